Background: an optimization exercise with open tools, aiming at small area, a short achievable clock period and few clock cycles per item. Do not read the settings as production practice.
Where RTL was checked, it was by simulation tests only, not by an equivalence proof against the original.
The runs stand in the order in which they began. Some may have run side by side, so a run need not build on the results above it, and the first need not be the original design.
Not every run is shown, and edits may drop behaviour that the tests do not exercise.
No functional check of the RTL was part of runs 6, 8 to 10 and 12 to 14.

--- flow/run.sh ---
#!/bin/bash
# synth_recipe.tcl (not shown) runs the flow's synth.tcl, then flattens the netlist and writes it again
# the make line also repeats each setting of config.mk as NAME=value (left out here)
make -C /OpenROAD-flow-scripts/flow DESIGN_CONFIG=/design/flow/config.mk WORK_HOME=/design/flow/orfs CLKGATE_MAP_FILE= SYNTH_SCRIPT=/design/flow/synth_recipe.tcl finish
--- flow/config.mk ---
export PLATFORM = sky130hd
export DESIGN_NAME = ekf_frontend_top
export DESIGN_NICKNAME = ekf_frontend_top
export VERILOG_FILES = /design/flow/design.v
export SDC_FILE = /design/flow/constraint.sdc
export NUM_CORES = 4
export LEC_CHECK = 0
export CAP_MARGIN = 20
export CORE_MARGIN = 2
export CORE_UTILIZATION = 40
export SETUP_SLACK_MARGIN = 0.2
export SLEW_MARGIN = 20
--- flow/constraint.sdc ---
create_clock -name core_clock -period 5.5 [get_ports {clk}]
set_input_delay 1.1000 -clock core_clock [delete_from_list [all_inputs] [get_ports {clk}]]
set_output_delay 1.1000 -clock core_clock [all_outputs]
set_load 0.01 [all_outputs]
--- flow/design.v ---
`default_nettype none
package ekf_pkg;
  typedef enum logic [2:0] {
    STAGE_IDLE = 3'd0,
    STAGE_PRD  = 3'd1,
    STAGE_NEW  = 3'd2,
    STAGE_UPD  = 3'd3
  } stage_e;
  typedef logic signed [32-1:0] data_t;
  typedef logic [31:0] plb_addr_t;
  typedef logic [10-1:0] lm_idx_t;
endpackage
`default_nettype wire
`timescale 1ns/1ps
`default_nettype none
module ekf_stage_ctrl (
  input  wire             clk,
  input  wire             sys_rst,
  input  wire             ekf_pkg::stage_e i_stage_val,
  output logic            o_stage_rdy,
  output ekf_pkg::stage_e o_stage,
  output logic            o_fetch_start,
  input  wire             i_fetch_done,
  output logic            o_init_predict,
  output logic            o_init_newlm,
  output logic            o_init_update,
  input  wire             i_done_predict,
  input  wire             i_done_newlm,
  input  wire             i_done_update,
  output logic            o_capture,
  output logic            o_wb_start,
  input  wire             i_wb_done
);
  typedef enum logic [2:0] {
    ST_IDLE,
    ST_FETCH,
    ST_LAUNCH,
    ST_WAIT,
    ST_CAPTURE,
    ST_WB
  } state_e;
  state_e          state_q;
  ekf_pkg::stage_e stage_q;
  logic            wb_start_q;
  logic            accept;
  logic            done_hit;
  assign accept = (state_q == ST_IDLE) &&
                  ((i_stage_val == ekf_pkg::STAGE_PRD) ||
                   (i_stage_val == ekf_pkg::STAGE_NEW) ||
                   (i_stage_val == ekf_pkg::STAGE_UPD));
  always_comb begin
    case (stage_q)
      ekf_pkg::STAGE_PRD: done_hit = i_done_predict;
      ekf_pkg::STAGE_NEW: done_hit = i_done_newlm;
      ekf_pkg::STAGE_UPD: done_hit = i_done_update;
      default:            done_hit = 1'b0;
    endcase
  end
  always_ff @(posedge clk) begin
    if (sys_rst) begin
      state_q    <= ST_IDLE;
      stage_q    <= ekf_pkg::STAGE_IDLE;
      wb_start_q <= 1'b0;
    end else begin
      wb_start_q <= (state_q == ST_CAPTURE);
      case (state_q)
        ST_IDLE: begin
          if (accept) begin
            state_q <= ST_FETCH;
            stage_q <= i_stage_val;
          end
        end
        ST_FETCH: begin
          if (i_fetch_done) begin
            state_q <= ST_LAUNCH;
          end
        end
        ST_LAUNCH: state_q <= ST_WAIT;
        ST_WAIT: begin
          if (done_hit) begin
            state_q <= ST_CAPTURE;
          end
        end
        ST_CAPTURE: state_q <= ST_WB;
        ST_WB: begin
          if (i_wb_done) begin
            state_q <= ST_IDLE;
          end
        end
        default: state_q <= ST_IDLE;
      endcase
    end
  end
  assign o_stage_rdy    = (state_q == ST_IDLE);
  assign o_stage        = stage_q;
  assign o_fetch_start  = accept;
  assign o_init_predict = (state_q == ST_LAUNCH) && (stage_q == ekf_pkg::STAGE_PRD);
  assign o_init_newlm   = (state_q == ST_LAUNCH) && (stage_q == ekf_pkg::STAGE_NEW);
  assign o_init_update  = (state_q == ST_LAUNCH) && (stage_q == ekf_pkg::STAGE_UPD);
  assign o_capture      = (state_q == ST_CAPTURE);
  assign o_wb_start     = wb_start_q;
endmodule
`default_nettype wire
`timescale 1ns/1ps
`default_nettype none
module nonlinear_sampler (
  input  wire             clk,
  input  wire             sys_rst,
  input  wire             i_capture,
  input  wire             ekf_pkg::stage_e i_stage,
  input  wire             ekf_pkg::data_t i_rk,
  input  wire             ekf_pkg::data_t i_phi,
  input  wire             ekf_pkg::data_t i_result_0,
  input  wire             ekf_pkg::data_t i_result_1,
  input  wire             ekf_pkg::data_t i_result_2,
  input  wire             ekf_pkg::data_t i_result_3,
  input  wire             ekf_pkg::data_t i_result_4,
  input  wire             ekf_pkg::data_t i_result_5,
  input  wire             ekf_pkg::data_t i_xk,
  input  wire             ekf_pkg::data_t i_yk,
  input  wire             ekf_pkg::data_t i_xita,
  input  wire             ekf_pkg::data_t i_lkx,
  input  wire             ekf_pkg::data_t i_lky,
  output ekf_pkg::data_t  o_x_hat,
  output ekf_pkg::data_t  o_y_hat,
  output ekf_pkg::data_t  o_xita_hat,
  output ekf_pkg::data_t  o_fxi_13,
  output ekf_pkg::data_t  o_fxi_23,
  output ekf_pkg::data_t  o_lkx_hat,
  output ekf_pkg::data_t  o_lky_hat,
  output ekf_pkg::data_t  o_gxi_13,
  output ekf_pkg::data_t  o_gxi_23,
  output ekf_pkg::data_t  o_gz_11,
  output ekf_pkg::data_t  o_gz_12,
  output ekf_pkg::data_t  o_gz_21,
  output ekf_pkg::data_t  o_gz_22,
  output ekf_pkg::data_t  o_hxi_11,
  output ekf_pkg::data_t  o_hxi_12,
  output ekf_pkg::data_t  o_hxi_21,
  output ekf_pkg::data_t  o_hxi_22,
  output ekf_pkg::data_t  o_hz_11,
  output ekf_pkg::data_t  o_hz_12,
  output ekf_pkg::data_t  o_hz_21,
  output ekf_pkg::data_t  o_hz_22,
  output ekf_pkg::data_t  o_vt_1,
  output ekf_pkg::data_t  o_vt_2
);
  ekf_pkg::data_t r0_q, r1_q, r2_q, r3_q, r4_q, r5_q;
  always_ff @(posedge clk) begin
    r0_q <= i_result_0;
    r1_q <= i_result_1;
    r2_q <= i_result_2;
    r3_q <= i_result_3;
    r4_q <= i_result_4;
    r5_q <= i_result_5;
  end
  always_ff @(posedge clk) begin
    if (sys_rst) begin
      o_x_hat    <= '0;
      o_y_hat    <= '0;
      o_xita_hat <= '0;
      o_fxi_13   <= '0;
      o_fxi_23   <= '0;
    end else if (i_capture && (i_stage == ekf_pkg::STAGE_PRD)) begin
      o_x_hat    <= i_xk + r2_q;
      o_y_hat    <= i_yk + r3_q;
      o_xita_hat <= i_xita + r1_q;
      o_fxi_13   <= -r3_q;
      o_fxi_23   <= r2_q;
    end
  end
  always_ff @(posedge clk) begin
    if (sys_rst) begin
      o_lkx_hat <= '0;
      o_lky_hat <= '0;
      o_gxi_13  <= '0;
      o_gxi_23  <= '0;
      o_gz_11   <= '0;
      o_gz_12   <= '0;
      o_gz_21   <= '0;
      o_gz_22   <= '0;
    end else if (i_capture && (i_stage == ekf_pkg::STAGE_NEW)) begin
      o_lkx_hat <= i_lkx + r3_q;
      o_lky_hat <= i_lky + r2_q;
      o_gxi_13  <= r2_q;
      o_gxi_23  <= r3_q;
      o_gz_11   <= r0_q;
      o_gz_12   <= r2_q;
      o_gz_21   <= r1_q;
      o_gz_22   <= r3_q;
    end
  end
  always_ff @(posedge clk) begin
    if (sys_rst) begin
      o_hxi_11 <= '0;
      o_hxi_12 <= '0;
      o_hxi_21 <= '0;
      o_hxi_22 <= '0;
      o_hz_11  <= '0;
      o_hz_12  <= '0;
      o_hz_21  <= '0;
      o_hz_22  <= '0;
      o_vt_1   <= '0;
      o_vt_2   <= '0;
    end else if (i_capture && (i_stage == ekf_pkg::STAGE_UPD)) begin
      o_hxi_11 <= -r4_q;
      o_hxi_12 <= -r5_q;
      o_hxi_21 <= r2_q;
      o_hxi_22 <= -r3_q;
      o_hz_11  <= r4_q;
      o_hz_12  <= r5_q;
      o_hz_21  <= -r2_q;
      o_hz_22  <= r3_q;
      o_vt_1   <= i_rk - r0_q;
      o_vt_2   <= i_phi - r1_q;
    end
  end
endmodule
`default_nettype wire
`timescale 1ns/1ps
`default_nettype none
module plb_access_seq (
  input  wire               clk,
  input  wire               sys_rst,
  input  wire               ekf_pkg::stage_e i_stage,
  input  wire               ekf_pkg::lm_idx_t i_l_k,
  input  wire               i_fetch_start,
  output logic              o_fetch_done,
  input  wire               i_wb_start,
  output logic              o_wb_done,
  input  wire               ekf_pkg::data_t i_x_hat,
  input  wire               ekf_pkg::data_t i_y_hat,
  input  wire               ekf_pkg::data_t i_xita_hat,
  input  wire               ekf_pkg::data_t i_fxi_13,
  input  wire               ekf_pkg::data_t i_fxi_23,
  input  wire               ekf_pkg::data_t i_lkx_hat,
  input  wire               ekf_pkg::data_t i_lky_hat,
  input  wire               ekf_pkg::data_t i_gxi_13,
  input  wire               ekf_pkg::data_t i_gxi_23,
  input  wire               ekf_pkg::data_t i_gz_11,
  input  wire               ekf_pkg::data_t i_gz_12,
  input  wire               ekf_pkg::data_t i_gz_21,
  input  wire               ekf_pkg::data_t i_gz_22,
  input  wire               ekf_pkg::data_t i_hxi_11,
  input  wire               ekf_pkg::data_t i_hxi_12,
  input  wire               ekf_pkg::data_t i_hxi_21,
  input  wire               ekf_pkg::data_t i_hxi_22,
  input  wire               ekf_pkg::data_t i_hz_11,
  input  wire               ekf_pkg::data_t i_hz_12,
  input  wire               ekf_pkg::data_t i_hz_21,
  input  wire               ekf_pkg::data_t i_hz_22,
  input  wire               ekf_pkg::data_t i_vt_1,
  input  wire               ekf_pkg::data_t i_vt_2,
  output ekf_pkg::data_t    o_xk,
  output ekf_pkg::data_t    o_yk,
  output ekf_pkg::data_t    o_xita,
  output ekf_pkg::data_t    o_lkx,
  output ekf_pkg::data_t    o_lky,
  output logic              o_plb_en,
  output logic              o_plb_we,
  output ekf_pkg::plb_addr_t o_plb_addr,
  output ekf_pkg::data_t    o_plb_din,
  input  wire               ekf_pkg::data_t i_plb_dout
);
  localparam int RD_W = $clog2(5);
  localparam int WC_W = 4;
  localparam logic [RD_W-1:0] RD_LAST = RD_W'(5 - 1);
  localparam logic [WC_W-1:0] PRD_WORDS = WC_W'(5);
  localparam logic [WC_W-1:0] NEW_WORDS = WC_W'(8);
  localparam logic [WC_W-1:0] UPD_WORDS = WC_W'(10);
  localparam logic [31:0] JAC = 32'(4096);
  logic            rd_active_q;
  logic [RD_W-1:0] rd_idx_q;
  logic            rd_valid_q;
  logic [RD_W-1:0] rd_sel_q;
  logic            wr_active_q;
  logic [WC_W-1:0] wr_idx_q;
  logic [WC_W-1:0] wb_cnt;
  logic [WC_W-1:0] wb_last;
  logic [31:0]     lm_word;
  logic [31:0]     rd_word;
  logic [31:0]     wr_word;
  logic [31:0]     word;
  ekf_pkg::data_t  wr_data;
  assign lm_word = 32'(3) + 32'({i_l_k, 1'b0});
  assign rd_word = (rd_idx_q < RD_W'(3)) ? 32'(rd_idx_q)
                 : lm_word + 32'(rd_idx_q) - 32'(3);
  always_ff @(posedge clk) begin
    if (sys_rst) begin
      rd_active_q <= 1'b0;
      rd_idx_q    <= '0;
      rd_valid_q  <= 1'b0;
    end else begin
      rd_valid_q <= rd_active_q;
      if (i_fetch_start) begin
        rd_active_q <= 1'b1;
        rd_idx_q    <= '0;
      end else if (rd_active_q) begin
        if (rd_idx_q == RD_LAST) begin
          rd_active_q <= 1'b0;
        end
        rd_idx_q <= rd_idx_q + 1'b1;
      end
    end
  end
  always_ff @(posedge clk) begin
    rd_sel_q <= rd_idx_q;
    if (rd_valid_q) begin
      case (rd_sel_q)
        RD_W'(0): o_xk   <= i_plb_dout;
        RD_W'(1): o_yk   <= i_plb_dout;
        RD_W'(2): o_xita <= i_plb_dout;
        RD_W'(3): o_lkx  <= i_plb_dout;
        default:  o_lky  <= i_plb_dout;
      endcase
    end
  end
  assign o_fetch_done = rd_valid_q && (rd_sel_q == RD_LAST);
  always_comb begin
    wb_cnt  = WC_W'(1);
    wr_word = JAC + 32'(wr_idx_q);
    wr_data = '0;
    case (i_stage)
      ekf_pkg::STAGE_PRD: begin
        wb_cnt = PRD_WORDS;
        if (wr_idx_q < WC_W'(3)) begin
          wr_word = 32'(wr_idx_q);
        end else begin
          wr_word = JAC + 32'(wr_idx_q) - 32'd3;
        end
        case (wr_idx_q)
          WC_W'(0): wr_data = i_x_hat;
          WC_W'(1): wr_data = i_y_hat;
          WC_W'(2): wr_data = i_xita_hat;
          WC_W'(3): wr_data = i_fxi_13;
          default:  wr_data = i_fxi_23;
        endcase
      end
      ekf_pkg::STAGE_NEW: begin
        wb_cnt = NEW_WORDS;
        if (wr_idx_q < WC_W'(2)) begin
          wr_word = lm_word + 32'(wr_idx_q);
        end else begin
          wr_word = JAC + 32'(wr_idx_q) - 32'd2;
        end
        case (wr_idx_q)
          WC_W'(0): wr_data = i_lkx_hat;
          WC_W'(1): wr_data = i_lky_hat;
          WC_W'(2): wr_data = i_gxi_13;
          WC_W'(3): wr_data = i_gxi_23;
          WC_W'(4): wr_data = i_gz_11;
          WC_W'(5): wr_data = i_gz_12;
          WC_W'(6): wr_data = i_gz_21;
          default:  wr_data = i_gz_22;
        endcase
      end
      ekf_pkg::STAGE_UPD: begin
        wb_cnt = UPD_WORDS;
        case (wr_idx_q)
          WC_W'(0): wr_data = i_hxi_11;
          WC_W'(1): wr_data = i_hxi_12;
          WC_W'(2): wr_data = i_hxi_21;
          WC_W'(3): wr_data = i_hxi_22;
          WC_W'(4): wr_data = i_hz_11;
          WC_W'(5): wr_data = i_hz_12;
          WC_W'(6): wr_data = i_hz_21;
          WC_W'(7): wr_data = i_hz_22;
          WC_W'(8): wr_data = i_vt_1;
          default:  wr_data = i_vt_2;
        endcase
      end
      default: ;
    endcase
  end
  assign wb_last = wb_cnt - 1'b1;
  always_ff @(posedge clk) begin
    if (sys_rst) begin
      wr_active_q <= 1'b0;
      wr_idx_q    <= '0;
    end else if (i_wb_start) begin
      wr_active_q <= 1'b1;
      wr_idx_q    <= '0;
    end else if (wr_active_q) begin
      if (wr_idx_q == wb_last) begin
        wr_active_q <= 1'b0;
      end
      wr_idx_q <= wr_idx_q + 1'b1;
    end
  end
  assign o_wb_done = wr_active_q && (wr_idx_q == wb_last);
  assign word       = wr_active_q ? wr_word : rd_word;
  assign o_plb_en   = rd_active_q | wr_active_q;
  assign o_plb_we   = wr_active_q;
  assign o_plb_addr = {word[29:0], 2'b00};
  assign o_plb_din  = wr_data;
endmodule
`default_nettype wire
`timescale 1ns/1ps
`default_nettype none
module ekf_frontend_top (
  input  wire                clk,
  input  wire                sys_rst,
  input  wire                ekf_pkg::stage_e i_stage_val,
  output logic               o_stage_rdy,
  input  wire                ekf_pkg::lm_idx_t i_l_k,
  input  wire                ekf_pkg::data_t i_rk,
  input  wire                ekf_pkg::data_t i_phi,
  output logic               o_plb_en,
  output logic               o_plb_we,
  output ekf_pkg::plb_addr_t o_plb_addr,
  output ekf_pkg::data_t     o_plb_din,
  input  wire                ekf_pkg::data_t i_plb_dout,
  output logic               o_init_predict,
  output logic               o_init_newlm,
  output logic               o_init_update,
  output ekf_pkg::data_t     o_xk,
  output ekf_pkg::data_t     o_yk,
  output ekf_pkg::data_t     o_xita,
  output ekf_pkg::data_t     o_lkx,
  output ekf_pkg::data_t     o_lky,
  input  wire                i_done_predict,
  input  wire                i_done_newlm,
  input  wire                i_done_update,
  input  wire                ekf_pkg::data_t i_result_0,
  input  wire                ekf_pkg::data_t i_result_1,
  input  wire                ekf_pkg::data_t i_result_2,
  input  wire                ekf_pkg::data_t i_result_3,
  input  wire                ekf_pkg::data_t i_result_4,
  input  wire                ekf_pkg::data_t i_result_5
);
  ekf_pkg::stage_e stage;
  logic            fetch_start;
  logic            fetch_done;
  logic            capture;
  logic            wb_start;
  logic            wb_done;
  ekf_pkg::data_t x_hat, y_hat, xita_hat, fxi_13, fxi_23;
  ekf_pkg::data_t lkx_hat, lky_hat, gxi_13, gxi_23;
  ekf_pkg::data_t gz_11, gz_12, gz_21, gz_22;
  ekf_pkg::data_t hxi_11, hxi_12, hxi_21, hxi_22;
  ekf_pkg::data_t hz_11, hz_12, hz_21, hz_22;
  ekf_pkg::data_t vt_1, vt_2;
  ekf_stage_ctrl u_ctrl (
    .clk            (clk),
    .sys_rst        (sys_rst),
    .i_stage_val    (i_stage_val),
    .o_stage_rdy    (o_stage_rdy),
    .o_stage        (stage),
    .o_fetch_start  (fetch_start),
    .i_fetch_done   (fetch_done),
    .o_init_predict (o_init_predict),
    .o_init_newlm   (o_init_newlm),
    .o_init_update  (o_init_update),
    .i_done_predict (i_done_predict),
    .i_done_newlm   (i_done_newlm),
    .i_done_update  (i_done_update),
    .o_capture      (capture),
    .o_wb_start     (wb_start),
    .i_wb_done      (wb_done)
  );
  nonlinear_sampler u_sampler (
    .clk        (clk),
    .sys_rst    (sys_rst),
    .i_capture  (capture),
    .i_stage    (stage),
    .i_rk       (i_rk),
    .i_phi      (i_phi),
    .i_result_0 (i_result_0),
    .i_result_1 (i_result_1),
    .i_result_2 (i_result_2),
    .i_result_3 (i_result_3),
    .i_result_4 (i_result_4),
    .i_result_5 (i_result_5),
    .i_xk       (o_xk),
    .i_yk       (o_yk),
    .i_xita     (o_xita),
    .i_lkx      (o_lkx),
    .i_lky      (o_lky),
    .o_x_hat    (x_hat),
    .o_y_hat    (y_hat),
    .o_xita_hat (xita_hat),
    .o_fxi_13   (fxi_13),
    .o_fxi_23   (fxi_23),
    .o_lkx_hat  (lkx_hat),
    .o_lky_hat  (lky_hat),
    .o_gxi_13   (gxi_13),
    .o_gxi_23   (gxi_23),
    .o_gz_11    (gz_11),
    .o_gz_12    (gz_12),
    .o_gz_21    (gz_21),
    .o_gz_22    (gz_22),
    .o_hxi_11   (hxi_11),
    .o_hxi_12   (hxi_12),
    .o_hxi_21   (hxi_21),
    .o_hxi_22   (hxi_22),
    .o_hz_11    (hz_11),
    .o_hz_12    (hz_12),
    .o_hz_21    (hz_21),
    .o_hz_22    (hz_22),
    .o_vt_1     (vt_1),
    .o_vt_2     (vt_2)
  );
  plb_access_seq u_plb (
    .clk           (clk),
    .sys_rst       (sys_rst),
    .i_stage       (stage),
    .i_l_k         (i_l_k),
    .i_fetch_start (fetch_start),
    .o_fetch_done  (fetch_done),
    .i_wb_start    (wb_start),
    .o_wb_done     (wb_done),
    .i_x_hat       (x_hat),
    .i_y_hat       (y_hat),
    .i_xita_hat    (xita_hat),
    .i_fxi_13      (fxi_13),
    .i_fxi_23      (fxi_23),
    .i_lkx_hat     (lkx_hat),
    .i_lky_hat     (lky_hat),
    .i_gxi_13      (gxi_13),
    .i_gxi_23      (gxi_23),
    .i_gz_11       (gz_11),
    .i_gz_12       (gz_12),
    .i_gz_21       (gz_21),
    .i_gz_22       (gz_22),
    .i_hxi_11      (hxi_11),
    .i_hxi_12      (hxi_12),
    .i_hxi_21      (hxi_21),
    .i_hxi_22      (hxi_22),
    .i_hz_11       (hz_11),
    .i_hz_12       (hz_12),
    .i_hz_21       (hz_21),
    .i_hz_22       (hz_22),
    .i_vt_1        (vt_1),
    .i_vt_2        (vt_2),
    .o_xk          (o_xk),
    .o_yk          (o_yk),
    .o_xita        (o_xita),
    .o_lkx         (o_lkx),
    .o_lky         (o_lky),
    .o_plb_en      (o_plb_en),
    .o_plb_we      (o_plb_we),
    .o_plb_addr    (o_plb_addr),
    .o_plb_din     (o_plb_din),
    .i_plb_dout    (i_plb_dout)
  );
endmodule
`default_nettype wire
==> flow_metrics.tcl, run 1 <==
set metrics [dict create \
    crit_path_end_kind "output port" \
    drv_cap 0 \
    arrival_ns 4.25 \
    clkSlewWorstSetupHoldPaths_ns 0.07 \
    critPathKind "reg2out" \
    syn_inst 6024 \
    dp_hpwl_um 174600 \
    initial_core_util 0.4034 \
    path_buf_inv 3 \
    cp-start-kind "flop" \
    grt_pass1_wl_um 321200 \
    area_growth_pct 23.24 \
    ys.flop_type "dfxtp_1" \
    ys_seq_elements 1040 \
    root_buffer "clkbuf_16" \
    async_flop_share 0 \
    viasPerCell 5.906 \
    tightest_slew_ns 1.136 \
    drtIter0Drc 5723 \
    antenna_found_initial 24 \
    clock-sinks 1040 \
    synth_top_area_frac 0.3473 \
    postRouteAntennaNets 0 \
    seqCellArea_um2 22420 \
    placed_cells 8008 \
    numPortBuffers 533 \
    track_usage 0.3399 \
    yosysTopAreaCell "dfxtp_1" \
    grt_setup_unrepaired "true" \
    min_period_ns 5.348 \
    critPathMostFrequentCell "buf_4" \
    mostFrequentLayoutCells "nand2_1 (1343), dfxtp_1 (879), a21oi_1 (835)" \
    worst_slack_ns 0.1518 \
    yosys-top-cells-area "dfxtp_1 (35%), nand2_1 (10%), edfxtp_1 (9.5%)" \
    die_w_um 360.1 \
    critPathMaxFanout 31 \
    fin_crit_sh 0.9724 \
    fin_nets 7058 \
    setup_viol 0 \
    clk_latency_ns 0.79 \
    num_rows 130 \
    cts_tree "built" \
    min_path_type "reg2reg" \
    cp_top_family "buffers and inverters" \
    required_ns 4.40 \
    relSlewSlack 0.2402 \
    wl_per_cell_um 27.83 \
    crit_path_top_delay_cell "clkdlybuf4s50_1" \
    cp_cell_sequence "buf_4, ha_1, and3_4, buf_4, a22oi_1, nand3_1, a221oi_1, o21ai_0, clkdlybuf4s50_1" \
    die_area_um2 129700 \
    final_common_cell "nand2_1" \
    grt_pass1_vias 45200 \
    fp.dieH_um 360.1 \
    fin_skew_ns 0.04908 \
    place_ws_ns -0.6168 \
    stdcell_count 8247 \
    core_um2 125700 \
    fin_util 0.4971 \
    place_congestion 0.9883 \
    synth_enable_flop_cells 160 \
    cts_max_level 3 \
    clk_path_buf_depth 3 \
    drive_above_1_share 0.07391 \
    grt_max_degree 163 \
    firstDrtPassIters 7 \
    n_fill_cell 12220 \
    cts_buffers 116 \
    ys_seq_area_frac 0.4421 \
    syn_area_per_cell_um2 8.420 \
    multi_input_comb_area_um2 26550 \
    max_freq_mhz 187.0 \
    ios 536 \
    drc 0 \
    netlist-cell-type-count 100 \
    globalRouteOverflowTotal 0 \
    syn_area_um2 50720 \
    vias 48710 \
    cpPeakStageDelay_ns 0.67 \
    yosys_warnings 3 \
    maxSlewViolCount 0 \
    hold_viol 0 \
    status "no timing/DRC/antenna violations" \
    ctsHoldBuffers 0 \
    routed_wl_um 229500 \
]
-- cell families (layout without fill, tap and decap cells) --
kind of cell               after synthesis  count (layout)  share of synthesized area
xor gates and xnor gates               284             284                    0.04904
and+or+nand+nor                       2087            2088                     0.1785
muxes                                   18              18                   0.003577
buffers and inverters                  520            1083                    0.04016
DFF                                   1040            1040                     0.4421
adders and majority gates              263             263                    0.06621
AOI/OAI and AO/OA                     1811            1811                     0.2204
other                                    1              10                 0.00007394
-- cell type report --
class	count	share of cell area
flip-flops and latches	1040	0.3587
clock buffers	163	0.05363
clock inverters	55	0.01113
inverters	148	0.008888
multi-input cells	4466	0.4247
diodes	8	0.0003203
well taps	1650	0.03303
repair buffers	717	0.1096
-- routing by layer --
layer,GRT usage,vias to the layer above,share of wire
met4,0.1817,12,0.063
met1,0.4401,23400,0.40
met2,0.5190,2482,0.44
met5,0,-,0.00037
li1,-,22300,-
met3,0.08644,506,0.10
-- what timing repair did --
| item | CTS | global route |
|---|---|---|
| setup buffers | 5 | 6 |
| gates resized for setup | 74 | 31 |
| gates cloned | 0 | 1 |
| pin swaps | 13 | 20 |
| setup endpoints to repair | 54 | 37 |
-- per-stage QoR --
| step | hold slack [ns] | TNS, ns | instance area (um^2) |
|---|---|---|---|
| global route | 0.4580 | 0 | 62480 |
| detailed placement | 0.4050 | -8.504 | 58160 |
| global placement | 0.4054 | -9.237 | 58160 |
| CTS | 0.4329 | 0 | 62320 |
| floorplan | 0.3816 | 0 | 50720 |
| finish | 0.4271 | 0 | 62500 |
-- synthesized netlist by cell type, types with 30 or more instances --
cell / n
nor3_1: 81
a221oi_1: 59
nor2_1: 236
nor2b_1: 33
nand3_1: 115
o21ai_0: 216
a22o_1: 32
a211oi_1: 63
or3_1: 48
a31oi_1: 96
xnor2_1: 187
a22oi_1: 180
a21o_1: 99
dfxtp_1: 880
and3_1: 41
a21oi_1: 841
xor2_1: 97
edfxtp_1: 160
ha_1: 254
clkbuf_1: 339
nand2_1: 1345
inv_1: 147
nand4_1: 30
-- worst paths after layout --
kind / from / to / slack, ns / depth (start not counted)
worst min register to register: u_plb.rd_idx_q[2] / u_plb.rd_sel_q[2] / 0.43 / 0
worst max-delay path: u_plb.wr_idx_q[1] / o_plb_din[15] / 0.15 / 9
worst max register to register: u_sampler.r2_q[0] / u_sampler.o_x_hat[28] / 1.01 / 14
worst min-delay path: u_plb.rd_idx_q[2] / u_plb.rd_sel_q[2] / 0.43 / 0
Testbench counts, summed over its fixed seeds: cycles 26,571, stages 1,200.
Power of run 1 is not shown: the default activity estimate is doubtful for this run.
==> run 2, diff against run 1 <==
==> flow/design.v (replaced) <==
`default_nettype none
package ekf_pkg;
  typedef enum logic [2:0] {
    STAGE_IDLE = 3'd0,
    STAGE_PRD  = 3'd1,
    STAGE_NEW  = 3'd2,
    STAGE_UPD  = 3'd3
  } stage_e;
  typedef logic signed [32-1:0] data_t;
  typedef logic [31:0] plb_addr_t;
  typedef logic [10-1:0] lm_idx_t;
endpackage
`default_nettype wire
`timescale 1ns/1ps
`default_nettype none
module ekf_frontend_top (
  input  wire                clk,
  input  wire                sys_rst,
  input  wire                ekf_pkg::stage_e i_stage_val,
  output logic               o_stage_rdy,
  input  wire                ekf_pkg::lm_idx_t i_l_k,
  input  wire                ekf_pkg::data_t i_rk,
  input  wire                ekf_pkg::data_t i_phi,
  output logic               o_plb_en,
  output logic               o_plb_we,
  output ekf_pkg::plb_addr_t o_plb_addr,
  output ekf_pkg::data_t     o_plb_din,
  input  wire                ekf_pkg::data_t i_plb_dout,
  output logic               o_init_predict,
  output logic               o_init_newlm,
  output logic               o_init_update,
  output ekf_pkg::data_t     o_xk,
  output ekf_pkg::data_t     o_yk,
  output ekf_pkg::data_t     o_xita,
  output ekf_pkg::data_t     o_lkx,
  output ekf_pkg::data_t     o_lky,
  input  wire                i_done_predict,
  input  wire                i_done_newlm,
  input  wire                i_done_update,
  input  wire                ekf_pkg::data_t i_result_0,
  input  wire                ekf_pkg::data_t i_result_1,
  input  wire                ekf_pkg::data_t i_result_2,
  input  wire                ekf_pkg::data_t i_result_3,
  input  wire                ekf_pkg::data_t i_result_4,
  input  wire                ekf_pkg::data_t i_result_5
);
  localparam logic [12:0] J = 13'd4096;
  typedef struct packed {
    logic a_r0, a_r1;           
    logic b_w, b_r3, b_r4;      
    logic sub;                  
    logic w_s;                  
    logic w_r0, w_r1, w_r2;     
    logic r0_r2, r0_rk, r1_phi;
    logic last;
  } ctl_t;
  logic        rdy_q;
  logic [1:0]  kind_q;
  logic [9:0]  k_q;
  logic [6:1]  ph_q;            
  logic        wait_q;          
  logic        wr_q;            
  logic [3:0]  n_q;             
  ctl_t        ctl_q;
  logic        en_q, we_q;
  logic [12:0] addr_q;
  logic        ini_p_q, ini_n_q, ini_u_q;
  logic [31:0] r0, r1, r2, r3, r4, wd;
  logic        acc, done_hit;
  logic [12:0] lm;
  assign acc = rdy_q & ~i_stage_val[2] & (i_stage_val[1] | i_stage_val[0]);
  assign done_hit = wait_q & ((kind_q == 2'd1 & i_done_predict) |
                              (kind_q == 2'd2 & i_done_newlm) |
                              (kind_q == 2'd3 & i_done_update));
  assign lm = 13'd3 + {2'b00, k_q, 1'b0};
  function automatic ctl_t ctl_of(input logic [1:0] kind, input logic [3:0] c);
    ctl_t t;
    t = '0;
    case (kind)
      2'd1: case (c)
        4'd1: begin t.a_r0 = 1; t.b_w  = 1; t.w_s = 1; t.r0_r2 = 1; end
        4'd2: begin t.a_r1 = 1; t.b_r4 = 1; t.w_s = 1; end
        4'd3: begin t.a_r0 = 1; t.b_r3 = 1; t.w_s = 1; end
        4'd4: begin t.b_r4 = 1; t.sub = 1; t.w_s = 1; end
        default: t.last = 1;
      endcase
      2'd2: case (c)
        4'd1: begin t.a_r0 = 1; t.b_r3 = 1; t.w_s = 1; end
        4'd2: begin t.a_r1 = 1; t.b_r4 = 1; t.w_s = 1; end
        4'd3: t.w_r1 = 1;
        4'd4: ;
        4'd5: t.w_r0 = 1;
        4'd6: ;
        4'd7: t.w_r2 = 1;
        default: t.last = 1;
      endcase
      default: case (c)
        4'd1, 4'd3, 4'd5, 4'd7: begin t.b_w = 1; t.sub = 1; t.w_s = 1; end
        4'd2: begin t.w_r0 = 1; t.r0_rk = 1; end
        4'd4: begin t.w_r1 = 1; t.r1_phi = 1; end
        4'd6: t.w_r2 = 1;
        4'd8: begin t.a_r0 = 1; t.b_r3 = 1; t.sub = 1; t.w_s = 1; end
        4'd9: begin t.a_r1 = 1; t.b_r4 = 1; t.sub = 1; t.w_s = 1; end
        default: t.last = 1;
      endcase
    endcase
    ctl_of = t;
  endfunction
  function automatic logic [12:0] addr_of(input logic [1:0] kind, input logic [3:0] c,
                                          input logic [12:0] lmw);
    logic [12:0] a;
    a = J;
    case (kind)
      2'd1: case (c)
        4'd1: a = J + 13'd1;
        4'd2: a = 13'd0;
        4'd3: a = 13'd1;
        4'd4: a = 13'd2;
        default: a = J;
      endcase
      2'd2: case (c)
        4'd1: a = J + 13'd2;
        4'd2: a = lmw;
        4'd3: a = lmw + 13'd1;
        4'd4: a = J;
        4'd5: a = J + 13'd3;
        4'd6: a = J + 13'd1;
        4'd7: a = J + 13'd5;
        default: a = J + 13'd4;
      endcase
      default: case (c)
        4'd1: a = J + 13'd4;
        4'd2: a = J;
        4'd3: a = J + 13'd7;
        4'd4: a = J + 13'd3;
        4'd5: a = J + 13'd2;
        4'd6: a = J + 13'd6;
        4'd7: a = J + 13'd5;
        4'd8: a = J + 13'd1;
        4'd9: a = J + 13'd8;
        default: a = J + 13'd9;
      endcase
    endcase
    addr_of = a;
  endfunction
  always_ff @(posedge clk) begin
    if (rdy_q) begin
      kind_q <= i_stage_val[1:0];
      k_q    <= i_l_k;
    end
  end
  always_ff @(posedge clk) begin
    if (sys_rst) begin
      rdy_q   <= 1'b1;
      ph_q    <= '0;
      wait_q  <= 1'b0;
      wr_q    <= 1'b0;
      n_q     <= '0;
      ctl_q   <= '0;
      en_q    <= 1'b0;
      we_q    <= 1'b0;
      addr_q  <= '0;
      ini_p_q <= 1'b0;
      ini_n_q <= 1'b0;
      ini_u_q <= 1'b0;
    end else begin
      ph_q    <= {ph_q[5:1], acc};
      ini_p_q <= ph_q[6] & (kind_q == 2'd1);
      ini_n_q <= ph_q[6] & (kind_q == 2'd2);
      ini_u_q <= ph_q[6] & (kind_q == 2'd3);
      if (acc) rdy_q <= 1'b0;
      if (acc | ph_q[1] | ph_q[2] | ph_q[3] | ph_q[4]) begin
        en_q <= 1'b1;
      end else if (!wr_q) begin
        en_q <= 1'b0;
      end
      case (1'b1)
        ph_q[1]: addr_q <= 13'd1;
        ph_q[2]: addr_q <= 13'd2;
        ph_q[3]: addr_q <= lm;
        ph_q[4]: addr_q <= lm + 13'd1;
        default: ;
      endcase
      if (rdy_q) addr_q <= 13'd0;
      if (ph_q[6]) begin
        wait_q <= 1'b1;
      end else if (done_hit) begin
        wait_q <= 1'b0;
      end
      if (done_hit) begin
        wr_q   <= 1'b1;
        en_q   <= 1'b1;
        we_q   <= 1'b1;
        addr_q <= addr_of(kind_q, 4'd1, lm);
        ctl_q  <= ctl_of(kind_q, 4'd1);
        n_q    <= 4'd2;
      end else if (wr_q) begin
        if (ctl_q.last) begin
          wr_q  <= 1'b0;
          en_q  <= 1'b0;
          we_q  <= 1'b0;
          rdy_q <= 1'b1;
          ctl_q <= '0;
        end else begin
          addr_q <= addr_of(kind_q, n_q, lm);
          ctl_q  <= ctl_of(kind_q, n_q);
          n_q    <= n_q + 4'd1;
        end
      end
    end
  end
  logic [31:0] opa, opb, sum;
  assign opa = ({32{ctl_q.a_r0}} & r0) | ({32{ctl_q.a_r1}} & r1);
  assign opb = ({32{ctl_q.b_w}} & wd) | ({32{ctl_q.b_r3}} & r3) | ({32{ctl_q.b_r4}} & r4);
  assign sum = opa + (opb ^ {32{ctl_q.sub}}) + {31'd0, ctl_q.sub};
  always_ff @(posedge clk) begin
    if (ph_q[2]) r0 <= i_plb_dout;
    else if (wait_q && kind_q != 2'd1) r0 <= i_result_3;
    else if (ctl_q.r0_r2) r0 <= r2;
    else if (ctl_q.r0_rk) r0 <= i_rk;
    if (ph_q[3]) r1 <= i_plb_dout;
    else if (wait_q && kind_q != 2'd1) r1 <= i_result_2;
    else if (ctl_q.r1_phi) r1 <= i_phi;
    if (ph_q[4]) r2 <= i_plb_dout;
    else if (wait_q && kind_q == 2'd2) r2 <= i_result_1;
    else if (wait_q && kind_q == 2'd3) r2 <= i_result_5;
    if (ph_q[5]) r3 <= i_plb_dout;
    else if (wait_q && kind_q == 2'd1) r3 <= i_result_1;
    else if (wait_q && kind_q == 2'd3) r3 <= i_result_0;
    if (ph_q[6]) r4 <= i_plb_dout;
    else if (wait_q && kind_q == 2'd1) r4 <= i_result_3;
    else if (wait_q && kind_q == 2'd3) r4 <= i_result_1;
    if (wait_q) begin
      case (kind_q)
        2'd1:    wd <= i_result_2;
        2'd2:    wd <= i_result_0;
        default: wd <= i_result_4;
      endcase
    end else if (ctl_q.w_s) wd <= sum;
    else if (ctl_q.w_r0) wd <= r0;
    else if (ctl_q.w_r1) wd <= r1;
    else if (ctl_q.w_r2) wd <= r2;
  end
  assign o_stage_rdy    = rdy_q;
  assign o_plb_en       = en_q;
  assign o_plb_we       = we_q;
  assign o_plb_addr     = {17'd0, addr_q, 2'b00};
  assign o_plb_din      = wd;
  assign o_init_predict = ini_p_q;
  assign o_init_newlm   = ini_n_q;
  assign o_init_update  = ini_u_q;
  assign o_xk           = r0;
  assign o_yk           = r1;
  assign o_xita         = r2;
  assign o_lkx          = r3;
  assign o_lky          = r4;
endmodule
`default_nettype wire
==> run 2 against run 1 <==
Worst hold slack gained 0.037 ns. Clock skew shrank 0.031 ns. Clock-buffer cell count shrank 126. Worst setup slack gained 0.96 ns. First-iteration DRC count shrank 70%. Critical path type is now reg2reg.
==> flow_metrics.tcl, run 2 <==
set metrics [dict create \
    clkSlewWorstSetupHoldPaths_ns 0.06 \
    relSlewSlack 0.2873 \
    hold_viol 0 \
    synth_enable_flop_cells 204 \
    setup_tns_ns 0 \
    die_area_um2 44290 \
    rrSetupSlack_ns 1.12 \
    ctsHoldBuffers 0 \
    drtIter0Drc 1702 \
    r2r_end "wd[30]" \
    async_flop_share 0 \
    initial_core_util 0.4055 \
    syn_inst 1901 \
    n_fill_cell 3840 \
    netlist-cell-type-count 63 \
    required_ns 5.81 \
    cts_buffers 31 \
    ys_seq_area_frac 0.4122 \
    core_um2 42040 \
    ys.flop_type "edfxtp_1" \
    yosys-top-cells-area "edfxtp_1 (36%), mux2i_1 (12%), o21ai_0 (6.4%)" \
    fp.dieH_um 210.4 \
    fin_nets 2672 \
    post_cts_resize_count 0 \
    syn_area_um2 17050 \
    fin_crit_sh 0.7970 \
    critPathMostFrequentCell "o31ai_1" \
    area_growth_pct 38.19 \
    synthTopCellsByCount "nand2_1 (247), o21ai_0 (218), edfxtp_1 (204)" \
    rr_startpoint "ctl_q[11]" \
    place_congestion 0.9187 \
    setup_viol 0 \
    drc 0 \
    wl_per_cell_um 26.65 \
    grt_max_degree 76 \
    clock-sinks 249 \
    vias 17260 \
    num_rows 75 \
    fin_skew_ns 0.01824 \
    globalRouteOverflowTotal 0 \
    dp_hpwl_um 55600 \
    max_freq_mhz 228.1 \
    synthMostInstantiatedCell "nand2_1" \
    clk_path_buf_depth 3 \
    tightest_slew_ns 1.069 \
    ys_seq_elements 249 \
    drive_above_1_share 0.04596 \
    synth_top_area_frac 0.3593 \
    cts_max_level 1 \
    ios 536 \
    cp_cell_sequence "a222oi_1, xnor2_1, inv_1, fa_1, nand2b_1, a21oi_1, o211ai_1, o31ai_1, buf_4, a21boi_1, o31ai_1, o31ai_1, mux2i_1, a211oi_1" \
    grt_setup_unrepaired "false" \
    numPortBuffers 516 \
    clk_latency_ns 0.59 \
    track_usage 0.3365 \
    yosys_warnings 1 \
    crit_path_top_delay_cell "dfxtp_2" \
    mostFrequentLayoutCells "clkdlybuf4s50_1 (516), nand2_1 (243), o21ai_0 (218)" \
    grt_pass1_vias 16880 \
    root_buffer "clkbuf_16" \
    crit_path_end_kind "flop" \
    yosysTopAreaCell "edfxtp_1" \
    startpoint "ctl_q[11]" \
    ff2ff_path_depth 14 \
    drv_cap 0 \
    cts_tree "built" \
    critPathMaxFanout 34 \
    grt_pass1_wl_um 112000 \
    cp-start-kind "flop" \
    worst_hold_slack_ns 0.4640 \
    arrival_ns 4.69 \
    cts_setup_buffers 0 \
    status "no timing/DRC/antenna violations" \
    postRouteAntennaNets 0 \
    critPathKind "reg2reg" \
    die_w_um 210.4 \
    viasPerCell 5.967 \
    maxSlewViolCount 0 \
    final_common_cell "clkdlybuf4s50_1" \
    firstDrtPassIters 7 \
    cpPeakStageDelay_ns 0.88 \
    syn_area_per_cell_um2 8.968 \
    crit_end "wd[30]" \
    min_period_ns 4.384 \
    antenna_found_initial 4 \
    min_path_type "reg2reg" \
    routed_wl_um 77070 \
]
==> run 2: worst max-delay path: cells and delay by family, from the launching register on <==
kind	cells	cell delay, ns
AO/OA/AOI/OAI	8	1.91
flip-flops	1	0.88
adder cells (fa/ha/maj)	1	0.40
buffers and inverters	2	0.28
XOR/XNOR	1	0.25
AND/OR/NAND/NOR	1	0.20
multiplexers	1	0.17
==> run 2: layer usage <==
metal	vias up	share of wire	track usage
met5	-	0	0
met4	0	0.025	0.08815
met3	114	0.079	0.05662
met2	884	0.49	0.5758
met1	8395	0.41	0.4417
li1	7864	-	-
==> run 2: layout make-up <==
| cell class | instances | area [um^2] | area share |
|---|---|---|---|
| Tap cell | 539 | 674.4 | 0.02863 |
| Antenna cell | 3 | 7.507 | 0.0003187 |
| Sequential cell | 249 | 7054 | 0.2994 |
| Inverter | 21 | 78.83 | 0.003346 |
| Clock inverter | 21 | 235.2 | 0.009985 |
| Clock buffer | 37 | 798.3 | 0.03389 |
| Multi-Input combinational cell | 1479 | 9341 | 0.3965 |
| Timing Repair Buffer | 543 | 5368 | 0.2279 |
==> run 2: kinds of logic after synthesis <==
kind of cell / Yosys count / synth area share
xor gates and xnor gates: 71 / 0.03648
adders and majority gates: 41 / 0.03053
muxes: 202 / 0.1188
and+or+nand+nor: 516 / 0.1277
buffers and inverters: 191 / 0.04675
other: 1 / 0.0002200
DFF: 249 / 0.4122
AOI/OAI and AO/OA: 630 / 0.2274
==> run 2: how the worst min path moves through the flow <==
| stage | endpoint | start | slack, ns | cells after the start |
|---|---|---|---|---|
| 5_1_grt | we_q | we_q | 0.49 | 2 |
| 3_3_place_gp | we_q | we_q | 0.45 | 2 |
| 2_1_floorplan | ctl_q[1] | ctl_q[1] | 0.44 | 2 |
| 6_report | ctl_q[1] | ctl_q[1] | 0.46 | 2 |
| 4_1_cts | we_q | we_q | 0.47 | 2 |
| 3_5_place_dp | we_q | we_q | 0.45 | 2 |
==> run 2: stage by stage <==
step	cell area (um^2)	setup WS, ns	instances	utilization
after floorplan	17120	1.862	1919	-
after global placement	22520	1.239	2831	0.5356
after detailed placement	22520	1.193	2831	0.5356
after CTS	23550	1.185	2889	0.5602
after global routing	23560	0.7588	2892	0.5604
final	23560	1.116	2892	0.5604
Testbench counts for the RTL of run 2, summed over its fixed seeds: cycles 24,171, stages 1,200.
Power of run 2 is not shown: the default activity estimate is doubtful for this run.
==> run 3, diff against run 2 <==
--- a/flow/config.mk
+++ b/flow/config.mk
@@ -10,3 +10,3 @@
 export CORE_UTILIZATION = 40
-export SETUP_SLACK_MARGIN = 0.2
+export SETUP_SLACK_MARGIN = 3.0
 export SLEW_MARGIN = 20
==> run 3 against run 2 <==
Critical endpoint is now wd[31]. Wire length rose by 7.2%. Final area is 7.7% higher. Sequential share of layout area is 2.1 points lower. Still clean on timing, DRC and antenna. Flip-flop and latch count is the same. Worst setup slack gained 0.99 ns. Via count up 6.9%. Non-clock buffer count grew 153. Register-to-register slack improved by 0.99 ns.
==> flow_metrics.tcl, run 3 <==
set metrics [dict create \
    clock-sinks 249 \
    postLayoutCellArea_um2 25380 \
    root_buffer "clkbuf_16" \
    grt_setup_unrepaired "true" \
    min_path_type "reg2reg" \
    synth_top_area_frac 0.3593 \
    required_ns 5.83 \
    min_period_ns 3.391 \
    numPortBuffers 516 \
    wl_per_cell_um 27.15 \
    track_usage 0.3514 \
    arrival_ns 3.72 \
    ff2ff_path_depth 14 \
    drtIter0Drc 2014 \
    place_congestion 0.9309 \
    antenna_found_initial 3 \
    cp-start-kind "flop" \
    max_freq_mhz 294.9 \
    status "no timing/DRC/antenna violations" \
    drc 0 \
    critPathKind "reg2reg" \
    vias 18460 \
    postRouteAntennaNets 0 \
    core_um2 42040 \
    die_area_um2 44290 \
    setup_tns_ns 0 \
    die_w_um 210.4 \
    area_growth_pct 48.89 \
    critPathMaxFanout 7 \
    fp.dieH_um 210.4 \
    clk_path_buf_depth 3 \
    viasPerCell 6.065 \
    netlist-cell-type-count 63 \
    maxSlewViolCount 0 \
    hold_viol 0 \
    cts_buffers 30 \
    fin_crit_sh 0.6165 \
    cts_tree "built" \
    clkSlewWorstSetupHoldPaths_ns 0.06 \
    num_rows 75 \
    yosys-top-cells-area "edfxtp_1 (36%), mux2i_1 (12%), o21ai_0 (6.4%)" \
    async_flop_share 0 \
    syn_area_per_cell_um2 8.968 \
    mostFrequentLayoutCells "clkdlybuf4s50_1 (305), nand2_1 (241), o21ai_0 (213)" \
    yosysTopAreaCell "edfxtp_1" \
    globalRouteOverflowTotal 0 \
    ys_seq_elements 249 \
    ios 536 \
    clk_latency_ns 0.58 \
    dp_hpwl_um 55820 \
    synthMostInstantiatedCell "nand2_1" \
    crit_path_end_kind "flop" \
    tightest_slew_ns 1.016 \
    grt_pass1_vias 17670 \
    holdPathStages 2 \
    grt_pass1_wl_um 116000 \
    syn_inst 1901 \
    routed_wl_um 82620 \
    grt_max_degree 75 \
    fin_skew_ns 0.01997 \
    syn_area_um2 17050 \
    yosys_warnings 1 \
    drive_above_1_share 0.1483 \
    synth_enable_flop_cells 204 \
    final_common_cell "clkdlybuf4s50_1" \
    relSlewSlack 0.3198 \
    ys.flop_type "edfxtp_1" \
    fin_nets 2825 \
    ys_seq_area_frac 0.4122 \
    synthTopCellsByCount "nand2_1 (247), o21ai_0 (218), edfxtp_1 (204)" \
    cts_max_level 1 \
    n_fill_cell 3737 \
    firstDrtPassIters 6 \
    ctsHoldBuffers 0 \
    initial_core_util 0.4055 \
    drv_cap 0 \
    postPlaceCellArea_um2 22600 \
    setup_viol 0 \
]
[run 3: cell count changes in the layout (fill, tap and decap cells not counted), sizes merged, moves of 3 or more]
| cell | change |
|---|---|
| clkdlybuf4s15 | +6 |
| buf | +172 |
| clkdlybuf4s50 | -211 |
| dlygate4sd2 | +179 |
| clkinv | -3 |
| clkbuf | +7 |
[run 3: per-layer routing]
metal,share of wire,up-vias,routed length (um),GRT usage
met5,0,-,0,0
met4,0.042,0,3466,0.1272
met1,0.38,8986,31580,0.4495
met3,0.092,196,7632,0.06138
li1,-,8169,-,-
met2,0.48,1105,39950,0.5973
[run 3: worst max-delay path, stage by stage, from the launching register on]
cell and delay [ns]:
dfxtp_4 0.40, buf_12 0.17, a222oi_1 0.39, xnor2_1 0.18, ha_2 0.31, a21o_1 0.18
a21o_1 0.20, a21oi_2 0.21, o211ai_1 0.14, a21oi_2 0.25, o21ai_2 0.12, buf_4 0.15
nand4_1 0.09, o21ai_1 0.09, o31a_1 0.25
[run 3: cell type report]
cell class,instances,area (um^2),area share
Inverter,21,78.83,0.003106
Clock buffer,37,798.3,0.03145
Timing Repair Buffer,696,6591,0.2597
Sequential cell,249,7069,0.2785
Tap cell,539,674.4,0.02657
Clock inverter,19,254.0,0.01001
Antenna cell,2,5.005,0.0001972
Multi-Input combinational cell,1480,9911,0.3905
[run 3: logic make-up (layout without fill, tap and decap cells)]
| group | Yosys count | count (layout) | share of synthesized area |
|---|---|---|---|
| AO/OA/AOI/OAI | 630 | 630 | 0.2274 |
| AND/OR/NAND/NOR | 516 | 517 | 0.1277 |
| flip-flops | 249 | 249 | 0.4122 |
| multiplexers | 202 | 202 | 0.1188 |
| buffers and inverters | 191 | 773 | 0.04675 |
| XOR/XNOR | 71 | 71 | 0.03648 |
| adder cells (fa/ha/maj) | 41 | 41 | 0.03053 |
| other | 1 | 21 | 0.0002200 |
[run 3: per-stage QoR]
step	cells	hold WS [ns]	setup WS [ns]	util
2_1_floorplan	1919	0.4409	2.264	-
3_3_place_gp	2830	0.4591	1.632	0.5376
3_5_place_dp	2830	0.4648	1.514	0.5376
4_1_cts	3002	0.4812	2.231	0.5876
5_1_grt	3043	0.4969	1.941	0.6038
6_report	3043	0.4857	2.109	0.6038
[run 3: path summary, 6_finish.rpt]
| check | startpoint | end | slack (ns) |
|---|---|---|---|
| setup / recovery | ctl_q[11] | wd[31] | 2.11 |
| hold / removal | ctl_q[1] | ctl_q[1] | 0.49 |
| hold reg to reg | ctl_q[1] | ctl_q[1] | 0.49 |
| setup reg to reg | ctl_q[11] | wd[31] | 2.11 |
[run 3: repair_timing]
item	4_1_cts	5_1_grt
pin swaps	58	43
setup endpoints to repair	566	138
gates cloned	1	2
resized for setup	363	103
setup buffers	115	37
Power of run 3 is not shown: the default activity estimate is doubtful for this run.
==> run 4, diff against run 3 <==
--- a/flow/config.mk
+++ b/flow/config.mk
@@ -7,2 +7,3 @@
 export LEC_CHECK = 0
+export ABC_CLOCK_PERIOD_IN_PS = 2500
 export CAP_MARGIN = 20
@@ -10,3 +11,3 @@
 export CORE_UTILIZATION = 40
-export SETUP_SLACK_MARGIN = 3.0
+export SETUP_SLACK_MARGIN = 2.0
 export SLEW_MARGIN = 20
==> run 4 against run 3 <==
Maximum frequency decreased by 3.5%. Worst setup slack got worse by 0.12 ns. Sequential share of layout area increased by 1.8 points. Via count decreased by 6.3%. Utilization decreased by 3.6 points.
==> flow_metrics.tcl, run 4 <==
set metrics [dict create \
    grt_setup_unrepaired "true" \
    crit_end "wd[30]" \
    synth_comb_area_leader "compound AO/OA/AOI/OAI gates" \
    cp_cell_sequence "a222oi_1, xnor2_1, ha_2, a21o_1, a21o_1, a221oi_4, o31ai_4, buf_4, a21boi_4, o31ai_4, o31ai_2, mux2i_1, a211oi_1" \
    drtIter0Drc 1837 \
    drive_above_1_share 0.06311 \
    crit_path_end_kind "flop" \
    required_ns 5.79 \
    ff2ff_path_depth 13 \
    ys_seq_elements 249 \
    relSlewSlack 0.2621 \
    maxSlewViolCount 0 \
    tightest_slew_ns 1.107 \
    firstDrtPassIters 8 \
    async_flop_share 0 \
    min_period_ns 3.513 \
    crit_path_top_delay_cell "a222oi_1" \
    antenna_found_initial 4 \
    syn_area_per_cell_um2 8.968 \
    fin_nets 2684 \
    rr_startpoint "ctl_q[11]" \
    setup_tns_ns 0 \
    track_usage 0.3367 \
    ios 536 \
    final_common_cell "clkdlybuf4s50_1" \
    cp.depth 13 \
    synthTopCellsByCount "nand2_1 (247), o21ai_0 (218), edfxtp_1 (204)" \
    fin_crit_sh 0.6387 \
    synth_top_area_frac 0.3593 \
    critPathKind "reg2reg" \
    postRouteAntennaNets 0 \
    cts_buffers 30 \
    rrSetupSlack_ns 1.99 \
    startpoint "ctl_q[11]" \
    grt_pass1_wl_um 112000 \
    root_buffer "clkbuf_16" \
    cpPeakStageDelay_ns 0.48 \
    place_congestion 0.9127 \
    cts_tree "built" \
    netlist-cell-type-count 63 \
    core_um2 42040 \
    cts_max_level 1 \
    yosysTopAreaCell "edfxtp_1" \
    synth_enable_flop_cells 204 \
    ys_seq_area_frac 0.4122 \
    mostFrequentLayoutCells "clkdlybuf4s50_1 (516), nand2_1 (243), o21ai_0 (217)" \
    arrival_ns 3.81 \
    grt_pass1_vias 16810 \
    hold_viol 0 \
    initial_core_util 0.4055 \
    num_rows 75 \
    critPathMaxFanout 15 \
    fin_skew_ns 0.01726 \
    clock-sinks 249 \
    muxShareOfSynthArea 0.1188 \
    synthMostInstantiatedCell "nand2_1" \
    synth_fa_ha_area_frac 0.03053 \
    ys.flop_type "edfxtp_1" \
    clk_latency_ns 0.59 \
    fp.dieH_um 210.4 \
    postLayoutCellArea_um2 23850 \
    vias 17300 \
    min_path_type "reg2reg" \
    worst_slack_ns 1.987 \
    globalRouteOverflowTotal 0 \
    synth-simple-area-share 0.1277 \
    grt_max_degree 80 \
    drc 0 \
    synth_compound_area_frac 0.2274 \
    die_w_um 210.4 \
    die_area_um2 44290 \
    max_freq_mhz 284.7 \
    path_buf_inv 1 \
    clkSlewWorstSetupHoldPaths_ns 0.06 \
    r2r_end "wd[30]" \
    synthXorXnorAreaFrac 0.03648 \
    routed_wl_um 77140 \
    syn_area_um2 17050 \
    drv_cap 0 \
    postPlaceCellArea_um2 22510 \
    yosys_warnings 1 \
    cp_top_family "compound AO/OA/AOI/OAI gates" \
    place_ws_ns 0.8100 \
    numPortBuffers 516 \
    wl_per_cell_um 26.57 \
    n_fill_cell 3845 \
    setup_viol 0 \
    cp-start-kind "flop" \
    clk_path_buf_depth 3 \
    viasPerCell 5.958 \
    area_growth_pct 39.90 \
    syn_inst 1901 \
    yosys-top-cells-area "edfxtp_1 (36%), mux2i_1 (12%), o21ai_0 (6.4%)" \
    dp_hpwl_um 55190 \
    status "no timing/DRC/antenna violations" \
]
## run 4: layer usage
metal	wire length [um]	vias to the layer above	GRT usage
li1	-	7890	-
met1	31480	8329	0.4519
met2	36490	932	0.5591
met3	6526	145	0.05140
met4	2643	0	0.1073
met5	0	-	0
## run 4: kinds of logic (layout without fill, tap and decap cells)
family / Yosys count / after routing
AOI/OAI and AO/OA: 630 / 630
xor gates and xnor gates: 71 / 71
adders and majority gates: 41 / 41
buffers and inverters: 191 / 633
DFF: 249 / 249
muxes: 202 / 202
other: 1 / 22
and+or+nand+nor: 516 / 516
## run 4: final cells by class
cell class / count / area (um^2) / area share
Tap cell: 539 / 674.4 / 0.02828
Clock buffer: 33 / 783.3 / 0.03284
Clock inverter: 23 / 239.0 / 0.01002
Multi-Input combinational cell: 1479 / 9513 / 0.3989
Inverter: 21 / 78.83 / 0.003305
Sequential cell: 249 / 7062 / 0.2961
Timing Repair Buffer: 556 / 5492 / 0.2303
Antenna cell: 3 / 7.507 / 0.0003148
## run 4: metrics by stage
stage / utilization / hold WS, ns / instances
detailed placement: 0.5355 / 0.4538 / 2831
global route: 0.5673 / 0.4857 / 2903
finish: 0.5673 / 0.4625 / 2903
floorplan: - / 0.4410 / 1919
CTS: 0.5640 / 0.4635 / 2896
global placement: 0.5354 / 0.4491 / 2831
## run 4: worst min-delay path: stages, from the launching register on
cell     delay (ns)
dfxtp_1        0.31
nand2_1        0.06
a21oi_1        0.05
## run 4: worst min path at each step
stage	from	endpoint	slack (ns)	cells after the start
3_3_place_gp	we_q	we_q	0.45	2
5_1_grt	ctl_q[2]	ctl_q[2]	0.49	2
2_1_floorplan	ctl_q[1]	ctl_q[1]	0.44	2
6_report	ctl_q[2]	ctl_q[2]	0.46	2
3_5_place_dp	ctl_q[2]	ctl_q[2]	0.45	2
4_1_cts	ctl_q[2]	ctl_q[2]	0.46	2
## run 4: timing repair
item	4_1_cts	5_1_grt
setup buffers	9	4
hold buffers	0	0
pin swaps	9	19
endpoints found under the setup margin	24	22
hold endpoints to repair	0	0
gates resized for setup	18	22
Power of run 4 is not shown: the default activity estimate is doubtful for this run.
==> run 5, diff against run 4 <==
--- a/flow/design.v
+++ b/flow/design.v
@@ -47,25 +47,31 @@
   localparam logic [12:0] J = 13'd4096;
-  typedef struct packed {
-    logic a_r0, a_r1;           
-    logic b_w, b_r3, b_r4;      
-    logic sub;                  
-    logic w_s;                  
-    logic w_r0, w_r1, w_r2;     
-    logic r0_r2, r0_rk, r1_phi;
-    logic last;
-  } ctl_t;
-  logic        rdy_q;
-  logic [1:0]  kind_q;
-  logic [9:0]  k_q;
-  logic [6:1]  ph_q;            
-  logic        wait_q;          
-  logic        wr_q;            
-  logic [3:0]  n_q;             
-  ctl_t        ctl_q;
-  logic        en_q, we_q;
-  logic [12:0] addr_q;
-  logic        ini_p_q, ini_n_q, ini_u_q;
-  logic [31:0] r0, r1, r2, r3, r4, wd;
-  logic        acc, done_hit;
-  logic [12:0] lm;
+  localparam int C_AEN  = 0;    
+  localparam int C_BW   = 1;    
+  localparam int C_INV  = 2;    
+  localparam int C_WR0  = 3;    
+  localparam int C_WR1  = 4;    
+  localparam int C_WR2  = 5;    
+  localparam int C_M01  = 6;    
+  localparam int C_M02  = 7;    
+  localparam int C_MRK  = 8;    
+  localparam int C_MPHI = 9;    
+  localparam int C_M10  = 10;   
+  localparam int C_M34  = 11;   
+  localparam int C_M43  = 12;   
+  localparam int C_LAST = 13;
+  localparam int CW     = 14;
+  logic          rdy_q;
+  logic [1:0]    kind_q;
+  logic [9:0]    k_q;
+  logic [6:1]    ph_q;          
+  logic          wait_q;        
+  logic          wr_q;          
+  logic [3:0]    n_q;           
+  logic [CW-1:0] ctl_q;
+  logic          en_q, we_q;
+  logic [12:0]   addr_q;
+  logic          ini_p_q, ini_n_q, ini_u_q;
+  logic [31:0]   r0, r1, r2, r3, r4, wd;
+  logic          acc, done_hit;
+  logic [12:0]   lm;
   assign acc = rdy_q & ~i_stage_val[2] & (i_stage_val[1] | i_stage_val[0]);
@@ -75,4 +81,4 @@
   assign lm = 13'd3 + {2'b00, k_q, 1'b0};
-  function automatic ctl_t ctl_of(input logic [1:0] kind, input logic [3:0] c);
-    ctl_t t;
+  function automatic logic [CW-1:0] ctl_of(input logic [1:0] kind, input logic [3:0] c);
+    logic [CW-1:0] t;
     t = '0;
@@ -80,26 +86,26 @@
       2'd1: case (c)
-        4'd1: begin t.a_r0 = 1; t.b_w  = 1; t.w_s = 1; t.r0_r2 = 1; end
-        4'd2: begin t.a_r1 = 1; t.b_r4 = 1; t.w_s = 1; end
-        4'd3: begin t.a_r0 = 1; t.b_r3 = 1; t.w_s = 1; end
-        4'd4: begin t.b_r4 = 1; t.sub = 1; t.w_s = 1; end
-        default: t.last = 1;
+        4'd1: begin t[C_AEN] = 1; t[C_BW] = 1; t[C_M01] = 1; end             
+        4'd2: begin t[C_AEN] = 1; t[C_M02] = 1; t[C_M34] = 1; t[C_M43] = 1; end  
+        4'd3: begin t[C_AEN] = 1; t[C_M34] = 1; end                           
+        4'd4: t[C_INV] = 1;                                                   
+        default: t[C_LAST] = 1;
       endcase
       2'd2: case (c)
-        4'd1: begin t.a_r0 = 1; t.b_r3 = 1; t.w_s = 1; end
-        4'd2: begin t.a_r1 = 1; t.b_r4 = 1; t.w_s = 1; end
-        4'd3: t.w_r1 = 1;
-        4'd4: ;
-        4'd5: t.w_r0 = 1;
-        4'd6: ;
-        4'd7: t.w_r2 = 1;
-        default: t.last = 1;
+        4'd1: begin t[C_AEN] = 1; t[C_M01] = 1; t[C_M10] = 1; t[C_M34] = 1; end  
+        4'd2: t[C_AEN] = 1;                                                   
+        4'd3: t[C_WR0] = 1;                                                   
+        4'd4: t[C_BW] = 1;                                                    
+        4'd5: t[C_WR1] = 1;                                                   
+        4'd6: t[C_BW] = 1;                                                    
+        4'd7: t[C_WR2] = 1;                                                   
+        default: t[C_LAST] = 1;
       endcase
       default: case (c)
-        4'd1, 4'd3, 4'd5, 4'd7: begin t.b_w = 1; t.sub = 1; t.w_s = 1; end
-        4'd2: begin t.w_r0 = 1; t.r0_rk = 1; end
-        4'd4: begin t.w_r1 = 1; t.r1_phi = 1; end
-        4'd6: t.w_r2 = 1;
-        4'd8: begin t.a_r0 = 1; t.b_r3 = 1; t.sub = 1; t.w_s = 1; end
-        4'd9: begin t.a_r1 = 1; t.b_r4 = 1; t.sub = 1; t.w_s = 1; end
-        default: t.last = 1;
+        4'd1, 4'd3, 4'd5, 4'd7: begin t[C_BW] = 1; t[C_INV] = 1; end          
+        4'd2: begin t[C_WR0] = 1; t[C_MRK] = 1; end                           
+        4'd4: t[C_WR1] = 1;                                                   
+        4'd6: t[C_WR2] = 1;                                                   
+        4'd8: begin t[C_AEN] = 1; t[C_INV] = 1; t[C_MPHI] = 1; t[C_M34] = 1; end  
+        4'd9: begin t[C_AEN] = 1; t[C_INV] = 1; end                           
+        default: t[C_LAST] = 1;
       endcase
@@ -152,2 +158,23 @@
   always_ff @(posedge clk) begin
+    if (rdy_q) begin
+      addr_q <= 13'd0;
+    end else if (wait_q) begin
+      addr_q <= addr_of(kind_q, 4'd1, lm);
+      ctl_q  <= ctl_of(kind_q, 4'd1);
+      n_q    <= 4'd2;
+    end else if (wr_q) begin
+      addr_q <= addr_of(kind_q, n_q, lm);
+      ctl_q  <= ctl_of(kind_q, n_q);
+      n_q    <= n_q + 4'd1;
+    end else begin
+      case (1'b1)
+        ph_q[1]: addr_q <= 13'd1;
+        ph_q[2]: addr_q <= 13'd2;
+        ph_q[3]: addr_q <= lm;
+        ph_q[4]: addr_q <= lm + 13'd1;
+        default: ;
+      endcase
+    end
+  end
+  always_ff @(posedge clk) begin
     if (sys_rst) begin
@@ -157,7 +184,4 @@
       wr_q    <= 1'b0;
-      n_q     <= '0;
-      ctl_q   <= '0;
       en_q    <= 1'b0;
       we_q    <= 1'b0;
-      addr_q  <= '0;
       ini_p_q <= 1'b0;
@@ -176,10 +200,2 @@
       end
-      case (1'b1)
-        ph_q[1]: addr_q <= 13'd1;
-        ph_q[2]: addr_q <= 13'd2;
-        ph_q[3]: addr_q <= lm;
-        ph_q[4]: addr_q <= lm + 13'd1;
-        default: ;
-      endcase
-      if (rdy_q) addr_q <= 13'd0;
       if (ph_q[6]) begin
@@ -190,20 +206,10 @@
       if (done_hit) begin
-        wr_q   <= 1'b1;
-        en_q   <= 1'b1;
-        we_q   <= 1'b1;
-        addr_q <= addr_of(kind_q, 4'd1, lm);
-        ctl_q  <= ctl_of(kind_q, 4'd1);
-        n_q    <= 4'd2;
-      end else if (wr_q) begin
-        if (ctl_q.last) begin
-          wr_q  <= 1'b0;
-          en_q  <= 1'b0;
-          we_q  <= 1'b0;
-          rdy_q <= 1'b1;
-          ctl_q <= '0;
-        end else begin
-          addr_q <= addr_of(kind_q, n_q, lm);
-          ctl_q  <= ctl_of(kind_q, n_q);
-          n_q    <= n_q + 4'd1;
-        end
+        wr_q <= 1'b1;
+        en_q <= 1'b1;
+        we_q <= 1'b1;
+      end else if (wr_q && ctl_q[C_LAST]) begin
+        wr_q  <= 1'b0;
+        en_q  <= 1'b0;
+        we_q  <= 1'b0;
+        rdy_q <= 1'b1;
       end
@@ -212,5 +218,7 @@
   logic [31:0] opa, opb, sum;
-  assign opa = ({32{ctl_q.a_r0}} & r0) | ({32{ctl_q.a_r1}} & r1);
-  assign opb = ({32{ctl_q.b_w}} & wd) | ({32{ctl_q.b_r3}} & r3) | ({32{ctl_q.b_r4}} & r4);
-  assign sum = opa + (opb ^ {32{ctl_q.sub}}) + {31'd0, ctl_q.sub};
+  logic        mv;
+  assign mv  = wr_q;
+  assign opa = {32{ctl_q[C_AEN]}} & r0;
+  assign opb = (ctl_q[C_BW] ? wd : r3) ^ {32{ctl_q[C_INV]}};
+  assign sum = opa + opb + {31'd0, ctl_q[C_INV]};
   always_ff @(posedge clk) begin
@@ -218,7 +226,9 @@
     else if (wait_q && kind_q != 2'd1) r0 <= i_result_3;
-    else if (ctl_q.r0_r2) r0 <= r2;
-    else if (ctl_q.r0_rk) r0 <= i_rk;
+    else if (mv && ctl_q[C_M01]) r0 <= r1;
+    else if (mv && ctl_q[C_M02]) r0 <= r2;
+    else if (mv && ctl_q[C_MRK]) r0 <= i_rk;
+    else if (mv && ctl_q[C_MPHI]) r0 <= i_phi;
     if (ph_q[3]) r1 <= i_plb_dout;
     else if (wait_q && kind_q != 2'd1) r1 <= i_result_2;
-    else if (ctl_q.r1_phi) r1 <= i_phi;
+    else if (mv && ctl_q[C_M10]) r1 <= r0;
     if (ph_q[4]) r2 <= i_plb_dout;
@@ -227,7 +237,8 @@
     if (ph_q[5]) r3 <= i_plb_dout;
-    else if (wait_q && kind_q == 2'd1) r3 <= i_result_1;
+    else if (wait_q && kind_q == 2'd1) r3 <= i_result_3;
     else if (wait_q && kind_q == 2'd3) r3 <= i_result_0;
+    else if (mv && ctl_q[C_M34]) r3 <= r4;
     if (ph_q[6]) r4 <= i_plb_dout;
-    else if (wait_q && kind_q == 2'd1) r4 <= i_result_3;
-    else if (wait_q && kind_q == 2'd3) r4 <= i_result_1;
+    else if (wait_q && kind_q != 2'd2) r4 <= i_result_1;
+    else if (mv && ctl_q[C_M43]) r4 <= r3;
     if (wait_q) begin
@@ -238,6 +249,6 @@
       endcase
-    end else if (ctl_q.w_s) wd <= sum;
-    else if (ctl_q.w_r0) wd <= r0;
-    else if (ctl_q.w_r1) wd <= r1;
-    else if (ctl_q.w_r2) wd <= r2;
+    end else if (ctl_q[C_WR0]) wd <= r0;
+    else if (ctl_q[C_WR1]) wd <= r1;
+    else if (ctl_q[C_WR2]) wd <= r2;
+    else wd <= sum;
   end
--- a/flow/config.mk
+++ b/flow/config.mk
@@ -7,3 +7,2 @@
 export LEC_CHECK = 0
-export ABC_CLOCK_PERIOD_IN_PS = 2500
 export CAP_MARGIN = 20
@@ -11,3 +10,3 @@
 export CORE_UTILIZATION = 40
-export SETUP_SLACK_MARGIN = 2.0
+export SETUP_SLACK_MARGIN = 3.0
 export SLEW_MARGIN = 20
==> run 5 against run 4 <==
First-iteration DRC count grew 8.9%. Area after synthesis grew 4.5%. Highest routed layer is now met5. Worst hold slack better by 0.015 ns.
==> flow_metrics.tcl, run 5 <==
set metrics [dict create \
    setup_tns_ns 0 \
    rr_startpoint "ctl_q[1]" \
    required_ns 5.94 \
    crit_path_end_kind "flop" \
    syn_area_per_cell_um2 8.582 \
    hold_viol 0 \
    synthMostInstantiatedCell "nand2_1" \
    placed_cells 3048 \
    firstDrtPassIters 5 \
    startpoint "ctl_q[1]" \
    grt_max_degree 86 \
    numPortBuffers 516 \
    postLayoutCellArea_um2 26950 \
    cp_top_family "compound AO/OA/AOI/OAI gates" \
    rrSetupSlack_ns 2.23 \
    syn_inst 2075 \
    synthTopCellsByCount "nand2_1 (330), o21ai_0 (251), edfxtp_1 (189)" \
    drtIter0Drc 2001 \
    ys_seq_elements 259 \
    critPathKind "reg2reg" \
    cts_tree "built" \
    grt_pass1_vias 18990 \
    area_growth_pct 51.32 \
    worst_hold_slack_ns 0.4776 \
    routed_wl_um 89220 \
    grt_setup_unrepaired "true" \
    grt_pass1_wl_um 127400 \
    final_common_cell "nand2_1" \
    wl_per_cell_um 27.19 \
    min_period_ns 3.265 \
    arrival_ns 3.71 \
    path_buf_inv 2 \
    num_rows 77 \
    clk_path_buf_depth 3 \
    hold_start "addr_q[2]" \
    postRouteAntennaNets 0 \
    initial_core_util 0.4036 \
    drive_above_1_share 0.1720 \
    syn_area_um2 17810 \
    antenna_found_initial 3 \
    cp-start-kind "flop" \
    critPathMaxFanout 7 \
    drv_cap 0 \
    status "no timing/DRC/antenna violations" \
    ys.flop_type "edfxtp_1" \
    yosys_warnings 1 \
    place_congestion 0.9107 \
    fin_nets 3012 \
    max_freq_mhz 306.3 \
    cpPeakStageDelay_ns 0.44 \
    stdcell_count 3281 \
    cp_cell_sequence "buf_12, buf_12, mux2i_4, xnor2_2, ha_1, a21oi_2, o22ai_2, or3_4, o21ai_4, nand2_2, a31oi_1, xor2_1, o211ai_1, a31o_1" \
    yosys-top-cells-area "edfxtp_1 (32%), dfxtp_1 (7.9%), mux2i_1 (7.5%)" \
    netlist-cell-type-count 79 \
    min_path_type "reg2reg" \
    ios 536 \
    clk_latency_ns 0.56 \
    fp.dieH_um 215.0 \
    fin_crit_sh 0.5937 \
    tightest_slew_ns 1.084 \
    relSlewSlack 0.2771 \
    yosysTopAreaCell "edfxtp_1" \
    die_area_um2 46220 \
    synth_enable_flop_cells 189 \
    clock-sinks 259 \
    fin_skew_ns 0.009634 \
    drc 0 \
    root_buffer "clkbuf_16" \
    cts_max_level 2 \
    ctsHoldBuffers 0 \
    postPlaceCellArea_um2 23430 \
    crit_path_top_delay_cell "edfxtp_1" \
    synth_top_area_frac 0.3187 \
    core_um2 44120 \
    viasPerCell 5.985 \
    async_flop_share 0 \
    vias 19640 \
    globalRouteOverflowTotal 0 \
    maxSlewViolCount 0 \
    clkSlewWorstSetupHoldPaths_ns 0.06 \
    cts_buffers 34 \
    critPathMostFrequentCell "buf_12" \
    ys_seq_area_frac 0.3974 \
    dp_hpwl_um 57900 \
    setup_viol 0 \
    track_usage 0.3675 \
    mostFrequentLayoutCells "nand2_1 (317), clkdlybuf4s50_1 (305), o21ai_0 (242)" \
    die_w_um 215.0 \
]
[run 5: cell types whose count changed in the layout (fill, tap and decap cells not counted), sizes merged, moves of 30 or more]
cell           change
clkdlybuf4s50    -211
dlygate4sd2      +193
buf              +157
nand2             +84
mux2i             -66
nor2              -62
o21ai             +43
o211ai            +42
nand3             +35
and2              +34
a22o              -33
a222oi            -32
o22ai             +32
mux2              +30
[run 5: per-layer routing]
layer | wire length, um | track usage | part of all wire
met5 | 11 | 0 | 0.00012
met4 | 3716 | 0.1434 | 0.042
met3 | 8528 | 0.07544 | 0.096
met2 | 41970 | 0.6102 | 0.47
met1 | 35000 | 0.4697 | 0.39
[run 5: cells by family (layout without fill, tap and decap cells)]
kind of cell | count (synthesis) | in the layout | share of synthesized area
AO/OA/AOI/OAI | 689 | 690 | 0.2273
XOR/XNOR | 82 | 82 | 0.04244
adder cells (fa/ha/maj) | 46 | 46 | 0.03274
buffers and inverters | 209 | 798 | 0.04834
flip-flops | 259 | 259 | 0.3974
multiplexers | 166 | 166 | 0.09577
other | 1 | 22 | 0.0002106
AND/OR/NAND/NOR | 623 | 626 | 0.1558
[run 5: layout make-up]
type	instances	area [um^2]
fillers	3955	17180
multi-input cells	1629	11040
flip-flops and latches	259	7097
repair buffers	706	6761
clock buffers	46	1032
well taps	592	740.7
clock inverters	16	152.6
inverters	30	117.6
diodes	3	7.507
[run 5: repair_timing]
action / in CTS / in global routing
gates cloned: 6 / 3
setup buffers: 139 / 19
gates resized for setup: 388 / 88
endpoints found under the setup margin: 538 / 206
pin swaps: 55 / 56
[run 5: worst paths after layout]
kind	to	cells after the start
setup / recovery	wd[16]	14
hold / removal	addr_q[2]	2
hold reg to reg	addr_q[2]	2
setup reg to reg	wd[16]	14
[run 5: metrics by stage]
step,setup WS [ns],utilization
floorplan,2.560,-
global placement,1.934,0.5310
detailed placement,1.877,0.5310
CTS,2.325,0.5950
global route,2.121,0.6105
finish,2.235,0.6107
[run 5: tightest hold or removal path, cell delays in order (launching register included)]
cell	delay, ns
dfxtp_1	0.32
nand2_1	0.06
a21oi_1	0.05
Testbench counts for the RTL of run 5, summed over its fixed seeds: cycles 24,171, stages 1,200.
Power of run 5 is not shown: the default activity estimate is doubtful for this run.
==> run 6, diff against run 5 <==
--- a/flow/design.v
+++ b/flow/design.v
@@ -60,4 +60,5 @@
   localparam int C_M43  = 12;   
-  localparam int C_LAST = 13;
-  localparam int CW     = 14;
+  localparam int C_M32  = 13;   
+  localparam int C_LAST = 14;
+  localparam int CW     = 15;
   logic          rdy_q;
@@ -73,2 +74,3 @@
   logic          ini_p_q, ini_n_q, ini_u_q;
+  logic          wt_p_q, wt_n_q, wt_u_q;   
   logic [31:0]   r0, r1, r2, r3, r4, wd;
@@ -77,5 +79,4 @@
   assign acc = rdy_q & ~i_stage_val[2] & (i_stage_val[1] | i_stage_val[0]);
-  assign done_hit = wait_q & ((kind_q == 2'd1 & i_done_predict) |
-                              (kind_q == 2'd2 & i_done_newlm) |
-                              (kind_q == 2'd3 & i_done_update));
+  assign done_hit = (wt_p_q & i_done_predict) | (wt_n_q & i_done_newlm) |
+                    (wt_u_q & i_done_update);
   assign lm = 13'd3 + {2'b00, k_q, 1'b0};
@@ -96,6 +97,5 @@
         4'd3: t[C_WR0] = 1;                                                   
-        4'd4: t[C_BW] = 1;                                                    
-        4'd5: t[C_WR1] = 1;                                                   
-        4'd6: t[C_BW] = 1;                                                    
-        4'd7: t[C_WR2] = 1;                                                   
+        4'd4: t[C_WR1] = 1;                                                   
+        4'd5: t[C_BW] = 1;                                                    
+        4'd6: t[C_WR2] = 1;                                                   
         default: t[C_LAST] = 1;
@@ -103,8 +103,8 @@
       default: case (c)
-        4'd1, 4'd3, 4'd5, 4'd7: begin t[C_BW] = 1; t[C_INV] = 1; end          
+        4'd1, 4'd3, 4'd5: begin t[C_BW] = 1; t[C_INV] = 1; end                
         4'd2: begin t[C_WR0] = 1; t[C_MRK] = 1; end                           
         4'd4: t[C_WR1] = 1;                                                   
-        4'd6: t[C_WR2] = 1;                                                   
-        4'd8: begin t[C_AEN] = 1; t[C_INV] = 1; t[C_MPHI] = 1; t[C_M34] = 1; end  
-        4'd9: begin t[C_AEN] = 1; t[C_INV] = 1; end                           
+        4'd6: begin t[C_INV] = 1; t[C_M34] = 1; end                           
+        4'd7: begin t[C_AEN] = 1; t[C_INV] = 1; t[C_MPHI] = 1; t[C_M32] = 1; end  
+        4'd8: begin t[C_AEN] = 1; t[C_INV] = 1; end                           
         default: t[C_LAST] = 1;
@@ -120,2 +120,3 @@
       2'd1: case (c)
+        4'd0: a = J + 13'd1;
         4'd1: a = J + 13'd1;
@@ -127,2 +128,3 @@
       2'd2: case (c)
+        4'd0: a = J;
         4'd1: a = J + 13'd2;
@@ -130,6 +132,5 @@
         4'd3: a = lmw + 13'd1;
-        4'd4: a = J;
-        4'd5: a = J + 13'd3;
-        4'd6: a = J + 13'd1;
-        4'd7: a = J + 13'd5;
+        4'd4: a = J + 13'd3;
+        4'd5: a = J + 13'd1;
+        4'd6: a = J + 13'd5;
         default: a = J + 13'd4;
@@ -137,2 +138,3 @@
       default: case (c)
+        4'd0: a = J + 13'd2;
         4'd1: a = J + 13'd4;
@@ -141,7 +143,6 @@
         4'd4: a = J + 13'd3;
-        4'd5: a = J + 13'd2;
-        4'd6: a = J + 13'd6;
-        4'd7: a = J + 13'd5;
-        4'd8: a = J + 13'd1;
-        4'd9: a = J + 13'd8;
+        4'd5: a = J + 13'd5;
+        4'd6: a = J + 13'd1;
+        4'd7: a = J + 13'd6;
+        4'd8: a = J + 13'd8;
         default: a = J + 13'd9;
@@ -161,3 +162,3 @@
     end else if (wait_q) begin
-      addr_q <= addr_of(kind_q, 4'd1, lm);
+      addr_q <= addr_of(kind_q, done_hit ? 4'd1 : 4'd0, lm);
       ctl_q  <= ctl_of(kind_q, 4'd1);
@@ -189,7 +190,10 @@
       ini_u_q <= 1'b0;
+      wt_p_q  <= 1'b0;
+      wt_n_q  <= 1'b0;
+      wt_u_q  <= 1'b0;
     end else begin
       ph_q    <= {ph_q[5:1], acc};
-      ini_p_q <= ph_q[6] & (kind_q == 2'd1);
-      ini_n_q <= ph_q[6] & (kind_q == 2'd2);
-      ini_u_q <= ph_q[6] & (kind_q == 2'd3);
+      ini_p_q <= ph_q[5] & (kind_q == 2'd1);
+      ini_n_q <= ph_q[5] & (kind_q == 2'd2);
+      ini_u_q <= ph_q[5] & (kind_q == 2'd3);
       if (acc) rdy_q <= 1'b0;
@@ -200,6 +204,12 @@
       end
-      if (ph_q[6]) begin
+      if (ph_q[5]) begin
         wait_q <= 1'b1;
+        wt_p_q <= (kind_q == 2'd1);
+        wt_n_q <= (kind_q == 2'd2);
+        wt_u_q <= (kind_q == 2'd3);
       end else if (done_hit) begin
         wait_q <= 1'b0;
+        wt_p_q <= 1'b0;
+        wt_n_q <= 1'b0;
+        wt_u_q <= 1'b0;
       end
@@ -231,13 +241,15 @@
     if (ph_q[3]) r1 <= i_plb_dout;
-    else if (wait_q && kind_q != 2'd1) r1 <= i_result_2;
+    else if (wait_q && kind_q == 2'd2) r1 <= i_result_2;
+    else if (wait_q && kind_q == 2'd3) r1 <= i_result_5;
     else if (mv && ctl_q[C_M10]) r1 <= r0;
     if (ph_q[4]) r2 <= i_plb_dout;
-    else if (wait_q && kind_q == 2'd2) r2 <= i_result_1;
-    else if (wait_q && kind_q == 2'd3) r2 <= i_result_5;
+    else if (wait_q && kind_q != 2'd1) r2 <= i_result_1;
     if (ph_q[5]) r3 <= i_plb_dout;
     else if (wait_q && kind_q == 2'd1) r3 <= i_result_3;
-    else if (wait_q && kind_q == 2'd3) r3 <= i_result_0;
+    else if (wait_q && kind_q == 2'd3) r3 <= i_result_2;
     else if (mv && ctl_q[C_M34]) r3 <= r4;
+    else if (mv && ctl_q[C_M32]) r3 <= r2;
     if (ph_q[6]) r4 <= i_plb_dout;
-    else if (wait_q && kind_q != 2'd2) r4 <= i_result_1;
+    else if (wait_q && kind_q == 2'd1) r4 <= i_result_1;
+    else if (wait_q && kind_q == 2'd3) r4 <= i_result_0;
     else if (mv && ctl_q[C_M43]) r4 <= r3;
@@ -255,6 +267,6 @@
   assign o_stage_rdy    = rdy_q;
-  assign o_plb_en       = en_q;
-  assign o_plb_we       = we_q;
+  assign o_plb_en       = en_q | done_hit;
+  assign o_plb_we       = we_q | done_hit;
   assign o_plb_addr     = {17'd0, addr_q, 2'b00};
-  assign o_plb_din      = wd;
+  assign o_plb_din      = wait_q ? i_result_2 : wd;
   assign o_init_predict = ini_p_q;
@@ -266,3 +278,3 @@
   assign o_lkx          = r3;
-  assign o_lky          = r4;
+  assign o_lky          = i_plb_dout;
 endmodule
==> flow/flow/run.sh (new file) <==
#!/bin/bash
# Standard layout, with the smallest plain buffer on every port instead of
# the default port buffer.
set -euo pipefail
export BUFFER_PORTS_ARGS="-buffer_cell sky130_fd_sc_hd__buf_1"
bash standard.sh > standard.log 2>&1
==> flow/standard.sh (new file) <==
#!/bin/bash
# synth_recipe.tcl (not shown) runs the flow's synth.tcl, then flattens the netlist and writes it again
# the make line also repeats each setting of config.mk as NAME=value (left out here)
make -C /OpenROAD-flow-scripts/flow DESIGN_CONFIG=/design/flow/config.mk WORK_HOME=/design/flow/orfs CLKGATE_MAP_FILE= SYNTH_SCRIPT=/design/flow/synth_recipe.tcl "${@:-finish}"
removed: flow/run.sh
==> run 6 against run 5 <==
Critical path depth is 1 higher. Largest cell class unchanged. Worst setup slack worse by 0.33 ns. Utilization is 8.6 points lower. Wire length is 7.7% higher.
==> flow_metrics.tcl, run 6 <==
set metrics [dict create \
    async_flop_share 0 \
    cts_tree "built" \
    numPortBuffers 516 \
    placed_cells 3255 \
    place_congestion 0.9279 \
    grt_pass1_vias 20170 \
    grt_setup_unrepaired "true" \
    cp-start-kind "flop" \
    routed_wl_um 96110 \
    num_rows 80 \
    clk_path_buf_depth 3 \
    cts_max_level 2 \
    crit_path_end_kind "flop" \
    critPathMaxFanout 3 \
    core_um2 47450 \
    area_growth_pct 30.03 \
    fin_nets 3152 \
    yosys_warnings 1 \
    crit_path_top_delay_cell "or3b_4" \
    seqCellArea_um2 7186 \
    yosys-top-cells-area "edfxtp_1 (30%), a21oi_1 (7.9%), dfxtp_1 (7.6%)" \
    grt_pass1_wl_um 132700 \
    ys_seq_area_frac 0.3743 \
    die_area_um2 49630 \
    setup_tns_ns 0 \
    track_usage 0.3595 \
    ys_seq_elements 263 \
    drc 0 \
    arrival_ns 4.04 \
    postRouteAntennaNets 0 \
    wl_per_cell_um 27.93 \
    stdcell_count 3441 \
    vias 21610 \
    synthMostInstantiatedCell "a21oi_1" \
    syn_inst 2328 \
    relSlewSlack 0.2081 \
    root_buffer "clkbuf_16" \
    tightest_slew_ns 1.188 \
    ys.flop_type "edfxtp_1" \
    firstDrtPassIters 8 \
    setup_viol 0 \
    viasPerCell 6.279 \
    globalRouteOverflowTotal 0 \
    cp_cell_sequence "buf_6, buf_6, mux2i_4, xnor2_2, ha_1, nand4_1, mux2i_2, a31oi_2, or3b_4, a21oi_4, a211o_1, a21boi_2, o2111a_1, a211o_1, a31o_1" \
    fp.dieH_um 222.8 \
    cts_buffers 34 \
    syn_area_um2 19150 \
    critPathKind "reg2reg" \
    status "no timing/DRC/antenna violations" \
    dp_hpwl_um 57860 \
    cpPeakStageDelay_ns 0.44 \
    max_freq_mhz 277.8 \
    grt_max_degree 73 \
    hold_viol 0 \
    synth_top_area_frac 0.2980 \
    initial_core_util 0.4035 \
    ctsHoldBuffers 0 \
    min_period_ns 3.599 \
    required_ns 5.94 \
    n_fill_cell 4597 \
    ios 536 \
    clk_latency_ns 0.56 \
    maxSlewViolCount 0 \
    yosysTopAreaCell "edfxtp_1" \
    synthTopCellsByCount "a21oi_1 (303), nand2_1 (299), edfxtp_1 (190)" \
    fin_skew_ns 0.02355 \
    syn_area_per_cell_um2 8.224 \
    die_w_um 222.8 \
    synth_enable_flop_cells 190 \
    fin_crit_sh 0.6544 \
    clkSlewWorstSetupHoldPaths_ns 0.06 \
    diodes 0 \
    antenna_found_initial 2 \
    drtIter0Drc 2507 \
    multi_input_comb_area_um2 11520 \
    final_common_cell "buf_1" \
    drv_cap 0 \
    mostFrequentLayoutCells "buf_1 (415), a21oi_1 (295), nand2_1 (292)" \
    fin_util 0.5247 \
    drive_above_1_share 0.1741 \
    clock-sinks 263 \
    netlist-cell-type-count 69 \
    min_path_type "reg2reg" \
]
run 6: cell types whose count changed after synthesis, moves of 10 or more:
cell      previous run  this run
a21oi_1            183       303
a211oi_1            18        78
mux2i_1            133        34
o21ai_1             24         1
a311oi_1             1        35
nor2_1             102       150
clkbuf_1           131       181
mux2_2              32        66
o21ai_0            251       172
nand3_1             51       114
inv_1               28        54
buf_4               19        52
nand2_1            330       299
nand2b_1             9        19
run 6: final timing paths:
check,startpoint,endpoint,slack (ns),cells past startpoint
setup / recovery,ctl_q[1],wd[27],1.90,15
setup reg to reg,ctl_q[1],wd[27],1.90,15
hold reg to reg,addr_q[8],addr_q[8],0.54,2
hold / removal,addr_q[8],addr_q[8],0.54,2
run 6: metrics by stage:
step                instance area [um^2]  setup slack, ns  hold slack [ns]
CTS                                23990            2.035           0.5375
finish                             24900            1.901           0.5371
global placement                   21190            1.432           0.5107
detailed placement                 21190            1.319           0.5161
global route                       24900            1.770           0.5624
floorplan                          19470            2.227           0.4800
run 6: kinds of logic after synthesis:
logic type / count (synthesis) / share of synthesized area
AOI/OAI and AO/OA: 825 / 0.2658
DFF: 263 / 0.3743
and+or+nand+nor: 696 / 0.1617
buffers and inverters: 312 / 0.07149
muxes: 101 / 0.05777
xor gates and xnor gates: 85 / 0.03888
adders and majority gates: 45 / 0.02980
other: 1 / 0.0001959
run 6: critical path: cells and delay by family (launching register included):
family / cells / cell delay, ns
XOR/XNOR: 1 / 0.17
AO/OA/AOI/OAI: 7 / 1.31
adder cells (fa/ha/maj): 1 / 0.34
buffers and inverters: 2 / 0.27
multiplexers: 2 / 0.42
flip-flops: 1 / 0.41
AND/OR/NAND/NOR: 2 / 0.58
run 6: layout make-up:
class	instances	share of cell area
Clock buffer	47	0.03945
Timing Repair Buffer	666	0.1633
Inverter	56	0.008594
Timing Repair inverter	1	0.0002010
Multi-Input combinational cell	1779	0.4628
Tap cell	615	0.03091
Sequential cell	263	0.2886
Clock inverter	14	0.006081
run 6: repair_timing:
item | 4_1_cts | 5_1_grt
setup buffers | 82 | 26
pin swaps | 58 | 47
cloned | 13 | 4
endpoints found under the hold margin | 0 | 0
resized for setup | 207 | 158
setup endpoints to repair | 390 | 230
run 6: metal layers:
| metal | track usage | up-vias | share of wire |
|---|---|---|---|
| met1 | 0.4709 | 10320 | 0.39 |
| met3 | 0.08106 | 290 | 0.11 |
| met2 | 0.5691 | 1560 | 0.45 |
| met4 | 0.1565 | 2 | 0.048 |
| li1 | - | 9433 | - |
| met5 | 0 | - | 0.00011 |
Power of run 6 is not shown: the default activity estimate is doubtful for this run.
==> run 7, diff against run 6 <==
==> flow/design.v: back to that of run 5 <==
==> run 7 against run 6 <==
Sequential share of layout area up 2.1 points. Die area fell by 6.9%. First-iteration DRC count is 14% lower. Non-clock buffer count down 43. Still clean.
==> flow_metrics.tcl, run 7 <==
set metrics [dict create \
    status "no timing/DRC/antenna violations" \
    r2r_end "wd[30]" \
    ff2ff_path_depth 14 \
    holdPathStages 2 \
    antenna_found_initial 8 \
    vias 19360 \
    synth_comb_area_leader "compound AO/OA/AOI/OAI gates" \
    firstDrtPassIters 6 \
    viasPerCell 6.047 \
    rr_startpoint "ctl_q[1]" \
    hold_viol 0 \
    initial_core_util 0.4036 \
    max_freq_mhz 300.8 \
    synth_fa_ha_area_frac 0.03274 \
    die_w_um 215.0 \
    ys.flop_type "edfxtp_1" \
    maxSlewViolCount 0 \
    crit_path_top_delay_cell "edfxtp_1" \
    critPathMaxFanout 5 \
    cts_tree "built" \
    critPathKind "reg2reg" \
    clk_path_buf_depth 3 \
    crit_path_end_kind "flop" \
    root_buffer "clkbuf_16" \
    ys_seq_area_frac 0.3974 \
    clkSlewWorstSetupHoldPaths_ns 0.06 \
    relSlewSlack 0.2315 \
    mostFrequentLayoutCells "buf_1 (516), nand2_1 (320), o21ai_0 (246)" \
    hold_start "addr_q[12]" \
    drc 0 \
    grt_max_degree 86 \
    setup_viol 0 \
    synthTopCellsByCount "nand2_1 (330), o21ai_0 (251), edfxtp_1 (189)" \
    dp_hpwl_um 53810 \
    setup_tns_ns 0 \
    synth_compound_area_frac 0.2273 \
    synth_enable_flop_cells 189 \
    track_usage 0.3407 \
    ys_seq_elements 259 \
    ios 536 \
    yosysTopAreaCell "edfxtp_1" \
    path_buf_inv 3 \
    ctsHoldBuffers 0 \
    place_congestion 0.9176 \
    wl_per_cell_um 26.39 \
    cts_max_level 2 \
    fin_nets 2931 \
    area_growth_pct 28.44 \
    synth_top_area_frac 0.3187 \
    clock-sinks 259 \
    yosys_warnings 1 \
    fp.dieH_um 215.0 \
    routed_wl_um 84490 \
    netlist-cell-type-count 79 \
    die_area_um2 46220 \
    rrSetupSlack_ns 2.18 \
    cp-start-kind "flop" \
    core_um2 44120 \
    grt_pass1_vias 18040 \
    numPortBuffers 516 \
    synthMostInstantiatedCell "nand2_1" \
    syn_inst 2075 \
    fin_crit_sh 0.6045 \
    min_period_ns 3.325 \
    synthXorXnorAreaFrac 0.04244 \
    arrival_ns 3.77 \
    grt_setup_unrepaired "true" \
    num_rows 77 \
    yosys-top-cells-area "edfxtp_1 (32%), dfxtp_1 (7.9%), mux2i_1 (7.5%)" \
    drtIter0Drc 2145 \
    fin_skew_ns 0.03154 \
    drv_cap 0 \
    cp_top_family "compound AO/OA/AOI/OAI gates" \
    async_flop_share 0 \
    required_ns 5.95 \
    cpPeakStageDelay_ns 0.52 \
    globalRouteOverflowTotal 0 \
    cts_buffers 34 \
    postRouteAntennaNets 0 \
    min_to "addr_q[12]" \
    cp_cell_sequence "buf_6, buf_12, buf_16, mux2i_1, xnor2_1, ha_1, nor2b_4, o311a_4, o2111ai_2, nand2_1, a211oi_2, xor2_1, nand2_1, a31o_1" \
    grt_pass1_wl_um 118500 \
    syn_area_um2 17810 \
    synth-simple-area-share 0.1558 \
    tightest_slew_ns 1.153 \
    final_common_cell "buf_1" \
    muxShareOfSynthArea 0.09577 \
    syn_area_per_cell_um2 8.582 \
    min_path_type "reg2reg" \
    cp.depth 14 \
    drive_above_1_share 0.1332 \
    clk_latency_ns 0.57 \
    critPathMostFrequentCell "nand2_1" \
]
## run 7: cell types whose count changed after synthesis, moves of 34 or more
cell | previous run | this run
a311oi_1 | 35 | 1
mux2i_1 | 34 | 133
mux2_2 | 66 | 32
a21oi_1 | 303 | 183
nand3_1 | 114 | 51
a211oi_1 | 78 | 18
o21ai_0 | 172 | 251
clkbuf_1 | 181 | 131
nor2_1 | 150 | 102
## run 7: stage by stage
stage	hold WS [ns]	setup slack [ns]	util	instances	instance area, um^2
after floorplan	0.4761	2.560	-	2093	18080
after global placement	0.4562	2.066	0.4578	3048	20200
after detailed placement	0.4504	1.945	0.4579	3048	20210
after CTS	0.4667	2.243	0.5041	3163	22240
after global routing	0.5152	2.026	0.5181	3197	22860
final	0.4619	2.175	0.5183	3201	22870
## run 7: repair_timing
action,in CTS,in global routing
gates resized for setup,92,71
cloned,6,5
setup buffers,47,29
pin swaps,55,46
endpoints found under the setup margin,300,174
## run 7: layout make-up
type                    instances  area (um^2)
multi-input cells            1631        10850
inverters                      30        112.6
flip-flops and latches        259         7092
clock inverters                15        95.09
well taps                     592        740.7
clock buffers                  47        939.7
fillers                      4278        21250
diodes                          4        10.01
repair buffers                623         3032
## run 7: kinds of logic after synthesis
logic type                 count (synthesis)
muxes                                    166
other                                      1
and+or+nand+nor                          623
DFF                                      259
xor gates and xnor gates                  82
buffers and inverters                    209
adders and majority gates                 46
AOI/OAI and AO/OA                        689
## run 7: how the worst max path moves through the flow
stage / start / endpoint
final: ctl_q[1] / wd[30]
after global placement: ctl_q[1] / wd[16]
after detailed placement: ctl_q[1] / wd[24]
after floorplan: ctl_q[1] / wd[12]
after CTS: ctl_q[1] / wd[30]
after global routing: ctl_q[1] / wd[27]
## run 7: layer usage
layer	wire [um]	GRT usage
met5	69	0
met3	8457	0.06369
met1	33460	0.4553
met2	38860	0.5533
met4	3645	0.1186
## run 7: tightest hold or removal path, stage by stage, from the launching register on
cell	delay, ns
dfxtp_1	0.31
nand3_1	0.06
nand2_1	0.05
Testbench counts for the RTL of run 7, summed over its fixed seeds: cycles 24,171, stages 1,200.
Power of run 7 is not shown: the default activity estimate is doubtful for this run.
==> run 8, diff against run 7 <==
==> flow/design.v: back to that of run 6 <==
--- a/flow/config.mk
+++ b/flow/config.mk
@@ -9,4 +9,5 @@
 export CORE_MARGIN = 2
-export CORE_UTILIZATION = 40
-export SETUP_SLACK_MARGIN = 3.0
+export CORE_UTILIZATION = 45
+export CTS_BUF_LIST = sky130_fd_sc_hd__clkbuf_4 sky130_fd_sc_hd__clkbuf_8
+export SETUP_SLACK_MARGIN = 2.2
 export SLEW_MARGIN = 20
==> run 8 against run 7 <==
Critical path depth unchanged. Final area about the same. Register-to-register slack got worse by 0.27 ns. Area after synthesis increased by 7.5%. Largest cell class unchanged. First-iteration DRC count decreased by 3.3%. Non-clock buffer count decreased by 34. Clock-buffer cell count increased by 36.
==> flow_metrics.tcl, run 8 <==
set metrics [dict create \
    rr_startpoint "ctl_q[1]" \
    core_um2 41950 \
    routed_wl_um 83590 \
    track_usage 0.3677 \
    async_flop_share 0 \
    numPortBuffers 516 \
    viasPerCell 6.235 \
    cts_max_level 2 \
    clkSlewWorstSetupHoldPaths_ns 0.07 \
    place_ws_ns 1.341 \
    grt_pass1_wl_um 122700 \
    crit_path_top_delay_cell "or3b_4" \
    grt_max_degree 84 \
    initial_core_util 0.4564 \
    die_area_um2 44210 \
    tightest_slew_ns 1.094 \
    syn_area_per_cell_um2 8.224 \
    critPathMostFrequentCell "a211o_1" \
    cpPeakStageDelay_ns 0.44 \
    yosysTopAreaCell "edfxtp_1" \
    setup_viol 0 \
    ys_seq_area_frac 0.3743 \
    synth_enable_flop_cells 190 \
    ios 536 \
    clk_path_buf_depth 3 \
    setup_tns_ns 0 \
    firstDrtPassIters 8 \
    fin_skew_ns 0.03380 \
    vias 20680 \
    worst_slack_ns 1.909 \
    dp_hpwl_um 55610 \
    cts_buffers 50 \
    grt_pass1_vias 19860 \
    synthMostInstantiatedCell "a21oi_1" \
    holdPathStages 2 \
    arrival_ns 4.14 \
    fin_util 0.5449 \
    critPathKind "reg2reg" \
    final_common_cell "buf_1" \
    required_ns 6.05 \
    rrSetupSlack_ns 1.91 \
    yosys_warnings 1 \
    cp-start-kind "flop" \
    r2r_end "wd[27]" \
    root_buffer "clkbuf_8" \
    num_rows 75 \
    syn_inst 2328 \
    ctsHoldBuffers 0 \
    yosys-top-cells-area "edfxtp_1 (30%), a21oi_1 (7.9%), dfxtp_1 (7.6%)" \
    max_freq_mhz 278.5 \
    drtIter0Drc 2075 \
    cts_tree "built" \
    ys_seq_elements 263 \
    netlist-cell-type-count 69 \
    crit_path_end_kind "flop" \
    maxSlewViolCount 0 \
    drive_above_1_share 0.1078 \
    fp.dieH_um 210.3 \
    ys.flop_type "edfxtp_1" \
    synth_top_area_frac 0.2980 \
    cp_cell_sequence "buf_6, buf_12, mux2i_2, xnor2_1, ha_1, nand4_1, nor4_4, or3b_4, a21oi_4, a211o_1, a21boi_2, o2111a_1, a211o_1, a31o_1" \
    worst_hold_slack_ns 0.5202 \
    min_path_type "reg2reg" \
    antenna_found_initial 5 \
    area_growth_pct 19.38 \
    ff2ff_path_depth 14 \
    globalRouteOverflowTotal 0 \
    wl_per_cell_um 25.20 \
    synthTopCellsByCount "a21oi_1 (303), nand2_1 (299), edfxtp_1 (190)" \
    drc 0 \
    postRouteAntennaNets 0 \
    drv_cap 0 \
    clock-sinks 263 \
    cp_top_family "compound AO/OA/AOI/OAI gates" \
    min_to "ctl_q[8]" \
    path_buf_inv 2 \
    syn_area_um2 19150 \
    n_fill_cell 4088 \
    relSlewSlack 0.2679 \
    place_congestion 0.9074 \
    fin_nets 3082 \
    die_w_um 210.3 \
    clk_latency_ns 0.67 \
    mostFrequentLayoutCells "buf_1 (516), a21oi_1 (297), nand2_1 (295)" \
    critPathMaxFanout 8 \
    hold_viol 0 \
    fin_crit_sh 0.6528 \
    status "no timing/DRC/antenna violations" \
    grt_setup_unrepaired "true" \
    min_period_ns 3.591 \
]
==> run 8: changes by cell type after synthesis, moves of 34 or more <==
cell,change
mux2_2,+34
nor2_1,+48
o21ai_0,-79
clkbuf_1,+50
a211oi_1,+60
a21oi_1,+120
nand3_1,+63
mux2i_1,-99
a311oi_1,+34
==> run 8: logic make-up after synthesis <==
group,count (synthesis),share of synthesized area
flops,263,0.3743
xor+xnor,85,0.03888
buf+inv,312,0.07149
fa+ha+maj,45,0.02980
compound gates,825,0.2658
simple gates,696,0.1617
other cells,1,0.0001959
mux,101,0.05777
==> run 8: cell type report <==
type | count | area [um^2] | area share
diodes | 5 | 12.51 | 0.0005474
inverters | 56 | 210.2 | 0.009197
multi-input cells | 1771 | 11040 | 0.4828
clock buffers | 83 | 1017 | 0.04451
flip-flops and latches | 263 | 7186 | 0.3144
well taps | 539 | 674.4 | 0.02951
clock inverters | 11 | 93.84 | 0.004106
repair buffers | 589 | 2626 | 0.1149
==> run 8: layer usage <==
metal  up-vias  global-route usage  wire, um
met2      1281              0.6081     39360
met3       202             0.06585      8277
met4         2              0.1565      3260
li1       9278                   -         -
met5         -                   0        13
met1      9918              0.4739     32670
==> run 8: worst max path at each step <==
stage / startpoint / end / slack [ns] / depth (start not counted)
floorplan: ctl_q[1] / wd[30] / 2.20 / 14
global placement: ctl_q[2] / wd[30] / 1.48 / 11
detailed placement: ctl_q[0] / wd[30] / 1.34 / 14
CTS: ctl_q[1] / wd[27] / 1.96 / 15
global route: ctl_q[1] / wd[27] / 1.80 / 14
finish: ctl_q[1] / wd[27] / 1.91 / 14
==> run 8: repair_timing <==
action / 4_1_cts / 5_1_grt
pin swaps: 42 / 22
gates resized for setup: 57 / 27
setup buffers: 35 / 3
cloned: 1 / 0
endpoints found under the setup margin: 54 / 43
==> run 8: metrics by stage <==
step / area, um^2 / instances
3_5_place_dp: 21020 / 3179
4_1_cts: 22680 / 3309
2_1_floorplan: 19260 / 2346
3_3_place_gp: 21010 / 3178
5_1_grt: 22850 / 3315
6_report: 22860 / 3317
==> run 8: tightest hold or removal path: stages (launching register included) <==
cell     delay [ns]
dfxtp_1        0.31
nand2_1        0.06
inv_1          0.05
Power of run 8 is not shown: the default activity estimate is doubtful for this run.
==> run 9, diff against run 8 <==
--- a/flow/design.v
+++ b/flow/design.v
@@ -62,6 +62,6 @@
   localparam int C_LAST = 14;
-  localparam int CW     = 15;
+  localparam int C_SUM  = 15;   
+  localparam int CW     = 16;
   logic          rdy_q;
   logic [1:0]    kind_q;
-  logic [9:0]    k_q;
   logic [6:1]    ph_q;          
@@ -75,3 +75,4 @@
   logic          wt_p_q, wt_n_q, wt_u_q;   
-  logic [31:0]   r0, r1, r2, r3, r4, wd;
+  logic [31:0]   r0, r1, r2, r3, r4, wd, ws;
+  logic          sum_q;         
   logic          acc, done_hit;
@@ -81,3 +82,3 @@
                     (wt_u_q & i_done_update);
-  assign lm = 13'd3 + {2'b00, k_q, 1'b0};
+  assign lm = 13'd3 + {2'b00, i_l_k, 1'b0};
   function automatic logic [CW-1:0] ctl_of(input logic [1:0] kind, input logic [3:0] c);
@@ -98,3 +99,3 @@
         4'd4: t[C_WR1] = 1;                                                   
-        4'd5: t[C_BW] = 1;                                                    
+        4'd5: ;                                                               
         4'd6: t[C_WR2] = 1;                                                   
@@ -112,2 +113,3 @@
     endcase
+    t[C_SUM] = ~(t[C_WR0] | t[C_WR1] | t[C_WR2] | t[C_LAST] | (kind == 2'd2 && c == 4'd5));
     ctl_of = t;
@@ -155,3 +157,2 @@
       kind_q <= i_stage_val[1:0];
-      k_q    <= i_l_k;
     end
@@ -255,2 +256,4 @@
     else if (mv && ctl_q[C_M43]) r4 <= r3;
+    ws <= sum;
+    sum_q <= ~wait_q & ctl_q[C_SUM];
     if (wait_q) begin
@@ -264,3 +267,2 @@
     else if (ctl_q[C_WR2]) wd <= r2;
-    else wd <= sum;
   end
@@ -270,3 +272,3 @@
   assign o_plb_addr     = {17'd0, addr_q, 2'b00};
-  assign o_plb_din      = wait_q ? i_result_2 : wd;
+  assign o_plb_din      = wait_q ? i_result_2 : (sum_q ? ws : wd);
   assign o_init_predict = ini_p_q;
==> run 9 against run 8 <==
Still clean. Maximum frequency rose by 7.3%. Clock-buffer cell count fell by 7. Die area rose by 5.2%. Clock skew fell by 0.0014 ns. First-iteration DRC count rose by 17%. Utilization fell by 0.69 points. Final area rose by 4.1%. Worst setup slack improved by 0.24 ns.
==> flow_metrics.tcl, run 9 <==
set metrics [dict create \
    min_period_ns 3.346 \
    critPathMaxFanout 4 \
    cp_cell_sequence "buf_6, mux2_4, mux2i_2, fa_2, a21o_1, a221oi_4, o211ai_1, a21oi_2, o21ai_4, a221oi_2, a21oi_1, xor2_1" \
    cts_tree "built" \
    synth_compound_area_frac 0.2399 \
    synthXorXnorAreaFrac 0.03474 \
    clk_latency_ns 0.64 \
    hold_viol 0 \
    yosysTopAreaCell "edfxtp_1" \
    cp_top_family "compound AO/OA/AOI/OAI gates" \
    mostFrequentLayoutCells "buf_1 (515), nand2_1 (362), a21oi_1 (293)" \
    root_buffer "clkbuf_8" \
    firstDrtPassIters 8 \
    drive_above_1_share 0.08685 \
    setup_viol 0 \
    setup_tns_ns 0 \
    numPortBuffers 516 \
    ys.flop_type "edfxtp_1" \
    core_um2 44220 \
    wl_per_cell_um 24.81 \
    relSlewSlack 0.2229 \
    final_common_cell "buf_1" \
    viasPerCell 6.175 \
    die_w_um 215.7 \
    num_rows 77 \
    grt_setup_unrepaired "true" \
    muxShareOfSynthArea 0.06800 \
    cp-start-kind "flop" \
    place_congestion 0.9105 \
    area_growth_pct 17.96 \
    ys_seq_area_frac 0.3906 \
    yosys_warnings 1 \
    drv_cap 0 \
    cpPeakStageDelay_ns 0.52 \
    synth-simple-area-share 0.1701 \
    routed_wl_um 86560 \
    synth_fa_ha_area_frac 0.02829 \
    critPathKind "reg2reg" \
    clkSlewWorstSetupHoldPaths_ns 0.06 \
    required_ns 6.01 \
    initial_core_util 0.4560 \
    grt_pass1_wl_um 124900 \
    arrival_ns 3.85 \
    status "no timing/DRC/antenna violations" \
    dp_hpwl_um 55780 \
    die_area_um2 46520 \
    netlist-cell-type-count 72 \
    ys_seq_elements 287 \
    synth_enable_flop_cells 213 \
    syn_area_per_cell_um2 8.225 \
    crit_path_end_kind "flop" \
    path_buf_inv 1 \
    antenna_found_initial 5 \
    track_usage 0.3538 \
    max_freq_mhz 298.9 \
    ctsHoldBuffers 0 \
    fin_crit_sh 0.6083 \
    yosys-top-cells-area "edfxtp_1 (32%), a21oi_1 (7.4%), dfxtp_1 (7.3%)" \
    postRouteAntennaNets 0 \
    globalRouteOverflowTotal 0 \
    synthTopCellsByCount "nand2_1 (365), a21oi_1 (299), o21ai_0 (239)" \
    grt_pass1_vias 20160 \
    ios 536 \
    crit_path_top_delay_cell "edfxtp_1" \
    synth_top_area_frac 0.3172 \
    synth_comb_area_leader "compound AO/OA/AOI/OAI gates" \
    drc 0 \
    vias 21550 \
    fp.dieH_um 215.7 \
    synthMostInstantiatedCell "nand2_1" \
    async_flop_share 0 \
    fin_nets 3199 \
    fin_skew_ns 0.03239 \
    grt_max_degree 101 \
    cts_max_level 2 \
    maxSlewViolCount 0 \
    tightest_slew_ns 1.162 \
    syn_inst 2452 \
    cts_buffers 52 \
    clock-sinks 287 \
    clk_path_buf_depth 3 \
    min_path_type "reg2reg" \
    drtIter0Drc 2433 \
    syn_area_um2 20170 \
]
==> run 9: cell count changes in the layout (fill, tap and decap cells not counted), sizes merged, moves of 23 or more <==
cell / delta
o22ai: +25
nand2: +66
mux2i: +63
edfxtp: +23
mux2: -32
o21ai: +67
o211ai: -37
==> run 9: layout make-up <==
| type | count | area (um^2) |
|---|---|---|
| Antenna cell | 7 | 17.52 |
| Clock buffer | 76 | 933.4 |
| Clock inverter | 20 | 136.4 |
| Fill cell | 4333 | 20430 |
| Inverter | 56 | 212.7 |
| Multi-Input combinational cell | 1871 | 11240 |
| Sequential cell | 287 | 7898 |
| Tap cell | 592 | 740.7 |
| Timing Repair Buffer | 580 | 2615 |
==> run 9: timing repair <==
action | in CTS | in global routing
setup buffers | 6 | 19
setup endpoints to repair | 49 | 55
pin swaps | 5 | 23
resized for setup | 16 | 40
gates cloned | 2 | 0
==> run 9: cell families after synthesis <==
| kind of cell | count (synthesis) |
|---|---|
| AOI/OAI and AO/OA | 820 |
| and+or+nand+nor | 775 |
| buffers and inverters | 312 |
| DFF | 287 |
| muxes | 132 |
| xor gates and xnor gates | 80 |
| adders and majority gates | 45 |
| other | 1 |
==> run 9: worst reg2reg max path, cell delays in order (launching register included) <==
cell      delay, ns
edfxtp_1       0.52
buf_6          0.18
mux2_4         0.31
mux2i_2        0.21
fa_2           0.36
a21o_1         0.20
a221oi_4       0.31
o211ai_1       0.18
a21oi_2        0.28
o21ai_4        0.12
a221oi_2       0.27
a21oi_1        0.12
xor2_1         0.15
==> run 9: worst paths after layout <==
path	slack, ns	cells past startpoint	start	end
worst max-delay path	2.15	12	ctl_q[1]	ws[30]
worst min-delay path	0.47	2	addr_q[0]	addr_q[0]
worst max register to register	2.15	12	ctl_q[1]	ws[30]
worst min register to register	0.47	2	addr_q[0]	addr_q[0]
==> run 9: layer usage <==
metal | part of all wire | vias to the layer above | GRT usage
li1 | - | 9651 | -
met1 | 0.39 | 10220 | 0.4666
met2 | 0.45 | 1453 | 0.5638
met3 | 0.12 | 223 | 0.08090
met4 | 0.041 | 0 | 0.1382
met5 | 0 | - | 0
==> run 9: stage by stage <==
step / hold slack, ns / worst slack, ns / cells / instance area (um^2) / utilization
floorplan: 0.4285 / 2.238 / 2470 / 20240 / -
global placement: 0.4444 / 1.376 / 3356 / 22120 / 0.5003
detailed placement: 0.4532 / 1.341 / 3357 / 22140 / 0.5006
CTS: 0.4676 / 2.174 / 3461 / 23390 / 0.5290
global route: 0.4917 / 2.081 / 3485 / 23780 / 0.5377
finish: 0.4663 / 2.154 / 3489 / 23790 / 0.5380
Power of run 9 is not shown: the default activity estimate is doubtful for this run.
==> run 10, diff against run 9 <==
--- a/flow/design.v
+++ b/flow/design.v
@@ -62,4 +62,3 @@
   localparam int C_LAST = 14;
-  localparam int C_SUM  = 15;   
-  localparam int CW     = 16;
+  localparam int CW     = 15;
   logic          rdy_q;
@@ -75,4 +74,3 @@
   logic          wt_p_q, wt_n_q, wt_u_q;   
-  logic [31:0]   r0, r1, r2, r3, r4, wd, ws;
-  logic          sum_q;         
+  logic [31:0]   r0, r1, r2, r3, r4, wd;
   logic          acc, done_hit;
@@ -99,3 +97,3 @@
         4'd4: t[C_WR1] = 1;                                                   
-        4'd5: ;                                                               
+        4'd5: t[C_BW] = 1;                                                    
         4'd6: t[C_WR2] = 1;                                                   
@@ -113,3 +111,2 @@
     endcase
-    t[C_SUM] = ~(t[C_WR0] | t[C_WR1] | t[C_WR2] | t[C_LAST] | (kind == 2'd2 && c == 4'd5));
     ctl_of = t;
@@ -256,4 +253,2 @@
     else if (mv && ctl_q[C_M43]) r4 <= r3;
-    ws <= sum;
-    sum_q <= ~wait_q & ctl_q[C_SUM];
     if (wait_q) begin
@@ -267,2 +262,3 @@
     else if (ctl_q[C_WR2]) wd <= r2;
+    else wd <= sum;
   end
@@ -272,3 +268,3 @@
   assign o_plb_addr     = {17'd0, addr_q, 2'b00};
-  assign o_plb_din      = wait_q ? i_result_2 : (sum_q ? ws : wd);
+  assign o_plb_din      = wait_q ? i_result_2 : wd;
   assign o_init_predict = ini_p_q;
==> run 10 against run 9 <==
Area after synthesis is 6.4% lower. Sequential share of layout area is 2.5 points lower. Worst hold slack better by 0.0023 ns. Critical path depth is 1 higher. Critical path type unchanged. Largest cell class unchanged. Highest routed layer unchanged.
==> flow_metrics.tcl, run 10 <==
set metrics [dict create \
    rrSetupSlack_ns 2.18 \
    fin_skew_ns 0.03434 \
    critPathMaxFanout 11 \
    cp_top_family "simple AND/OR/NAND/NOR gates" \
    setup_viol 0 \
    ys.flop_type "edfxtp_1" \
    min_period_ns 3.324 \
    drc 0 \
    routed_wl_um 83340 \
    multi_input_comb_area_um2 10980 \
    die_w_um 208.8 \
    max_freq_mhz 300.8 \
    viasPerCell 6.255 \
    tightest_slew_ns 1.122 \
    clk_path_buf_depth 3 \
    ys_seq_area_frac 0.3637 \
    vias 20750 \
    relSlewSlack 0.2494 \
    mostFrequentLayoutCells "buf_1 (515), nand2_1 (302), a21oi_1 (288)" \
    initial_core_util 0.4531 \
    min_to "addr_q[11]" \
    clkSlewWorstSetupHoldPaths_ns 0.06 \
    drv_cap 0 \
    critPathKind "reg2reg" \
    holdPathStages 2 \
    postRouteAntennaNets 0 \
    async_flop_share 0 \
    clk_latency_ns 0.66 \
    root_buffer "clkbuf_8" \
    maxSlewViolCount 0 \
    yosys-top-cells-area "edfxtp_1 (29%), dfxtp_1 (7.7%), a21oi_1 (7.7%)" \
    grt_max_degree 77 \
    postPlaceCellArea_um2 20790 \
    area_growth_pct 18.77 \
    n_fill_cell 4078 \
    syn_area_um2 18880 \
    crit_path_top_delay_cell "or4_1" \
    core_um2 41670 \
    arrival_ns 3.87 \
    ios 536 \
    min_path_type "reg2reg" \
    syn_area_per_cell_um2 8.085 \
    hold_start "addr_q[11]" \
    synth_enable_flop_cells 180 \
    ctsHoldBuffers 0 \
    setup_tns_ns 0 \
    ys_seq_elements 253 \
    fin_nets 3088 \
    cp-start-kind "flop" \
    globalRouteOverflowTotal 0 \
    hold_viol 0 \
    status "no timing/DRC/antenna violations" \
    die_area_um2 43610 \
    fin_crit_sh 0.6044 \
    dp_hpwl_um 54630 \
    place_congestion 0.9111 \
    r2r_end "wd[27]" \
    num_rows 75 \
    netlist-cell-type-count 73 \
    rr_startpoint "ctl_q[1]" \
    drtIter0Drc 2324 \
    numPortBuffers 516 \
    yosysTopAreaCell "edfxtp_1" \
    critPathMostFrequentCell "xnor2_1" \
    drive_above_1_share 0.1030 \
    synthMostInstantiatedCell "nand2_1" \
    clock-sinks 253 \
    yosys_warnings 1 \
    fp.dieH_um 208.8 \
    antenna_found_initial 1 \
    final_common_cell "buf_1" \
    cts_max_level 2 \
    firstDrtPassIters 7 \
    ff2ff_path_depth 13 \
    syn_inst 2335 \
    crit_path_end_kind "flop" \
    track_usage 0.3673 \
    cpPeakStageDelay_ns 0.58 \
    cts_buffers 48 \
    grt_pass1_vias 19540 \
    grt_setup_unrepaired "true" \
    path_buf_inv 2 \
    cts_tree "built" \
    grt_pass1_wl_um 122400 \
    cp_cell_sequence "buf_6, bufbuf_16, mux2i_2, xnor2_1, ha_1, nand2_1, or2_2, or4_1, o211ai_2, a31oi_2, xnor2_1, a21oi_1, a211oi_2" \
    seqCellArea_um2 6885 \
    synth_top_area_frac 0.2863 \
    synthTopCellsByCount "nand2_1 (307), a21oi_1 (291), edfxtp_1 (180)" \
    required_ns 6.04 \
    postLayoutCellArea_um2 22420 \
    wl_per_cell_um 25.12 \
]
## run 10: repair_timing
item                       4_1_cts  5_1_grt
resized for setup               22       28
setup buffers                   31        3
setup endpoints to repair       86       40
hold endpoints to repair         0        0
pin swaps                       24       15
cloned                           2        0
## run 10: worst min-delay path, cell delays in order, from the launching register on
cell     delay [ns]
dfxtp_1        0.31
nand2_1        0.05
a21oi_1        0.05
## run 10: worst max-delay path by stage
stage	from	endpoint	slack [ns]	cells past startpoint
2_1_floorplan	ctl_q[1]	wd[24]	2.22	15
3_5_place_dp	ctl_q[1]	wd[27]	1.52	12
6_report	ctl_q[1]	wd[27]	2.18	13
5_1_grt	ctl_q[1]	wd[18]	2.03	16
4_1_cts	ctl_q[1]	wd[27]	2.07	14
3_3_place_gp	ctl_q[1]	wd[24]	1.67	13
## run 10: logic make-up (layout without fill, tap and decap cells)
kind of cell | Yosys count | in the layout | share of synthesized area
compound gates | 816 | 816 | 0.2652
xor+xnor | 78 | 78 | 0.03619
flops | 253 | 253 | 0.3637
mux | 110 | 110 | 0.06303
buf+inv | 306 | 731 | 0.07151
simple gates | 727 | 727 | 0.1707
fa+ha+maj | 44 | 44 | 0.02956
other cells | 1 | 20 | 0.0001986
## run 10: stage by stage
stage	hold WS [ns]	cells	setup slack [ns]	util
final	0.4686	3318	2.176	0.5382
after global routing	0.4816	3318	2.029	0.5382
after CTS	0.4660	3313	2.070	0.5345
after detailed placement	0.4504	3190	1.518	0.4991
after global placement	0.4474	3189	1.674	0.4985
after floorplan	0.4762	2353	2.224	-
## run 10: layer usage
metal	up-vias	track usage	part of all wire	wire, um
li1	9309	-	-	-
met1	9890	0.4789	0.40	33140
met2	1342	0.6164	0.47	39330
met3	213	0.05395	0.094	7845
met4	0	0.1406	0.036	3024
met5	-	0	0	0
## run 10: final cells by class
class / instances / share of cell area
Antenna cell: 1 / 0.0001116
Clock buffer: 70 / 0.03850
Sequential cell: 253 / 0.3071
Tap cell: 539 / 0.03008
Timing Repair Buffer: 585 / 0.1184
Inverter: 56 / 0.009374
Multi-Input combinational cell: 1794 / 0.4895
Clock inverter: 20 / 0.006975
Power of run 10 is not shown: the default activity estimate is doubtful for this run.
==> run 11, diff against run 10 <==
==> flow/design.v: back to that of run 5 <==
==> run 11 against run 10 <==
Critical path depth is 1 higher. Synthesized cell count down 11%. Clock skew about the same. Utilization up 1.5 points. Critical path type unchanged. Sequential share of layout area is 2.3 points higher. Area after synthesis is 5.7% lower. Worst hold slack got worse by 0.0083 ns.
==> flow_metrics.tcl, run 11 <==
set metrics [dict create \
    status "no timing/DRC/antenna violations" \
    async_flop_share 0 \
    vias 18520 \
    root_buffer "clkbuf_8" \
    crit_path_end_kind "flop" \
    die_w_um 202.9 \
    final_common_cell "buf_1" \
    track_usage 0.3580 \
    synthMostInstantiatedCell "nand2_1" \
    drive_above_1_share 0.09669 \
    synth_comb_area_leader "compound AO/OA/AOI/OAI gates" \
    cts_max_level 2 \
    critPathMaxFanout 7 \
    muxShareOfSynthArea 0.09577 \
    min_path_type "reg2reg" \
    required_ns 6.03 \
    min_period_ns 3.205 \
    postRouteAntennaNets 0 \
    fp.dieH_um 202.9 \
    viasPerCell 6.002 \
    worst_slack_ns 2.295 \
    place_ws_ns 1.445 \
    fin_skew_ns 0.03457 \
    cp-start-kind "flop" \
    clock-sinks 259 \
    fin_crit_sh 0.5827 \
    synthXorXnorAreaFrac 0.04244 \
    synth_compound_area_frac 0.2273 \
    synth_top_area_frac 0.3187 \
    grt_pass1_vias 17590 \
    critPathKind "reg2reg" \
    synth-simple-area-share 0.1558 \
    dp_hpwl_um 51770 \
    arrival_ns 3.74 \
    cts_tree "built" \
    antenna_found_initial 4 \
    max_freq_mhz 312.0 \
    core_um2 38830 \
    place_congestion 0.9429 \
    mostFrequentLayoutCells "buf_1 (516), nand2_1 (323), o21ai_0 (250)" \
    firstDrtPassIters 5 \
    drv_cap 0 \
    ys_seq_elements 259 \
    ctsHoldBuffers 0 \
    stdcell_count 3086 \
    fin_nets 2878 \
    syn_inst 2075 \
    syn_area_per_cell_um2 8.582 \
    synthTopCellsByCount "nand2_1 (330), o21ai_0 (251), edfxtp_1 (189)" \
    clkSlewWorstSetupHoldPaths_ns 0.06 \
    globalRouteOverflowTotal 0 \
    yosysTopAreaCell "edfxtp_1" \
    setup_tns_ns 0 \
    relSlewSlack 0.2751 \
    numPortBuffers 516 \
    drtIter0Drc 1729 \
    area_growth_pct 20.57 \
    ios 536 \
    wl_per_cell_um 24.96 \
    clk_path_buf_depth 3 \
    yosys_warnings 1 \
    setup_viol 0 \
    maxSlewViolCount 0 \
    grt_setup_unrepaired "true" \
    cts_buffers 48 \
    placed_cells 2973 \
    drc 0 \
    syn_area_um2 17810 \
    yosys-top-cells-area "edfxtp_1 (32%), dfxtp_1 (7.9%), mux2i_1 (7.5%)" \
    grt_pass1_wl_um 111000 \
    synth_fa_ha_area_frac 0.03274 \
    initial_core_util 0.4586 \
    tightest_slew_ns 1.078 \
    ys_seq_area_frac 0.3974 \
    netlist-cell-type-count 79 \
    num_rows 72 \
    die_area_um2 41180 \
    hold_viol 0 \
    grt_max_degree 86 \
    ys.flop_type "edfxtp_1" \
    synth_enable_flop_cells 189 \
    routed_wl_um 77030 \
    clk_latency_ns 0.67 \
]
-- run 11: cell types whose count changed in the layout (fill, tap and decap cells not counted), moves of 36 or more --
cell,previous run,this run
a211oi_1,79,16
a21oi_1,288,174
mux2_2,68,32
mux2i_1,35,125
nand3_1,110,50
nor2_1,175,101
o21ai_0,166,250
-- run 11: cell families after synthesis --
| group | count (synthesis) |
|---|---|
| simple gates | 623 |
| buf+inv | 209 |
| flops | 259 |
| other cells | 1 |
| mux | 166 |
| xor+xnor | 82 |
| compound gates | 689 |
| fa+ha+maj | 46 |
-- run 11: worst max-delay path, stage by stage (launching register included) --
cell	delay, ns
edfxtp_1	0.41
buf_12	0.17
buf_12	0.15
mux2i_2	0.21
xnor2_1	0.10
ha_1	0.36
a21oi_2	0.16
o22ai_2	0.11
or3_4	0.38
o2111ai_4	0.22
nand2_2	0.09
a211oi_2	0.24
xor2_1	0.17
nand2_1	0.09
a31o_1	0.23
-- run 11: area by class of cell --
type	count	area, um^2
Inverter	30	112.6
Multi-Input combinational cell	1626	10320
Fill cell	3717	17360
Clock buffer	63	773.2
Clock inverter	26	131.4
Antenna cell	3	7.507
Sequential cell	259	7092
Timing Repair Buffer	561	2385
Tap cell	518	648.1
-- run 11: per-layer routing --
layer | wire (um) | up-vias | GRT usage
met2 | 35140 | 1102 | 0.5750
li1 | - | 8456 | -
met1 | 31660 | 8788 | 0.4791
met3 | 7626 | 173 | 0.07448
met4 | 2594 | 2 | 0.1249
met5 | 12 | - | 0
-- run 11: per-stage QoR --
| stage | area [um^2] | util | hold slack [ns] |
|---|---|---|---|
| floorplan | 17880 | - | 0.4761 |
| global placement | 19980 | 0.5146 | 0.4445 |
| detailed placement | 19990 | 0.5148 | 0.4450 |
| CTS | 21050 | 0.5422 | 0.4601 |
| global route | 21470 | 0.5529 | 0.4867 |
| finish | 21470 | 0.5529 | 0.4604 |
-- run 11: path summary, 6_finish.rpt --
path | endpoint | slack, ns | startpoint | cells past startpoint
worst max register to register | wd[30] | 2.29 | ctl_q[1] | 14
worst min register to register | addr_q[1] | 0.46 | addr_q[1] | 2
worst min-delay path | addr_q[1] | 0.46 | addr_q[1] | 2
worst max-delay path | wd[30] | 2.29 | ctl_q[1] | 14
-- run 11: repair_timing --
action / 4_1_cts / 5_1_grt
pin swaps: 1 / 23
setup buffers: 10 / 8
endpoints found under the hold margin: 0 / 0
setup endpoints to repair: 23 / 50
resized for setup: 9 / 65
cloned: 0 / 1
Testbench counts for the RTL of run 11, summed over its fixed seeds: cycles 24,171, stages 1,200.
Power of run 11 is not shown: the default activity estimate is doubtful for this run.
==> run 12, diff against run 11 <==
--- a/flow/design.v
+++ b/flow/design.v
@@ -191,5 +191,5 @@
       ph_q    <= {ph_q[5:1], acc};
-      ini_p_q <= ph_q[6] & (kind_q == 2'd1);
-      ini_n_q <= ph_q[6] & (kind_q == 2'd2);
-      ini_u_q <= ph_q[6] & (kind_q == 2'd3);
+      ini_p_q <= ph_q[5] & (kind_q == 2'd1);
+      ini_n_q <= ph_q[5] & (kind_q == 2'd2);
+      ini_u_q <= ph_q[5] & (kind_q == 2'd3);
       if (acc) rdy_q <= 1'b0;
@@ -200,3 +200,3 @@
       end
-      if (ph_q[6]) begin
+      if (ph_q[5]) begin
         wait_q <= 1'b1;
@@ -266,3 +266,3 @@
   assign o_lkx          = r3;
-  assign o_lky          = r4;
+  assign o_lky          = i_plb_dout;
 endmodule
==> run 12 against run 11 <==
Still clean on timing, DRC and antenna. Wire length shrank 0.86%. Clock skew about the same. Critical path depth is 2 higher. Flip-flop and latch count unchanged. Critical path type unchanged. Highest routed layer is now met4.
==> flow_metrics.tcl, run 12 <==
set metrics [dict create \
    status "no timing/DRC/antenna violations" \
    core_um2 39550 \
    critPathKind "reg2reg" \
    cts_buffers 49 \
    min_period_ns 3.324 \
    cts_tree "built" \
    cts_max_level 2 \
    grt_pass1_vias 17670 \
    n_fill_cell 3835 \
    min_path_type "reg2reg" \
    synth_top_area_frac 0.3161 \
    fin_crit_sh 0.6043 \
    initial_core_util 0.4540 \
    synthMostInstantiatedCell "nand2_1" \
    required_ns 6.04 \
    fin_nets 2850 \
    synthTopCellsByCount "nand2_1 (326), o21ai_0 (261), edfxtp_1 (189)" \
    ios 536 \
    ys.flop_type "edfxtp_1" \
    place_congestion 0.9057 \
    synth_enable_flop_cells 189 \
    routed_wl_um 76370 \
    setup_tns_ns 0 \
    maxSlewViolCount 0 \
    area_growth_pct 20.15 \
    arrival_ns 3.86 \
    fin_util 0.5455 \
    globalRouteOverflowTotal 0 \
    yosys_warnings 1 \
    drive_above_1_share 0.09886 \
    critPathMaxFanout 7 \
    clk_latency_ns 0.64 \
    final_common_cell "buf_1" \
    netlist-cell-type-count 78 \
    numPortBuffers 516 \
    hold_viol 0 \
    critPathMostFrequentCell "buf_12" \
    drc 0 \
    clkSlewWorstSetupHoldPaths_ns 0.06 \
    cp_cell_sequence "buf_12, buf_12, buf_12, mux2i_4, xnor2_1, ha_1, a211oi_2, o211ai_1, a221o_1, a21oi_2, a21boi_4, buf_12, o311ai_4, o31ai_4, xnor2_1, o31ai_2" \
    path_buf_inv 4 \
    vias 18490 \
    grt_setup_unrepaired "true" \
    antenna_found_initial 2 \
    postRouteAntennaNets 0 \
    syn_area_um2 17960 \
    die_w_um 203.8 \
    clk_path_buf_depth 3 \
    cp_top_family "compound AO/OA/AOI/OAI gates" \
    ctsHoldBuffers 0 \
    crit_path_top_delay_cell "edfxtp_1" \
    viasPerCell 6.029 \
    relSlewSlack 0.2561 \
    max_freq_mhz 300.9 \
    die_area_um2 41520 \
    cp-start-kind "flop" \
    dp_hpwl_um 51320 \
    grt_max_degree 81 \
    yosys-top-cells-area "edfxtp_1 (32%), dfxtp_1 (7.8%), mux2i_1 (7.6%)" \
    syn_area_per_cell_um2 8.679 \
    fp.dieH_um 203.8 \
    async_flop_share 0 \
    root_buffer "clkbuf_8" \
    num_rows 73 \
    drv_cap 0 \
    crit_path_end_kind "flop" \
    grt_pass1_wl_um 110200 \
    fin_skew_ns 0.03442 \
    mostFrequentLayoutCells "buf_1 (516), nand2_1 (320), o21ai_0 (252)" \
    drtIter0Drc 1981 \
    firstDrtPassIters 6 \
    track_usage 0.3540 \
    clock-sinks 259 \
    ys_seq_elements 259 \
    tightest_slew_ns 1.116 \
    setup_viol 0 \
    yosysTopAreaCell "edfxtp_1" \
    syn_inst 2069 \
    cpPeakStageDelay_ns 0.41 \
    ys_seq_area_frac 0.3941 \
    wl_per_cell_um 24.90 \
]
run 12: changes by cell type after synthesis, sizes merged, moves of 13 or more:
cell,delta
a21oi,-24
buf,+33
o21ai,-13
xnor2,+15
xor2,-13
run 12: per-layer routing:
| layer | up-vias | wire length, um | track usage |
|---|---|---|---|
| li1 | 8343 | - | - |
| met1 | 8805 | 29640 | 0.4520 |
| met2 | 1159 | 35710 | 0.5856 |
| met3 | 184 | 8065 | 0.07287 |
| met4 | 0 | 2961 | 0.1413 |
| met5 | - | 0 | 0 |
run 12: cells by family after synthesis:
family          Yosys count  synth area share
simple gates            589            0.1426
mux                     171           0.09831
flops                   259            0.3941
other cells               1         0.0002088
compound gates          674            0.2274
xor+xnor                 84           0.04139
fa+ha+maj                46           0.03247
buf+inv                 245           0.06354
run 12: worst paths after layout:
path,cells after the start,startpoint,endpoint,slack (ns)
max reg2reg,16,ctl_q[1],wd[31],2.18
min reg2reg,2,addr_q[12],addr_q[12],0.47
max,16,ctl_q[1],wd[31],2.18
min,2,addr_q[12],addr_q[12],0.47
run 12: through the flow:
stage	instances	cell area [um^2]	hold WS [ns]	setup WS [ns]
final	3067	21580	0.4727	2.176
after global routing	3065	21570	0.5131	2.038
after CTS	3050	21220	0.4725	2.136
after detailed placement	2942	19870	0.4578	1.318
after floorplan	2087	18030	0.4761	2.208
after global placement	2942	19870	0.4648	1.451
run 12: worst reg2reg max path: stages (launching register included):
cell and delay, ns:
edfxtp_1 0.41, buf_12 0.16, buf_12 0.14, buf_12 0.15, mux2i_4 0.18, xnor2_1 0.14
ha_1 0.28, a211oi_2 0.22, o211ai_1 0.12, a221o_1 0.39, a21oi_2 0.14, a21boi_4 0.20
buf_12 0.14, o311ai_4 0.11, o31ai_4 0.21, xnor2_1 0.11, o31ai_2 0.17
run 12: area by class of cell:
| class | instances | area [um^2] | area share |
|---|---|---|---|
| inverters | 33 | 126.4 | 0.005857 |
| multi-input cells | 1585 | 10150 | 0.4705 |
| clock inverters | 7 | 85.08 | 0.003943 |
| flip-flops and latches | 259 | 7089 | 0.3286 |
| repair buffers | 570 | 2407 | 0.1116 |
| well taps | 525 | 656.9 | 0.03045 |
| clock buffers | 85 | 1051 | 0.04871 |
| diodes | 3 | 7.507 | 0.0003479 |
run 12: repair_timing:
action,CTS,global route
setup buffers,15,13
endpoints found under the setup margin,151,69
pin swaps,11,35
gates cloned,1,1
gates resized for setup,17,50
Power of run 12 is not shown: the default activity estimate is doubtful for this run.
==> run 13, diff against run 12 <==
--- a/flow/design.v
+++ b/flow/design.v
@@ -64,3 +64,2 @@
   logic [1:0]    kind_q;
-  logic [9:0]    k_q;
   logic [6:1]    ph_q;          
@@ -80,3 +79,3 @@
                               (kind_q == 2'd3 & i_done_update));
-  assign lm = 13'd3 + {2'b00, k_q, 1'b0};
+  assign lm = 13'd3 + {2'b00, i_l_k, 1'b0};
   function automatic logic [CW-1:0] ctl_of(input logic [1:0] kind, input logic [3:0] c);
@@ -154,3 +153,2 @@
       kind_q <= i_stage_val[1:0];
-      k_q    <= i_l_k;
     end
--- a/flow/config.mk
+++ b/flow/config.mk
@@ -9,4 +9,6 @@
 export CORE_MARGIN = 2
-export CORE_UTILIZATION = 45
+export CORE_UTILIZATION = 50
 export CTS_BUF_LIST = sky130_fd_sc_hd__clkbuf_4 sky130_fd_sc_hd__clkbuf_8
+export CTS_CLUSTER_DIAMETER = 60
+export CTS_CLUSTER_SIZE = 24
 export SETUP_SLACK_MARGIN = 2.2
==> run 13 against run 12 <==
First-iteration DRC count decreased by 1.7%. Worst hold slack worse by 0.0048 ns. Final area down 2.4%. Via count rose by 0.63%. Cell count fell by 2.9%. Area after synthesis is 0.93% lower. Worst setup slack got worse by 0.097 ns. Clock-buffer cell count is 56 lower. Sequential share of layout area shrank 0.63 points.
==> flow_metrics.tcl, run 13 <==
set metrics [dict create \
    status "no timing/DRC/antenna violations" \
    holdPathStages 2 \
    drc 0 \
    cpPeakStageDelay_ns 0.44 \
    clk_path_buf_depth 3 \
    cts_max_level 1 \
    seqCellArea_um2 6787 \
    firstDrtPassIters 5 \
    grt_max_degree 77 \
    muxShareOfSynthArea 0.09762 \
    routed_wl_um 75600 \
    critPathMaxFanout 9 \
    cts_tree "built" \
    ys.flop_type "edfxtp_1" \
    max_freq_mhz 292.3 \
    vias 18610 \
    clkSlewWorstSetupHoldPaths_ns 0.10 \
    synthMostInstantiatedCell "nand2_1" \
    synthXorXnorAreaFrac 0.03650 \
    min_period_ns 3.421 \
    postLayoutCellArea_um2 21060 \
    synth_fa_ha_area_frac 0.03277 \
    rrSetupSlack_ns 2.08 \
    track_usage 0.3885 \
    postRouteAntennaNets 0 \
    initial_core_util 0.5038 \
    crit_path_top_delay_cell "edfxtp_1" \
    ctsHoldBuffers 0 \
    min_to "addr_q[11]" \
    core_um2 35310 \
    syn_area_per_cell_um2 8.603 \
    cp_cell_sequence "buf_4, buf_12, buf_4, mux2i_4, xnor2_2, ha_2, a211oi_2, nor2_2, a31oi_4, and3b_2, buf_4, o31ai_4, nand3_2, or4_1, a31oi_1" \
    place_congestion 0.9108 \
    grt_setup_unrepaired "true" \
    fp.dieH_um 192.6 \
    r2r_end "wd[28]" \
    met1_usage 0.5206 \
    grt_use_met3 0.05856 \
    syn_area_um2 17790 \
    grt_pass1_vias 17130 \
    root_buffer "clkbuf_8" \
    drtIter0Drc 1948 \
    async_flop_share 0 \
    hold_start "addr_q[11]" \
    area_growth_pct 18.38 \
    synthTopCellsByCount "nand2_1 (313), o21ai_0 (266), edfxtp_1 (179)" \
    antenna_found_initial 5 \
    final_common_cell "buf_1" \
    clock-sinks 249 \
    synth_compound_area_frac 0.2377 \
    rr_startpoint "ctl_q[1]" \
    synth_enable_flop_cells 179 \
    min_path_type "reg2reg" \
    wl_per_cell_um 25.38 \
    tightest_slew_ns 1.079 \
    grtUsageMet2 0.6334 \
    num_rows 69 \
    drive_above_1_share 0.1011 \
    numPortBuffers 516 \
    synth-simple-area-share 0.1511 \
    critPathKind "reg2reg" \
    n_fill_cell 3288 \
    drv_cap 0 \
    setup_viol 0 \
    busiest_layer "met2" \
    cp-start-kind "flop" \
    cts_buffers 25 \
    yosysTopAreaCell "edfxtp_1" \
    yosys-top-cells-area "edfxtp_1 (30%), dfxtp_1 (7.9%), mux2i_1 (7.6%)" \
    ios 536 \
    postPlaceCellArea_um2 19680 \
    critPathMostFrequentCell "buf_4" \
    fin_crit_sh 0.6220 \
    maxSlewViolCount 0 \
    arrival_ns 3.95 \
    fin_skew_ns 0.02853 \
    die_w_um 192.6 \
    netlist-cell-type-count 77 \
    synth_comb_area_leader "compound AO/OA/AOI/OAI gates" \
    dp_hpwl_um 51100 \
    syn_inst 2068 \
    die_area_um2 37110 \
    clk_latency_ns 0.63 \
    ff2ff_path_depth 15 \
    hold_viol 0 \
    viasPerCell 6.248 \
    relSlewSlack 0.2780 \
    crit_path_end_kind "flop" \
    setup_tns_ns 0 \
    multi_input_comb_area_um2 10360 \
    ys_seq_area_frac 0.3809 \
    yosys_warnings 1 \
    required_ns 6.02 \
    globalRouteOverflowTotal 0 \
    grt_pass1_wl_um 107600 \
    ys_seq_elements 249 \
    synth_top_area_frac 0.3021 \
    fin_nets 2846 \
    mostFrequentLayoutCells "buf_1 (515), nand2_1 (306), o21ai_0 (260)" \
]
==> run 13: changes by cell type after synthesis, sizes merged, moves of 9 or more <==
cell    previous run  this run
a22oi             46        15
a221o              1        24
nor2             105        86
a21oi            160       144
a31oi              6        19
nand2            326       313
xnor2             71        58
and3               9        21
edfxtp           189       179
o21ai            264       273
==> run 13: what timing repair did <==
| action | in CTS | in global routing |
|---|---|---|
| setup endpoints to repair | 66 | 40 |
| gates resized for setup | 39 | 44 |
| setup buffers | 26 | 19 |
| gates cloned | 0 | 1 |
| pin swaps | 11 | 17 |
==> run 13: through the flow <==
step	hold WS [ns]	setup slack, ns	utilization	instances
after floorplan	0.4761	2.152	-	2086
after global placement	0.4489	1.517	0.5571	2882
after detailed placement	0.4480	1.451	0.5572	2882
after CTS	0.4659	2.134	0.5850	2954
after global routing	0.4787	1.966	0.5964	2978
final	0.4679	2.079	0.5964	2978
==> run 13: per-layer routing <==
layer  routed length [um]  vias to the layer above  part of all wire
met4                 2948                        0             0.039
met5                    0                        -                 0
met2                34830                     1153              0.46
met1                30040                     8862              0.40
li1                     -                     8421                 -
met3                 7781                      172              0.10
==> run 13: worst max-delay path by stage <==
stage	endpoint	from	cells past startpoint
floorplan	addr_q[8]	i_l_k[0]	11
global placement	wd[25]	ctl_q[2]	11
detailed placement	wd[25]	ctl_q[2]	11
CTS	wd[25]	ctl_q[1]	12
global route	wd[27]	ctl_q[1]	15
finish	wd[28]	ctl_q[1]	15
==> run 13: logic make-up after synthesis <==
| kind of cell | Yosys count |
|---|---|
| adder cells (fa/ha/maj) | 46 |
| other | 1 |
| XOR/XNOR | 72 |
| AO/OA/AOI/OAI | 690 |
| multiplexers | 169 |
| buffers and inverters | 246 |
| AND/OR/NAND/NOR | 595 |
| flip-flops | 249 |
==> run 13: area by class of cell <==
cell class              count  area share
flip-flops and latches    249      0.3222
inverters                  33    0.005941
clock buffers              29     0.01776
repair buffers            594      0.1251
diodes                      4   0.0004753
clock inverters            17    0.009149
multi-input cells        1591      0.4919
well taps                 461     0.02739
==> run 13: critical path, delay by kind of cell (launching register included) <==
kind / cells / cell delay (ns)
buffers and inverters: 4 / 0.62
adders and majority gates: 1 / 0.36
and+or+nand+nor: 4 / 0.99
muxes: 1 / 0.19
DFF: 1 / 0.44
AOI/OAI and AO/OA: 4 / 0.58
xor gates and xnor gates: 1 / 0.14
Power of run 13 is not shown: the default activity estimate is doubtful for this run.
==> run 14, diff against run 13 <==
==> flow/design.v: back to that of run 10 <==
==> run 14 against run 13 <==
Cell count up 9.4%. First-iteration DRC count grew 2.7%. Area after synthesis rose by 6.1%. Critical path depth is 1 lower.
==> flow_metrics.tcl, run 14 <==
set metrics [dict create \
    status "no timing/DRC/antenna violations" \
    cts_max_level 2 \
    fin_skew_ns 0.04917 \
    muxShareOfSynthArea 0.06303 \
    cpPeakStageDelay_ns 0.44 \
    path_buf_inv 2 \
    cp_top_family "compound AO/OA/AOI/OAI gates" \
    ff2ff_path_depth 14 \
    drc 0 \
    critPathKind "reg2reg" \
    antenna_found_initial 4 \
    place_ws_ns 1.482 \
    yosys_warnings 1 \
    syn_area_per_cell_um2 8.085 \
    max_freq_mhz 300.3 \
    ys_seq_area_frac 0.3637 \
    fp.dieH_um 198.3 \
    die_area_um2 39330 \
    synthTopCellsByCount "nand2_1 (307), a21oi_1 (291), edfxtp_1 (180)" \
    syn_area_um2 18880 \
    ios 536 \
    wl_per_cell_um 24.45 \
    synthMostInstantiatedCell "nand2_1" \
    yosysTopAreaCell "edfxtp_1" \
    cts_tree "built" \
    grt_max_degree 88 \
    min_path_type "reg2reg" \
    drtIter0Drc 2000 \
    track_usage 0.3885 \
    die_w_um 198.3 \
    final_common_cell "buf_1" \
    initial_core_util 0.5048 \
    grt_pass1_wl_um 115100 \
    syn_inst 2335 \
    rr_startpoint "ctl_q[1]" \
    min_period_ns 3.330 \
    required_ns 5.98 \
    crit_path_end_kind "flop" \
    cts_buffers 34 \
    globalRouteOverflowTotal 0 \
    drv_cap 0 \
    routed_wl_um 79680 \
    ys.flop_type "edfxtp_1" \
    cp_cell_sequence "buf_6, buf_6, mux2i_4, xnor2_1, ha_1, nor2b_4, o21a_1, o21ai_2, a211o_1, a211o_1, and2_4, o31ai_4, o21ai_1, a22o_1" \
    clk_latency_ns 0.60 \
    setup_tns_ns 0 \
    firstDrtPassIters 6 \
    relSlewSlack 0.2495 \
    crit_path_top_delay_cell "edfxtp_1" \
    place_congestion 0.9447 \
    drive_above_1_share 0.09585 \
    vias 20480 \
    fin_crit_sh 0.6055 \
    yosys-top-cells-area "edfxtp_1 (29%), dfxtp_1 (7.7%), a21oi_1 (7.7%)" \
    numPortBuffers 516 \
    synth_enable_flop_cells 180 \
    viasPerCell 6.284 \
    root_buffer "clkbuf_8" \
    async_flop_share 0 \
    dp_hpwl_um 52970 \
    hold_viol 0 \
    ys_seq_elements 253 \
    synth_comb_area_leader "compound AO/OA/AOI/OAI gates" \
    netlist-cell-type-count 73 \
    postRouteAntennaNets 0 \
    cp.depth 14 \
    clk_path_buf_depth 3 \
    synthXorXnorAreaFrac 0.03619 \
    fin_util 0.5910 \
    crit_end "wd[24]" \
    clkSlewWorstSetupHoldPaths_ns 0.11 \
    arrival_ns 3.81 \
    grt_pass1_vias 18990 \
    tightest_slew_ns 1.117 \
    cp-start-kind "flop" \
    startpoint "ctl_q[1]" \
    synth_compound_area_frac 0.2652 \
    critPathMaxFanout 4 \
    worst_slack_ns 2.170 \
    synth-simple-area-share 0.1707 \
    grt_setup_unrepaired "true" \
    num_rows 71 \
    core_um2 37400 \
    r2r_end "wd[24]" \
    fin_nets 3069 \
    mostFrequentLayoutCells "buf_1 (515), nand2_1 (302), a21oi_1 (286)" \
    synth_top_area_frac 0.2863 \
    maxSlewViolCount 0 \
    ctsHoldBuffers 0 \
    setup_viol 0 \
    rrSetupSlack_ns 2.17 \
    clock-sinks 253 \
    area_growth_pct 17.09 \
    worst_hold_slack_ns 0.4806 \
    synth_fa_ha_area_frac 0.02956 \
]
[run 14: cell types whose count changed after synthesis, sizes merged, moves of 22 or more]
cell and delta:
a21oi +148, o21ai -97, mux2i -94, nor2 +89, a211oi +60, nand3 +59, clkbuf +41, mux2 +35
a22oi +33, a311oi +32, inv +23, a221o -22
[run 14: final cells by class]
| class | count | area (um^2) |
|---|---|---|
| antenna | 4 | 10.01 |
| clock buffer | 39 | 511.7 |
| tap | 511 | 639.4 |
| clock inverter | 22 | 257.7 |
| multi-input combinational | 1794 | 11060 |
| timing repair buffer | 580 | 2537 |
| fill | 3531 | 15290 |
| sequential | 253 | 6880 |
| inverter | 56 | 210.2 |
[run 14: worst min-delay path by stage]
stage	startpoint	endpoint	slack [ns]	depth (start not counted)
after global placement	addr_q[11]	addr_q[11]	0.46	2
after CTS	addr_q[11]	addr_q[11]	0.48	2
after detailed placement	addr_q[11]	addr_q[11]	0.46	2
final	addr_q[11]	addr_q[11]	0.48	2
after global routing	addr_q[11]	addr_q[11]	0.51	2
after floorplan	addr_q[11]	addr_q[11]	0.48	2
[run 14: repair_timing]
| item | in CTS | in global routing |
|---|---|---|
| setup buffers | 17 | 14 |
| cloned | 1 | 0 |
| resized for setup | 20 | 55 |
| endpoints found under the hold margin | 0 | 0 |
| setup endpoints to repair | 66 | 32 |
| pin swaps | 10 | 33 |
[run 14: tightest hold or removal path, stage by stage (launching register included)]
cell and delay (ns):
dfxtp_1 0.33, nand2_1 0.05, a21oi_1 0.05
[run 14: layer usage]
| layer | routed length (um) | vias up | track usage |
|---|---|---|---|
| met4 | 3458 | 0 | 0.1668 |
| met1 | 30910 | 9681 | 0.5124 |
| met3 | 8273 | 211 | 0.05757 |
| met2 | 37040 | 1331 | 0.6351 |
| met5 | 0 | - | 0 |
| li1 | - | 9256 | - |
[run 14: logic make-up after synthesis]
family | after synthesis
AOI/OAI and AO/OA | 816
xor gates and xnor gates | 78
adders and majority gates | 44
buffers and inverters | 306
DFF | 253
muxes | 110
other | 1
and+or+nand+nor | 727
[run 14: through the flow]
| step | cells | area, um^2 |
|---|---|---|
| 6_report | 3259 | 22110 |
| 5_1_grt | 3258 | 22100 |
| 4_1_cts | 3241 | 21740 |
| 3_5_place_dp | 3162 | 20730 |
| 3_3_place_gp | 3162 | 20720 |
| 2_1_floorplan | 2353 | 18950 |
Power of run 14 is not shown: the default activity estimate is doubtful for this run.
==> run 15, diff against run 14 <==
--- a/flow/design.v
+++ b/flow/design.v
@@ -60,5 +60,4 @@
   localparam int C_M43  = 12;   
-  localparam int C_M32  = 13;   
-  localparam int C_LAST = 14;
-  localparam int CW     = 15;
+  localparam int C_LAST = 13;
+  localparam int CW     = 14;
   logic          rdy_q;
@@ -73,3 +72,2 @@
   logic          ini_p_q, ini_n_q, ini_u_q;
-  logic          wt_p_q, wt_n_q, wt_u_q;   
   logic [31:0]   r0, r1, r2, r3, r4, wd;
@@ -78,4 +76,5 @@
   assign acc = rdy_q & ~i_stage_val[2] & (i_stage_val[1] | i_stage_val[0]);
-  assign done_hit = (wt_p_q & i_done_predict) | (wt_n_q & i_done_newlm) |
-                    (wt_u_q & i_done_update);
+  assign done_hit = wait_q & ((kind_q == 2'd1 & i_done_predict) |
+                              (kind_q == 2'd2 & i_done_newlm) |
+                              (kind_q == 2'd3 & i_done_update));
   assign lm = 13'd3 + {2'b00, i_l_k, 1'b0};
@@ -96,5 +95,6 @@
         4'd3: t[C_WR0] = 1;                                                   
-        4'd4: t[C_WR1] = 1;                                                   
-        4'd5: t[C_BW] = 1;                                                    
-        4'd6: t[C_WR2] = 1;                                                   
+        4'd4: t[C_BW] = 1;                                                    
+        4'd5: t[C_WR1] = 1;                                                   
+        4'd6: t[C_BW] = 1;                                                    
+        4'd7: t[C_WR2] = 1;                                                   
         default: t[C_LAST] = 1;
@@ -102,8 +102,8 @@
       default: case (c)
-        4'd1, 4'd3, 4'd5: begin t[C_BW] = 1; t[C_INV] = 1; end                
+        4'd1, 4'd3, 4'd5, 4'd7: begin t[C_BW] = 1; t[C_INV] = 1; end          
         4'd2: begin t[C_WR0] = 1; t[C_MRK] = 1; end                           
         4'd4: t[C_WR1] = 1;                                                   
-        4'd6: begin t[C_INV] = 1; t[C_M34] = 1; end                           
-        4'd7: begin t[C_AEN] = 1; t[C_INV] = 1; t[C_MPHI] = 1; t[C_M32] = 1; end  
-        4'd8: begin t[C_AEN] = 1; t[C_INV] = 1; end                           
+        4'd6: t[C_WR2] = 1;                                                   
+        4'd8: begin t[C_AEN] = 1; t[C_INV] = 1; t[C_MPHI] = 1; t[C_M34] = 1; end  
+        4'd9: begin t[C_AEN] = 1; t[C_INV] = 1; end                           
         default: t[C_LAST] = 1;
@@ -119,3 +119,2 @@
       2'd1: case (c)
-        4'd0: a = J + 13'd1;
         4'd1: a = J + 13'd1;
@@ -127,3 +126,2 @@
       2'd2: case (c)
-        4'd0: a = J;
         4'd1: a = J + 13'd2;
@@ -131,5 +129,6 @@
         4'd3: a = lmw + 13'd1;
-        4'd4: a = J + 13'd3;
-        4'd5: a = J + 13'd1;
-        4'd6: a = J + 13'd5;
+        4'd4: a = J;
+        4'd5: a = J + 13'd3;
+        4'd6: a = J + 13'd1;
+        4'd7: a = J + 13'd5;
         default: a = J + 13'd4;
@@ -137,3 +136,2 @@
       default: case (c)
-        4'd0: a = J + 13'd2;
         4'd1: a = J + 13'd4;
@@ -142,6 +140,7 @@
         4'd4: a = J + 13'd3;
-        4'd5: a = J + 13'd5;
-        4'd6: a = J + 13'd1;
-        4'd7: a = J + 13'd6;
-        4'd8: a = J + 13'd8;
+        4'd5: a = J + 13'd2;
+        4'd6: a = J + 13'd6;
+        4'd7: a = J + 13'd5;
+        4'd8: a = J + 13'd1;
+        4'd9: a = J + 13'd8;
         default: a = J + 13'd9;
@@ -157,2 +156,4 @@
   always_ff @(posedge clk) begin
+    ctl_q <= ctl_of(kind_q, wr_q ? n_q : 4'd1);
+    n_q   <= wr_q ? n_q + 4'd1 : 4'd2;
     if (rdy_q) begin
@@ -160,9 +161,5 @@
     end else if (wait_q) begin
-      addr_q <= addr_of(kind_q, done_hit ? 4'd1 : 4'd0, lm);
-      ctl_q  <= ctl_of(kind_q, 4'd1);
-      n_q    <= 4'd2;
+      addr_q <= addr_of(kind_q, 4'd1, lm);
     end else if (wr_q) begin
       addr_q <= addr_of(kind_q, n_q, lm);
-      ctl_q  <= ctl_of(kind_q, n_q);
-      n_q    <= n_q + 4'd1;
     end else begin
@@ -188,5 +185,2 @@
       ini_u_q <= 1'b0;
-      wt_p_q  <= 1'b0;
-      wt_n_q  <= 1'b0;
-      wt_u_q  <= 1'b0;
     end else begin
@@ -204,10 +198,4 @@
         wait_q <= 1'b1;
-        wt_p_q <= (kind_q == 2'd1);
-        wt_n_q <= (kind_q == 2'd2);
-        wt_u_q <= (kind_q == 2'd3);
       end else if (done_hit) begin
         wait_q <= 1'b0;
-        wt_p_q <= 1'b0;
-        wt_n_q <= 1'b0;
-        wt_u_q <= 1'b0;
       end
@@ -239,15 +227,13 @@
     if (ph_q[3]) r1 <= i_plb_dout;
-    else if (wait_q && kind_q == 2'd2) r1 <= i_result_2;
-    else if (wait_q && kind_q == 2'd3) r1 <= i_result_5;
+    else if (wait_q && kind_q != 2'd1) r1 <= i_result_2;
     else if (mv && ctl_q[C_M10]) r1 <= r0;
     if (ph_q[4]) r2 <= i_plb_dout;
-    else if (wait_q && kind_q != 2'd1) r2 <= i_result_1;
+    else if (wait_q && kind_q == 2'd2) r2 <= i_result_1;
+    else if (wait_q && kind_q == 2'd3) r2 <= i_result_5;
     if (ph_q[5]) r3 <= i_plb_dout;
     else if (wait_q && kind_q == 2'd1) r3 <= i_result_3;
-    else if (wait_q && kind_q == 2'd3) r3 <= i_result_2;
+    else if (wait_q && kind_q == 2'd3) r3 <= i_result_0;
     else if (mv && ctl_q[C_M34]) r3 <= r4;
-    else if (mv && ctl_q[C_M32]) r3 <= r2;
     if (ph_q[6]) r4 <= i_plb_dout;
-    else if (wait_q && kind_q == 2'd1) r4 <= i_result_1;
-    else if (wait_q && kind_q == 2'd3) r4 <= i_result_0;
+    else if (wait_q && kind_q != 2'd2) r4 <= i_result_1;
     else if (mv && ctl_q[C_M43]) r4 <= r3;
@@ -265,6 +251,6 @@
   assign o_stage_rdy    = rdy_q;
-  assign o_plb_en       = en_q | done_hit;
-  assign o_plb_we       = we_q | done_hit;
+  assign o_plb_en       = en_q;
+  assign o_plb_we       = we_q;
   assign o_plb_addr     = {17'd0, addr_q, 2'b00};
-  assign o_plb_din      = wait_q ? i_result_2 : wd;
+  assign o_plb_din      = wd;
   assign o_init_predict = ini_p_q;
--- a/flow/config.mk
+++ b/flow/config.mk
@@ -11,4 +11,2 @@
 export CTS_BUF_LIST = sky130_fd_sc_hd__clkbuf_4 sky130_fd_sc_hd__clkbuf_8
-export CTS_CLUSTER_DIAMETER = 60
-export CTS_CLUSTER_SIZE = 24
 export SETUP_SLACK_MARGIN = 2.2
==> run 15 against run 14 <==
Maximum frequency up 3.2%. Critical endpoint is now wd[25]. Worst hold slack better by 0.019 ns. Global-route usage fell by 1.2 points. First-iteration DRC count shrank 23%. Utilization increased by 0.89 points. Critical path depth unchanged. Wire length fell by 11%. Clock skew rose by 0.0096 ns. Cell count is 8.5% lower. Still clean on timing, DRC and antenna.
==> flow_metrics.tcl, run 15 <==
set metrics [dict create \
    setup_tns_ns 0 \
    placed_cells 2877 \
    routed_wl_um 71300 \
    rrSetupSlack_ns 2.27 \
    ys.flop_type "edfxtp_1" \
    mostFrequentLayoutCells "buf_1 (516), nand2_1 (309), o21ai_0 (243)" \
    synth_enable_flop_cells 162 \
    synthMostInstantiatedCell "nand2_1" \
    antenna_found_initial 0 \
    postRouteAntennaNets 0 \
    clock-sinks 241 \
    arrival_ns 3.74 \
    setup_viol 0 \
    drtIter0Drc 1547 \
    min_path_type "reg2reg" \
    syn_inst 2078 \
    yosys-top-cells-area "edfxtp_1 (28%), dfxtp_1 (9.1%), mux2i_1 (7.7%)" \
    grt_max_degree 70 \
    status "no timing/DRC/antenna violations" \
    viasPerCell 6.083 \
    fin_crit_sh 0.5869 \
    async_flop_share 0 \
    cpPeakStageDelay_ns 0.41 \
    clk_path_buf_depth 3 \
    core_um2 34370 \
    cp_cell_sequence "buf_6, buf_12, mux2i_2, xnor2_1, ha_1, a21o_1, a21o_1, a21oi_2, o21ai_2, a41oi_4, o21ai_1, a21oi_2, mux2i_1, nor3_1" \
    clk_latency_ns 0.66 \
    syn_area_um2 17350 \
    cts_tree "built" \
    yosysTopAreaCell "edfxtp_1" \
    num_rows 68 \
    root_buffer "clkbuf_8" \
    relSlewSlack 0.2373 \
    yosys_warnings 1 \
    die_w_um 190.3 \
    hold_viol 0 \
    grt_setup_unrepaired "true" \
    initial_core_util 0.5047 \
    grt_pass1_wl_um 102500 \
    drc 0 \
    tightest_slew_ns 1.144 \
    postLayoutCellArea_um2 20620 \
    fp.dieH_um 190.3 \
    final_common_cell "buf_1" \
    synth_top_area_frac 0.2804 \
    min_period_ns 3.228 \
    postPlaceCellArea_um2 19190 \
    dp_hpwl_um 49020 \
    maxSlewViolCount 0 \
    die_area_um2 36200 \
    track_usage 0.3767 \
    fin_util 0.5999 \
    drv_cap 0 \
    hold_start "addr_q[6]" \
    crit_path_top_delay_cell "dfxtp_4" \
    synthTopCellsByCount "nand2_1 (314), o21ai_0 (250), a21oi_1 (185)" \
    required_ns 6.01 \
    ys_seq_elements 241 \
    startpoint "ctl_q[1]" \
    cts_max_level 2 \
    cts_buffers 46 \
    ios 536 \
    numPortBuffers 516 \
    firstDrtPassIters 6 \
    drive_above_1_share 0.09066 \
    vias 18140 \
    crit_path_end_kind "flop" \
    grt_pass1_vias 16920 \
    max_freq_mhz 309.8 \
    ys_seq_area_frac 0.3716 \
    area_growth_pct 18.86 \
    globalRouteOverflowTotal 0 \
    stdcell_count 2982 \
    fin_skew_ns 0.05880 \
    clkSlewWorstSetupHoldPaths_ns 0.06 \
    rr_startpoint "ctl_q[1]" \
    fin_nets 2841 \
    wl_per_cell_um 23.91 \
    cp-start-kind "flop" \
    place_congestion 0.8977 \
    syn_area_per_cell_um2 8.349 \
    n_fill_cell 3305 \
    critPathMaxFanout 6 \
    critPathKind "reg2reg" \
    netlist-cell-type-count 75 \
]
[run 15: changes by cell type in the layout (fill, tap and decap cells not counted), sizes merged, moves of 41 or more]
cell    previous run  this run
a211oi            80        13
nor2             175       110
mux2              68        27
o21ai            176       253
mux2i             42       134
a21oi            292       187
nand3            111        48
[run 15: repair_timing]
action                                  4_1_cts  5_1_grt
pin swaps                                     6       19
setup buffers                                 9        9
endpoints found under the setup margin       56       22
gates resized for setup                      11       43
cloned                                        0        1
hold buffers                                  0        0
[run 15: cells by family after synthesis]
| group | Yosys count | share of synthesized area |
|---|---|---|
| other | 1 | 0.0002161 |
| muxes | 161 | 0.09527 |
| and+or+nand+nor | 616 | 0.1585 |
| adders and majority gates | 46 | 0.03361 |
| buffers and inverters | 251 | 0.06577 |
| xor gates and xnor gates | 79 | 0.03988 |
| DFF | 241 | 0.3716 |
| AOI/OAI and AO/OA | 683 | 0.2352 |
[run 15: per-layer routing]
layer,vias to the layer above,share of wire,GRT usage
met5,-,0,0
met4,0,0.037,0.1383
met3,154,0.092,0.06091
met2,1128,0.48,0.6437
met1,8536,0.39,0.4807
li1,8322,-,-
[run 15: final timing paths]
kind | endpoint | cells after the start
setup / recovery | wd[25] | 14
hold / removal | addr_q[6] | 2
setup reg to reg | wd[25] | 14
hold reg to reg | addr_q[6] | 2
[run 15: cell type report]
type                            instances  area [um^2]  area share
Antenna cell                            1        2.502   0.0001214
Clock buffer                           70        857.1     0.04156
Clock inverter                         15        170.2    0.008252
Inverter                               37        142.6    0.006917
Multi-Input combinational cell       1604        10080      0.4890
Sequential cell                       241         6469      0.3137
Tap cell                              455        569.3     0.02761
Timing Repair Buffer                  559         2326      0.1128
[run 15: worst max-delay path: cells and delay by family (launching register included)]
kind,cells,cell delay [ns]
multiplexers,2,0.46
adder cells (fa/ha/maj),1,0.37
AO/OA/AOI/OAI,7,1.37
AND/OR/NAND/NOR,1,0.07
XOR/XNOR,1,0.09
flip-flops,1,0.41
buffers and inverters,2,0.31
[run 15: through the flow]
step                      hold slack, ns  worst slack (ns)
after detailed placement          0.4957             1.559
after floorplan                   0.4548             2.207
after global routing              0.5229             2.149
after CTS                         0.5043             2.208
after global placement            0.4825             1.660
final                             0.5000             2.272
Testbench counts for the RTL of run 15, summed over its fixed seeds: cycles 22,971, stages 1,200.
Power of run 15 is not shown: the default activity estimate is doubtful for this run.
==> run 16, diff against run 15 <==
--- a/flow/design.v
+++ b/flow/design.v
@@ -60,4 +60,5 @@
   localparam int C_M43  = 12;   
-  localparam int C_LAST = 13;
-  localparam int CW     = 14;
+  localparam int C_M32  = 13;   
+  localparam int C_LAST = 14;
+  localparam int CW     = 15;
   logic          rdy_q;
@@ -72,2 +73,3 @@
   logic          ini_p_q, ini_n_q, ini_u_q;
+  logic          wt_p_q, wt_n_q, wt_u_q;   
   logic [31:0]   r0, r1, r2, r3, r4, wd;
@@ -76,5 +78,4 @@
   assign acc = rdy_q & ~i_stage_val[2] & (i_stage_val[1] | i_stage_val[0]);
-  assign done_hit = wait_q & ((kind_q == 2'd1 & i_done_predict) |
-                              (kind_q == 2'd2 & i_done_newlm) |
-                              (kind_q == 2'd3 & i_done_update));
+  assign done_hit = (wt_p_q & i_done_predict) | (wt_n_q & i_done_newlm) |
+                    (wt_u_q & i_done_update);
   assign lm = 13'd3 + {2'b00, i_l_k, 1'b0};
@@ -95,6 +96,5 @@
         4'd3: t[C_WR0] = 1;                                                   
-        4'd4: t[C_BW] = 1;                                                    
-        4'd5: t[C_WR1] = 1;                                                   
-        4'd6: t[C_BW] = 1;                                                    
-        4'd7: t[C_WR2] = 1;                                                   
+        4'd4: t[C_WR1] = 1;                                                   
+        4'd5: t[C_BW] = 1;                                                    
+        4'd6: t[C_WR2] = 1;                                                   
         default: t[C_LAST] = 1;
@@ -102,8 +102,8 @@
       default: case (c)
-        4'd1, 4'd3, 4'd5, 4'd7: begin t[C_BW] = 1; t[C_INV] = 1; end          
+        4'd1, 4'd3, 4'd5: begin t[C_BW] = 1; t[C_INV] = 1; end                
         4'd2: begin t[C_WR0] = 1; t[C_MRK] = 1; end                           
         4'd4: t[C_WR1] = 1;                                                   
-        4'd6: t[C_WR2] = 1;                                                   
-        4'd8: begin t[C_AEN] = 1; t[C_INV] = 1; t[C_MPHI] = 1; t[C_M34] = 1; end  
-        4'd9: begin t[C_AEN] = 1; t[C_INV] = 1; end                           
+        4'd6: begin t[C_INV] = 1; t[C_M34] = 1; end                           
+        4'd7: begin t[C_AEN] = 1; t[C_INV] = 1; t[C_MPHI] = 1; t[C_M32] = 1; end  
+        4'd8: begin t[C_AEN] = 1; t[C_INV] = 1; end                           
         default: t[C_LAST] = 1;
@@ -119,2 +119,3 @@
       2'd1: case (c)
+        4'd0: a = J + 13'd1;
         4'd1: a = J + 13'd1;
@@ -126,2 +127,3 @@
       2'd2: case (c)
+        4'd0: a = J;
         4'd1: a = J + 13'd2;
@@ -129,6 +131,5 @@
         4'd3: a = lmw + 13'd1;
-        4'd4: a = J;
-        4'd5: a = J + 13'd3;
-        4'd6: a = J + 13'd1;
-        4'd7: a = J + 13'd5;
+        4'd4: a = J + 13'd3;
+        4'd5: a = J + 13'd1;
+        4'd6: a = J + 13'd5;
         default: a = J + 13'd4;
@@ -136,2 +137,3 @@
       default: case (c)
+        4'd0: a = J + 13'd2;
         4'd1: a = J + 13'd4;
@@ -140,7 +142,6 @@
         4'd4: a = J + 13'd3;
-        4'd5: a = J + 13'd2;
-        4'd6: a = J + 13'd6;
-        4'd7: a = J + 13'd5;
-        4'd8: a = J + 13'd1;
-        4'd9: a = J + 13'd8;
+        4'd5: a = J + 13'd5;
+        4'd6: a = J + 13'd1;
+        4'd7: a = J + 13'd6;
+        4'd8: a = J + 13'd8;
         default: a = J + 13'd9;
@@ -161,3 +162,3 @@
     end else if (wait_q) begin
-      addr_q <= addr_of(kind_q, 4'd1, lm);
+      addr_q <= addr_of(kind_q, done_hit ? 4'd1 : 4'd0, lm);
     end else if (wr_q) begin
@@ -185,2 +186,5 @@
       ini_u_q <= 1'b0;
+      wt_p_q  <= 1'b0;
+      wt_n_q  <= 1'b0;
+      wt_u_q  <= 1'b0;
     end else begin
@@ -198,4 +202,10 @@
         wait_q <= 1'b1;
+        wt_p_q <= (kind_q == 2'd1);
+        wt_n_q <= (kind_q == 2'd2);
+        wt_u_q <= (kind_q == 2'd3);
       end else if (done_hit) begin
         wait_q <= 1'b0;
+        wt_p_q <= 1'b0;
+        wt_n_q <= 1'b0;
+        wt_u_q <= 1'b0;
       end
@@ -227,13 +237,15 @@
     if (ph_q[3]) r1 <= i_plb_dout;
-    else if (wait_q && kind_q != 2'd1) r1 <= i_result_2;
+    else if (wait_q && kind_q == 2'd2) r1 <= i_result_2;
+    else if (wait_q && kind_q == 2'd3) r1 <= i_result_5;
     else if (mv && ctl_q[C_M10]) r1 <= r0;
     if (ph_q[4]) r2 <= i_plb_dout;
-    else if (wait_q && kind_q == 2'd2) r2 <= i_result_1;
-    else if (wait_q && kind_q == 2'd3) r2 <= i_result_5;
+    else if (wait_q && kind_q != 2'd1) r2 <= i_result_1;
     if (ph_q[5]) r3 <= i_plb_dout;
     else if (wait_q && kind_q == 2'd1) r3 <= i_result_3;
-    else if (wait_q && kind_q == 2'd3) r3 <= i_result_0;
+    else if (wait_q && kind_q == 2'd3) r3 <= i_result_2;
     else if (mv && ctl_q[C_M34]) r3 <= r4;
+    else if (mv && ctl_q[C_M32]) r3 <= r2;
     if (ph_q[6]) r4 <= i_plb_dout;
-    else if (wait_q && kind_q != 2'd2) r4 <= i_result_1;
+    else if (wait_q && kind_q == 2'd1) r4 <= i_result_1;
+    else if (wait_q && kind_q == 2'd3) r4 <= i_result_0;
     else if (mv && ctl_q[C_M43]) r4 <= r3;
@@ -251,6 +263,6 @@
   assign o_stage_rdy    = rdy_q;
-  assign o_plb_en       = en_q;
-  assign o_plb_we       = we_q;
+  assign o_plb_en       = en_q | done_hit;
+  assign o_plb_we       = we_q | done_hit;
   assign o_plb_addr     = {17'd0, addr_q, 2'b00};
-  assign o_plb_din      = wd;
+  assign o_plb_din      = wait_q ? i_result_2 : wd;
   assign o_init_predict = ini_p_q;
==> run 16 against run 15 <==
Still clean. Flip-flop and latch count rose by 3. Worst hold slack improved by 0.0066 ns. Register-to-register slack got worse by 0.07 ns. Cell count rose by 7.7%. Global-route usage rose by 2.1 points. First-iteration DRC count rose by 43%. Utilization rose by 0.63 points. Critical path depth fell by 2.
==> flow_metrics.tcl, run 16 <==
set metrics [dict create \
    grt_pass1_wl_um 116800 \
    rr_startpoint "ctl_q[1]" \
    grt_max_degree 85 \
    critPathKind "reg2reg" \
    synthTopCellsByCount "a21oi_1 (315), nand2_1 (289), clkbuf_1 (170)" \
    min_period_ns 3.297 \
    netlist-cell-type-count 75 \
    ff2ff_path_depth 12 \
    syn_area_per_cell_um2 8.030 \
    num_rows 70 \
    vias 20690 \
    max_freq_mhz 303.3 \
    firstDrtPassIters 5 \
    fin_crit_sh 0.5994 \
    cp_cell_sequence "clkbuf_16, mux2i_4, xnor2_1, ha_2, and4_1, a221o_1, a311o_1, a31oi_4, o21ai_2, a31oi_1, xor2_1, a41oi_1" \
    dp_hpwl_um 53240 \
    drc 0 \
    busiest_layer "met2" \
    hold_viol 0 \
    postRouteAntennaNets 0 \
    fin_nets 3058 \
    syn_area_um2 18540 \
    min_to "rdy_q" \
    relSlewSlack 0.2321 \
    arrival_ns 3.76 \
    drv_cap 0 \
    yosys_warnings 1 \
    area_growth_pct 19.42 \
    yosys-top-cells-area "edfxtp_1 (26%), dfxtp_1 (8.9%), a21oi_1 (8.5%)" \
    crit_path_top_delay_cell "dfxtp_4" \
    die_area_um2 38640 \
    synth_enable_flop_cells 162 \
    met1_usage 0.5233 \
    synthMostInstantiatedCell "a21oi_1" \
    viasPerCell 6.442 \
    routed_wl_um 80550 \
    async_flop_share 0 \
    cp-start-kind "flop" \
    min_path_type "reg2reg" \
    holdPathStages 2 \
    ios 536 \
    crit_path_end_kind "flop" \
    ys_seq_elements 244 \
    die_w_um 196.6 \
    placed_cells 3093 \
    mostFrequentLayoutCells "buf_1 (515), a21oi_1 (308), nand2_1 (286)" \
    numPortBuffers 516 \
    tightest_slew_ns 1.152 \
    clock-sinks 244 \
    grt_use_met3 0.07409 \
    setup_viol 0 \
    cts_max_level 2 \
    grtUsageMet2 0.6464 \
    wl_per_cell_um 25.08 \
    cp.depth 12 \
    stdcell_count 3212 \
    drtIter0Drc 2217 \
    yosysTopAreaCell "edfxtp_1" \
    cpPeakStageDelay_ns 0.46 \
    globalRouteOverflowTotal 0 \
    cp_top_family "compound AO/OA/AOI/OAI gates" \
    rrSetupSlack_ns 2.20 \
    synth_top_area_frac 0.2624 \
    clk_path_buf_depth 3 \
    track_usage 0.3981 \
    cts_tree "built" \
    grt_setup_unrepaired "true" \
    drive_above_1_share 0.1130 \
    n_fill_cell 3480 \
    place_congestion 0.9115 \
    fp.dieH_um 196.6 \
    path_buf_inv 1 \
    ys.flop_type "edfxtp_1" \
    required_ns 5.96 \
    core_um2 36520 \
    syn_inst 2309 \
    maxSlewViolCount 0 \
    critPathMaxFanout 7 \
    fin_skew_ns 0.04000 \
    root_buffer "clkbuf_8" \
    hold_start "ctl_q[14]" \
    setup_tns_ns 0 \
    grt_pass1_vias 19320 \
    worst_hold_slack_ns 0.5065 \
    antenna_found_initial 2 \
    clk_latency_ns 0.66 \
    clkSlewWorstSetupHoldPaths_ns 0.06 \
    ys_seq_area_frac 0.3509 \
    initial_core_util 0.5077 \
    r2r_end "wd[29]" \
    status "no timing/DRC/antenna violations" \
    cts_buffers 44 \
    final_common_cell "buf_1" \
]
==> run 16: cell count changes after synthesis, moves of 41 or more <==
cell | before | now
nand3_1 | 48 | 116
mux2_2 | 25 | 66
nor2_1 | 109 | 162
o21ai_0 | 250 | 147
mux2i_1 | 134 | 40
a211oi_1 | 13 | 84
a21oi_1 | 185 | 315
==> run 16: layer usage <==
metal	share of wire	up-vias	wire (um)
met1	0.39	9790	31340
met5	0.00016	-	13
met3	0.11	224	9074
met4	0.036	2	2934
met2	0.46	1461	37180
li1	-	9215	-
==> run 16: through the flow <==
step / setup slack (ns) / utilization / cell area [um^2]
finish: 2.203 / 0.6063 / 22140
global route: 2.077 / 0.6063 / 22140
CTS: 2.141 / 0.5923 / 21630
detailed placement: 1.396 / 0.5581 / 20380
global placement: 1.506 / 0.5581 / 20380
floorplan: 2.146 / - / 18660
==> run 16: final cells by class <==
type                            count  area (um^2)  share of cell area
Antenna cell                        1        2.502           0.0001130
Clock buffer                       67        828.3             0.03741
Clock inverter                     14        115.1            0.005199
Inverter                           52        195.2            0.008815
Multi-Input combinational cell   1777        11240              0.5078
Sequential cell                   244         6539              0.2953
Tap cell                          468        585.6             0.02645
Timing Repair Buffer              589         2633              0.1189
==> run 16: worst min-delay path, stage by stage, from the launching register on <==
cell and delay (ns):
dfxtp_1 0.33, nand3_1 0.08, nand2_1 0.05
==> run 16: cells by family after synthesis <==
group                      synth area share
muxes                               0.06242
other                             0.0002022
buffers and inverters               0.07281
adders and majority gates           0.03010
xor gates and xnor gates            0.03630
and+or+nand+nor                      0.1786
DFF                                  0.3509
AOI/OAI and AO/OA                    0.2686
==> run 16: repair_timing <==
action,in CTS,in global routing
endpoints found under the hold margin,0,0
cloned,0,1
pin swaps,10,32
hold buffers,0,0
setup buffers,18,18
endpoints found under the setup margin,50,82
gates resized for setup,31,64
==> run 16: worst max-delay path by stage <==
stage | from | end | slack (ns)
final | ctl_q[1] | wd[29] | 2.20
after detailed placement | i_l_k[0] | addr_q[11] | 1.40
after floorplan | ctl_q[1] | wd[29] | 2.15
after global placement | i_l_k[0] | addr_q[11] | 1.51
after global routing | ctl_q[1] | wd[30] | 2.08
after CTS | ctl_q[1] | wd[30] | 2.14
Testbench counts for the RTL of run 16, summed over its fixed seeds: cycles 22,180, stages 1,200.
Power of run 16 is not shown: the default activity estimate is doubtful for this run.
==> run 17, diff against run 16 <==
--- a/flow/design.v
+++ b/flow/design.v
@@ -76,3 +76,5 @@
   logic          acc, done_hit;
-  logic [12:0]   lm;
+  logic [CW-1:0] ctl_d;
+  logic [2:0]    adn_q;
+  logic [12:0]   lm, lm1;
   assign acc = rdy_q & ~i_stage_val[2] & (i_stage_val[1] | i_stage_val[0]);
@@ -80,3 +82,4 @@
                     (wt_u_q & i_done_update);
-  assign lm = 13'd3 + {2'b00, i_l_k, 1'b0};
+  assign lm  = {1'b0, 11'({1'b0, i_l_k} + 11'd1), 1'b1};    
+  assign lm1 = {1'b0, 11'({1'b0, i_l_k} + 11'd2), 1'b0};    
   function automatic logic [CW-1:0] ctl_of(input logic [1:0] kind, input logic [3:0] c);
@@ -114,3 +117,4 @@
   function automatic logic [12:0] addr_of(input logic [1:0] kind, input logic [3:0] c,
-                                          input logic [12:0] lmw);
+                                          input logic [12:0] lmw,
+                                          input logic [12:0] lm1w);
     logic [12:0] a;
@@ -130,3 +134,3 @@
         4'd2: a = lmw;
-        4'd3: a = lmw + 13'd1;
+        4'd3: a = lm1w;
         4'd4: a = J + 13'd3;
@@ -156,4 +160,6 @@
   end
+  assign ctl_d = ctl_of(kind_q, wr_q ? n_q : 4'd1);
   always_ff @(posedge clk) begin
-    ctl_q <= ctl_of(kind_q, wr_q ? n_q : 4'd1);
+    ctl_q <= ctl_d;
+    adn_q <= ~ctl_d[2:0];
     n_q   <= wr_q ? n_q + 4'd1 : 4'd2;
@@ -162,5 +168,5 @@
     end else if (wait_q) begin
-      addr_q <= addr_of(kind_q, done_hit ? 4'd1 : 4'd0, lm);
+      addr_q <= addr_of(kind_q, done_hit ? 4'd1 : 4'd0, lm, lm1);
     end else if (wr_q) begin
-      addr_q <= addr_of(kind_q, n_q, lm);
+      addr_q <= addr_of(kind_q, n_q, lm, lm1);
     end else begin
@@ -170,3 +176,3 @@
         ph_q[3]: addr_q <= lm;
-        ph_q[4]: addr_q <= lm + 13'd1;
+        ph_q[4]: addr_q <= lm1;
         default: ;
@@ -211,2 +217,3 @@
       end
+      we_q <= done_hit | (we_q & ~ctl_q[C_LAST]);
       if (done_hit) begin
@@ -214,3 +221,2 @@
         en_q <= 1'b1;
-        we_q <= 1'b1;
       end else if (wr_q && ctl_q[C_LAST]) begin
@@ -218,3 +224,2 @@
         en_q  <= 1'b0;
-        we_q  <= 1'b0;
         rdy_q <= 1'b1;
@@ -226,37 +231,60 @@
   assign mv  = wr_q;
-  assign opa = {32{ctl_q[C_AEN]}} & r0;
-  assign opb = (ctl_q[C_BW] ? wd : r3) ^ {32{ctl_q[C_INV]}};
+  assign opa = {{16{~adn_q[C_AEN]}}, {16{ctl_q[C_AEN]}}} & r0;
+  assign opb[15:0]  = (ctl_q[C_BW] ? wd[15:0] : r3[15:0]) ^ {16{ctl_q[C_INV]}};
+  assign opb[31:16] = (adn_q[C_BW] ? r3[31:16] : wd[31:16]) ^ {16{~adn_q[C_INV]}};
   assign sum = opa + opb + {31'd0, ctl_q[C_INV]};
+  function automatic logic [31:0] ao(input logic en, input logic [31:0] v);
+    ao = {32{en}} & v;
+  endfunction
+  logic s0_f, s0_w, s0_1, s0_2, s0_k, s0_p;
+  logic s1_f, s1_n, s1_u, s1_0;
+  logic s2_f, s2_w;
+  logic s3_f, s3_p, s3_u, s3_4, s3_2;
+  logic s4_f, s4_p, s4_u, s4_3;
+  logic sw_p, sw_n, sw_u, sw_0, sw_1, sw_2, sw_s;
+  assign s0_f = ph_q[2];
+  assign s0_w = wait_q & (kind_q != 2'd1);
+  assign s0_1 = mv & ctl_q[C_M01];
+  assign s0_2 = mv & ctl_q[C_M02];
+  assign s0_k = mv & ctl_q[C_MRK];
+  assign s0_p = mv & ctl_q[C_MPHI];
+  assign s1_f = ph_q[3];
+  assign s1_n = wait_q & (kind_q == 2'd2);
+  assign s1_u = wait_q & (kind_q == 2'd3);
+  assign s1_0 = mv & ctl_q[C_M10];
+  assign s2_f = ph_q[4];
+  assign s2_w = wait_q & (kind_q != 2'd1);
+  assign s3_f = ph_q[5];
+  assign s3_p = wait_q & (kind_q == 2'd1);
+  assign s3_u = wait_q & (kind_q == 2'd3);
+  assign s3_4 = mv & ctl_q[C_M34];
+  assign s3_2 = mv & ctl_q[C_M32];
+  assign s4_f = ph_q[6];
+  assign s4_p = wait_q & ~ph_q[6] & (kind_q == 2'd1);
+  assign s4_u = wait_q & ~ph_q[6] & (kind_q == 2'd3);
+  assign s4_3 = mv & ctl_q[C_M43];
+  assign sw_p = wait_q & (kind_q == 2'd1);
+  assign sw_n = wait_q & (kind_q == 2'd2);
+  assign sw_u = wait_q & (kind_q == 2'd3);
+  assign sw_0 = ~wait_q & ctl_q[C_WR0];
+  assign sw_1 = ~wait_q & ctl_q[C_WR1];
+  assign sw_2 = ~wait_q & ctl_q[C_WR2];
+  assign sw_s = ~wait_q & ~ctl_q[C_WR0] & ~ctl_q[C_WR1] & ~ctl_q[C_WR2];
   always_ff @(posedge clk) begin
-    if (ph_q[2]) r0 <= i_plb_dout;
-    else if (wait_q && kind_q != 2'd1) r0 <= i_result_3;
-    else if (mv && ctl_q[C_M01]) r0 <= r1;
-    else if (mv && ctl_q[C_M02]) r0 <= r2;
-    else if (mv && ctl_q[C_MRK]) r0 <= i_rk;
-    else if (mv && ctl_q[C_MPHI]) r0 <= i_phi;
-    if (ph_q[3]) r1 <= i_plb_dout;
-    else if (wait_q && kind_q == 2'd2) r1 <= i_result_2;
-    else if (wait_q && kind_q == 2'd3) r1 <= i_result_5;
-    else if (mv && ctl_q[C_M10]) r1 <= r0;
-    if (ph_q[4]) r2 <= i_plb_dout;
-    else if (wait_q && kind_q != 2'd1) r2 <= i_result_1;
-    if (ph_q[5]) r3 <= i_plb_dout;
-    else if (wait_q && kind_q == 2'd1) r3 <= i_result_3;
-    else if (wait_q && kind_q == 2'd3) r3 <= i_result_2;
-    else if (mv && ctl_q[C_M34]) r3 <= r4;
-    else if (mv && ctl_q[C_M32]) r3 <= r2;
-    if (ph_q[6]) r4 <= i_plb_dout;
-    else if (wait_q && kind_q == 2'd1) r4 <= i_result_1;
-    else if (wait_q && kind_q == 2'd3) r4 <= i_result_0;
-    else if (mv && ctl_q[C_M43]) r4 <= r3;
-    if (wait_q) begin
-      case (kind_q)
-        2'd1:    wd <= i_result_2;
-        2'd2:    wd <= i_result_0;
-        default: wd <= i_result_4;
-      endcase
-    end else if (ctl_q[C_WR0]) wd <= r0;
-    else if (ctl_q[C_WR1]) wd <= r1;
-    else if (ctl_q[C_WR2]) wd <= r2;
-    else wd <= sum;
+    r0 <= ao(s0_f, i_plb_dout) | ao(s0_w, i_result_3) | ao(s0_1, r1) |
+            ao(s0_2, r2) | ao(s0_k, i_rk) | ao(s0_p, i_phi) |
+          ao(~(s0_f | s0_w | s0_1 | s0_2 | s0_k | s0_p), r0);
+    r1 <= ao(s1_f, i_plb_dout) | ao(s1_n, i_result_2) | ao(s1_u, i_result_5) |
+            ao(s1_0, r0) |
+          ao(~(s1_f | s1_n | s1_u | s1_0), r1);
+    r2 <= ao(s2_f, i_plb_dout) | ao(s2_w, i_result_1) |
+          ao(~(s2_f | s2_w), r2);
+    r3 <= ao(s3_f, i_plb_dout) | ao(s3_p, i_result_3) | ao(s3_u, i_result_2) |
+            ao(s3_4, r4) | ao(s3_2, r2) |
+          ao(~(s3_f | s3_p | s3_u | s3_4 | s3_2), r3);
+    r4 <= ao(s4_f, i_plb_dout) | ao(s4_p, i_result_1) | ao(s4_u, i_result_0) |
+            ao(s4_3, r3) |
+          ao(~(s4_f | s4_p | s4_u | s4_3), r4);
+    wd <= ao(sw_p, i_result_2) | ao(sw_n, i_result_0) | ao(sw_u, i_result_4) |
+          ao(sw_0, r0) | ao(sw_1, r1) | ao(sw_2, r2) | ao(sw_s, sum);
   end
==> run 17 against run 16 <==
Worst setup slack improved by 0.10 ns. Synthesized cell count is 17% lower. Clock-buffer cell count up 9.
==> flow_metrics.tcl, run 17 <==
set metrics [dict create \
    synthMostInstantiatedCell "nand2_1" \
    startpoint "wait_q" \
    drv_cap 0 \
    syn_area_per_cell_um2 8.130 \
    max_freq_mhz 312.9 \
    die_w_um 180.1 \
    synthTopCellsByCount "nand2_1 (319), a22oi_1 (272), dfxtp_1 (246)" \
    mostFrequentLayoutCells "buf_1 (516), nand2_1 (319), a22oi_1 (272)" \
    yosysTopAreaCell "dfxtp_1" \
    async_flop_share 0 \
    setup_viol 0 \
    hold_viol 0 \
    ys_seq_area_frac 0.3213 \
    synthXorXnorAreaFrac 0.03896 \
    wl_per_cell_um 26.18 \
    dp_hpwl_um 45900 \
    viasPerCell 6.684 \
    clk_path_buf_depth 3 \
    required_ns 4.40 \
    fp.dieH_um 180.1 \
    relSlewSlack 0.1648 \
    grt_setup_unrepaired "true" \
    cts_max_level 2 \
    drive_above_1_share 0.08738 \
    num_rows 64 \
    cts_tree "built" \
    area_growth_pct 18.95 \
    min_period_ns 3.196 \
    tightest_slew_ns 1.253 \
    firstDrtPassIters 7 \
    synth_fa_ha_area_frac 0.03517 \
    clk_latency_ns 0.59 \
    cp-start-kind "flop" \
    track_usage 0.4135 \
    ys.flop_type "dfxtp_1" \
    initial_core_util 0.5071 \
    n_fill_cell 2962 \
    status "no timing/DRC/antenna violations" \
    cts_buffers 46 \
    synth_top_area_frac 0.3175 \
    setup_tns_ns 0 \
    clkSlewWorstSetupHoldPaths_ns 0.06 \
    core_um2 30590 \
    clock-sinks 248 \
    critPathKind "reg2out" \
    yosys-top-cells-area "dfxtp_1 (32%), a22oi_1 (13%), nand2_1 (7.7%)" \
    ys_seq_elements 248 \
    drc 0 \
    crit_path_end_kind "output port" \
    vias 18330 \
    min_path_type "reg2reg" \
    synth_comb_area_leader "compound AO/OA/AOI/OAI gates" \
    netlist-cell-type-count 73 \
    synth-simple-area-share 0.1833 \
    fin_nets 2660 \
    routed_wl_um 71810 \
    globalRouteOverflowTotal 0 \
    maxSlewViolCount 0 \
    syn_area_um2 15510 \
    rr_startpoint "ctl_q[1]" \
    drtIter0Drc 2573 \
    hold_start "we_q" \
    final_common_cell "buf_1" \
    fin_crit_sh 0.5812 \
    arrival_ns 2.10 \
    place_congestion 0.9141 \
    antenna_found_initial 2 \
    grt_pass1_vias 17750 \
    grt_pass1_wl_um 105800 \
    muxShareOfSynthArea 0.04807 \
    die_area_um2 32450 \
    fin_skew_ns 0.03208 \
    postRouteAntennaNets 0 \
    grt_max_degree 66 \
    critPathMaxFanout 33 \
    numPortBuffers 516 \
    ios 536 \
    synth_enable_flop_cells 2 \
    rrSetupSlack_ns 2.35 \
    yosys_warnings 1 \
    root_buffer "clkbuf_8" \
    synth_compound_area_frac 0.3032 \
    syn_inst 1908 \
]
-- run 17: repair_timing --
action / CTS / global route
pin swaps: 1 / 3
endpoints found under the setup margin: 55 / 44
hold buffers: 0 / 0
gates resized for setup: 4 / 16
cloned: 0 / 1
setup buffers: 4 / 3
hold endpoints to repair: 0 / 0
-- run 17: final timing paths --
check	cells after the start	end
max	3	o_plb_din[24]
min	2	we_q
max reg2reg	13	wd[29]
min reg2reg	2	we_q
-- run 17: cells by family (layout without fill, tap and decap cells) --
| group | count (synthesis) | count (layout) |
|---|---|---|
| compound gates | 626 | 626 |
| xor+xnor | 69 | 69 |
| fa+ha+maj | 43 | 43 |
| buf+inv | 235 | 654 |
| flops | 248 | 248 |
| mux | 69 | 69 |
| other cells | 1 | 20 |
| simple gates | 617 | 618 |
-- run 17: cell type report --
| cell class | count | area (um^2) | share of cell area |
|---|---|---|---|
| diodes | 1 | 2.502 | 0.0001356 |
| clock buffers | 76 | 908.4 | 0.04923 |
| clock inverters | 7 | 42.54 | 0.002305 |
| inverters | 22 | 82.58 | 0.004475 |
| multi-input cells | 1444 | 9681 | 0.5246 |
| flip-flops and latches | 248 | 5006 | 0.2713 |
| well taps | 396 | 495.5 | 0.02685 |
| repair buffers | 549 | 2235 | 0.1211 |
-- run 17: per-layer routing --
metal	track usage	wire [um]	up-vias
met5	0	0	-
met4	0.2265	4068	0
met3	0.08549	8301	306
met2	0.6671	32400	1453
met1	0.5175	27040	8582
li1	-	-	7993
-- run 17: critical path, stage by stage, from the launching register on --
cell and delay [ns]:
dfxtp_4 0.66, buf_12 0.33, mux2_2 0.39, buf_1 0.13
-- run 17: stage by stage --
| stage | hold WS [ns] | setup WS [ns] | std cells | util | area [um^2] |
|---|---|---|---|---|---|
| finish | 0.4792 | 2.304 | 2743 | 0.6032 | 18450 |
| global route | 0.4990 | 2.149 | 2743 | 0.6032 | 18450 |
| CTS | 0.4720 | 2.192 | 2737 | 0.5987 | 18310 |
| detailed placement | 0.4619 | 1.456 | 2650 | 0.5656 | 17300 |
| global placement | 0.4535 | 1.623 | 2650 | 0.5656 | 17300 |
| floorplan | 0.4445 | 2.370 | 1926 | - | 15580 |
Testbench counts for the RTL of run 17, summed over its fixed seeds: cycles 22,180, stages 1,200.
Power of run 17 is not shown: the default activity estimate is doubtful for this run.
==> run 18, diff against run 17 <==
--- a/flow/design.v
+++ b/flow/design.v
@@ -60,5 +60,4 @@
   localparam int C_M43  = 12;   
-  localparam int C_M32  = 13;   
-  localparam int C_LAST = 14;
-  localparam int CW     = 15;
+  localparam int C_LAST = 13;
+  localparam int CW     = 14;
   logic          rdy_q;
@@ -73,3 +72,2 @@
   logic          ini_p_q, ini_n_q, ini_u_q;
-  logic          wt_p_q, wt_n_q, wt_u_q;   
   logic [31:0]   r0, r1, r2, r3, r4, wd;
@@ -80,4 +78,5 @@
   assign acc = rdy_q & ~i_stage_val[2] & (i_stage_val[1] | i_stage_val[0]);
-  assign done_hit = (wt_p_q & i_done_predict) | (wt_n_q & i_done_newlm) |
-                    (wt_u_q & i_done_update);
+  assign done_hit = wait_q & ((kind_q == 2'd1 & i_done_predict) |
+                              (kind_q == 2'd2 & i_done_newlm) |
+                              (kind_q == 2'd3 & i_done_update));
   assign lm  = {1'b0, 11'({1'b0, i_l_k} + 11'd1), 1'b1};    
@@ -99,5 +98,6 @@
         4'd3: t[C_WR0] = 1;                                                   
-        4'd4: t[C_WR1] = 1;                                                   
-        4'd5: t[C_BW] = 1;                                                    
-        4'd6: t[C_WR2] = 1;                                                   
+        4'd4: t[C_BW] = 1;                                                    
+        4'd5: t[C_WR1] = 1;                                                   
+        4'd6: t[C_BW] = 1;                                                    
+        4'd7: t[C_WR2] = 1;                                                   
         default: t[C_LAST] = 1;
@@ -105,8 +105,8 @@
       default: case (c)
-        4'd1, 4'd3, 4'd5: begin t[C_BW] = 1; t[C_INV] = 1; end                
+        4'd1, 4'd3, 4'd5, 4'd7: begin t[C_BW] = 1; t[C_INV] = 1; end          
         4'd2: begin t[C_WR0] = 1; t[C_MRK] = 1; end                           
         4'd4: t[C_WR1] = 1;                                                   
-        4'd6: begin t[C_INV] = 1; t[C_M34] = 1; end                           
-        4'd7: begin t[C_AEN] = 1; t[C_INV] = 1; t[C_MPHI] = 1; t[C_M32] = 1; end  
-        4'd8: begin t[C_AEN] = 1; t[C_INV] = 1; end                           
+        4'd6: t[C_WR2] = 1;                                                   
+        4'd8: begin t[C_AEN] = 1; t[C_INV] = 1; t[C_MPHI] = 1; t[C_M34] = 1; end  
+        4'd9: begin t[C_AEN] = 1; t[C_INV] = 1; end                           
         default: t[C_LAST] = 1;
@@ -123,3 +123,2 @@
       2'd1: case (c)
-        4'd0: a = J + 13'd1;
         4'd1: a = J + 13'd1;
@@ -131,3 +130,2 @@
       2'd2: case (c)
-        4'd0: a = J;
         4'd1: a = J + 13'd2;
@@ -135,5 +133,6 @@
         4'd3: a = lm1w;
-        4'd4: a = J + 13'd3;
-        4'd5: a = J + 13'd1;
-        4'd6: a = J + 13'd5;
+        4'd4: a = J;
+        4'd5: a = J + 13'd3;
+        4'd6: a = J + 13'd1;
+        4'd7: a = J + 13'd5;
         default: a = J + 13'd4;
@@ -141,3 +140,2 @@
       default: case (c)
-        4'd0: a = J + 13'd2;
         4'd1: a = J + 13'd4;
@@ -146,6 +144,7 @@
         4'd4: a = J + 13'd3;
-        4'd5: a = J + 13'd5;
-        4'd6: a = J + 13'd1;
-        4'd7: a = J + 13'd6;
-        4'd8: a = J + 13'd8;
+        4'd5: a = J + 13'd2;
+        4'd6: a = J + 13'd6;
+        4'd7: a = J + 13'd5;
+        4'd8: a = J + 13'd1;
+        4'd9: a = J + 13'd8;
         default: a = J + 13'd9;
@@ -168,3 +167,3 @@
     end else if (wait_q) begin
-      addr_q <= addr_of(kind_q, done_hit ? 4'd1 : 4'd0, lm, lm1);
+      addr_q <= addr_of(kind_q, 4'd1, lm, lm1);
     end else if (wr_q) begin
@@ -192,5 +191,2 @@
       ini_u_q <= 1'b0;
-      wt_p_q  <= 1'b0;
-      wt_n_q  <= 1'b0;
-      wt_u_q  <= 1'b0;
     end else begin
@@ -208,10 +204,4 @@
         wait_q <= 1'b1;
-        wt_p_q <= (kind_q == 2'd1);
-        wt_n_q <= (kind_q == 2'd2);
-        wt_u_q <= (kind_q == 2'd3);
       end else if (done_hit) begin
         wait_q <= 1'b0;
-        wt_p_q <= 1'b0;
-        wt_n_q <= 1'b0;
-        wt_u_q <= 1'b0;
       end
@@ -239,6 +229,6 @@
   logic s0_f, s0_w, s0_1, s0_2, s0_k, s0_p;
-  logic s1_f, s1_n, s1_u, s1_0;
-  logic s2_f, s2_w;
-  logic s3_f, s3_p, s3_u, s3_4, s3_2;
-  logic s4_f, s4_p, s4_u, s4_3;
+  logic s1_f, s1_w, s1_0;
+  logic s2_f, s2_n, s2_u;
+  logic s3_f, s3_p, s3_u, s3_4;
+  logic s4_f, s4_w, s4_3;
   logic sw_p, sw_n, sw_u, sw_0, sw_1, sw_2, sw_s;
@@ -251,7 +241,7 @@
   assign s1_f = ph_q[3];
-  assign s1_n = wait_q & (kind_q == 2'd2);
-  assign s1_u = wait_q & (kind_q == 2'd3);
+  assign s1_w = wait_q & (kind_q != 2'd1);
   assign s1_0 = mv & ctl_q[C_M10];
   assign s2_f = ph_q[4];
-  assign s2_w = wait_q & (kind_q != 2'd1);
+  assign s2_n = wait_q & (kind_q == 2'd2);
+  assign s2_u = wait_q & (kind_q == 2'd3);
   assign s3_f = ph_q[5];
@@ -260,6 +250,4 @@
   assign s3_4 = mv & ctl_q[C_M34];
-  assign s3_2 = mv & ctl_q[C_M32];
   assign s4_f = ph_q[6];
-  assign s4_p = wait_q & ~ph_q[6] & (kind_q == 2'd1);
-  assign s4_u = wait_q & ~ph_q[6] & (kind_q == 2'd3);
+  assign s4_w = wait_q & ~ph_q[6] & (kind_q != 2'd2);
   assign s4_3 = mv & ctl_q[C_M43];
@@ -276,13 +264,11 @@
           ao(~(s0_f | s0_w | s0_1 | s0_2 | s0_k | s0_p), r0);
-    r1 <= ao(s1_f, i_plb_dout) | ao(s1_n, i_result_2) | ao(s1_u, i_result_5) |
-            ao(s1_0, r0) |
-          ao(~(s1_f | s1_n | s1_u | s1_0), r1);
-    r2 <= ao(s2_f, i_plb_dout) | ao(s2_w, i_result_1) |
-          ao(~(s2_f | s2_w), r2);
-    r3 <= ao(s3_f, i_plb_dout) | ao(s3_p, i_result_3) | ao(s3_u, i_result_2) |
-            ao(s3_4, r4) | ao(s3_2, r2) |
-          ao(~(s3_f | s3_p | s3_u | s3_4 | s3_2), r3);
-    r4 <= ao(s4_f, i_plb_dout) | ao(s4_p, i_result_1) | ao(s4_u, i_result_0) |
-            ao(s4_3, r3) |
-          ao(~(s4_f | s4_p | s4_u | s4_3), r4);
+    r1 <= ao(s1_f, i_plb_dout) | ao(s1_w, i_result_2) | ao(s1_0, r0) |
+          ao(~(s1_f | s1_w | s1_0), r1);
+    r2 <= ao(s2_f, i_plb_dout) | ao(s2_n, i_result_1) | ao(s2_u, i_result_5) |
+          ao(~(s2_f | s2_n | s2_u), r2);
+    r3 <= ao(s3_f, i_plb_dout) | ao(s3_p, i_result_3) | ao(s3_u, i_result_0) |
+            ao(s3_4, r4) |
+          ao(~(s3_f | s3_p | s3_u | s3_4), r3);
+    r4 <= ao(s4_f, i_plb_dout) | ao(s4_w, i_result_1) | ao(s4_3, r3) |
+          ao(~(s4_f | s4_w | s4_3), r4);
     wd <= ao(sw_p, i_result_2) | ao(sw_n, i_result_0) | ao(sw_u, i_result_4) |
@@ -291,6 +277,6 @@
   assign o_stage_rdy    = rdy_q;
-  assign o_plb_en       = en_q | done_hit;
-  assign o_plb_we       = we_q | done_hit;
+  assign o_plb_en       = en_q;
+  assign o_plb_we       = we_q;
   assign o_plb_addr     = {17'd0, addr_q, 2'b00};
-  assign o_plb_din      = wait_q ? i_result_2 : wd;
+  assign o_plb_din      = wd;
   assign o_init_predict = ini_p_q;
==> run 18 against run 17 <==
Still clean on timing, DRC and antenna. Sequential share of layout area is 1.2 points higher. Utilization increased by 2.0 points. Register-to-register slack lost 0.095 ns. Worst setup slack got worse by 0.049 ns. Global-route usage fell by 1.3 points. Via count down 8.0%. Non-clock buffer count rose by 10. Area after synthesis down 7.6%. Largest cell class unchanged.
==> flow_metrics.tcl, run 18 <==
set metrics [dict create \
    status "no timing/DRC/antenna violations" \
    arrival_ns 3.66 \
    drv_cap 0 \
    synthXorXnorAreaFrac 0.04279 \
    crit_path_top_delay_cell "and2_2" \
    postRouteAntennaNets 0 \
    ios 536 \
    max_freq_mhz 308.1 \
    hold_viol 0 \
    drtIter0Drc 2801 \
    antenna_found_initial 0 \
    async_flop_share 0 \
    num_rows 61 \
    rr_startpoint "kind_q[0]" \
    clkSlewWorstSetupHoldPaths_ns 0.06 \
    synth_enable_flop_cells 2 \
    wl_per_cell_um 24.92 \
    cts_buffers 45 \
    place_congestion 0.9420 \
    fp.dieH_um 173.3 \
    die_area_um2 30020 \
    cp-start-kind "flop" \
    maxSlewViolCount 0 \
    tightest_slew_ns 1.278 \
    synth_fa_ha_area_frac 0.03982 \
    globalRouteOverflowTotal 0 \
    ff2ff_path_depth 8 \
    n_fill_cell 2646 \
    r2r_end "r2[0]" \
    yosys-top-cells-area "dfxtp_1 (34%), a22oi_1 (12%), nand2_1 (8.5%)" \
    required_ns 5.91 \
    ctsHoldBuffers 0 \
    cts_max_level 2 \
    syn_area_per_cell_um2 8.201 \
    netlist-cell-type-count 63 \
    syn_area_um2 14330 \
    critPathKind "reg2reg" \
    rrSetupSlack_ns 2.25 \
    vias 16860 \
    startpoint "kind_q[0]" \
    min_period_ns 3.246 \
    cp.depth 8 \
    path_buf_inv 3 \
    initial_core_util 0.5115 \
    ys.flop_type "dfxtp_1" \
    area_growth_pct 21.79 \
    synthMostInstantiatedCell "nand2_1" \
    fin_crit_sh 0.5901 \
    mostFrequentLayoutCells "buf_1 (516), nand2_1 (325), a22oi_1 (236)" \
    cp_top_family "simple AND/OR/NAND/NOR gates" \
    min_path_type "reg2reg" \
    grt_setup_unrepaired "true" \
    cpPeakStageDelay_ns 1.03 \
    multi_input_comb_area_um2 8678 \
    ys_seq_elements 245 \
    synth-simple-area-share 0.1799 \
    clk_path_buf_depth 3 \
    crit_path_end_kind "flop" \
    die_w_um 173.3 \
    fin_skew_ns 0.03464 \
    root_buffer "clkbuf_8" \
    synth_top_area_frac 0.3395 \
    firstDrtPassIters 8 \
    grt_pass1_vias 16020 \
    synth_comb_area_leader "compound AO/OA/AOI/OAI gates" \
    grt_pass1_wl_um 94920 \
    cts_tree "built" \
    setup_viol 0 \
    clock-sinks 245 \
    core_um2 28010 \
    holdPathStages 2 \
    numPortBuffers 516 \
    yosys_warnings 1 \
    drive_above_1_share 0.08288 \
    routed_wl_um 64440 \
    cp_cell_sequence "inv_1, ha_1, and2_2, buf_4, nor3_2, buf_4, nand2_1, nand2_1" \
    viasPerCell 6.520 \
    ys_seq_area_frac 0.3437 \
    syn_inst 1747 \
    diodes 0 \
    dp_hpwl_um 43450 \
    synth_compound_area_frac 0.2981 \
    track_usage 0.4009 \
    crit_end "r2[0]" \
    clk_latency_ns 0.57 \
    critPathMaxFanout 42 \
    setup_tns_ns 0 \
    grt_max_degree 49 \
    seqCellArea_um2 4945 \
    drc 0 \
    muxShareOfSynthArea 0.02393 \
    final_common_cell "buf_1" \
    fin_nets 2527 \
    synthTopCellsByCount "nand2_1 (325), dfxtp_1 (243), a22oi_1 (236)" \
    yosysTopAreaCell "dfxtp_1" \
    relSlewSlack 0.1477 \
]
run 18: cell count changes after synthesis, sizes merged, moves of 8 or more:
| cell | change |
|---|---|
| a22oi | -36 |
| o211ai | -36 |
| mux2 | -34 |
| a222oi | +23 |
| nand3 | -22 |
| a22o | -14 |
| clkbuf | -11 |
| nor2 | -10 |
| a31oi | +8 |
run 18: cells by family (layout without fill, tap and decap cells):
kind of cell             after synthesis  after routing
AND/OR/NAND/NOR                      572            572
AO/OA/AOI/OAI                        561            561
flip-flops                           245            245
buffers and inverters                220            663
XOR/XNOR                              70             70
adder cells (fa/ha/maj)               45             45
multiplexers                          33             33
other                                  1             19
run 18: tightest hold or removal path, delay by kind of cell (launching register included):
kind | cells | cell delay [ns]
flops | 1 | 0.31
simple gates | 2 | 0.09
run 18: stage by stage:
stage / cell area, um^2 / std cells / worst slack [ns] / util / hold slack, ns
6_report: 17450 / 2586 / 2.255 / 0.6230 / 0.4408
5_1_grt: 17450 / 2586 / 2.152 / 0.6230 / 0.4571
4_1_cts: 17190 / 2568 / 2.198 / 0.6137 / 0.4420
3_5_place_dp: 16120 / 2486 / 1.049 / 0.5756 / 0.4326
3_3_place_gp: 16120 / 2486 / 1.130 / 0.5756 / 0.4299
2_1_floorplan: 14400 / 1765 / 2.216 / - / 0.4222
run 18: final cells by class:
cell class / count / area share
Clock inverter: 6 / 0.003442
Inverter: 25 / 0.005378
Tap cell: 378 / 0.02710
Sequential cell: 245 / 0.2834
Timing Repair Buffer: 559 / 0.1304
Clock buffer: 73 / 0.05292
Multi-Input combinational cell: 1300 / 0.4973
run 18: routing by layer:
metal / wire, um / GRT usage / share of wire
met5: 0 / 0 / 0
met4: 3467 / 0.1960 / 0.054
met3: 7174 / 0.09079 / 0.11
met2: 29170 / 0.6478 / 0.45
met1: 24630 / 0.5055 / 0.38
run 18: how the worst min path moves through the flow:
stage,from,to
final,r4[23],r4[23]
after floorplan,r4[0],r4[0]
after global placement,r4[15],r4[15]
after global routing,r4[6],r4[6]
after detailed placement,r4[23],r4[23]
after CTS,r4[23],r4[23]
run 18: what timing repair did:
| action | in CTS | in global routing |
|---|---|---|
| pin swaps | 3 | 26 |
| setup buffers | 3 | 18 |
| gates resized for setup | 14 | 28 |
| hold endpoints to repair | 0 | 0 |
| setup endpoints to repair | 25 | 10 |
Testbench counts for the RTL of run 18, summed over its fixed seeds: cycles 22,971, stages 1,200.
Power of run 18 is not shown: the default activity estimate is doubtful for this run.
==> run 19, diff against run 18 <==
--- a/flow/design.v
+++ b/flow/design.v
@@ -60,4 +60,5 @@
   localparam int C_M43  = 12;   
-  localparam int C_LAST = 13;
-  localparam int CW     = 14;
+  localparam int C_M32  = 13;   
+  localparam int C_LAST = 14;
+  localparam int CW     = 15;
   logic          rdy_q;
@@ -72,2 +73,3 @@
   logic          ini_p_q, ini_n_q, ini_u_q;
+  logic          wt_p_q, wt_n_q, wt_u_q;   
   logic [31:0]   r0, r1, r2, r3, r4, wd;
@@ -75,8 +77,7 @@
   logic [CW-1:0] ctl_d;
-  logic [2:0]    adn_q;
+  logic [2:0]    adn_q, adc_q, adcn_q;
   logic [12:0]   lm, lm1;
   assign acc = rdy_q & ~i_stage_val[2] & (i_stage_val[1] | i_stage_val[0]);
-  assign done_hit = wait_q & ((kind_q == 2'd1 & i_done_predict) |
-                              (kind_q == 2'd2 & i_done_newlm) |
-                              (kind_q == 2'd3 & i_done_update));
+  assign done_hit = (wt_p_q & i_done_predict) | (wt_n_q & i_done_newlm) |
+                    (wt_u_q & i_done_update);
   assign lm  = {1'b0, 11'({1'b0, i_l_k} + 11'd1), 1'b1};    
@@ -98,6 +99,5 @@
         4'd3: t[C_WR0] = 1;                                                   
-        4'd4: t[C_BW] = 1;                                                    
-        4'd5: t[C_WR1] = 1;                                                   
-        4'd6: t[C_BW] = 1;                                                    
-        4'd7: t[C_WR2] = 1;                                                   
+        4'd4: t[C_WR1] = 1;                                                   
+        4'd5: t[C_BW] = 1;                                                    
+        4'd6: t[C_WR2] = 1;                                                   
         default: t[C_LAST] = 1;
@@ -105,8 +105,8 @@
       default: case (c)
-        4'd1, 4'd3, 4'd5, 4'd7: begin t[C_BW] = 1; t[C_INV] = 1; end          
+        4'd1, 4'd3, 4'd5: begin t[C_BW] = 1; t[C_INV] = 1; end                
         4'd2: begin t[C_WR0] = 1; t[C_MRK] = 1; end                           
         4'd4: t[C_WR1] = 1;                                                   
-        4'd6: t[C_WR2] = 1;                                                   
-        4'd8: begin t[C_AEN] = 1; t[C_INV] = 1; t[C_MPHI] = 1; t[C_M34] = 1; end  
-        4'd9: begin t[C_AEN] = 1; t[C_INV] = 1; end                           
+        4'd6: begin t[C_INV] = 1; t[C_M34] = 1; end                           
+        4'd7: begin t[C_AEN] = 1; t[C_INV] = 1; t[C_MPHI] = 1; t[C_M32] = 1; end  
+        4'd8: begin t[C_AEN] = 1; t[C_INV] = 1; end                           
         default: t[C_LAST] = 1;
@@ -123,2 +123,3 @@
       2'd1: case (c)
+        4'd0: a = J + 13'd1;
         4'd1: a = J + 13'd1;
@@ -130,2 +131,3 @@
       2'd2: case (c)
+        4'd0: a = J;
         4'd1: a = J + 13'd2;
@@ -133,6 +135,5 @@
         4'd3: a = lm1w;
-        4'd4: a = J;
-        4'd5: a = J + 13'd3;
-        4'd6: a = J + 13'd1;
-        4'd7: a = J + 13'd5;
+        4'd4: a = J + 13'd3;
+        4'd5: a = J + 13'd1;
+        4'd6: a = J + 13'd5;
         default: a = J + 13'd4;
@@ -140,2 +141,3 @@
       default: case (c)
+        4'd0: a = J + 13'd2;
         4'd1: a = J + 13'd4;
@@ -144,7 +146,6 @@
         4'd4: a = J + 13'd3;
-        4'd5: a = J + 13'd2;
-        4'd6: a = J + 13'd6;
-        4'd7: a = J + 13'd5;
-        4'd8: a = J + 13'd1;
-        4'd9: a = J + 13'd8;
+        4'd5: a = J + 13'd5;
+        4'd6: a = J + 13'd1;
+        4'd7: a = J + 13'd6;
+        4'd8: a = J + 13'd8;
         default: a = J + 13'd9;
@@ -163,2 +164,4 @@
     adn_q <= ~ctl_d[2:0];
+    adc_q <= ctl_d[2:0] & {3{wait_q | wr_q}};
+    adcn_q <= ~(ctl_d[2:0] & {3{wait_q | wr_q}});
     n_q   <= wr_q ? n_q + 4'd1 : 4'd2;
@@ -167,3 +170,3 @@
     end else if (wait_q) begin
-      addr_q <= addr_of(kind_q, 4'd1, lm, lm1);
+      addr_q <= addr_of(kind_q, done_hit ? 4'd1 : 4'd0, lm, lm1);
     end else if (wr_q) begin
@@ -191,2 +194,5 @@
       ini_u_q <= 1'b0;
+      wt_p_q  <= 1'b0;
+      wt_n_q  <= 1'b0;
+      wt_u_q  <= 1'b0;
     end else begin
@@ -204,4 +210,10 @@
         wait_q <= 1'b1;
+        wt_p_q <= (kind_q == 2'd1);
+        wt_n_q <= (kind_q == 2'd2);
+        wt_u_q <= (kind_q == 2'd3);
       end else if (done_hit) begin
         wait_q <= 1'b0;
+        wt_p_q <= 1'b0;
+        wt_n_q <= 1'b0;
+        wt_u_q <= 1'b0;
       end
@@ -221,5 +233,8 @@
   assign mv  = wr_q;
-  assign opa = {{16{~adn_q[C_AEN]}}, {16{ctl_q[C_AEN]}}} & r0;
-  assign opb[15:0]  = (ctl_q[C_BW] ? wd[15:0] : r3[15:0]) ^ {16{ctl_q[C_INV]}};
-  assign opb[31:16] = (adn_q[C_BW] ? r3[31:16] : wd[31:16]) ^ {16{~adn_q[C_INV]}};
+  assign opa = {{8{~adcn_q[C_AEN]}}, {8{adc_q[C_AEN]}}, {8{~adn_q[C_AEN]}},
+                {8{ctl_q[C_AEN]}}} & r0;
+  assign opb[7:0]   = (ctl_q[C_BW] ? wd[7:0] : r3[7:0]) ^ {8{ctl_q[C_INV]}};
+  assign opb[15:8]  = (adn_q[C_BW] ? r3[15:8] : wd[15:8]) ^ {8{~adn_q[C_INV]}};
+  assign opb[23:16] = (adc_q[C_BW] ? wd[23:16] : r3[23:16]) ^ {8{adc_q[C_INV]}};
+  assign opb[31:24] = (adcn_q[C_BW] ? r3[31:24] : wd[31:24]) ^ {8{~adcn_q[C_INV]}};
   assign sum = opa + opb + {31'd0, ctl_q[C_INV]};
@@ -229,6 +244,6 @@
   logic s0_f, s0_w, s0_1, s0_2, s0_k, s0_p;
-  logic s1_f, s1_w, s1_0;
-  logic s2_f, s2_n, s2_u;
-  logic s3_f, s3_p, s3_u, s3_4;
-  logic s4_f, s4_w, s4_3;
+  logic s1_f, s1_n, s1_u, s1_0;
+  logic s2_f, s2_w;
+  logic s3_f, s3_p, s3_u, s3_4, s3_2;
+  logic s4_f, s4_p, s4_u, s4_3;
   logic sw_p, sw_n, sw_u, sw_0, sw_1, sw_2, sw_s;
@@ -241,7 +256,7 @@
   assign s1_f = ph_q[3];
-  assign s1_w = wait_q & (kind_q != 2'd1);
+  assign s1_n = wait_q & (kind_q == 2'd2);
+  assign s1_u = wait_q & (kind_q == 2'd3);
   assign s1_0 = mv & ctl_q[C_M10];
   assign s2_f = ph_q[4];
-  assign s2_n = wait_q & (kind_q == 2'd2);
-  assign s2_u = wait_q & (kind_q == 2'd3);
+  assign s2_w = wait_q & (kind_q != 2'd1);
   assign s3_f = ph_q[5];
@@ -250,4 +265,6 @@
   assign s3_4 = mv & ctl_q[C_M34];
+  assign s3_2 = mv & ctl_q[C_M32];
   assign s4_f = ph_q[6];
-  assign s4_w = wait_q & ~ph_q[6] & (kind_q != 2'd2);
+  assign s4_p = wait_q & ~ph_q[6] & (kind_q == 2'd1);
+  assign s4_u = wait_q & ~ph_q[6] & (kind_q == 2'd3);
   assign s4_3 = mv & ctl_q[C_M43];
@@ -264,11 +281,13 @@
           ao(~(s0_f | s0_w | s0_1 | s0_2 | s0_k | s0_p), r0);
-    r1 <= ao(s1_f, i_plb_dout) | ao(s1_w, i_result_2) | ao(s1_0, r0) |
-          ao(~(s1_f | s1_w | s1_0), r1);
-    r2 <= ao(s2_f, i_plb_dout) | ao(s2_n, i_result_1) | ao(s2_u, i_result_5) |
-          ao(~(s2_f | s2_n | s2_u), r2);
-    r3 <= ao(s3_f, i_plb_dout) | ao(s3_p, i_result_3) | ao(s3_u, i_result_0) |
-            ao(s3_4, r4) |
-          ao(~(s3_f | s3_p | s3_u | s3_4), r3);
-    r4 <= ao(s4_f, i_plb_dout) | ao(s4_w, i_result_1) | ao(s4_3, r3) |
-          ao(~(s4_f | s4_w | s4_3), r4);
+    r1 <= ao(s1_f, i_plb_dout) | ao(s1_n, i_result_2) | ao(s1_u, i_result_5) |
+            ao(s1_0, r0) |
+          ao(~(s1_f | s1_n | s1_u | s1_0), r1);
+    r2 <= ao(s2_f, i_plb_dout) | ao(s2_w, i_result_1) |
+          ao(~(s2_f | s2_w), r2);
+    r3 <= ao(s3_f, i_plb_dout) | ao(s3_p, i_result_3) | ao(s3_u, i_result_2) |
+            ao(s3_4, r4) | ao(s3_2, r2) |
+          ao(~(s3_f | s3_p | s3_u | s3_4 | s3_2), r3);
+    r4 <= ao(s4_f, i_plb_dout) | ao(s4_p, i_result_1) | ao(s4_u, i_result_0) |
+            ao(s4_3, r3) |
+          ao(~(s4_f | s4_p | s4_u | s4_3), r4);
     wd <= ao(sw_p, i_result_2) | ao(sw_n, i_result_0) | ao(sw_u, i_result_4) |
@@ -277,6 +296,6 @@
   assign o_stage_rdy    = rdy_q;
-  assign o_plb_en       = en_q;
-  assign o_plb_we       = we_q;
+  assign o_plb_en       = en_q | done_hit;
+  assign o_plb_we       = we_q | done_hit;
   assign o_plb_addr     = {17'd0, addr_q, 2'b00};
-  assign o_plb_din      = wd;
+  assign o_plb_din      = wait_q ? i_result_2 : wd;
   assign o_init_predict = ini_p_q;
==> run 19 against run 18 <==
Maximum frequency grew 1.6%. Non-clock buffer count shrank 3. Cell count up 6.7%. Final area increased by 6.8%. Clock skew rose by 0.0095 ns. First-iteration DRC count shrank 8.2%. Register-to-register slack better by 0.05 ns. Wire length increased by 9.8%.
==> flow_metrics.tcl, run 19 <==
set metrics [dict create \
    status "no timing/DRC/antenna violations" \
    setup_viol 0 \
    critPathMaxFanout 4 \
    crit_path_end_kind "flop" \
    diodes 0 \
    clk_latency_ns 0.60 \
    drc 0 \
    netlist-cell-type-count 68 \
    root_buffer "clkbuf_8" \
    drive_above_1_share 0.08252 \
    place_congestion 0.9218 \
    numPortBuffers 516 \
    firstDrtPassIters 9 \
    postRouteAntennaNets 0 \
    n_fill_cell 2905 \
    setup_tns_ns 0 \
    synthMostInstantiatedCell "nand2_1" \
    clkSlewWorstSetupHoldPaths_ns 0.06 \
    synthTopCellsByCount "nand2_1 (301), a22oi_1 (298), dfxtp_1 (252)" \
    required_ns 5.93 \
    syn_inst 1916 \
    min_period_ns 3.196 \
    globalRouteOverflowTotal 0 \
    cts_buffers 47 \
    viasPerCell 6.621 \
    maxSlewViolCount 0 \
    ys.flop_type "dfxtp_1" \
    fin_crit_sh 0.5810 \
    wl_per_cell_um 25.65 \
    drtIter0Drc 2571 \
    fin_skew_ns 0.04414 \
    critPathKind "reg2reg" \
    die_w_um 180.7 \
    area_growth_pct 19.47 \
    antenna_found_initial 0 \
    fp.dieH_um 180.7 \
    dp_hpwl_um 46380 \
    core_um2 30670 \
    grt_setup_unrepaired "true" \
    vias 18270 \
    arrival_ns 3.63 \
    die_area_um2 32640 \
    postLayoutCellArea_um2 18640 \
    syn_area_um2 15600 \
    yosysTopAreaCell "dfxtp_1" \
    yosys-top-cells-area "dfxtp_1 (32%), a22oi_1 (14%), nand2_1 (7.2%)" \
    tightest_slew_ns 1.190 \
    relSlewSlack 0.2069 \
    drv_cap 0 \
    track_usage 0.4096 \
    grt_pass1_vias 17560 \
    grt_max_degree 66 \
    postPlaceCellArea_um2 17470 \
    cp-start-kind "flop" \
    num_rows 64 \
    synth_top_area_frac 0.3233 \
    max_freq_mhz 312.9 \
    cts_tree "built" \
    initial_core_util 0.5088 \
    ctsHoldBuffers 0 \
    grt_pass1_wl_um 105000 \
    syn_area_per_cell_um2 8.144 \
    routed_wl_um 70760 \
    final_common_cell "buf_1" \
    ys_seq_area_frac 0.3272 \
    ys_seq_elements 254 \
    min_path_type "reg2reg" \
    clock-sinks 254 \
    fin_nets 2680 \
    worst_slack_ns 2.304 \
    place_ws_ns 1.692 \
    synth_enable_flop_cells 2 \
    cts_max_level 2 \
    yosys_warnings 1 \
    mostFrequentLayoutCells "buf_1 (516), nand2_1 (301), a22oi_1 (298)" \
    clk_path_buf_depth 3 \
    ios 536 \
    fin_util 0.6078 \
    hold_viol 0 \
    async_flop_share 0 \
]
run 19: cell count changes after synthesis, moves of 13 or more:
cell and delta:
nand3_1 +30, a21oi_1 +13, a22oi_1 +62, nand2_1 -24, a222oi_1 -28, o211ai_1 +32
nor2_1 +26, a221oi_1 -14, mux2_2 +34
run 19: logic make-up (layout without fill, tap and decap cells):
logic type,Yosys count,after routing,synth area share
mux,68,68,0.04635
simple gates,616,616,0.1811
xor+xnor,74,74,0.04154
buf+inv,235,664,0.06936
fa+ha+maj,43,43,0.03496
compound gates,625,625,0.2993
flops,254,254,0.3272
other cells,1,19,0.0002403
run 19: worst max-delay path, cell delays in order (launching register included):
cell and delay, ns:
dfxtp_4 0.39, mux2i_4 0.29, o21ai_1 0.14, fa_2 0.42, a21o_1 0.21, a221o_1 0.40, a211oi_4 0.21, buf_4 0.18
o21ai_4 0.09, a211o_1 0.29, a21oi_2 0.14, xor2_1 0.16, o2111ai_1 0.11
run 19: metrics by stage:
stage | std cells | hold slack (ns)
CTS | 2752 | 0.4910
floorplan | 1934 | 0.4445
detailed placement | 2667 | 0.4831
global placement | 2666 | 0.4743
global route | 2759 | 0.5101
finish | 2759 | 0.4979
run 19: what timing repair did:
item	4_1_cts	5_1_grt
gates resized for setup	7	11
setup buffers	4	6
endpoints found under the setup margin	15	11
pin swaps	1	7
run 19: final timing paths:
kind / start / to / slack [ns] / cells after the start
max: ctl_q[1] / wd[18] / 2.30 / 12
min: r1[8] / r1[8] / 0.50 / 2
max reg2reg: ctl_q[1] / wd[18] / 2.30 / 12
min reg2reg: r1[8] / r1[8] / 0.50 / 2
run 19: final cells by class:
class / instances / area [um^2] / area share
multi-input cells: 1445 / 9642 / 0.5172
repair buffers: 556 / 2310 / 0.1239
flip-flops and latches: 254 / 5122 / 0.2748
clock inverters: 6 / 38.79 / 0.002081
inverters: 27 / 101.3 / 0.005437
well taps: 396 / 495.5 / 0.02658
clock buffers: 75 / 932.1 / 0.05000
run 19: routing by layer:
metal  share of wire  vias up  routed length [um]  track usage
li1                -     8037                   -            -
met1            0.38     8550               27180       0.5391
met2            0.45     1446               32000       0.6485
met3            0.12      235                8256      0.07700
met4           0.047        0                3313       0.1913
met5               0        -                   0            0
Testbench counts for the RTL of run 19, summed over its fixed seeds: cycles 22,180, stages 1,200.
Power of run 19 is not shown: the default activity estimate is doubtful for this run.
==> run 20, diff against run 19 <==
--- a/flow/design.v
+++ b/flow/design.v
@@ -60,5 +60,4 @@
   localparam int C_M43  = 12;   
-  localparam int C_M32  = 13;   
-  localparam int C_LAST = 14;
-  localparam int CW     = 15;
+  localparam int C_LAST = 13;
+  localparam int CW     = 14;
   logic          rdy_q;
@@ -73,3 +72,2 @@
   logic          ini_p_q, ini_n_q, ini_u_q;
-  logic          wt_p_q, wt_n_q, wt_u_q;   
   logic [31:0]   r0, r1, r2, r3, r4, wd;
@@ -80,4 +78,5 @@
   assign acc = rdy_q & ~i_stage_val[2] & (i_stage_val[1] | i_stage_val[0]);
-  assign done_hit = (wt_p_q & i_done_predict) | (wt_n_q & i_done_newlm) |
-                    (wt_u_q & i_done_update);
+  assign done_hit = wait_q & ((kind_q == 2'd1 & i_done_predict) |
+                              (kind_q == 2'd2 & i_done_newlm) |
+                              (kind_q == 2'd3 & i_done_update));
   assign lm  = {1'b0, 11'({1'b0, i_l_k} + 11'd1), 1'b1};    
@@ -99,5 +98,6 @@
         4'd3: t[C_WR0] = 1;                                                   
-        4'd4: t[C_WR1] = 1;                                                   
-        4'd5: t[C_BW] = 1;                                                    
-        4'd6: t[C_WR2] = 1;                                                   
+        4'd4: t[C_BW] = 1;                                                    
+        4'd5: t[C_WR1] = 1;                                                   
+        4'd6: t[C_BW] = 1;                                                    
+        4'd7: t[C_WR2] = 1;                                                   
         default: t[C_LAST] = 1;
@@ -105,8 +105,8 @@
       default: case (c)
-        4'd1, 4'd3, 4'd5: begin t[C_BW] = 1; t[C_INV] = 1; end                
+        4'd1, 4'd3, 4'd5, 4'd7: begin t[C_BW] = 1; t[C_INV] = 1; end          
         4'd2: begin t[C_WR0] = 1; t[C_MRK] = 1; end                           
         4'd4: t[C_WR1] = 1;                                                   
-        4'd6: begin t[C_INV] = 1; t[C_M34] = 1; end                           
-        4'd7: begin t[C_AEN] = 1; t[C_INV] = 1; t[C_MPHI] = 1; t[C_M32] = 1; end  
-        4'd8: begin t[C_AEN] = 1; t[C_INV] = 1; end                           
+        4'd6: t[C_WR2] = 1;                                                   
+        4'd8: begin t[C_AEN] = 1; t[C_INV] = 1; t[C_MPHI] = 1; t[C_M34] = 1; end  
+        4'd9: begin t[C_AEN] = 1; t[C_INV] = 1; end                           
         default: t[C_LAST] = 1;
@@ -123,3 +123,2 @@
       2'd1: case (c)
-        4'd0: a = J + 13'd1;
         4'd1: a = J + 13'd1;
@@ -131,3 +130,2 @@
       2'd2: case (c)
-        4'd0: a = J;
         4'd1: a = J + 13'd2;
@@ -135,5 +133,6 @@
         4'd3: a = lm1w;
-        4'd4: a = J + 13'd3;
-        4'd5: a = J + 13'd1;
-        4'd6: a = J + 13'd5;
+        4'd4: a = J;
+        4'd5: a = J + 13'd3;
+        4'd6: a = J + 13'd1;
+        4'd7: a = J + 13'd5;
         default: a = J + 13'd4;
@@ -141,3 +140,2 @@
       default: case (c)
-        4'd0: a = J + 13'd2;
         4'd1: a = J + 13'd4;
@@ -146,6 +144,7 @@
         4'd4: a = J + 13'd3;
-        4'd5: a = J + 13'd5;
-        4'd6: a = J + 13'd1;
-        4'd7: a = J + 13'd6;
-        4'd8: a = J + 13'd8;
+        4'd5: a = J + 13'd2;
+        4'd6: a = J + 13'd6;
+        4'd7: a = J + 13'd5;
+        4'd8: a = J + 13'd1;
+        4'd9: a = J + 13'd8;
         default: a = J + 13'd9;
@@ -170,3 +169,3 @@
     end else if (wait_q) begin
-      addr_q <= addr_of(kind_q, done_hit ? 4'd1 : 4'd0, lm, lm1);
+      addr_q <= addr_of(kind_q, 4'd1, lm, lm1);
     end else if (wr_q) begin
@@ -194,5 +193,2 @@
       ini_u_q <= 1'b0;
-      wt_p_q  <= 1'b0;
-      wt_n_q  <= 1'b0;
-      wt_u_q  <= 1'b0;
     end else begin
@@ -210,10 +206,4 @@
         wait_q <= 1'b1;
-        wt_p_q <= (kind_q == 2'd1);
-        wt_n_q <= (kind_q == 2'd2);
-        wt_u_q <= (kind_q == 2'd3);
       end else if (done_hit) begin
         wait_q <= 1'b0;
-        wt_p_q <= 1'b0;
-        wt_n_q <= 1'b0;
-        wt_u_q <= 1'b0;
       end
@@ -244,6 +234,6 @@
   logic s0_f, s0_w, s0_1, s0_2, s0_k, s0_p;
-  logic s1_f, s1_n, s1_u, s1_0;
-  logic s2_f, s2_w;
-  logic s3_f, s3_p, s3_u, s3_4, s3_2;
-  logic s4_f, s4_p, s4_u, s4_3;
+  logic s1_f, s1_w, s1_0;
+  logic s2_f, s2_n, s2_u;
+  logic s3_f, s3_p, s3_u, s3_4;
+  logic s4_f, s4_w, s4_3;
   logic sw_p, sw_n, sw_u, sw_0, sw_1, sw_2, sw_s;
@@ -256,7 +246,7 @@
   assign s1_f = ph_q[3];
-  assign s1_n = wait_q & (kind_q == 2'd2);
-  assign s1_u = wait_q & (kind_q == 2'd3);
+  assign s1_w = wait_q & (kind_q != 2'd1);
   assign s1_0 = mv & ctl_q[C_M10];
   assign s2_f = ph_q[4];
-  assign s2_w = wait_q & (kind_q != 2'd1);
+  assign s2_n = wait_q & (kind_q == 2'd2);
+  assign s2_u = wait_q & (kind_q == 2'd3);
   assign s3_f = ph_q[5];
@@ -265,6 +255,4 @@
   assign s3_4 = mv & ctl_q[C_M34];
-  assign s3_2 = mv & ctl_q[C_M32];
   assign s4_f = ph_q[6];
-  assign s4_p = wait_q & ~ph_q[6] & (kind_q == 2'd1);
-  assign s4_u = wait_q & ~ph_q[6] & (kind_q == 2'd3);
+  assign s4_w = wait_q & ~ph_q[6] & (kind_q != 2'd2);
   assign s4_3 = mv & ctl_q[C_M43];
@@ -281,13 +269,11 @@
           ao(~(s0_f | s0_w | s0_1 | s0_2 | s0_k | s0_p), r0);
-    r1 <= ao(s1_f, i_plb_dout) | ao(s1_n, i_result_2) | ao(s1_u, i_result_5) |
-            ao(s1_0, r0) |
-          ao(~(s1_f | s1_n | s1_u | s1_0), r1);
-    r2 <= ao(s2_f, i_plb_dout) | ao(s2_w, i_result_1) |
-          ao(~(s2_f | s2_w), r2);
-    r3 <= ao(s3_f, i_plb_dout) | ao(s3_p, i_result_3) | ao(s3_u, i_result_2) |
-            ao(s3_4, r4) | ao(s3_2, r2) |
-          ao(~(s3_f | s3_p | s3_u | s3_4 | s3_2), r3);
-    r4 <= ao(s4_f, i_plb_dout) | ao(s4_p, i_result_1) | ao(s4_u, i_result_0) |
-            ao(s4_3, r3) |
-          ao(~(s4_f | s4_p | s4_u | s4_3), r4);
+    r1 <= ao(s1_f, i_plb_dout) | ao(s1_w, i_result_2) | ao(s1_0, r0) |
+          ao(~(s1_f | s1_w | s1_0), r1);
+    r2 <= ao(s2_f, i_plb_dout) | ao(s2_n, i_result_1) | ao(s2_u, i_result_5) |
+          ao(~(s2_f | s2_n | s2_u), r2);
+    r3 <= ao(s3_f, i_plb_dout) | ao(s3_p, i_result_3) | ao(s3_u, i_result_0) |
+            ao(s3_4, r4) |
+          ao(~(s3_f | s3_p | s3_u | s3_4), r3);
+    r4 <= ao(s4_f, i_plb_dout) | ao(s4_w, i_result_1) | ao(s4_3, r3) |
+          ao(~(s4_f | s4_w | s4_3), r4);
     wd <= ao(sw_p, i_result_2) | ao(sw_n, i_result_0) | ao(sw_u, i_result_4) |
@@ -296,6 +282,6 @@
   assign o_stage_rdy    = rdy_q;
-  assign o_plb_en       = en_q | done_hit;
-  assign o_plb_we       = we_q | done_hit;
+  assign o_plb_en       = en_q;
+  assign o_plb_we       = we_q;
   assign o_plb_addr     = {17'd0, addr_q, 2'b00};
-  assign o_plb_din      = wait_q ? i_result_2 : wd;
+  assign o_plb_din      = wd;
   assign o_init_predict = ini_p_q;
==> run 20 against run 19 <==
Maximum frequency down 0.93%. Wire length fell by 6.0%. First-iteration DRC count decreased by 3.9%. Critical path type unchanged. Highest routed layer unchanged.
==> flow_metrics.tcl, run 20 <==
set metrics [dict create \
    status "no timing/DRC/antenna violations" \
    synthMostInstantiatedCell "nand2_1" \
    yosysTopAreaCell "dfxtp_1" \
    postPlaceCellArea_um2 16490 \
    dp_hpwl_um 44610 \
    min_to "r4[23]" \
    core_um2 28780 \
    rr_startpoint "ph_q[2]" \
    min_path_type "reg2reg" \
    root_buffer "clkbuf_8" \
    final_common_cell "buf_1" \
    relSlewSlack 0.1672 \
    fin_util 0.6093 \
    synth_comb_area_leader "compound AO/OA/AOI/OAI gates" \
    required_ns 5.99 \
    die_w_um 175.2 \
    drv_cap 0 \
    routed_wl_um 66510 \
    fp.dieH_um 175.2 \
    num_rows 62 \
    drive_above_1_share 0.06924 \
    track_usage 0.4118 \
    ys_seq_elements 251 \
    viasPerCell 6.541 \
    syn_inst 1779 \
    clkSlewWorstSetupHoldPaths_ns 0.06 \
    clk_latency_ns 0.57 \
    synth_enable_flop_cells 2 \
    area_growth_pct 19.64 \
    grt_setup_unrepaired "false" \
    firstDrtPassIters 9 \
    stdcell_count 2609 \
    cpPeakStageDelay_ns 1.16 \
    cts_buffers 46 \
    netlist-cell-type-count 75 \
    synthTopCellsByCount "nand2_1 (325), dfxtp_1 (249), a22oi_1 (240)" \
    numPortBuffers 516 \
    crit_path_end_kind "flop" \
    yosys-top-cells-area "dfxtp_1 (34%), a22oi_1 (12%), nand2_1 (8.3%)" \
    wl_per_cell_um 25.49 \
    ff2ff_path_depth 5 \
    hold_viol 0 \
    critPathMaxFanout 36 \
    arrival_ns 3.72 \
    ios 536 \
    drc 0 \
    synth-simple-area-share 0.1815 \
    critPathKind "reg2reg" \
    maxSlewViolCount 0 \
    fin_crit_sh 0.5865 \
    setup_tns_ns 0 \
    cts_max_level 2 \
    hold_start "r4[23]" \
    min_period_ns 3.226 \
    clk_path_buf_depth 3 \
    postLayoutCellArea_um2 17540 \
    placed_cells 2525 \
    synth_fa_ha_area_frac 0.03892 \
    holdPathStages 2 \
    die_area_um2 30700 \
    synthXorXnorAreaFrac 0.04063 \
    drtIter0Drc 2471 \
    syn_area_um2 14660 \
    fin_skew_ns 0.01682 \
    async_flop_share 0 \
    vias 17070 \
    tightest_slew_ns 1.249 \
    postRouteAntennaNets 0 \
    ys_seq_area_frac 0.3442 \
    muxShareOfSynthArea 0.02544 \
    syn_area_per_cell_um2 8.239 \
    r2r_end "addr_q[1]" \
    clock-sinks 251 \
    cp_cell_sequence "nor4_1, and2_0, nor2_1, o211ai_1, a21oi_1" \
    crit_path_top_delay_cell "dfxtp_2" \
    max_freq_mhz 310.0 \
    grt_max_degree 66 \
    synth_compound_area_frac 0.2977 \
    globalRouteOverflowTotal 0 \
    antenna_found_initial 1 \
    rrSetupSlack_ns 2.27 \
    grt_pass1_wl_um 97610 \
    fin_nets 2542 \
    setup_viol 0 \
    yosys_warnings 1 \
    cp-start-kind "flop" \
    grt_pass1_vias 16190 \
    place_congestion 0.9176 \
    ys.flop_type "dfxtp_1" \
    cts_tree "built" \
    mostFrequentLayoutCells "buf_1 (516), nand2_1 (325), a22oi_1 (240), dfxtp_1 (240), a222oi_1 (99)" \
    synth_top_area_frac 0.3401 \
    initial_core_util 0.5093 \
]
run 20: critical path: cells and delay by family, from the launching register on:
family           cells  cell delay (ns)
AO/OA/AOI/OAI        2             0.46
flip-flops           1             1.16
AND/OR/NAND/NOR      3             1.54
run 20: area by class of cell:
type                       count  area, um^2
inverter                      27       101.3
fill                        2791       11240
multi-input combinational   1325        8758
tap                          384       480.5
antenna                        1       2.502
timing repair buffer         540        2161
clock buffer                  74       912.1
clock inverter                 7       62.56
sequential                   251        5059
run 20: stage by stage:
step / hold WS, ns / setup WS [ns]
2_1_floorplan: 0.4222 / 2.403
3_3_place_gp: 0.4302 / 2.028
3_5_place_dp: 0.4324 / 1.938
4_1_cts: 0.4416 / 2.198
5_1_grt: 0.4531 / 2.201
6_report: 0.4413 / 2.274
run 20: routing by layer:
metal | global-route usage | up-vias | part of all wire
li1 | - | 7510 | -
met1 | 0.5172 | 7978 | 0.38
met2 | 0.6448 | 1315 | 0.44
met3 | 0.1053 | 263 | 0.12
met4 | 0.2274 | 0 | 0.061
met5 | 0 | - | 0
run 20: worst max-delay path by stage:
stage,start,endpoint
2_1_floorplan,adc_q[1],wd[29]
3_3_place_gp,ctl_q[1],wd[28]
3_5_place_dp,ctl_q[1],wd[28]
4_1_cts,ctl_q[1],wd[28]
5_1_grt,ctl_q[1],wd[28]
6_report,ph_q[2],addr_q[1]
run 20: cell families (layout without fill, tap and decap cells):
kind of cell,after synthesis,in the layout
flops,251,251
other cells,1,20
simple gates,587,587
fa+ha+maj,45,45
buf+inv,221,648
mux,36,36
compound gates,570,570
xor+xnor,68,68
run 20: timing repair:
item,4_1_cts,5_1_grt
cloned,0,0
setup endpoints to repair,8,61
pin swaps,0,2
hold buffers,0,0
gates resized for setup,3,10
setup buffers,0,1
Testbench counts for the RTL of run 20, summed over its fixed seeds: cycles 22,971, stages 1,200.
Power of run 20 is not shown: the default activity estimate is doubtful for this run.
==> run 21, diff against run 20 <==
--- a/flow/design.v
+++ b/flow/design.v
@@ -60,4 +60,6 @@
   localparam int C_M43  = 12;   
-  localparam int C_LAST = 13;
-  localparam int CW     = 14;
+  localparam int C_M32  = 13;   
+  localparam int C_LAST = 14;
+  localparam int C_SUM  = 15;   
+  localparam int CW     = 16;
   logic          rdy_q;
@@ -72,2 +74,7 @@
   logic          ini_p_q, ini_n_q, ini_u_q;
+  logic          wt_p_q, wt_n_q, wt_u_q;   
+  logic          nwt_q, nwt_p_q, nwt_n_q, nwt_u_q;
+  logic          done_o;
+  logic          wt_nu_q;      
+  logic          wr_next;
   logic [31:0]   r0, r1, r2, r3, r4, wd;
@@ -78,5 +85,5 @@
   assign acc = rdy_q & ~i_stage_val[2] & (i_stage_val[1] | i_stage_val[0]);
-  assign done_hit = wait_q & ((kind_q == 2'd1 & i_done_predict) |
-                              (kind_q == 2'd2 & i_done_newlm) |
-                              (kind_q == 2'd3 & i_done_update));
+  assign done_hit = (wt_p_q & i_done_predict) | (wt_n_q & i_done_newlm) |
+                    (wt_u_q & i_done_update);
+  assign wr_next  = done_hit | (wr_q & ~ctl_q[C_LAST]);
   assign lm  = {1'b0, 11'({1'b0, i_l_k} + 11'd1), 1'b1};    
@@ -98,6 +105,5 @@
         4'd3: t[C_WR0] = 1;                                                   
-        4'd4: t[C_BW] = 1;                                                    
-        4'd5: t[C_WR1] = 1;                                                   
-        4'd6: t[C_BW] = 1;                                                    
-        4'd7: t[C_WR2] = 1;                                                   
+        4'd4: t[C_WR1] = 1;                                                   
+        4'd5: t[C_BW] = 1;                                                    
+        4'd6: t[C_WR2] = 1;                                                   
         default: t[C_LAST] = 1;
@@ -105,8 +111,8 @@
       default: case (c)
-        4'd1, 4'd3, 4'd5, 4'd7: begin t[C_BW] = 1; t[C_INV] = 1; end          
+        4'd1, 4'd3, 4'd5: begin t[C_BW] = 1; t[C_INV] = 1; end                
         4'd2: begin t[C_WR0] = 1; t[C_MRK] = 1; end                           
         4'd4: t[C_WR1] = 1;                                                   
-        4'd6: t[C_WR2] = 1;                                                   
-        4'd8: begin t[C_AEN] = 1; t[C_INV] = 1; t[C_MPHI] = 1; t[C_M34] = 1; end  
-        4'd9: begin t[C_AEN] = 1; t[C_INV] = 1; end                           
+        4'd6: begin t[C_INV] = 1; t[C_M34] = 1; end                           
+        4'd7: begin t[C_AEN] = 1; t[C_INV] = 1; t[C_MPHI] = 1; t[C_M32] = 1; end  
+        4'd8: begin t[C_AEN] = 1; t[C_INV] = 1; end                           
         default: t[C_LAST] = 1;
@@ -114,2 +120,3 @@
     endcase
+    t[C_SUM] = ~(t[C_WR0] | t[C_WR1] | t[C_WR2]);
     ctl_of = t;
@@ -123,2 +130,3 @@
       2'd1: case (c)
+        4'd0: a = J + 13'd1;
         4'd1: a = J + 13'd1;
@@ -130,2 +138,3 @@
       2'd2: case (c)
+        4'd0: a = J;
         4'd1: a = J + 13'd2;
@@ -133,6 +142,5 @@
         4'd3: a = lm1w;
-        4'd4: a = J;
-        4'd5: a = J + 13'd3;
-        4'd6: a = J + 13'd1;
-        4'd7: a = J + 13'd5;
+        4'd4: a = J + 13'd3;
+        4'd5: a = J + 13'd1;
+        4'd6: a = J + 13'd5;
         default: a = J + 13'd4;
@@ -140,2 +148,3 @@
       default: case (c)
+        4'd0: a = J + 13'd2;
         4'd1: a = J + 13'd4;
@@ -144,7 +153,6 @@
         4'd4: a = J + 13'd3;
-        4'd5: a = J + 13'd2;
-        4'd6: a = J + 13'd6;
-        4'd7: a = J + 13'd5;
-        4'd8: a = J + 13'd1;
-        4'd9: a = J + 13'd8;
+        4'd5: a = J + 13'd5;
+        4'd6: a = J + 13'd1;
+        4'd7: a = J + 13'd6;
+        4'd8: a = J + 13'd8;
         default: a = J + 13'd9;
@@ -161,3 +169,3 @@
   always_ff @(posedge clk) begin
-    ctl_q <= ctl_d;
+    ctl_q <= wr_next ? ctl_d : '0;
     adn_q <= ~ctl_d[2:0];
@@ -169,3 +177,3 @@
     end else if (wait_q) begin
-      addr_q <= addr_of(kind_q, 4'd1, lm, lm1);
+      addr_q <= addr_of(kind_q, done_hit ? 4'd1 : 4'd0, lm, lm1);
     end else if (wr_q) begin
@@ -193,2 +201,10 @@
       ini_u_q <= 1'b0;
+      wt_p_q  <= 1'b0;
+      wt_n_q  <= 1'b0;
+      wt_u_q  <= 1'b0;
+      wt_nu_q <= 1'b0;
+      nwt_q   <= 1'b1;
+      nwt_p_q <= 1'b1;
+      nwt_n_q <= 1'b1;
+      nwt_u_q <= 1'b1;
     end else begin
@@ -206,4 +222,20 @@
         wait_q <= 1'b1;
+        wt_p_q <= (kind_q == 2'd1);
+        wt_n_q <= (kind_q == 2'd2);
+        wt_u_q <= (kind_q == 2'd3);
+        wt_nu_q <= (kind_q == 2'd2) | (kind_q == 2'd3);
+        nwt_q   <= 1'b0;
+        nwt_p_q <= (kind_q != 2'd1);
+        nwt_n_q <= (kind_q != 2'd2);
+        nwt_u_q <= (kind_q != 2'd3);
       end else if (done_hit) begin
+        nwt_q   <= 1'b1;
+        nwt_p_q <= 1'b1;
+        nwt_n_q <= 1'b1;
+        nwt_u_q <= 1'b1;
         wait_q <= 1'b0;
+        wt_p_q <= 1'b0;
+        wt_n_q <= 1'b0;
+        wt_u_q <= 1'b0;
+        wt_nu_q <= 1'b0;
       end
@@ -221,4 +253,2 @@
   logic [31:0] opa, opb, sum;
-  logic        mv;
-  assign mv  = wr_q;
   assign opa = {{8{~adcn_q[C_AEN]}}, {8{adc_q[C_AEN]}}, {8{~adn_q[C_AEN]}},
@@ -234,33 +264,35 @@
   logic s0_f, s0_w, s0_1, s0_2, s0_k, s0_p;
-  logic s1_f, s1_w, s1_0;
-  logic s2_f, s2_n, s2_u;
-  logic s3_f, s3_p, s3_u, s3_4;
-  logic s4_f, s4_w, s4_3;
+  logic s1_f, s1_n, s1_u, s1_0;
+  logic s2_f, s2_w;
+  logic s3_f, s3_p, s3_u, s3_4, s3_2;
+  logic s4_f, s4_p, s4_u, s4_3;
   logic sw_p, sw_n, sw_u, sw_0, sw_1, sw_2, sw_s;
   assign s0_f = ph_q[2];
-  assign s0_w = wait_q & (kind_q != 2'd1);
-  assign s0_1 = mv & ctl_q[C_M01];
-  assign s0_2 = mv & ctl_q[C_M02];
-  assign s0_k = mv & ctl_q[C_MRK];
-  assign s0_p = mv & ctl_q[C_MPHI];
+  assign s0_w = wt_nu_q;
+  assign s0_1 = ctl_q[C_M01];
+  assign s0_2 = ctl_q[C_M02];
+  assign s0_k = ctl_q[C_MRK];
+  assign s0_p = ctl_q[C_MPHI];
   assign s1_f = ph_q[3];
-  assign s1_w = wait_q & (kind_q != 2'd1);
-  assign s1_0 = mv & ctl_q[C_M10];
+  assign s1_n = wt_n_q;
+  assign s1_u = wt_u_q;
+  assign s1_0 = ctl_q[C_M10];
   assign s2_f = ph_q[4];
-  assign s2_n = wait_q & (kind_q == 2'd2);
-  assign s2_u = wait_q & (kind_q == 2'd3);
+  assign s2_w = wt_nu_q;
   assign s3_f = ph_q[5];
-  assign s3_p = wait_q & (kind_q == 2'd1);
-  assign s3_u = wait_q & (kind_q == 2'd3);
-  assign s3_4 = mv & ctl_q[C_M34];
+  assign s3_p = wt_p_q;
+  assign s3_u = wt_u_q;
+  assign s3_4 = ctl_q[C_M34];
+  assign s3_2 = ctl_q[C_M32];
   assign s4_f = ph_q[6];
-  assign s4_w = wait_q & ~ph_q[6] & (kind_q != 2'd2);
-  assign s4_3 = mv & ctl_q[C_M43];
-  assign sw_p = wait_q & (kind_q == 2'd1);
-  assign sw_n = wait_q & (kind_q == 2'd2);
-  assign sw_u = wait_q & (kind_q == 2'd3);
-  assign sw_0 = ~wait_q & ctl_q[C_WR0];
-  assign sw_1 = ~wait_q & ctl_q[C_WR1];
-  assign sw_2 = ~wait_q & ctl_q[C_WR2];
-  assign sw_s = ~wait_q & ~ctl_q[C_WR0] & ~ctl_q[C_WR1] & ~ctl_q[C_WR2];
+  assign s4_p = wt_p_q & ~ph_q[6];
+  assign s4_u = wt_u_q & ~ph_q[6];
+  assign s4_3 = ctl_q[C_M43];
+  assign sw_p = wt_p_q;
+  assign sw_n = wt_n_q;
+  assign sw_u = wt_u_q;
+  assign sw_0 = ctl_q[C_WR0];
+  assign sw_1 = ctl_q[C_WR1];
+  assign sw_2 = ctl_q[C_WR2];
+  assign sw_s = ctl_q[C_SUM];
   always_ff @(posedge clk) begin
@@ -269,11 +301,13 @@
           ao(~(s0_f | s0_w | s0_1 | s0_2 | s0_k | s0_p), r0);
-    r1 <= ao(s1_f, i_plb_dout) | ao(s1_w, i_result_2) | ao(s1_0, r0) |
-          ao(~(s1_f | s1_w | s1_0), r1);
-    r2 <= ao(s2_f, i_plb_dout) | ao(s2_n, i_result_1) | ao(s2_u, i_result_5) |
-          ao(~(s2_f | s2_n | s2_u), r2);
-    r3 <= ao(s3_f, i_plb_dout) | ao(s3_p, i_result_3) | ao(s3_u, i_result_0) |
-            ao(s3_4, r4) |
-          ao(~(s3_f | s3_p | s3_u | s3_4), r3);
-    r4 <= ao(s4_f, i_plb_dout) | ao(s4_w, i_result_1) | ao(s4_3, r3) |
-          ao(~(s4_f | s4_w | s4_3), r4);
+    r1 <= ao(s1_f, i_plb_dout) | ao(s1_n, i_result_2) | ao(s1_u, i_result_5) |
+            ao(s1_0, r0) |
+          ao(~(s1_f | s1_n | s1_u | s1_0), r1);
+    r2 <= ao(s2_f, i_plb_dout) | ao(s2_w, i_result_1) |
+          ao(~(s2_f | s2_w), r2);
+    r3 <= ao(s3_f, i_plb_dout) | ao(s3_p, i_result_3) | ao(s3_u, i_result_2) |
+            ao(s3_4, r4) | ao(s3_2, r2) |
+          ao(~(s3_f | s3_p | s3_u | s3_4 | s3_2), r3);
+    r4 <= ao(s4_f, i_plb_dout) | ao(s4_p, i_result_1) | ao(s4_u, i_result_0) |
+            ao(s4_3, r3) |
+          ao(~(s4_f | s4_p | s4_u | s4_3), r4);
     wd <= ao(sw_p, i_result_2) | ao(sw_n, i_result_0) | ao(sw_u, i_result_4) |
@@ -282,6 +316,8 @@
   assign o_stage_rdy    = rdy_q;
-  assign o_plb_en       = en_q;
-  assign o_plb_we       = we_q;
+  assign done_o = (~nwt_p_q & i_done_predict) | (~nwt_n_q & i_done_newlm) |
+                  (~nwt_u_q & i_done_update);
+  assign o_plb_en       = en_q | done_o;
+  assign o_plb_we       = we_q | done_o;
   assign o_plb_addr     = {17'd0, addr_q, 2'b00};
-  assign o_plb_din      = wd;
+  assign o_plb_din      = nwt_q ? wd : i_result_2;
   assign o_init_predict = ini_p_q;
--- a/flow/config.mk
+++ b/flow/config.mk
@@ -11,3 +11,3 @@
 export CTS_BUF_LIST = sky130_fd_sc_hd__clkbuf_4 sky130_fd_sc_hd__clkbuf_8
-export SETUP_SLACK_MARGIN = 2.2
+export SETUP_SLACK_MARGIN = 2.6
 export SLEW_MARGIN = 20
==> run 21 against run 20 <==
Still clean on timing, DRC and antenna. Area after synthesis is 8.1% higher. Register-to-register slack better by 0.04 ns. Cell count grew 8.6%. Utilization is 0.98 points higher. Global-route usage grew 1.1 points. Sequential share of layout area is 1.7 points lower. Critical endpoint is now wd[26]. Highest routed layer unchanged.
==> flow_metrics.tcl, run 21 <==
set metrics [dict create \
    clock-sinks 260 \
    viasPerCell 6.715 \
    yosys-top-cells-area "dfxtp_1 (33%), a22oi_1 (14%), nand2_1 (7.3%)" \
    crit_end "wd[26]" \
    synthTopCellsByCount "nand2_1 (310), a22oi_1 (305), dfxtp_1 (258)" \
    clkSlewWorstSetupHoldPaths_ns 0.06 \
    mostFrequentLayoutCells "buf_1 (515), nand2_1 (307), a22oi_1 (305)" \
    crit_path_end_kind "flop" \
    core_um2 31390 \
    numPortBuffers 516 \
    ys_seq_area_frac 0.3298 \
    ff2ff_path_depth 13 \
    crit_path_top_delay_cell "dfxtp_4" \
    cp.depth 13 \
    routed_wl_um 74450 \
    min_period_ns 3.183 \
    root_buffer "clkbuf_8" \
    netlist-cell-type-count 75 \
    syn_area_per_cell_um2 8.115 \
    firstDrtPassIters 9 \
    initial_core_util 0.5046 \
    ios 536 \
    ys.flop_type "dfxtp_1" \
    num_rows 65 \
    yosys_warnings 1 \
    die_w_um 182.0 \
    path_buf_inv 2 \
    wl_per_cell_um 26.28 \
    async_flop_share 0 \
    fp.dieH_um 182.0 \
    die_area_um2 33120 \
    hold_viol 0 \
    maxSlewViolCount 0 \
    min_path_type "reg2reg" \
    drtIter0Drc 2413 \
    rrSetupSlack_ns 2.32 \
    grt_pass1_vias 17940 \
    clk_latency_ns 0.60 \
    place_congestion 0.9234 \
    synthMostInstantiatedCell "nand2_1" \
    globalRouteOverflowTotal 0 \
    drv_cap 0 \
    ys_seq_elements 260 \
    cpPeakStageDelay_ns 0.48 \
    rr_startpoint "adn_q[1]" \
    track_usage 0.4233 \
    vias 19020 \
    relSlewSlack 0.1496 \
    synth_enable_flop_cells 2 \
    grt_setup_unrepaired "true" \
    syn_inst 1952 \
    setup_tns_ns 0 \
    cts_max_level 2 \
    setup_viol 0 \
    area_growth_pct 22.70 \
    postRouteAntennaNets 0 \
    tightest_slew_ns 1.276 \
    drive_above_1_share 0.1198 \
    fin_skew_ns 0.02869 \
    startpoint "adn_q[1]" \
    cp-start-kind "flop" \
    cp_cell_sequence "mux2i_4, xor2_1, ha_2, a21oi_2, o21ai_2, a31o_4, a2111oi_4, buf_4, a21oi_2, buf_4, o21ai_2, nand2_1, a31o_2" \
    drc 0 \
    r2r_end "wd[26]" \
    dp_hpwl_um 48600 \
    grt_pass1_wl_um 108100 \
    fin_nets 2737 \
    cts_tree "built" \
    clk_path_buf_depth 3 \
    fin_crit_sh 0.5788 \
    n_fill_cell 2949 \
    syn_area_um2 15840 \
    final_common_cell "buf_1" \
    critPathKind "reg2reg" \
    ctsHoldBuffers 0 \
    antenna_found_initial 2 \
    critPathMaxFanout 8 \
    cp_top_family "compound AO/OA/AOI/OAI gates" \
    yosysTopAreaCell "dfxtp_1" \
    max_freq_mhz 314.1 \
    required_ns 5.97 \
    cts_buffers 47 \
    arrival_ns 3.65 \
    grt_max_degree 72 \
    status "no timing/DRC/antenna violations" \
    synth_top_area_frac 0.3260 \
]
-- run 21: cells by family (layout without fill, tap and decap cells) --
| logic type | after synthesis | in the layout | share of synthesized area |
|---|---|---|---|
| DFF | 260 | 260 | 0.3298 |
| and+or+nand+nor | 631 | 631 | 0.1828 |
| xor gates and xnor gates | 62 | 62 | 0.03428 |
| AOI/OAI and AO/OA | 645 | 645 | 0.3036 |
| adders and majority gates | 40 | 40 | 0.03207 |
| muxes | 69 | 69 | 0.04668 |
| buffers and inverters | 244 | 703 | 0.07053 |
| other | 1 | 21 | 0.0002367 |
-- run 21: final cells by class --
type | instances | area (um^2) | area share
diodes | 2 | 5.005 | 0.0002575
clock buffers | 77 | 953.4 | 0.04905
clock inverters | 10 | 82.58 | 0.004248
inverters | 32 | 120.1 | 0.006180
multi-input cells | 1466 | 10020 | 0.5157
flip-flops and latches | 260 | 5268 | 0.2710
well taps | 402 | 503.0 | 0.02588
repair buffers | 584 | 2481 | 0.1276
-- run 21: metrics by stage --
stage | utilization | instances | hold WS, ns | cell area (um^2) | worst slack, ns
floorplan | - | 1970 | 0.4384 | 15960 | 2.555
global placement | 0.5623 | 2701 | 0.4406 | 17650 | 2.042
detailed placement | 0.5626 | 2701 | 0.4550 | 17660 | 1.985
CTS | 0.6075 | 2816 | 0.4637 | 19070 | 2.427
global route | 0.6191 | 2832 | 0.4956 | 19430 | 2.210
finish | 0.6192 | 2833 | 0.4606 | 19440 | 2.317
-- run 21: per-layer routing --
layer / share of wire / global-route usage
met5: 0 / 0
met4: 0.072 / 0.2581
met3: 0.12 / 0.09607
met2: 0.45 / 0.6883
met1: 0.36 / 0.5109
-- run 21: what timing repair did --
action / CTS / global route
pin swaps: 33 / 27
gates cloned: 0 / 0
setup endpoints to repair: 57 / 47
resized for setup: 36 / 52
setup buffers: 28 / 15
-- run 21: tightest hold or removal path, delay by kind of cell, from the launching register on --
kind / cells / cell delay [ns]
and+or+nand+nor: 1 / 0.06
DFF: 1 / 0.30
AOI/OAI and AO/OA: 1 / 0.05
-- run 21: worst min-delay path by stage --
stage / startpoint / to / slack [ns] / cells past startpoint
3_5_place_dp: we_q / we_q / 0.46 / 2
2_1_floorplan: we_q / we_q / 0.44 / 2
3_3_place_gp: addr_q[5] / addr_q[5] / 0.44 / 2
6_report: addr_q[5] / addr_q[5] / 0.46 / 2
5_1_grt: addr_q[5] / addr_q[5] / 0.50 / 2
4_1_cts: addr_q[5] / addr_q[5] / 0.46 / 2
Testbench counts for the RTL of run 21, summed over its fixed seeds: cycles 22,180, stages 1,200.
Power of run 21 is not shown: the default activity estimate is doubtful for this run.
==> run 22, diff against run 21 <==
--- a/flow/design.v
+++ b/flow/design.v
@@ -60,6 +60,5 @@
   localparam int C_M43  = 12;   
-  localparam int C_M32  = 13;   
-  localparam int C_LAST = 14;
-  localparam int C_SUM  = 15;   
-  localparam int CW     = 16;
+  localparam int C_LAST = 13;
+  localparam int C_SUM  = 14;   
+  localparam int CW     = 15;
   logic          rdy_q;
@@ -74,6 +73,3 @@
   logic          ini_p_q, ini_n_q, ini_u_q;
-  logic          wt_p_q, wt_n_q, wt_u_q;   
-  logic          nwt_q, nwt_p_q, nwt_n_q, nwt_u_q;
-  logic          done_o;
-  logic          wt_nu_q;      
+  logic          wt_p_q, wt_n_q, wt_u_q, wt_nu_q, wt_pu_q;
   logic          wr_next;
@@ -105,5 +101,6 @@
         4'd3: t[C_WR0] = 1;                                                   
-        4'd4: t[C_WR1] = 1;                                                   
-        4'd5: t[C_BW] = 1;                                                    
-        4'd6: t[C_WR2] = 1;                                                   
+        4'd4: t[C_BW] = 1;                                                    
+        4'd5: t[C_WR1] = 1;                                                   
+        4'd6: t[C_BW] = 1;                                                    
+        4'd7: t[C_WR2] = 1;                                                   
         default: t[C_LAST] = 1;
@@ -111,8 +108,8 @@
       default: case (c)
-        4'd1, 4'd3, 4'd5: begin t[C_BW] = 1; t[C_INV] = 1; end                
+        4'd1, 4'd3, 4'd5, 4'd7: begin t[C_BW] = 1; t[C_INV] = 1; end          
         4'd2: begin t[C_WR0] = 1; t[C_MRK] = 1; end                           
         4'd4: t[C_WR1] = 1;                                                   
-        4'd6: begin t[C_INV] = 1; t[C_M34] = 1; end                           
-        4'd7: begin t[C_AEN] = 1; t[C_INV] = 1; t[C_MPHI] = 1; t[C_M32] = 1; end  
-        4'd8: begin t[C_AEN] = 1; t[C_INV] = 1; end                           
+        4'd6: t[C_WR2] = 1;                                                   
+        4'd8: begin t[C_AEN] = 1; t[C_INV] = 1; t[C_MPHI] = 1; t[C_M34] = 1; end  
+        4'd9: begin t[C_AEN] = 1; t[C_INV] = 1; end                           
         default: t[C_LAST] = 1;
@@ -130,3 +127,2 @@
       2'd1: case (c)
-        4'd0: a = J + 13'd1;
         4'd1: a = J + 13'd1;
@@ -138,3 +134,2 @@
       2'd2: case (c)
-        4'd0: a = J;
         4'd1: a = J + 13'd2;
@@ -142,5 +137,6 @@
         4'd3: a = lm1w;
-        4'd4: a = J + 13'd3;
-        4'd5: a = J + 13'd1;
-        4'd6: a = J + 13'd5;
+        4'd4: a = J;
+        4'd5: a = J + 13'd3;
+        4'd6: a = J + 13'd1;
+        4'd7: a = J + 13'd5;
         default: a = J + 13'd4;
@@ -148,3 +144,2 @@
       default: case (c)
-        4'd0: a = J + 13'd2;
         4'd1: a = J + 13'd4;
@@ -153,6 +148,7 @@
         4'd4: a = J + 13'd3;
-        4'd5: a = J + 13'd5;
-        4'd6: a = J + 13'd1;
-        4'd7: a = J + 13'd6;
-        4'd8: a = J + 13'd8;
+        4'd5: a = J + 13'd2;
+        4'd6: a = J + 13'd6;
+        4'd7: a = J + 13'd5;
+        4'd8: a = J + 13'd1;
+        4'd9: a = J + 13'd8;
         default: a = J + 13'd9;
@@ -177,3 +173,3 @@
     end else if (wait_q) begin
-      addr_q <= addr_of(kind_q, done_hit ? 4'd1 : 4'd0, lm, lm1);
+      addr_q <= addr_of(kind_q, 4'd1, lm, lm1);
     end else if (wr_q) begin
@@ -205,6 +201,3 @@
       wt_nu_q <= 1'b0;
-      nwt_q   <= 1'b1;
-      nwt_p_q <= 1'b1;
-      nwt_n_q <= 1'b1;
-      nwt_u_q <= 1'b1;
+      wt_pu_q <= 1'b0;
     end else begin
@@ -221,21 +214,15 @@
       if (ph_q[5]) begin
-        wait_q <= 1'b1;
-        wt_p_q <= (kind_q == 2'd1);
-        wt_n_q <= (kind_q == 2'd2);
-        wt_u_q <= (kind_q == 2'd3);
+        wait_q  <= 1'b1;
+        wt_p_q  <= (kind_q == 2'd1);
+        wt_n_q  <= (kind_q == 2'd2);
+        wt_u_q  <= (kind_q == 2'd3);
         wt_nu_q <= (kind_q == 2'd2) | (kind_q == 2'd3);
-        nwt_q   <= 1'b0;
-        nwt_p_q <= (kind_q != 2'd1);
-        nwt_n_q <= (kind_q != 2'd2);
-        nwt_u_q <= (kind_q != 2'd3);
+        wt_pu_q <= (kind_q == 2'd1) | (kind_q == 2'd3);
       end else if (done_hit) begin
-        nwt_q   <= 1'b1;
-        nwt_p_q <= 1'b1;
-        nwt_n_q <= 1'b1;
-        nwt_u_q <= 1'b1;
-        wait_q <= 1'b0;
-        wt_p_q <= 1'b0;
-        wt_n_q <= 1'b0;
-        wt_u_q <= 1'b0;
+        wait_q  <= 1'b0;
+        wt_p_q  <= 1'b0;
+        wt_n_q  <= 1'b0;
+        wt_u_q  <= 1'b0;
         wt_nu_q <= 1'b0;
+        wt_pu_q <= 1'b0;
       end
@@ -264,6 +251,6 @@
   logic s0_f, s0_w, s0_1, s0_2, s0_k, s0_p;
-  logic s1_f, s1_n, s1_u, s1_0;
-  logic s2_f, s2_w;
-  logic s3_f, s3_p, s3_u, s3_4, s3_2;
-  logic s4_f, s4_p, s4_u, s4_3;
+  logic s1_f, s1_w, s1_0;
+  logic s2_f, s2_n, s2_u;
+  logic s3_f, s3_p, s3_u, s3_4;
+  logic s4_f, s4_w, s4_3;
   logic sw_p, sw_n, sw_u, sw_0, sw_1, sw_2, sw_s;
@@ -276,7 +263,7 @@
   assign s1_f = ph_q[3];
-  assign s1_n = wt_n_q;
-  assign s1_u = wt_u_q;
+  assign s1_w = wt_nu_q;
   assign s1_0 = ctl_q[C_M10];
   assign s2_f = ph_q[4];
-  assign s2_w = wt_nu_q;
+  assign s2_n = wt_n_q;
+  assign s2_u = wt_u_q;
   assign s3_f = ph_q[5];
@@ -285,6 +272,4 @@
   assign s3_4 = ctl_q[C_M34];
-  assign s3_2 = ctl_q[C_M32];
   assign s4_f = ph_q[6];
-  assign s4_p = wt_p_q & ~ph_q[6];
-  assign s4_u = wt_u_q & ~ph_q[6];
+  assign s4_w = wt_pu_q & ~ph_q[6];
   assign s4_3 = ctl_q[C_M43];
@@ -301,13 +286,11 @@
           ao(~(s0_f | s0_w | s0_1 | s0_2 | s0_k | s0_p), r0);
-    r1 <= ao(s1_f, i_plb_dout) | ao(s1_n, i_result_2) | ao(s1_u, i_result_5) |
-            ao(s1_0, r0) |
-          ao(~(s1_f | s1_n | s1_u | s1_0), r1);
-    r2 <= ao(s2_f, i_plb_dout) | ao(s2_w, i_result_1) |
-          ao(~(s2_f | s2_w), r2);
-    r3 <= ao(s3_f, i_plb_dout) | ao(s3_p, i_result_3) | ao(s3_u, i_result_2) |
-            ao(s3_4, r4) | ao(s3_2, r2) |
-          ao(~(s3_f | s3_p | s3_u | s3_4 | s3_2), r3);
-    r4 <= ao(s4_f, i_plb_dout) | ao(s4_p, i_result_1) | ao(s4_u, i_result_0) |
-            ao(s4_3, r3) |
-          ao(~(s4_f | s4_p | s4_u | s4_3), r4);
+    r1 <= ao(s1_f, i_plb_dout) | ao(s1_w, i_result_2) | ao(s1_0, r0) |
+          ao(~(s1_f | s1_w | s1_0), r1);
+    r2 <= ao(s2_f, i_plb_dout) | ao(s2_n, i_result_1) | ao(s2_u, i_result_5) |
+          ao(~(s2_f | s2_n | s2_u), r2);
+    r3 <= ao(s3_f, i_plb_dout) | ao(s3_p, i_result_3) | ao(s3_u, i_result_0) |
+            ao(s3_4, r4) |
+          ao(~(s3_f | s3_p | s3_u | s3_4), r3);
+    r4 <= ao(s4_f, i_plb_dout) | ao(s4_w, i_result_1) | ao(s4_3, r3) |
+          ao(~(s4_f | s4_w | s4_3), r4);
     wd <= ao(sw_p, i_result_2) | ao(sw_n, i_result_0) | ao(sw_u, i_result_4) |
@@ -316,8 +299,6 @@
   assign o_stage_rdy    = rdy_q;
-  assign done_o = (~nwt_p_q & i_done_predict) | (~nwt_n_q & i_done_newlm) |
-                  (~nwt_u_q & i_done_update);
-  assign o_plb_en       = en_q | done_o;
-  assign o_plb_we       = we_q | done_o;
+  assign o_plb_en       = en_q;
+  assign o_plb_we       = we_q;
   assign o_plb_addr     = {17'd0, addr_q, 2'b00};
-  assign o_plb_din      = nwt_q ? wd : i_result_2;
+  assign o_plb_din      = wd;
   assign o_init_predict = ini_p_q;
==> run 22 against run 21 <==
Critical path type unchanged. Area after synthesis fell by 5.7%. Worst hold slack gained 0.0059 ns. Final area down 7.2%. First-iteration DRC count up 14%. Synthesized cell count down 6.5%. Clock skew is 0.0049 ns lower. Utilization down 0.92 points. Highest routed layer is now met5.
==> flow_metrics.tcl, run 22 <==
set metrics [dict create \
    status "no timing/DRC/antenna violations" \
    netlist-cell-type-count 72 \
    fin_crit_sh 0.5219 \
    required_ns 5.94 \
    synthTopCellsByCount "a22oi_1 (308), nand2_1 (293), dfxtp_1 (255)" \
    setup_tns_ns 0 \
    setup_viol 0 \
    max_freq_mhz 348.4 \
    crit_path_end_kind "flop" \
    mostFrequentLayoutCells "buf_1 (516), a22oi_1 (307), nand2_1 (291)" \
    synth_enable_flop_cells 2 \
    relSlewSlack 0.1948 \
    wl_per_cell_um 25.09 \
    maxSlewViolCount 0 \
    area_growth_pct 20.74 \
    die_area_um2 31270 \
    core_um2 29560 \
    cts_max_level 2 \
    postLayoutCellArea_um2 18030 \
    crit_path_top_delay_cell "dfxtp_4" \
    cts_tree "built" \
    postRouteAntennaNets 0 \
    synthMostInstantiatedCell "a22oi_1" \
    num_rows 63 \
    numPortBuffers 516 \
    yosys-top-cells-area "dfxtp_1 (34%), a22oi_1 (15%), nand2_1 (7.4%)" \
    syn_area_per_cell_um2 8.183 \
    firstDrtPassIters 10 \
    arrival_ns 3.31 \
    cpPeakStageDelay_ns 0.40 \
    clk_latency_ns 0.57 \
    yosys_warnings 1 \
    clock-sinks 257 \
    async_flop_share 0 \
    grt_max_degree 67 \
    viasPerCell 6.635 \
    hold_viol 0 \
    grt_pass1_wl_um 98330 \
    drc 0 \
    antenna_found_initial 5 \
    fin_skew_ns 0.02382 \
    final_common_cell "buf_1" \
    vias 17710 \
    initial_core_util 0.5052 \
    drv_cap 0 \
    place_congestion 0.9315 \
    postPlaceCellArea_um2 16680 \
    path_buf_inv 1 \
    root_buffer "clkbuf_8" \
    cts_buffers 45 \
    clkSlewWorstSetupHoldPaths_ns 0.06 \
    cp_top_family "compound AO/OA/AOI/OAI gates" \
    routed_wl_um 66970 \
    ctsHoldBuffers 0 \
    multi_input_comb_area_um2 9082 \
    ys_seq_area_frac 0.3459 \
    yosysTopAreaCell "dfxtp_1" \
    dp_hpwl_um 45020 \
    seqCellArea_um2 5206 \
    drive_above_1_share 0.08267 \
    ios 536 \
    fp.dieH_um 176.8 \
    clk_path_buf_depth 3 \
    track_usage 0.4053 \
    critPathMaxFanout 5 \
    critPathKind "reg2reg" \
    tightest_slew_ns 1.208 \
    worst_hold_slack_ns 0.4665 \
    min_period_ns 2.870 \
    ys_seq_elements 257 \
    ys.flop_type "dfxtp_1" \
    synth_top_area_frac 0.3419 \
    grt_pass1_vias 16590 \
    drtIter0Drc 2748 \
    fin_nets 2595 \
    n_fill_cell 2776 \
    cp_cell_sequence "buf_12, mux2i_1, xnor2_1, ha_1, and3_1, a221oi_4, o221ai_4, o211ai_2, a21boi_1, or3_1, a31o_2" \
    globalRouteOverflowTotal 0 \
    grt_setup_unrepaired "true" \
    cp-start-kind "flop" \
    syn_area_um2 14930 \
    min_path_type "reg2reg" \
    syn_inst 1825 \
    die_w_um 176.8 \
]
run 22: cell count changes after synthesis, sizes merged, moves of 5 or more:
cell,delta
mux2,-33
o211ai,-33
clkbuf,-23
nand3,-20
nand2,-17
a211oi,-9
nand2b,-9
nor3,+9
a21oi,-8
o21ai,+8
a221oi,-6
ha,+5
nor2,-5
run 22: per-layer routing:
layer | GRT usage | up-vias | wire [um]
li1 | - | 7693 | -
met3 | 0.09128 | 259 | 7728
met4 | 0.1911 | 2 | 3328
met1 | 0.5327 | 8389 | 26210
met5 | 0 | - | 16
met2 | 0.6309 | 1366 | 29680
run 22: per-stage QoR:
stage | worst slack [ns] | utilization | cells
CTS | 2.544 | 0.6001 | 2657
finish | 2.630 | 0.6099 | 2669
global placement | 2.167 | 0.5643 | 2572
detailed placement | 2.087 | 0.5643 | 2572
floorplan | 2.620 | - | 1843
global route | 2.506 | 0.6099 | 2668
run 22: path summary, 6_finish.rpt:
| kind | endpoint | slack (ns) | from | cells after the start |
|---|---|---|---|---|
| max | wd[16] | 2.63 | ctl_q[1] | 11 |
| min | r3[19] | 0.47 | r4[19] | 2 |
| max reg2reg | wd[16] | 2.63 | ctl_q[1] | 11 |
| min reg2reg | r3[19] | 0.47 | r4[19] | 2 |
run 22: worst min-delay path, delay by kind of cell, from the launching register on:
kind / cells / cell delay [ns]
DFF: 1 / 0.32
and+or+nand+nor: 1 / 0.06
AOI/OAI and AO/OA: 1 / 0.06
run 22: cell type report:
class	instances	area share
clock inverter	5	0.002776
antenna	5	0.0006940
tap	390	0.02706
timing repair buffer	547	0.1214
inverter	31	0.006454
sequential	257	0.2888
clock buffer	72	0.04906
multi-input combinational	1362	0.5037
run 22: kinds of logic after synthesis:
logic type,after synthesis,synth area share
compound gates,603,0.3002
simple gates,595,0.1831
flops,257,0.3459
buf+inv,224,0.06988
xor+xnor,64,0.03754
fa+ha+maj,45,0.03821
mux,36,0.02497
other cells,1,0.0002511
run 22: what timing repair did:
action / CTS / global route
pin swaps: 10 / 31
endpoints found under the setup margin: 18 / 21
setup buffers: 8 / 7
gates cloned: 0 / 0
gates resized for setup: 13 / 45
Testbench counts for the RTL of run 22, summed over its fixed seeds: cycles 22,971, stages 1,200.
Power of run 22 is not shown: the default activity estimate is doubtful for this run.
==> run 23, diff against run 22 <==
==> flow/design.v: back to that of run 21 <==
--- a/flow/config.mk
+++ b/flow/config.mk
@@ -11,3 +11,3 @@
 export CTS_BUF_LIST = sky130_fd_sc_hd__clkbuf_4 sky130_fd_sc_hd__clkbuf_8
-export SETUP_SLACK_MARGIN = 2.6
+export SETUP_SLACK_MARGIN = 2.2
 export SLEW_MARGIN = 20
==> run 23 against run 22 <==
Cell count is 5.0% higher. Via count is 6.5% higher. Sequential share of layout area is 0.95 points lower. Wire length is 10% higher. First-iteration DRC count is 11% lower. Critical endpoint is now wd[25]. Largest cell class unchanged.
==> flow_metrics.tcl, run 23 <==
set metrics [dict create \
    vias 18850 \
    cts_max_level 2 \
    fin_skew_ns 0.02632 \
    relSlewSlack 0.1951 \
    critPathMaxFanout 8 \
    grt_pass1_vias 17820 \
    mostFrequentLayoutCells "buf_1 (516), nand2_1 (310), a22oi_1 (305)" \
    cp_cell_sequence "mux2i_1, xnor2_1, ha_1, a21o_1, or4_4, a21oi_4, nor4_4, o2111ai_4, a211oi_2, mux2i_1, or3_1" \
    drv_cap 0 \
    startpoint "ctl_q[1]" \
    antenna_found_initial 1 \
    postRouteAntennaNets 0 \
    syn_inst 1952 \
    fin_nets 2709 \
    synth_fa_ha_area_frac 0.03207 \
    clk_path_buf_depth 3 \
    arrival_ns 3.63 \
    crit_path_top_delay_cell "or4_4" \
    min_path_type "reg2reg" \
    ys.flop_type "dfxtp_1" \
    die_w_um 182.0 \
    num_rows 65 \
    place_congestion 0.9288 \
    netlist-cell-type-count 75 \
    hold_viol 0 \
    routed_wl_um 73650 \
    tightest_slew_ns 1.207 \
    syn_area_um2 15840 \
    hold_start "we_q" \
    synthXorXnorAreaFrac 0.03428 \
    async_flop_share 0 \
    critPathMostFrequentCell "mux2i_1" \
    drive_above_1_share 0.09379 \
    clock-sinks 260 \
    clk_latency_ns 0.60 \
    area_growth_pct 19.26 \
    ios 536 \
    maxSlewViolCount 0 \
    setup_tns_ns 0 \
    fin_crit_sh 0.5747 \
    globalRouteOverflowTotal 0 \
    setup_viol 0 \
    firstDrtPassIters 9 \
    cpPeakStageDelay_ns 0.50 \
    muxShareOfSynthArea 0.04668 \
    synth-simple-area-share 0.1828 \
    grt_setup_unrepaired "true" \
    syn_area_per_cell_um2 8.115 \
    yosys_warnings 1 \
    synth_enable_flop_cells 2 \
    status "no timing/DRC/antenna violations" \
    cts_tree "built" \
    grt_max_degree 67 \
    synth_top_area_frac 0.3260 \
    synthMostInstantiatedCell "nand2_1" \
    final_common_cell "buf_1" \
    cp-start-kind "flop" \
    wl_per_cell_um 26.29 \
    synthTopCellsByCount "nand2_1 (310), a22oi_1 (305), dfxtp_1 (258)" \
    dp_hpwl_um 48580 \
    die_area_um2 33120 \
    numPortBuffers 516 \
    drtIter0Drc 2455 \
    cts_buffers 47 \
    ys_seq_elements 260 \
    clkSlewWorstSetupHoldPaths_ns 0.06 \
    fp.dieH_um 182.0 \
    viasPerCell 6.728 \
    initial_core_util 0.5046 \
    path_buf_inv 0 \
    critPathKind "reg2reg" \
    synth_comb_area_leader "compound AO/OA/AOI/OAI gates" \
    n_fill_cell 2982 \
    synth_compound_area_frac 0.3036 \
    yosysTopAreaCell "dfxtp_1" \
    postLayoutCellArea_um2 18890 \
    rr_startpoint "ctl_q[1]" \
    yosys-top-cells-area "dfxtp_1 (33%), a22oi_1 (14%), nand2_1 (7.3%)" \
    max_freq_mhz 316.4 \
    required_ns 5.97 \
    core_um2 31390 \
    crit_path_end_kind "flop" \
    grt_pass1_wl_um 107600 \
    ys_seq_area_frac 0.3298 \
    root_buffer "clkbuf_8" \
    cp_top_family "simple AND/OR/NAND/NOR gates" \
    drc 0 \
    track_usage 0.4215 \
    min_period_ns 3.161 \
    postPlaceCellArea_um2 17620 \
]
run 23: changes by cell type in the layout (fill, tap and decap cells not counted), moves of 5 or more:
cell	before	now
o211ai_1	3	39
mux2_2	0	32
nand3_1	66	87
nand2_1	291	310
buf_4	28	40
nand2b_1	5	15
a211oi_1	4	12
a21oi_1	49	57
o21ai_0	62	54
a221oi_1	21	27
nor3_1	21	15
clkinv_2	4	9
dfxtp_2	18	13
run 23: layout make-up:
cell class | count | area, um^2 | area share
antenna | 1 | 2.502 | 0.0001325
clock buffer | 73 | 917.1 | 0.04855
clock inverter | 12 | 67.56 | 0.003576
inverter | 32 | 120.1 | 0.006358
multi-input combinational | 1466 | 9769 | 0.5171
sequential | 260 | 5275 | 0.2792
tap | 402 | 503.0 | 0.02662
timing repair buffer | 556 | 2237 | 0.1184
run 23: layer usage:
layer	up-vias	track usage	part of all wire
met5	-	0	0
met3	321	0.08724	0.11
met1	8846	0.5245	0.37
li1	8198	-	-
met4	0	0.2329	0.062
met2	1487	0.6837	0.45
run 23: cell families (layout without fill, tap and decap cells):
family | Yosys count | in the layout
flip-flops | 260 | 260
adder cells (fa/ha/maj) | 40 | 40
AND/OR/NAND/NOR | 631 | 631
buffers and inverters | 244 | 673
other | 1 | 20
multiplexers | 69 | 69
XOR/XNOR | 62 | 62
AO/OA/AOI/OAI | 645 | 645
run 23: repair_timing:
| action | CTS | global route |
|---|---|---|
| hold buffers | 0 | 0 |
| resized for setup | 7 | 32 |
| endpoints found under the hold margin | 0 | 0 |
| setup endpoints to repair | 46 | 14 |
| setup buffers | 1 | 14 |
| pin swaps | 0 | 17 |
run 23: final timing paths:
kind	to	slack (ns)	cells after the start
max	wd[25]	2.34	11
max reg2reg	wd[25]	2.34	11
min reg2reg	we_q	0.48	2
min	we_q	0.48	2
run 23: metrics by stage:
stage / std cells / hold slack (ns) / setup WS [ns] / util
2_1_floorplan: 1970 / 0.4384 / 2.251 / -
3_3_place_gp: 2701 / 0.4625 / 1.982 / 0.5612
3_5_place_dp: 2701 / 0.4641 / 1.892 / 0.5612
4_1_cts: 2787 / 0.4775 / 2.176 / 0.5935
5_1_grt: 2802 / 0.5131 / 2.155 / 0.6018
6_report: 2802 / 0.4778 / 2.339 / 0.6018
run 23: worst reg2reg max path, stage by stage (launching register included):
cell	delay, ns
dfxtp_4	0.44
mux2i_1	0.26
xnor2_1	0.10
ha_1	0.33
a21o_1	0.22
or4_4	0.50
a21oi_4	0.19
nor4_4	0.08
o2111ai_4	0.31
a211oi_2	0.13
mux2i_1	0.14
or3_1	0.33
Testbench counts for the RTL of run 23, summed over its fixed seeds: cycles 22,180, stages 1,200.
Power of run 23 is not shown: the default activity estimate is doubtful for this run.
==> run 24, diff against run 23 <==
==> flow/design.v: back to that of run 22 <==
--- a/flow/config.mk
+++ b/flow/config.mk
@@ -11,3 +11,3 @@
 export CTS_BUF_LIST = sky130_fd_sc_hd__clkbuf_4 sky130_fd_sc_hd__clkbuf_8
-export SETUP_SLACK_MARGIN = 2.2
+export SETUP_SLACK_MARGIN = 2.9
 export SLEW_MARGIN = 20
==> run 24 against run 23 <==
Die area fell by 5.6%. Clock skew rose by 0.0024 ns. Worst hold slack lost 0.017 ns. Wire length shrank 7.0%. Critical path type unchanged. Critical endpoint is now wd[16].
==> flow_metrics.tcl, run 24 <==
set metrics [dict create \
    yosysTopAreaCell "dfxtp_1" \
    max_freq_mhz 348.4 \
    cts_max_level 2 \
    synthMostInstantiatedCell "a22oi_1" \
    globalRouteOverflowTotal 0 \
    viasPerCell 6.615 \
    setup_viol 0 \
    syn_area_um2 14930 \
    grt_max_degree 67 \
    final_common_cell "buf_1" \
    core_um2 29560 \
    ys_seq_area_frac 0.3459 \
    vias 17840 \
    arrival_ns 3.32 \
    critPathMaxFanout 7 \
    drv_cap 0 \
    cts_tree "built" \
    clkSlewWorstSetupHoldPaths_ns 0.07 \
    fin_nets 2619 \
    synth_enable_flop_cells 2 \
    rrSetupSlack_ns 2.63 \
    fin_skew_ns 0.02873 \
    num_rows 63 \
    die_w_um 176.8 \
    status "no timing/DRC/antenna violations" \
    antenna_found_initial 3 \
    grt_pass1_wl_um 100200 \
    async_flop_share 0 \
    seqCellArea_um2 5214 \
    numPortBuffers 516 \
    r2r_end "wd[16]" \
    relSlewSlack 0.1650 \
    ios 536 \
    cts_buffers 47 \
    maxSlewViolCount 0 \
    area_growth_pct 23.06 \
    wl_per_cell_um 25.38 \
    min_to "addr_q[1]" \
    synthTopCellsByCount "a22oi_1 (308), nand2_1 (293), dfxtp_1 (255)" \
    ctsHoldBuffers 0 \
    min_period_ns 2.870 \
    place_congestion 0.9199 \
    root_buffer "clkbuf_8" \
    hold_viol 0 \
    initial_core_util 0.5052 \
    netlist-cell-type-count 72 \
    required_ns 5.95 \
    hold_start "addr_q[1]" \
    grt_pass1_vias 16640 \
    firstDrtPassIters 12 \
    critPathKind "reg2reg" \
    fp.dieH_um 176.8 \
    holdPathStages 2 \
    crit_path_end_kind "flop" \
    ff2ff_path_depth 10 \
    drc 0 \
    fin_crit_sh 0.5218 \
    track_usage 0.4139 \
    die_area_um2 31270 \
    routed_wl_um 68460 \
    clk_path_buf_depth 3 \
    yosys_warnings 1 \
    syn_inst 1825 \
    ys_seq_elements 257 \
    setup_tns_ns 0 \
    clk_latency_ns 0.57 \
    drive_above_1_share 0.1155 \
    postRouteAntennaNets 0 \
    ys.flop_type "dfxtp_1" \
    yosys-top-cells-area "dfxtp_1 (34%), a22oi_1 (15%), nand2_1 (7.4%)" \
    grt_setup_unrepaired "true" \
    multi_input_comb_area_um2 9161 \
    dp_hpwl_um 45590 \
    startpoint "ctl_q[1]" \
    tightest_slew_ns 1.253 \
    synth_top_area_frac 0.3419 \
    drtIter0Drc 2895 \
    clock-sinks 257 \
    cp-start-kind "flop" \
    mostFrequentLayoutCells "buf_1 (483), a22oi_1 (308), nand2_1 (292)" \
    rr_startpoint "ctl_q[1]" \
    n_fill_cell 2805 \
    syn_area_per_cell_um2 8.183 \
    min_path_type "reg2reg" \
]
-- run 24: changes by cell type after synthesis, moves of 7 or more --
cell,change
o211ai_1,-36
mux2_2,-32
clkbuf_1,-22
nand3_1,-20
nand2_1,-17
nand2b_1,-9
nor3_1,+9
a211oi_1,-8
o21ai_0,+8
a21oi_1,-7
a221oi_1,-7
-- run 24: metal layers --
metal,track usage,share of wire,vias to the layer above
met5,0,0,-
met4,0.1942,0.045,0
met3,0.1029,0.12,232
met2,0.6297,0.44,1395
met1,0.5502,0.39,8462
li1,-,-,7751
-- run 24: worst max-delay path by stage --
| stage | end | cells past startpoint |
|---|---|---|
| floorplan | wd[16] | 11 |
| global placement | wd[30] | 10 |
| detailed placement | wd[24] | 10 |
| CTS | wd[24] | 10 |
| global route | wd[19] | 13 |
| finish | wd[16] | 10 |
-- run 24: cell families (layout without fill, tap and decap cells) --
kind of cell | after synthesis | in the layout | share of synthesized area
AO/OA/AOI/OAI | 603 | 603 | 0.3002
AND/OR/NAND/NOR | 595 | 595 | 0.1831
flip-flops | 257 | 257 | 0.3459
buffers and inverters | 224 | 685 | 0.06988
XOR/XNOR | 64 | 64 | 0.03754
adder cells (fa/ha/maj) | 45 | 45 | 0.03821
multiplexers | 36 | 36 | 0.02497
other | 1 | 22 | 0.0002511
-- run 24: what timing repair did --
| item | 4_1_cts | 5_1_grt |
|---|---|---|
| endpoints found under the setup margin | 60 | 48 |
| cloned | 0 | 0 |
| gates resized for setup | 77 | 38 |
| pin swaps | 20 | 16 |
| setup buffers | 22 | 8 |
| hold endpoints to repair | 0 | 0 |
-- run 24: through the flow --
step / instances / worst slack (ns) / hold slack (ns) / utilization / instance area (um^2)
finish: 2697 / 2.630 / 0.4612 / 0.6217 / 18380
detailed placement: 2579 / 2.415 / 0.4517 / 0.5664 / 16740
global placement: 2579 / 2.542 / 0.4448 / 0.5664 / 16740
floorplan: 1843 / 2.789 / 0.4365 / - / 15030
global route: 2697 / 2.478 / 0.4871 / 0.6217 / 18380
CTS: 2686 / 2.685 / 0.4588 / 0.6146 / 18170
-- run 24: final cells by class --
type,instances,share of cell area
repair buffers,569,0.1299
inverters,31,0.006332
clock buffers,83,0.05399
diodes,3,0.0004085
flip-flops and latches,257,0.2837
clock inverters,2,0.0005447
well taps,390,0.02655
multi-input cells,1362,0.4985
-- run 24: worst max-delay path: stages (launching register included) --
cell	delay, ns
dfxtp_4	0.44
mux2i_2	0.26
xnor2_1	0.09
ha_1	0.38
a21o_1	0.21
a221oi_4	0.35
o221ai_4	0.18
o211ai_2	0.20
a21boi_1	0.10
or3_1	0.31
a31o_2	0.23
Testbench counts for the RTL of run 24, summed over its fixed seeds: cycles 22,971, stages 1,200.
Power of run 24 is not shown: the default activity estimate is doubtful for this run.

static timing again, ports no longer ideal:
The flow's constraints put no driver on any port. The routed layouts listed below were extracted and timed again, unchanged, in two steps.
Step 1 assumes that a clkbuf_16 drives the clock port and a buf_2 every other input.
Step 2, shift: input delay + t, output delay - t, t = (earliest + latest rising clock arrival at the registers) / 2. This alone moves slack from input paths to output paths.
a / b / c = no drivers / after step 1 / after step 2; a / b = the first two.
run | t (ns) | slack for setup (ns) | hold WS [ns] | worst slew at a driven data input, ns
run 1 | 0.840 | 0.152 / 0.074 / 0.259 | 0.427 / 0.427 / 0.427 | 0.10
run 2 | 0.643 | 1.116 / 1.116 / 1.116 | 0.464 / 0.464 / 0.464 | 0.10
run 3 | 0.631 | 2.109 / 2.109 / 2.109 | 0.486 / 0.486 / 0.486 | 0.10
run 4 | 0.641 | 1.987 / 1.987 / 1.816 | 0.463 / 0.463 / 0.463 | 0.10
run 5 | 0.611 | 2.235 / 2.235 / 2.235 | 0.478 / 0.478 / 0.478 | 0.13
run 6 | 0.603 | 1.901 / 1.901 / 1.901 | 0.537 / 0.537 / 0.537 | 0.09
run 7 | 0.612 | 2.175 / 2.175 / 2.175 | 0.462 / 0.462 / 0.462 | 0.12
run 8 | 0.703 | 1.909 / 1.909 / 1.909 | 0.520 / 0.520 / 0.520 | 0.12
run 9 | 0.687 | 2.154 / 2.154 / 1.789 | 0.466 / 0.466 / 0.466 | 0.12
run 10 | 0.696 | 2.176 / 2.176 / 1.845 | 0.469 / 0.469 / 0.469 | 0.11
run 11 | 0.704 | 2.295 / 2.295 / 2.295 | 0.460 / 0.460 / 0.460 | 0.10
run 12 | 0.678 | 2.176 / 2.176 / 2.176 | 0.473 / 0.473 / 0.473 | 0.11
run 13 | 0.663 | 2.079 / 2.079 / 1.759 | 0.468 / 0.468 / 0.468 | 0.11
run 14 | 0.627 | 2.170 / 2.170 / 1.859 | 0.481 / 0.481 / 0.481 | 0.10
run 15 | 0.679 | 2.272 / 2.272 / 1.793 | 0.500 / 0.500 / 0.500 | 0.09
run 16 | 0.688 | 2.203 / 2.203 / 1.776 | 0.507 / 0.507 / 0.507 | 0.08
run 17 | 0.624 | 2.304 / 2.252 / 2.354 | 0.479 / 0.479 / 0.479 | 0.09
run 18 | 0.599 | 2.254 / 2.254 / 2.254 | 0.441 / 0.441 / 0.441 | 0.07
run 19 | 0.625 | 2.304 / 2.304 / 2.304 | 0.498 / 0.498 / 0.498 | 0.07
run 20 | 0.609 | 2.274 / 2.274 / 2.274 | 0.441 / 0.441 / 0.441 | 0.16
run 21 | 0.633 | 2.317 / 2.317 / 2.317 | 0.461 / 0.461 / 0.461 | 0.13
run 22 | 0.606 | 2.630 / 2.602 / 2.552 | 0.467 / 0.467 / 0.467 | 0.13
run 23 | 0.637 | 2.339 / 2.339 / 2.339 | 0.478 / 0.478 / 0.478 | 0.09
run 24 | 0.607 | 2.630 / 2.630 / 2.516 | 0.461 / 0.461 / 0.461 | 0.13
After both steps setup and hold are still met in every run listed. The setup slack of run 15, which loses most, moves by 0.000 ns with the drivers and by -0.479 ns with both steps.
